This is an optimization exercise on Yosys and OpenROAD, whose aim is a short achievable clock period and few clock cycles per item, not a production implementation.
At most, simulation tests tie the RTL to the original design; equivalence was not proved.
Order is by start time. A run may have started before the one above it ended, and the first run may already hold edits.
Not every run is shown, and edits may drop behaviour that the tests do not exercise.
The RTL of runs 4 and 6 was laid out without a check of its function.
In runs 6 to 13 and 15 the design's own scripts or RTL, not TritonCTS, make the clock network.
The clock port is modelled as an ideal driver, which makes a skipped or thinned clock tree look cheaper than it is; a real chip needs a root buffer or a tree.
Power is estimated from default activity; no workload was simulated.

<file path="flow/design.v">
package t2t_pkg;
  localparam int DATA_W  = 32;
  localparam int SYM_W   = 4;
  localparam int NUM_SYM = 16;
  localparam int PRICE_W = 16;
  localparam int VOL_W   = 16;
  localparam int OID_W   = 16;
  localparam int MSG_TYPE_HI = 31;
  localparam int MSG_TYPE_LO = 30;
  localparam int SYM_HI = 29;
  localparam int SYM_LO = 26;
  localparam logic [1:0] MSG_NEW    = 2'd0;
  localparam logic [1:0] MSG_TRADE  = 2'd1;
  localparam logic [1:0] MSG_CANCEL = 2'd2;
  localparam logic [1:0] MSG_OTHER  = 2'd3;
  localparam logic [1:0] ST_WAIT  = 2'd0;
  localparam logic [1:0] ST_LD    = 2'd1;
  localparam logic [1:0] ST_CMP   = 2'd2;
  localparam logic [1:0] ST_ISSUE = 2'd3;
  localparam logic [1:0] FLD_ENABLE      = 2'd0;
  localparam logic [1:0] FLD_PRICE_LIMIT = 2'd1;
  localparam logic [1:0] FLD_MIN_VOLUME  = 2'd2;
  localparam logic [1:0] FLD_ORDER_QTY   = 2'd3;
endpackage
import t2t_pkg::*;
module strategy_regs
(
  input  logic               clk,
  input  logic               reset_n,
  input  logic               cfg_wr,
  input  logic [SYM_W-1:0]   cfg_sym,
  input  logic [1:0]         cfg_field,
  input  logic [DATA_W-1:0]  cfg_wdata,
  input  logic               rd_en,
  input  logic [SYM_W-1:0]   rd_sym,
  output logic               sym_enable,
  output logic [PRICE_W-1:0] price_limit,
  output logic [VOL_W-1:0]   min_volume,
  output logic [VOL_W-1:0]   order_qty_cfg
);
  logic [NUM_SYM-1:0] enable_q;
  logic [PRICE_W-1:0] price_limit_q [NUM_SYM];
  logic [VOL_W-1:0]   min_volume_q  [NUM_SYM];
  logic [VOL_W-1:0]   order_qty_q   [NUM_SYM];
  always_ff @(posedge clk) begin
    if (!reset_n) begin
      enable_q <= '0;
      for (int i = 0; i < NUM_SYM; i++) begin
        price_limit_q[i] <= '0;
        min_volume_q[i]  <= '0;
        order_qty_q[i]   <= '0;
      end
    end else if (cfg_wr) begin
      case (cfg_field)
        FLD_ENABLE:      enable_q[cfg_sym]      <= cfg_wdata[0];
        FLD_PRICE_LIMIT: price_limit_q[cfg_sym] <= cfg_wdata[PRICE_W-1:0];
        FLD_MIN_VOLUME:  min_volume_q[cfg_sym]  <= cfg_wdata[VOL_W-1:0];
        FLD_ORDER_QTY:   order_qty_q[cfg_sym]   <= cfg_wdata[VOL_W-1:0];
        default: ;
      endcase
    end
  end
  always_ff @(posedge clk) begin
    if (!reset_n) begin
      sym_enable    <= 1'b0;
      price_limit   <= '0;
      min_volume    <= '0;
      order_qty_cfg <= '0;
    end else if (rd_en) begin
      sym_enable    <= enable_q[rd_sym];
      price_limit   <= price_limit_q[rd_sym];
      min_volume    <= min_volume_q[rd_sym];
      order_qty_cfg <= order_qty_q[rd_sym];
    end
  end
endmodule
import t2t_pkg::*;
module threshold_cmp
#(
  parameter int W = PRICE_W
) (
  input  logic         clk,
  input  logic         reset_n,
  input  logic         load_a,
  input  logic         load_b,
  input  logic [W-1:0] a_in,
  input  logic [W-1:0] b_in,
  output logic         a_le_b
);
  logic [W-1:0] a_q;
  logic [W-1:0] b_q;
  always_ff @(posedge clk) begin
    if (!reset_n) begin
      a_q <= '0;
      b_q <= '0;
    end else begin
      if (load_a) a_q <= a_in;
      if (load_b) b_q <= b_in;
    end
  end
  assign a_le_b = (a_q <= b_q);
endmodule
import t2t_pkg::*;
module strategy_fsm
(
  input  logic              clk,
  input  logic              reset_n,
  input  logic              dec_valid,
  input  logic              dec_sop,
  input  logic [DATA_W-1:0] dec_data,
  output logic              dec_ready,
  output logic              rd_en,
  output logic [SYM_W-1:0]  rd_sym,
  input  logic              sym_enable,
  input  logic              price_ok,
  input  logic              volume_ok,
  output logic              pcmp_load_a,
  output logic              pcmp_load_b,
  output logic              vcmp_load_a,
  output logic              vcmp_load_b,
  output logic              stamp_req,
  output logic              stamp_go,
  input  logic              stamp_done
);
  logic [1:0] state;
  logic [1:0] state_nxt;
  logic [1:0] msg_type;
  logic       new_msg;
  logic       beat2_acc;
  assign msg_type = dec_data[MSG_TYPE_HI:MSG_TYPE_LO];
  assign rd_sym   = dec_data[SYM_HI:SYM_LO];
  assign new_msg  = dec_valid & dec_sop & (msg_type == MSG_NEW);
  assign dec_ready = (state == ST_WAIT) |
                     ((state == ST_LD) & sym_enable & ~dec_sop);
  assign beat2_acc = (state == ST_LD) & sym_enable & dec_valid & ~dec_sop;
  assign rd_en       = (state == ST_WAIT) & new_msg;
  assign pcmp_load_a = rd_en;
  assign stamp_req   = rd_en;
  assign pcmp_load_b = (state == ST_LD);
  assign vcmp_load_a = beat2_acc;
  assign vcmp_load_b = beat2_acc;
  assign stamp_go = (state == ST_CMP) & price_ok & volume_ok;
  always_comb begin
    state_nxt = state;
    case (state)
      ST_WAIT: begin
        if (new_msg) state_nxt = ST_LD;
      end
      ST_LD: begin
        if (!sym_enable || (dec_valid && dec_sop)) state_nxt = ST_WAIT;
        else if (beat2_acc)                        state_nxt = ST_CMP;
      end
      ST_CMP: begin
        state_nxt = (price_ok && volume_ok) ? ST_ISSUE : ST_WAIT;
      end
      ST_ISSUE: begin
        if (stamp_done) state_nxt = ST_WAIT;
      end
      default: state_nxt = ST_WAIT;
    endcase
  end
  always_ff @(posedge clk) begin
    if (!reset_n) begin
      state <= ST_WAIT;
    end else begin
      state <= state_nxt;
    end
  end
endmodule
import t2t_pkg::*;
module order_stamp
(
  input  logic               clk,
  input  logic               reset_n,
  input  logic               stamp_req,
  input  logic               stamp_go,
  input  logic [SYM_W-1:0]   sym_in,
  input  logic [PRICE_W-1:0] price_in,
  input  logic [VOL_W-1:0]   volume_in,
  input  logic [VOL_W-1:0]   order_qty_cfg,
  input  logic               order_ready,
  output logic               order_valid,
  output logic [OID_W-1:0]   order_id,
  output logic [SYM_W-1:0]   order_sym,
  output logic [PRICE_W-1:0] order_price,
  output logic [VOL_W-1:0]   order_qty,
  output logic               stamp_done
);
  logic [VOL_W-1:0] vol_q;
  logic [VOL_W-1:0] qty_nxt;
  logic [OID_W-1:0] id_q;
  assign qty_nxt = (vol_q < order_qty_cfg) ? vol_q : order_qty_cfg;
  assign stamp_done = order_valid & order_ready;
  assign order_id   = id_q;
  always_ff @(posedge clk) begin
    if (!order_valid) vol_q <= volume_in;
    if (stamp_req) begin
      order_sym   <= sym_in;
      order_price <= price_in;
    end
    if (stamp_go) order_qty <= qty_nxt;
  end
  always_ff @(posedge clk) begin
    if (!reset_n) begin
      order_valid <= 1'b0;
      id_q        <= '0;
    end else begin
      if (stamp_go)        order_valid <= 1'b1;
      else if (stamp_done) order_valid <= 1'b0;
      if (stamp_done) id_q <= id_q + 1'b1;
    end
  end
endmodule
import t2t_pkg::*;
module strategy_engine
(
  input  logic               clk,
  input  logic               reset_n,
  input  logic               cfg_wr,
  input  logic [SYM_W-1:0]   cfg_sym,
  input  logic [1:0]         cfg_field,
  input  logic [DATA_W-1:0]  cfg_wdata,
  input  logic               dec_valid,
  input  logic               dec_sop,
  input  logic [DATA_W-1:0]  dec_data,
  output logic               dec_ready,
  input  logic               order_ready,
  output logic               order_valid,
  output logic [OID_W-1:0]   order_id,
  output logic [SYM_W-1:0]   order_sym,
  output logic [PRICE_W-1:0] order_price,
  output logic [VOL_W-1:0]   order_qty
);
  logic               rd_en;
  logic [SYM_W-1:0]   rd_sym;
  logic               sym_enable;
  logic [PRICE_W-1:0] price_limit;
  logic [VOL_W-1:0]   min_volume;
  logic [VOL_W-1:0]   order_qty_cfg;
  logic               pcmp_load_a;
  logic               pcmp_load_b;
  logic               vcmp_load_a;
  logic               vcmp_load_b;
  logic               price_ok;
  logic               volume_ok;
  logic               stamp_req;
  logic               stamp_go;
  logic               stamp_done;
  strategy_regs u_regs (
    .clk           (clk),
    .reset_n       (reset_n),
    .cfg_wr        (cfg_wr),
    .cfg_sym       (cfg_sym),
    .cfg_field     (cfg_field),
    .cfg_wdata     (cfg_wdata),
    .rd_en         (rd_en),
    .rd_sym        (rd_sym),
    .sym_enable    (sym_enable),
    .price_limit   (price_limit),
    .min_volume    (min_volume),
    .order_qty_cfg (order_qty_cfg)
  );
  strategy_fsm u_fsm (
    .clk         (clk),
    .reset_n     (reset_n),
    .dec_valid   (dec_valid),
    .dec_sop     (dec_sop),
    .dec_data    (dec_data),
    .dec_ready   (dec_ready),
    .rd_en       (rd_en),
    .rd_sym      (rd_sym),
    .sym_enable  (sym_enable),
    .price_ok    (price_ok),
    .volume_ok   (volume_ok),
    .pcmp_load_a (pcmp_load_a),
    .pcmp_load_b (pcmp_load_b),
    .vcmp_load_a (vcmp_load_a),
    .vcmp_load_b (vcmp_load_b),
    .stamp_req   (stamp_req),
    .stamp_go    (stamp_go),
    .stamp_done  (stamp_done)
  );
  threshold_cmp #(.W(PRICE_W)) u_price_cmp (
    .clk     (clk),
    .reset_n (reset_n),
    .load_a  (pcmp_load_a),
    .load_b  (pcmp_load_b),
    .a_in    (dec_data[PRICE_W-1:0]),
    .b_in    (price_limit),
    .a_le_b  (price_ok)
  );
  threshold_cmp #(.W(VOL_W)) u_volume_cmp (
    .clk     (clk),
    .reset_n (reset_n),
    .load_a  (vcmp_load_a),
    .load_b  (vcmp_load_b),
    .a_in    (min_volume),
    .b_in    (dec_data[VOL_W-1:0]),
    .a_le_b  (volume_ok)
  );
  order_stamp u_stamp (
    .clk           (clk),
    .reset_n       (reset_n),
    .stamp_req     (stamp_req),
    .stamp_go      (stamp_go),
    .sym_in        (dec_data[SYM_HI:SYM_LO]),
    .price_in      (dec_data[PRICE_W-1:0]),
    .volume_in     (dec_data[VOL_W-1:0]),
    .order_qty_cfg (order_qty_cfg),
    .order_ready   (order_ready),
    .order_valid   (order_valid),
    .order_id      (order_id),
    .order_sym     (order_sym),
    .order_price   (order_price),
    .order_qty     (order_qty),
    .stamp_done    (stamp_done)
  );
endmodule
</file>
<file path="flow/constraint.sdc">
create_clock -name core_clock -period 3.6 [get_ports {clk}]
set_input_delay 0.7200 -clock core_clock [delete_from_list [all_inputs] [get_ports {clk}]]
set_output_delay 0.7200 -clock core_clock [all_outputs]
set_load 0.01 [all_outputs]
</file>
<file path="flow/config.mk">
export PLATFORM = sky130hd
export DESIGN_NAME = strategy_engine
export DESIGN_NICKNAME = strategy_engine
export VERILOG_FILES = /design/flow/design.v
export SDC_FILE = /design/flow/constraint.sdc
export NUM_CORES = 4
export LEC_CHECK = 0
export CAP_MARGIN = 20
export CORE_MARGIN = 2
export CORE_UTILIZATION = 40
export SLEW_MARGIN = 20
</file>
<file path="flow/run.sh">
#!/bin/bash
# synth_recipe.tcl (not shown) runs the flow's synth.tcl, then flattens the netlist and writes it again
# the make line also repeats each setting of config.mk as NAME=value (left out here)
make -C /OpenROAD-flow-scripts/flow DESIGN_CONFIG=/design/flow/config.mk WORK_HOME=/design/flow/orfs CLKGATE_MAP_FILE= SYNTH_SCRIPT=/design/flow/synth_recipe.tcl finish
</file>
==> key figures, run 1 <==
Detailed routing
  – Iter 0 DRT Violations: between 2,000 and 3,000
  – Vias/cell: between 5 and 6
  – Post-DRT Antenna Nets: 0
  – DRT Wirelength: roughly 110 mm
  – WL per Instance: around 25 um
  – Via count: 25,166
  – Pre-antenna DRT Iters: 6
  – DR DRC count: 0

Place
  – Placed cell area: approximately 0.046 mm^2
  – Port Buffers: about 100
  – Post-DP HPWL: around 70 mm
  – GPL Wtd Cong: between 0.8 and 0.9
  – Placed Cells: between 4,000 and 5,000

Floorplan
  – Rows: 120
  – Die area: 0.111 mm^2
  – Die extent in x: between 300 and 400 um
  – Top Ports: 130
  – Initial Utilization: around two fifths
  – Placeable core region: 0.107 mm^2
  – Die Ht: about 330 um

Global routing
  – Vias in the first global route: 25,450
  – Overflow after GRT: 0
  – Initial antenna violation count: 5
  – Largest net degree at the start of global routing: 110
  – Global-route wire length before repair: 167 mm
  – GRT Total Usage: between 20% and 30%

Run
  – Max cap viols: 0

Setup path
  – Startpoint class of the critical path: input pin
  – CP max stage cell: clkdlybuf4s50_1
  – Worst path max stage delay: approximately 0.61 ns
  – Crit path to: dec_ready
  – CP startpoint: dec_sop
  – R2R setup slack: approximately 0.77 ns
  – Arr. time, crit path: approximately 2.3 ns
  – Worst Path Max Fanout: 3
  – Reg2reg start: u_stamp.vol_q[9]
  – Crit-path cells: clkdlybuf4s50_1, nor2b_1, nor2b_1, nor2_1, clkdlybuf4s50_1
  – Critical Path End Type: output pin
  – Worst reg2reg path depth: 7
  – RR Endpoint: u_stamp.order_qty[4]
  – Worst EP required: roughly 2.9 ns
  – CP Class: in -> out

STA
  – # setup viols final: 0
  – Crit share post-route: 84.8%
  – Final Hold Viols: 0
  – Max-slew violation count: 0
  – Slew @ Worst Pin: roughly 1.1 ns
  – Max frequency: between 300 and 400 MHz
  – Fin Hold WS: around 0.36 ns
  – RSZ-0062 raised after global routing: false
  – Min Tclk post-route: around 3.1 ns
  – Final TNS setup: 0 ns
  – Slew HR: roughly a quarter
  – Final Skew: ~0.021 ns

Finish
  – Share of cells above drive strength 1: between 10% and 20%
  – Net count reported at finish: ~3,200
  – Fin area: between 0.04 and 0.05 mm^2
  – Area growth, synth to finish: 14.5%
  – Post-layout util: 46.3%
  – Final Instance Count excl. Fillers: about 4,600

Clocking
  – Deepest clock path buffer count: 3
  – # resized after CTS: 0
  – Post-CTS Hold Fix Bufs: 0
  – Worst-path clk slew: ~0.06 ns
  – # H-tree levels: 3
  – Clk sink count: between 900 and 1,000
  – Total clock buffers created by CTS: about 100
  – CTS root buf: clkbuf_16
  – TritonCTS clock tree: built
  – Worst skew pair latency: 0.68 ns
  – Post-CTS Setup Bufs: 0

Logic synthesis
  – Mapped Area: roughly 0.043 mm^2
  – Netlist cell types: 59
  – Ys Warns: 4
  – Primary FF master, synth: edfxtp_1
  – Synthesized netlist cell count: around 3,000
  – Mapped Nets: about 3,100
  – Async SR Flop Fraction: 0%
  – Sequential area share after synthesis: a little under two thirds
  – Mapped Avg Cell Area: 14.4 um^2
  – Seq cells post-synth: a little under 1,000
  – Post-synth EDFFs: just over 800

Power
  – Peak VDD IR: between 0.0003 and 0.0004 V
  – Power per cell area: between 400 and 500 mW/mm^2
  – LEAKAGE: roughly 0.017 uW

Hold path
  – HP Class: in -> reg

Run status
  – Status: complete, no violations
==> state kept, by name, summed over array words and instances (netlist names) <==
signal,count
u_regs.min_volume_q,256
u_regs.order_qty_q,256
u_regs.price_limit_q,256
u_price_cmp.a_q,16
u_price_cmp.b_q,16
u_regs.enable_q,16
u_regs.min_volume,16
u_regs.order_qty_cfg,16
u_regs.price_limit,16
u_stamp.id_q,16
u_stamp.order_price,16
u_stamp.order_qty,16
u_stamp.vol_q,16
u_volume_cmp.a_q,16
u_volume_cmp.b_q,16
u_stamp.order_sym,4
u_fsm.state,2
u_regs.sym_enable,1
u_stamp.order_valid,1
==> layout by cell type (no fill, tap or decap), types with 4 or more instances in the layout <==
cell,instances
a21oi_1,94
a31oi_1,4
and2_1,774
buf_12,22
buf_2,17
buf_4,122
bufinv_16,7
clkbuf_1,28
clkbuf_16,104
clkbuf_8,5
clkdlybuf4s50_1,82
clkinv_1,17
clkinv_2,16
dfxtp_1,148
edfxtp_1,820
ha_1,53
inv_1,97
inv_6,4
mux2_2,6
mux2_4,10
mux4_2,245
nand2_1,171
nand2b_1,6
nand3_1,32
nand4_1,15
nor2_1,72
nor2_2,5
nor2b_1,11
nor3_1,9
o21a_1,6
o21ai_0,8
o21ai_1,48
o2bb2ai_1,34
o31ai_1,23
or3_1,5
or4_1,5
xnor2_1,11
==> per-stage QoR <==
stage | total power [uW] | setup WS (ns)
CTS | 25000 | 0.441
detailed placement | 14800 | 0.167
finish | 24900 | 0.548
floorplan | 14000 | 0.261
global placement | 14800 | 0.210
global route | 25600 | 0.468
==> worst min path at each step <==
stage               slack, ns               start              endpoint  depth (start not counted)
finish                   0.36        dec_data[26]  u_stamp.order_sym[0]                          1
global route             0.34        dec_data[26]  u_stamp.order_sym[0]                          1
CTS                      0.33        dec_data[26]  u_stamp.order_sym[0]                          1
detailed placement       0.44  u_regs.enable_q[9]    u_regs.enable_q[9]                          2
global placement         0.44  u_regs.enable_q[9]    u_regs.enable_q[9]                          2
floorplan                0.43  u_regs.enable_q[9]    u_regs.enable_q[9]                          2
==> power by group <==
part           internal (uW)  switching [uW]
clock                   5900            4370
sequential             12600             145
combinational            732            1090
total                  19300            5610
==> worst max-delay path: cells and delay by family <==
| kind | cells | cell delay [ns] |
|---|---|---|
| simple gates | 3 | 0.55 |
| buf+inv | 2 | 1.05 |
==> Yosys cell counts (4+ instances only) <==
cell type,number,area share (%)
edfxtp_1,820,57
and2_1,774,11
mux4_2,245,13
clkbuf_1,207,1.8
nand2_1,171,1.5
dfxtp_1,148,6.8
inv_1,99,0.86
a21oi_1,95,1.1
nor2_1,77,0.67
o21ai_0,56,0.65
ha_1,53,1.5
o2bb2ai_1,34,0.69
nand3_1,32,0.37
o31ai_1,23,0.40
buf_2,21,0.24
buf_1,15,0.13
nand4_1,15,0.22
nor2b_1,11,0.16
xnor2_1,11,0.22
mux2_4,10,0.35
nor3_1,9,0.10
mux2_2,6,0.16
nand2b_1,6,0.086
o21a_1,6,0.10
or3_1,5,0.072
or4_1,5,0.086
a31oi_1,4,0.058
buf_4,4,0.069
==> area by class of cell <==
cell class                      count  area, um^2
Fill cell                        9202       57600
Sequential cell                   968       27600
Multi-Input combinational cell   1697       14500
Clock buffer                      136        2760
Timing Repair Buffer              245        2290
Tap cell                         1403        1760
Clock inverter                     52         489
Inverter                           99         373
Antenna cell                        1        2.50
==> routing by layer <==
metal / up-vias / track usage [%] / wire [um]
met2: 889 / 32.2 / 52900
li1: 11152 / - / -
met1: 12936 / 28.4 / 48900
met4: 0 / 7.36 / 3910
met3: 189 / 3.02 / 7160
met5: - / 0 / 0
==> cells by family (layout without fill, tap and decap cells) <==
group                      after synthesis  in the layout  synth area share, %
DFF                                    968            968                 63.5
xor gates and xnor gates                14             14                0.282
and+or+nand+nor                       1119           1119                 14.6
adders and majority gates               53             53                 1.53
muxes                                  263            263                 13.2
AOI/OAI and AO/OA                      248            248                 3.63
buffers and inverters                  349            532                 3.18
other                                    0              1                    0
Testbench counts, summed over its fixed seeds: cycles 10,207, messages 3,200.
==> inputs of run 2 (changes only) <==
==> flow/design.v (replaced) <==
package t2t_pkg;
  localparam int DATA_W  = 32;
  localparam int SYM_W   = 4;
  localparam int NUM_SYM = 16;
  localparam int PRICE_W = 16;
  localparam int VOL_W   = 16;
  localparam int OID_W   = 16;
  localparam int MSG_TYPE_HI = 31;
  localparam int MSG_TYPE_LO = 30;
  localparam int SYM_HI = 29;
  localparam int SYM_LO = 26;
  localparam logic [1:0] MSG_NEW    = 2'd0;
  localparam logic [1:0] MSG_TRADE  = 2'd1;
  localparam logic [1:0] MSG_CANCEL = 2'd2;
  localparam logic [1:0] MSG_OTHER  = 2'd3;
  localparam logic [1:0] ST_WAIT  = 2'd0;
  localparam logic [1:0] ST_LD    = 2'd1;
  localparam logic [1:0] ST_CMP   = 2'd2;
  localparam logic [1:0] ST_ISSUE = 2'd3;
  localparam logic [1:0] FLD_ENABLE      = 2'd0;
  localparam logic [1:0] FLD_PRICE_LIMIT = 2'd1;
  localparam logic [1:0] FLD_MIN_VOLUME  = 2'd2;
  localparam logic [1:0] FLD_ORDER_QTY   = 2'd3;
endpackage
import t2t_pkg::*;
module strategy_engine
(
  input  logic               clk,
  input  logic               reset_n,
  input  logic               cfg_wr,
  input  logic [SYM_W-1:0]   cfg_sym,
  input  logic [1:0]         cfg_field,
  input  logic [DATA_W-1:0]  cfg_wdata,
  input  logic               dec_valid,
  input  logic               dec_sop,
  input  logic [DATA_W-1:0]  dec_data,
  output logic               dec_ready,
  input  logic               order_ready,
  output logic               order_valid,
  output logic [OID_W-1:0]   order_id,
  output logic [SYM_W-1:0]   order_sym,
  output logic [PRICE_W-1:0] order_price,
  output logic [VOL_W-1:0]   order_qty
);
  localparam int SET_W = 1 + PRICE_W + 2*VOL_W;    
  localparam int ORD_W = SYM_W + PRICE_W + VOL_W;
  localparam int DEPTH = 4;                        
  localparam int CAP   = DEPTH + 1;                
  logic [NUM_SYM-1:0] enable_q;
  logic [PRICE_W-1:0] price_limit_q [NUM_SYM];
  logic [VOL_W-1:0]   min_volume_q  [NUM_SYM];
  logic [VOL_W-1:0]   order_qty_q   [NUM_SYM];
  always_ff @(posedge clk) begin
    if (!reset_n) begin
      enable_q <= '0;
      for (int i = 0; i < NUM_SYM; i++) begin
        price_limit_q[i] <= '0;
        min_volume_q[i]  <= '0;
        order_qty_q[i]   <= '0;
      end
    end else if (cfg_wr) begin
      case (cfg_field)
        FLD_ENABLE:      enable_q[cfg_sym]      <= cfg_wdata[0];
        FLD_PRICE_LIMIT: price_limit_q[cfg_sym] <= cfg_wdata[PRICE_W-1:0];
        FLD_MIN_VOLUME:  min_volume_q[cfg_sym]  <= cfg_wdata[VOL_W-1:0];
        FLD_ORDER_QTY:   order_qty_q[cfg_sym]   <= cfg_wdata[VOL_W-1:0];
        default: ;
      endcase
    end
  end
  logic               dec_ready_q;
  logic               v0;        
  logic               sop0;
  logic               new0;      
  logic [SYM_W-1:0]   sym0;
  logic [15:0]        d0;        
  logic [SET_W-1:0]   cand0 [4]; 
  assign dec_ready = dec_ready_q;
  always_ff @(posedge clk) begin
    if (!reset_n) v0 <= 1'b0;
    else          v0 <= dec_valid & dec_ready_q;
    sop0 <= dec_sop;
    new0 <= dec_sop & (dec_data[MSG_TYPE_HI:MSG_TYPE_LO] == MSG_NEW);
    sym0 <= dec_data[SYM_HI:SYM_LO];
    d0   <= dec_data[15:0];
    for (int j = 0; j < 4; j++) begin
      cand0[j] <= {enable_q[{2'(j), dec_data[SYM_LO+1:SYM_LO]}],
                   price_limit_q[{2'(j), dec_data[SYM_LO+1:SYM_LO]}],
                   min_volume_q[{2'(j), dec_data[SYM_LO+1:SYM_LO]}],
                   order_qty_q[{2'(j), dec_data[SYM_LO+1:SYM_LO]}]};
    end
  end
  logic               busy;
  logic               b2_0;
  logic               hd_en;
  logic [SYM_W-1:0]   hd_sym;
  logic [PRICE_W-1:0] hd_price;
  logic [PRICE_W-1:0] hd_lim;
  logic [VOL_W-1:0]   hd_minv;
  logic [VOL_W-1:0]   hd_qty;
  logic               b2_1;      
  logic [VOL_W-1:0]   vol1;
  assign b2_0 = v0 & busy & ~sop0;
  always_ff @(posedge clk) begin
    if (!reset_n) begin
      busy <= 1'b0;
      b2_1 <= 1'b0;
    end else begin
      if (v0) busy <= new0;
      b2_1 <= b2_0;
    end
    if (v0 & new0) begin
      hd_sym   <= sym0;
      hd_price <= d0;
      {hd_en, hd_lim, hd_minv, hd_qty} <= cand0[sym0[SYM_HI-SYM_LO -: 2]];
    end
    vol1 <= d0;
  end
  logic               p_valid;
  logic [ORD_W-1:0]   p_ord;
  always_ff @(posedge clk) begin
    if (!reset_n) p_valid <= 1'b0;
    else          p_valid <= b2_1 & hd_en & (hd_price <= hd_lim) & (hd_minv <= vol1);
    p_ord <= {hd_sym, hd_price, (vol1 < hd_qty) ? vol1 : hd_qty};
  end
  logic [ORD_W-1:0]        fifo [DEPTH];
  logic [1:0] rd_ptr, wr_ptr;
  logic [2:0] fcnt;
  logic [OID_W-1:0]        id_q;
  logic                    take, ld, fifo_ne, push, pop;
  logic [4:0]             pend;
  assign take    = order_valid & order_ready;
  assign ld      = ~order_valid | order_ready;
  assign fifo_ne = (fcnt != '0);
  assign pop     = ld & fifo_ne;
  assign push    = p_valid & ~(ld & ~fifo_ne);
  assign order_id = id_q;
  always_ff @(posedge clk) begin
    if (!reset_n) begin
      order_valid <= 1'b0;
      rd_ptr      <= '0;
      wr_ptr      <= '0;
      fcnt        <= '0;
      id_q        <= '0;
    end else begin
      if (ld) order_valid <= fifo_ne | p_valid;
      if (pop)  rd_ptr <= rd_ptr + 1'b1;
      if (push) wr_ptr <= wr_ptr + 1'b1;
      fcnt <= fcnt + push - pop;
      if (take) id_q <= id_q + 1'b1;
    end
    if (ld) {order_sym, order_price, order_qty} <= fifo_ne ? fifo[rd_ptr] : p_ord;
    if (push) fifo[wr_ptr] <= p_ord;
  end
  assign pend = fcnt + order_valid + p_valid + b2_1 + b2_0 + dec_ready_q;
  always_ff @(posedge clk) begin
    if (!reset_n) dec_ready_q <= 1'b1;
    else          dec_ready_q <= (pend < CAP);
  end
endmodule
==> run 2 against run 1 <==
Compared with the run above: clock-buffer cell count is 79 higher; register-to-register slack gained 0.23 ns; final area increased by 23%; setup slack improved by 0.45 ns; global-route usage down 1.9 points; die area rose by 22%; critical path type is now reg -> reg; sequential cell count is 366 higher; wire length increased by 9.4%; critical path depth is 1 higher; first-iteration DRC count shrank 9.8%; synthesized area rose by 22%; hold slack got worse by 0.020 ns.
==> key figures, run 2 <==
Run status
  – Status: complete, no violations

Setup path
  – Crit-path cells: inv_1, ha_1, a21oi_1, o21ai_0, a221o_1, o311ai_0
  – RR Endpoint: p_ord[15]
  – R2R setup slack: 1.0 ns (+0.23 ns)
  – CP max stage cell: a221o_1
  – Startpoint class of the critical path: register
  – Crit path buf inv count: 1 (-1)
  – Critical path depth: 6 (+1)
  – Worst path top cell family by delay: compound AO/OA/AOI/OAI gates
  – Reg2reg start: hd_qty[5]
  – Worst reg2reg path depth: 6 (-1)
  – CP startpoint: hd_qty[5]
  – Worst path max stage delay: 0.73 ns (+0.12 ns)
  – Critical Path End Type: register
  – CP Class: reg -> reg
  – Worst Path Max Fanout: 32 (+29)
  – Crit path to: p_ord[15]
  – Arr. time, crit path: 3.18 ns (+0.85 ns)
  – Worst EP required: 4.18 ns (+1.30 ns)

Floorplan
  – Die Ht: 368 um (+10%)
  – Die extent in x: 368 um (+10%)
  – Die area: 0.135 mm^2 (+22%)
  – Placeable core region: 0.131 mm^2 (+22%)
  – Rows: 133 (+11%)
  – Top Ports: 130 (unchanged)
  – Initial Utilization: 40.3% (-0.14 points)

STA
  – RSZ-0062 raised after global routing: false
  – Crit share post-route: 72.3% (-12 points)
  – Min Tclk post-route: 2.60 ns (-0.449 ns)
  – Slew @ Worst Pin: 1.13 ns (-0.00740 ns)
  – Max frequency: 384 MHz (+17%)
  – Max-slew violation count: 0 (unchanged)
  – Final Hold Viols: 0 (unchanged)
  – # setup viols final: 0 (unchanged)
  – Final Skew: 0.0233 ns (+0.00232 ns)
  – Slew HR: 24.9% (+0.49 points)
  – Final TNS setup: 0 ns (unchanged)
  – Fin Hold WS: 0.339 ns (-0.0197 ns)

Clocking
  – TritonCTS clock tree: built
  – # H-tree levels: 4 (+1)
  – # resized after CTS: 0 (unchanged)
  – Post-CTS Setup Bufs: 0 (unchanged)
  – Deepest clock path buffer count: 3 (unchanged)
  – Post-CTS Hold Fix Bufs: 0 (unchanged)
  – Worst skew pair latency: 0.76 ns (+0.08 ns)
  – Total clock buffers created by CTS: 137 (+34%)
  – Worst-path clk slew: 0.06 ns (about the same)
  – CTS root buf: clkbuf_16
  – Clk sink count: 1,334 (+38%)

Detailed routing
  – Post-DRT Antenna Nets: 0 (unchanged)
  – Iter 0 DRT Violations: 2,315 (-9.8%)
  – Pre-antenna DRT Iters: 5 (-1)
  – WL per Instance: 23.5 um (-4.1%)
  – Vias/cell: 5.10 (-6.8%)
  – DRT Wirelength: 123 mm (+9.4%)
  – DR DRC count: 0 (unchanged)
  – Via count: 26,744 (+6.3%)

Global routing
  – GRT Total Usage: 18.4% (-1.9 points)
  – Initial antenna violation count: 8 (+3)
  – Global-route wire length before repair: 183 mm (+9.8%)
  – Overflow after GRT: 0 (unchanged)
  – Largest net degree at the start of global routing: 74 (-33%)
  – Vias in the first global route: 27,450 (+7.9%)

Finish
  – Post-layout util: 46.4% (about the same)
  – Commonest non-fill, non-tap cell in the layout: edfxtp_1
  – Commonest cells after routing, fill and taps aside: edfxtp_1 (1,017), and2_1 (790), dfxtp_1 (313)
  – Share of cells above drive strength 1: 19.9% (+1.7 points)
  – Net count reported at finish: 3,521 (+8.6%)
  – Area growth, synth to finish: 15.0%
  – Largest regs: min_volume_q: 256 flops, order_qty_q: 256 flops, price_limit_q: 256 flops

Logic synthesis
  – Async SR Flop Fraction: 0% (unchanged)
  – Mapped Area: 0.0530 mm^2 (+22%)
  – Top post-synthesis cells by count: edfxtp_1 (1,017), and2_1 (795), dfxtp_1 (317)
  – Mapped Avg Cell Area: 16.4 um^2 (+14%)
  – Ys Warns: 2 (-2)
  – Mapped Nets: 3,380 (+7.5%)
  – Seq cells post-synth: 1,334 (+38%)
  – Netlist cell types: 54 (-8.5%)
  – Top-count cell post-synth: edfxtp_1
  – Synthesized netlist cell count: 3,237 (+7.4%)
  – Sequential area share after synthesis: 69.6% (+6.1 points)
  – Top cell type's share of synthesized area: 57.6% (+0.92 points)
  – Synth top area cells: edfxtp_1 (58%), dfxtp_1 (12%), mux4_2 (12%)
  – Primary FF master, synth: edfxtp_1
  – Largest area contributor in the netlist: edfxtp_1
  – Post-synth EDFFs: 1,017 (+24%)

Place
  – Post-DP HPWL: 75.6 mm (+6.4%)
  – Port Buffers: 103 (unchanged)
  – GPL Wtd Cong: 0.813 (-4.7%)

Hold path
  – HP Class: reg -> reg

Run
  – Max cap viols: 0 (unchanged)

Power
  – LEAKAGE: 0.0213 uW (+25%)
  – Peak VDD IR: 0.000486 V (+22%)
  – Power per cell area: 582 mW/mm^2 (+16%)
==> run 2: cell count changes in the layout (fill, tap and decap cells not counted), moves of 17 or more <==
cell       previous run  this run
a21oi_1              94        27
clkbuf_1             28        50
clkbuf_16           104       143
clkbuf_8              5        22
dfxtp_1             148       313
edfxtp_1            820      1017
inv_1                97        65
mux2_2                6        36
mux4_2              245       281
nand2_1             171        87
o2bb2ai_1            34         0
o31ai_1              23         1
==> run 2: per-stage QoR <==
stage,cells,instance area (um^2),worst slack (ns),total power (uW)
after floorplan,3237,53000,0.199,20300
after global placement,4993,56400,0.284,21800
after detailed placement,4993,56400,0.227,21800
after CTS,5245,60900,0.946,35900
after global routing,5246,60900,0.840,36700
final,5247,60900,0.997,35500
==> run 2: worst register-to-register path, cell delays in order, from the launching register on <==
cell and delay (ns):
edfxtp_1 0.39, inv_1 0.09, ha_1 0.24, a21oi_1 0.18, o21ai_0 0.13, a221o_1 0.73
o311ai_0 0.67
==> run 2: logic make-up (layout without fill, tap and decap cells) <==
| kind of cell | Yosys count | count (layout) | synth area share (%) |
|---|---|---|---|
| buf+inv | 299 | 553 | 2.25 |
| compound gates | 152 | 152 | 1.92 |
| xor+xnor | 20 | 20 | 0.330 |
| other cells | 0 | 1 | 0 |
| mux | 321 | 321 | 12.8 |
| flops | 1334 | 1334 | 69.6 |
| simple gates | 1044 | 1044 | 11.5 |
| fa+ha+maj | 67 | 67 | 1.64 |
==> run 2: cell type report <==
class                           count  area (um^2)
Multi-Input combinational cell   1604        15000
Clock inverter                     37          394
Tap cell                         1755         2200
Fill cell                       11293        70500
Timing Repair Buffer              236         2170
Sequential cell                  1334        36900
Clock buffer                      215         4060
Inverter                           65          244
Antenna cell                        1         2.50
==> run 2: routing by layer <==
layer / global-route usage [%] / vias to the layer above / part of all wire [%]
li1: - / 12229 / -
met4: 5.77 / 0 / 2.6
met2: 29.5 / 690 / 48
met3: 2.84 / 172 / 4.9
met5: 0 / - / 0
met1: 25.8 / 13653 / 45
==> run 2: where the power goes <==
group | internal, uW | switching, uW
Clock | 8210 | 5820
Sequential | 17600 | 552
Combinational | 1680 | 1560
Total | 27500 | 7930
==> run 2: worst min-delay path by stage <==
stage              start   endpoint  slack (ns)  cells after the start
3_5_place_dp   hd_sym[3]  p_ord[35]        0.33                      0
2_1_floorplan  hd_sym[0]  p_ord[32]        0.32                      0
4_1_cts        hd_sym[3]  p_ord[35]        0.34                      0
6_report       hd_sym[3]  p_ord[35]        0.34                      0
5_1_grt        hd_sym[1]  p_ord[33]        0.35                      0
3_3_place_gp   hd_sym[3]  p_ord[35]        0.33                      0
Testbench counts for the RTL of run 2, summed over its fixed seeds: cycles 6,326, messages 3,200.
==> inputs of run 3 (changes only) <==
--- a/flow/config.mk
+++ b/flow/config.mk
@@ -7,2 +7,3 @@
 export LEC_CHECK = 0
+export ABC_CLOCK_PERIOD_IN_PS = 1600
 export CAP_MARGIN = 20
@@ -10,2 +11,4 @@
 export CORE_UTILIZATION = 40
+export SETUP_SLACK_MARGIN = 2.0
 export SLEW_MARGIN = 20
+export TNS_END_PERCENT = 100
==> run 3 against run 2 <==
Compared with the run above: still clean; total power grew 5.2%; setup slack improved by 0.076 ns; wire length rose by 11%; sequential power is essentially flat; final cell count grew 3.9%; synthesized area unchanged; first-iteration DRC count increased by 0.69%; sequential cell count did not move.
==> key figures, run 3 <==
Run status
  – Status: complete, no violations

Logic synthesis
  – Mapped Avg Cell Area: 16.4 um^2 (unchanged)
  – Post-synth EDFFs: 1,017 (unchanged)
  – Top post-synthesis cells by count: edfxtp_1 (1,017), and2_1 (795), dfxtp_1 (317)
  – Largest area contributor in the netlist: edfxtp_1
  – Synth top area cells: edfxtp_1 (58%), dfxtp_1 (12%), mux4_2 (12%)
  – Netlist cell types: 54 (unchanged)
  – Top-count cell post-synth: edfxtp_1
  – Mapped Area: 0.0530 mm^2 (unchanged)
  – Mapped Nets: 3,380 (unchanged)
  – Async SR Flop Fraction: 0% (unchanged)
  – Top cell type's share of synthesized area: 57.6% (unchanged)
  – Ys Warns: 2 (unchanged)
  – Sequential area share after synthesis: 69.6% (unchanged)
  – Synthesized netlist cell count: 3,237 (unchanged)
  – Seq cells post-synth: 1,334 (unchanged)
  – Primary FF master, synth: edfxtp_1

Finish
  – Area growth, synth to finish: 26.0%
  – Largest regs: min_volume_q: 256 flops, order_qty_q: 256 flops, price_limit_q: 256 flops
  – Net count reported at finish: 3,721 (+5.7%)
  – Post-layout util: 50.8% (+4.4 points)
  – Commonest non-fill, non-tap cell in the layout: edfxtp_1
  – Share of cells above drive strength 1: 33.0% (+13 points)
  – Commonest cells after routing, fill and taps aside: edfxtp_1 (1,017), and2_1 (790), dfxtp_1 (286)

Place
  – GPL Wtd Cong: 0.809 (-0.44%)
  – Post-DP HPWL: 75.5 mm (about the same)
  – Port Buffers: 103 (unchanged)

Global routing
  – Global-route wire length before repair: 198 mm (+8.2%)
  – GRT Total Usage: 20.1% (+1.7 points)
  – Largest net degree at the start of global routing: 58 (-22%)
  – Vias in the first global route: 29,224 (+6.5%)
  – Initial antenna violation count: 5 (-3)
  – Overflow after GRT: 0 (unchanged)

Floorplan
  – Die area: 0.135 mm^2 (unchanged)
  – Placeable core region: 0.131 mm^2 (unchanged)
  – Initial Utilization: 40.3% (unchanged)
  – Die Ht: 368 um (unchanged)
  – Rows: 133 (unchanged)
  – Top Ports: 130 (unchanged)
  – Die extent in x: 368 um (unchanged)

Power
  – LEAKAGE: 0.0237 uW (+11%)
  – Peak VDD IR: 0.000497 V (+2.3%)
  – Power per cell area: 558 mW/mm^2 (-4.0%)
  – Overall power: 37,300 uW (+5.2%)

Detailed routing
  – Iter 0 DRT Violations: 2,331 (+0.69%)
  – Pre-antenna DRT Iters: 7 (+2)
  – Via count: 28,310 (+5.9%)
  – DRT Wirelength: 138 mm (+11%)
  – Met2 wire length: 67.9 mm (+15%)
  – WL met3: 6.43 mm (+6.2%)
  – Vias/cell: 5.19 (+1.8%)
  – Post-DRT Antenna Nets: 0 (unchanged)
  – WL per Instance: 25.2 um (+7.1%)
  – M1 WL: 58.8 mm (+6.7%)
  – DR DRC count: 0 (unchanged)
  – Uppermost routed layer: met4

Clocking
  – TritonCTS clock tree: built
  – Clk sink count: 1,334 (unchanged)
  – Worst skew pair latency: 0.77 ns (about the same)
  – Deepest clock path buffer count: 3 (unchanged)
  – Total clock buffers created by CTS: 139 (+1.5%)
  – Worst-path clk slew: 0.06 ns (about the same)
  – CTS root buf: clkbuf_16
  – # H-tree levels: 4 (unchanged)

STA
  – Final Skew: 0.0237 ns (+0.000345 ns)
  – Final Hold Viols: 0 (unchanged)
  – Slew @ Worst Pin: 1.15 ns (+0.0271 ns)
  – Crit share post-route: 70.2% (-2.1 points)
  – Max-slew violation count: 0 (unchanged)
  – Min Tclk post-route: 2.53 ns (-0.0762 ns)
  – Max frequency: 396 MHz (+3.0%)
  – # setup viols final: 0 (unchanged)
  – Slew HR: 23.1% (-1.8 points)
  – Final TNS setup: 0 ns (unchanged)
  – Fin Hold WS: 0.352 ns (+0.0128 ns)
  – RSZ-0062 raised after global routing: true

Setup path
  – RR Endpoint: dec_ready_q
  – CP max stage cell: fa_1
  – Arr. time, crit path: 3.14 ns (-0.04 ns)
  – Worst EP required: 4.22 ns (+0.04 ns)
  – R2R setup slack: 1.07 ns (+0.08 ns)
  – Crit-path cells: fa_1, inv_1, fa_1, inv_1, ha_2, fa_2, o22ai_1, a21oi_1, o31ai_1
  – Worst path max stage delay: 0.53 ns (-0.20 ns)
  – Reg2reg start: dec_ready_q
  – Critical Path End Type: register
  – CP Class: reg -> reg
  – Worst Path Max Fanout: 2 (-94%)
  – Worst reg2reg path depth: 9 (+3)
  – Startpoint class of the critical path: register

Hold path
  – Hold_sp: hd_sym[0]
  – WHS Path Cells: 0 (unchanged)
  – Hold Path End: p_ord[32]
  – HP Class: reg -> reg

Run
  – Max cap viols: 0 (unchanged)
run 3: cell counts after synthesis:
Identical to the previous run, type by type.
run 3: cell families after synthesis:
kind of cell | synth area share [%]
XOR/XNOR | 0.330
AND/OR/NAND/NOR | 11.5
adder cells (fa/ha/maj) | 1.64
multiplexers | 12.8
buffers and inverters | 2.25
flip-flops | 69.6
AO/OA/AOI/OAI | 1.92
run 3: how the worst max path moves through the flow:
stage	cells after the start	from	endpoint
2_1_floorplan	9	order_ready	fcnt[2]
3_3_place_gp	4	cfg_sym[1]	min_volume_q[14][2]
3_5_place_dp	4	cfg_sym[1]	min_volume_q[14][2]
4_1_cts	9	dec_ready_q	dec_ready_q
5_1_grt	9	dec_ready_q	dec_ready_q
6_report	9	dec_ready_q	dec_ready_q
run 3: area by class of cell:
cell class	count	area, um^2
well taps	1755	2200
repair buffers	427	5450
multi-input cells	1611	17400
fillers	10597	64700
diodes	2	5.00
clock inverters	41	367
inverters	65	264
flip-flops and latches	1334	37000
clock buffers	219	4180
run 3: worst max-delay path, delay by kind of cell (launching register included):
kind                     cells  cell delay [ns]
buffers and inverters        2             0.10
AO/OA/AOI/OAI                3             0.24
flip-flops                   1             0.35
adder cells (fa/ha/maj)      4             1.70
run 3: per-layer routing:
layer | up-vias | GRT usage (%)
met5 | - | 0
met4 | 0 | 6.97
met3 | 227 | 3.10
met2 | 846 | 33.0
met1 | 14526 | 27.2
li1 | 12711 | -
run 3: what timing repair did:
action,CTS,global route
endpoints found under the setup margin,1882,1095
cloned,45,10
endpoints found under the hold margin,0,0
hold buffers,0,0
resized for setup,540,107
pin swaps,74,28
setup buffers,148,36
run 3: per-stage QoR:
stage | cell area, um^2 | setup WS, ns | std cells
detailed placement | 57500 | 0.491 | 4951
floorplan | 55500 | 1.09 | 3237
finish | 66800 | 1.07 | 5454
global placement | 57500 | 0.478 | 4951
global route | 66800 | 0.974 | 5452
CTS | 65600 | 1.09 | 5404
run 3: report_power, final:
group	leakage, uW	internal, uW	switching, uW
Clock	0.00222	8180	6030
Combinational	0.00918	2710	2280
Sequential	0.0123	17700	441
Total	0.0237	28500	8750
==> inputs of run 4 (changes only) <==
==> flow/design.v (replaced) <==
package t2t_pkg;
  localparam int DATA_W  = 32;
  localparam int SYM_W   = 4;
  localparam int NUM_SYM = 16;
  localparam int PRICE_W = 16;
  localparam int VOL_W   = 16;
  localparam int OID_W   = 16;
  localparam int MSG_TYPE_HI = 31;
  localparam int MSG_TYPE_LO = 30;
  localparam int SYM_HI = 29;
  localparam int SYM_LO = 26;
  localparam logic [1:0] MSG_NEW    = 2'd0;
  localparam logic [1:0] MSG_TRADE  = 2'd1;
  localparam logic [1:0] MSG_CANCEL = 2'd2;
  localparam logic [1:0] MSG_OTHER  = 2'd3;
  localparam logic [1:0] ST_WAIT  = 2'd0;
  localparam logic [1:0] ST_LD    = 2'd1;
  localparam logic [1:0] ST_CMP   = 2'd2;
  localparam logic [1:0] ST_ISSUE = 2'd3;
  localparam logic [1:0] FLD_ENABLE      = 2'd0;
  localparam logic [1:0] FLD_PRICE_LIMIT = 2'd1;
  localparam logic [1:0] FLD_MIN_VOLUME  = 2'd2;
  localparam logic [1:0] FLD_ORDER_QTY   = 2'd3;
endpackage
import t2t_pkg::*;
module strategy_engine
(
  input  logic               clk,
  input  logic               reset_n,
  input  logic               cfg_wr,
  input  logic [SYM_W-1:0]   cfg_sym,
  input  logic [1:0]         cfg_field,
  input  logic [DATA_W-1:0]  cfg_wdata,
  input  logic               dec_valid,
  input  logic               dec_sop,
  input  logic [DATA_W-1:0]  dec_data,
  output logic               dec_ready,
  input  logic               order_ready,
  output logic               order_valid,
  output logic [OID_W-1:0]   order_id,
  output logic [SYM_W-1:0]   order_sym,
  output logic [PRICE_W-1:0] order_price,
  output logic [VOL_W-1:0]   order_qty
);
  localparam int ORD_W = SYM_W + PRICE_W + VOL_W;
  logic [NUM_SYM-1:0] enable_q;
  logic [PRICE_W-1:0] price_limit_q [NUM_SYM];
  logic [VOL_W-1:0]   min_volume_q  [NUM_SYM];
  logic [VOL_W-1:0]   order_qty_q   [NUM_SYM];
  always_ff @(posedge clk) begin
    if (!reset_n) begin
      enable_q <= '0;
      for (int i = 0; i < NUM_SYM; i++) begin
        price_limit_q[i] <= '0;
        min_volume_q[i]  <= '0;
        order_qty_q[i]   <= '0;
      end
    end else if (cfg_wr) begin
      case (cfg_field)
        FLD_ENABLE:      enable_q[cfg_sym]      <= cfg_wdata[0];
        FLD_PRICE_LIMIT: price_limit_q[cfg_sym] <= cfg_wdata[PRICE_W-1:0];
        FLD_MIN_VOLUME:  min_volume_q[cfg_sym]  <= cfg_wdata[VOL_W-1:0];
        FLD_ORDER_QTY:   order_qty_q[cfg_sym]   <= cfg_wdata[VOL_W-1:0];
        default: ;
      endcase
    end
  end
  logic               dec_ready_q;
  logic               xfer;
  logic               beat1;
  logic               beat2;
  logic [SYM_W-1:0]   sym_in;
  logic [VOL_W-1:0]   vol_in;
  logic               busy;
  logic               hd_en;
  logic [SYM_W-1:0]   hd_sym;
  logic [PRICE_W-1:0] hd_price;
  logic [PRICE_W-1:0] hd_lim;
  logic [VOL_W-1:0]   hd_minv;
  logic [VOL_W-1:0]   hd_qty;
  assign dec_ready = dec_ready_q;
  assign xfer   = dec_valid & dec_ready_q;
  assign beat1  = xfer & dec_sop & (dec_data[MSG_TYPE_HI:MSG_TYPE_LO] == MSG_NEW);
  assign beat2  = xfer & busy & ~dec_sop;
  assign sym_in = dec_data[SYM_HI:SYM_LO];
  assign vol_in = dec_data[VOL_W-1:0];
  always_ff @(posedge clk) begin
    if (!reset_n)  busy <= 1'b0;
    else if (xfer) busy <= beat1;
    if (beat1) begin
      hd_sym   <= sym_in;
      hd_price <= dec_data[PRICE_W-1:0];
      hd_en    <= enable_q[sym_in];
      hd_lim   <= price_limit_q[sym_in];
      hd_minv  <= min_volume_q[sym_in];
      hd_qty   <= order_qty_q[sym_in];
    end
  end
  logic               p_valid;
  logic [ORD_W-1:0]   p_ord;
  always_ff @(posedge clk) begin
    if (!reset_n) p_valid <= 1'b0;
    else          p_valid <= beat2 & hd_en & (hd_price <= hd_lim) & (hd_minv <= vol_in);
    p_ord <= {hd_sym, hd_price, (vol_in < hd_qty) ? vol_in : hd_qty};
  end
  logic [ORD_W-1:0]   fifo [2];
  logic               rd_ptr, wr_ptr;
  logic [1:0]         fcnt;
  logic [OID_W-1:0]   id_q;
  logic               take, ld, fifo_ne, push, pop;
  logic [2:0]         pend;
  assign take     = order_valid & order_ready;
  assign ld       = ~order_valid | order_ready;
  assign fifo_ne  = (fcnt != 2'd0);
  assign pop      = ld & fifo_ne;
  assign push     = p_valid & ~(ld & ~fifo_ne);
  assign order_id = id_q;
  always_ff @(posedge clk) begin
    if (!reset_n) begin
      order_valid <= 1'b0;
      rd_ptr      <= 1'b0;
      wr_ptr      <= 1'b0;
      fcnt        <= 2'd0;
      id_q        <= '0;
    end else begin
      if (ld)   order_valid <= fifo_ne | p_valid;
      if (pop)  rd_ptr <= ~rd_ptr;
      if (push) wr_ptr <= ~wr_ptr;
      fcnt <= fcnt + push - pop;
      if (take) id_q <= id_q + 1'b1;
    end
    if (ld)   {order_sym, order_price, order_qty} <= fifo_ne ? fifo[rd_ptr] : p_ord;
    if (push) fifo[wr_ptr] <= p_ord;
  end
  assign pend = 3'(order_valid) + 3'(fcnt) + 3'(p_valid) + 3'(dec_ready_q & busy);
  always_ff @(posedge clk) begin
    if (!reset_n) dec_ready_q <= 1'b1;
    else          dec_ready_q <= (pend < 3'd3);
  end
endmodule
==> run 4 against run 3 <==
Compared with the run above: sequential cell count fell by 312; sequential power fell by 22%; clock power fell by 23%; final cell count fell by 14%; setup slack improved by 0.49 ns; first-iteration DRC count rose by 6.1%; combinational power fell by 33%; sequential share of layout area fell by 1.5 points.
==> key figures, run 4 <==
Floorplan
  – Die extent in x: 339 um (-7.9%)
  – Placeable core region: 0.111 mm^2 (-16%)
  – Die Ht: 339 um (-7.9%)
  – Die area: 0.115 mm^2 (-15%)
  – Rows: 122 (-8.3%)
  – Initial Utilization: 40.5% (+0.13 points)
  – Top Ports: 130 (unchanged)

Logic synthesis
  – Sequential area share after synthesis: 66.6% (-2.9 points)
  – Post-synth EDFFs: 945 (-7.1%)
  – Async SR Flop Fraction: 0% (unchanged)
  – Primary FF master, synth: edfxtp_1
  – Netlist cell types: 54 (unchanged)
  – Ys Warns: 1 (-1)
  – Mapped Nets: 2,966 (-12%)
  – Top post-synthesis cells by count: edfxtp_1 (945), and2_1 (776), mux4_2 (245)
  – Synthesized netlist cell count: 2,832 (-13%)
  – Top-count cell post-synth: edfxtp_1
  – Largest area contributor in the netlist: edfxtp_1
  – Mapped Avg Cell Area: 15.9 um^2 (-3.2%)
  – Synth top area cells: edfxtp_1 (63%), mux4_2 (12%), and2_1 (11%)
  – Seq cells post-synth: 1,022 (-23%)
  – Mapped Area: 0.0449 mm^2 (-15%)
  – Top cell type's share of synthesized area: 63.2% (+5.6 points)

Finish
  – Commonest cells after routing, fill and taps aside: edfxtp_1 (945), and2_1 (773), mux4_2 (245)
  – Share of cells above drive strength 1: 29.1% (-3.9 points)
  – Filler Cell Count: 9,027 (-15%)
  – Area growth, synth to finish: 24.0%
  – Largest regs: min_volume_q: 256 flops, order_qty_q: 256 flops, price_limit_q: 256 flops
  – Net count reported at finish: 3,240 (-13%)
  – Commonest non-fill, non-tap cell in the layout: edfxtp_1

Global routing
  – Largest net degree at the start of global routing: 73 (+26%)
  – Overflow after GRT: 0 (unchanged)
  – GRT Total Usage: 20.9% (+0.77 points)
  – Global-route wire length before repair: 175 mm (-12%)
  – Vias in the first global route: 25,779 (-12%)
  – Initial antenna violation count: 7 (+2)

Clocking
  – CTS root buf: clkbuf_16
  – Clk sink count: 1,022 (-23%)
  – TritonCTS clock tree: built
  – Post-CTS Hold Fix Bufs: 0 (unchanged)
  – Worst skew pair latency: 0.72 ns (-0.05 ns)
  – Worst-path clk slew: 0.06 ns (about the same)
  – Total clock buffers created by CTS: 109 (-22%)
  – Deepest clock path buffer count: 3 (unchanged)
  – # H-tree levels: 3 (-1)

STA
  – RSZ-0062 raised after global routing: true
  – Final Skew: 0.0445 ns (+0.0209 ns)
  – # setup viols final: 0 (unchanged)
  – Slew HR: 29.7% (+6.6 points)
  – Min Tclk post-route: 2.04 ns (-0.486 ns)
  – Crit share post-route: 56.7% (-14 points)
  – Final Hold Viols: 0 (unchanged)
  – Fin Hold WS: 0.290 ns (-0.0623 ns)
  – Max frequency: 490 MHz (+24%)
  – Final TNS setup: 0 ns (unchanged)
  – Slew @ Worst Pin: 1.05 ns (-0.0987 ns)
  – Max-slew violation count: 0 (unchanged)

Detailed routing
  – Iter 0 DRT Violations: 2,473 (+6.1%)
  – DR DRC count: 0 (unchanged)
  – Post-DRT Antenna Nets: 0 (unchanged)
  – WL per Instance: 25.9 um (+2.6%)
  – Pre-antenna DRT Iters: 6 (-1)
  – Via count: 25,353 (-10%)
  – Vias/cell: 5.40 (+4.0%)
  – DRT Wirelength: 122 mm (-12%)

Run
  – Max cap viols: 0 (unchanged)

Setup path
  – CP max stage cell: edfxtp_1
  – Worst reg2reg path depth: 8 (-1)
  – Worst path max stage delay: 0.50 ns (-0.03 ns)
  – Critical Path End Type: register
  – Worst Path Max Fanout: 7 (+5)
  – Worst EP required: 4.18 ns (-0.04 ns)
  – Crit-path cells: inv_2, ha_1, a21oi_2, nand2_1, a21o_1, a211o_4, buf_8, mux2i_4
  – CP Class: reg -> reg
  – Arr. time, crit path: 2.62 ns (-0.52 ns)
  – Startpoint class of the critical path: register

Power
  – Peak VDD IR: 0.000413 V (-17%)
  – LEAKAGE: 0.0197 uW (-17%)
  – Power per cell area: 511 mW/mm^2 (-8.5%)

Run status
  – Status: complete, no violations

Hold path
  – WHS Path Cells: 2 (+2)
  – HP Class: in -> reg

Place
  – Post-DP HPWL: 70.7 mm (-6.4%)
  – GPL Wtd Cong: 0.803 (-0.70%)
  – Port Buffers: 103 (unchanged)
==> run 4: power breakdown <==
group	internal (uW)	switching [uW]
clock network	6350	4700
registers	13800	262
logic	1480	1860
==> run 4: final timing paths <==
path	start	end	slack, ns
max	hd_qty[14]	p_ord[2]	1.56
min	reset_n	dec_ready_q	0.29
max reg2reg	hd_qty[14]	p_ord[2]	1.56
min reg2reg	hd_sym[1]	p_ord[33]	0.34
==> run 4: stage by stage <==
step	instance area, um^2	utilization (%)	setup WS (ns)	instances	total power [uW]
2_1_floorplan	45900	-	0.128	2832	16100
3_3_place_gp	48500	43.7	0.260	4300	17300
3_5_place_dp	48500	43.7	0.102	4301	17400
4_1_cts	55000	49.6	1.55	4659	28600
5_1_grt	55600	50.1	1.51	4690	29400
6_report	55700	50.2	1.56	4698	28400
==> run 4: cell families after synthesis <==
| logic type | synth area share, % |
|---|---|
| DFF | 66.6 |
| and+or+nand+nor | 13.1 |
| muxes | 13.5 |
| buffers and inverters | 2.64 |
| AOI/OAI and AO/OA | 2.06 |
| adders and majority gates | 1.65 |
| xor gates and xnor gates | 0.390 |
==> run 4: worst max-delay path, delay by kind of cell, from the launching register on <==
family / cells / cell delay, ns
adders and majority gates: 1 / 0.32
muxes: 1 / 0.18
AOI/OAI and AO/OA: 3 / 0.63
DFF: 1 / 0.50
buffers and inverters: 2 / 0.23
and+or+nand+nor: 1 / 0.06
==> run 4: final cells by class <==
type | count | area [um^2] | area share [%]
repair buffers | 384 | 4980 | 8.94
clock buffers | 146 | 2910 | 5.22
flip-flops and latches | 1022 | 30000 | 53.8
multi-input cells | 1536 | 15100 | 27.1
clock inverters | 60 | 624 | 1.12
diodes | 9 | 22.5 | 0.0405
well taps | 1488 | 1860 | 3.34
inverters | 53 | 210 | 0.378
==> run 4: layer usage <==
metal | wire length (um) | GRT usage, % | up-vias
li1 | - | - | 11076
met1 | 49500 | 28.0 | 13182
met2 | 59200 | 34.1 | 889
met3 | 9250 | 4.49 | 204
met4 | 3560 | 6.39 | 2
met5 | 16 | 0 | -
==> run 4: timing repair <==
| item | CTS | global route |
|---|---|---|
| cloned | 38 | 9 |
| endpoints found under the setup margin | 1863 | 1072 |
| setup buffers | 114 | 21 |
| endpoints found under the hold margin | 0 | 0 |
| gates resized for setup | 470 | 73 |
| pin swaps | 64 | 21 |
==> inputs of run 5 (changes only) <==
--- a/flow/design.v
+++ b/flow/design.v
@@ -44,3 +44,26 @@
 );
+  localparam int SET_W = 1 + PRICE_W + 2*VOL_W;    
   localparam int ORD_W = SYM_W + PRICE_W + VOL_W;
+  function automatic logic [7:0] cmp_nib(input logic [15:0] a, input logic [15:0] b);
+    logic [15:0] g1, l1;
+    logic [7:0]  g2, l2;
+    g1 = a & ~b;
+    l1 = ~a & b;
+    for (int i = 0; i < 8; i++) begin
+      g2[i] = g1[2*i+1] | (~l1[2*i+1] & g1[2*i]);
+      l2[i] = l1[2*i+1] | (~g1[2*i+1] & l1[2*i]);
+    end
+    for (int i = 0; i < 4; i++) begin
+      cmp_nib[2*i+1] = g2[2*i+1] | (~l2[2*i+1] & g2[2*i]);
+      cmp_nib[2*i]   = l2[2*i+1] | (~g2[2*i+1] & l2[2*i]);
+    end
+  endfunction
+  function automatic logic [1:0] cmp_fin(input logic [7:0] c);
+    logic [1:0] g, l;
+    for (int i = 0; i < 2; i++) begin
+      g[i] = c[4*i+3] | (~c[4*i+2] & c[4*i+1]);
+      l[i] = c[4*i+2] | (~c[4*i+3] & c[4*i]);
+    end
+    cmp_fin = {g[1] | (~l[1] & g[0]), l[1] | (~g[1] & l[0])};
+  endfunction
   logic [NUM_SYM-1:0] enable_q;
@@ -68,7 +91,25 @@
   logic               dec_ready_q;
-  logic               xfer;
-  logic               beat1;
-  logic               beat2;
-  logic [SYM_W-1:0]   sym_in;
-  logic [VOL_W-1:0]   vol_in;
+  logic               v0;        
+  logic               sop0;
+  logic               new0;      
+  logic [1:0]         symhi0;
+  logic [SYM_W-1:0]   sym0;
+  logic [15:0]        d0;        
+  logic [SET_W-1:0]   cand0 [4]; 
+  assign dec_ready = dec_ready_q;
+  always_ff @(posedge clk) begin
+    if (!reset_n) v0 <= 1'b0;
+    else          v0 <= dec_valid & dec_ready_q;
+    sop0   <= dec_sop;
+    new0   <= dec_sop & (dec_data[MSG_TYPE_HI:MSG_TYPE_LO] == MSG_NEW);
+    sym0   <= dec_data[SYM_HI:SYM_LO];
+    symhi0 <= dec_data[SYM_HI:SYM_HI-1];
+    d0     <= dec_data[15:0];
+    for (int j = 0; j < 4; j++) begin
+      cand0[j] <= {enable_q[{2'(j), dec_data[SYM_LO+1:SYM_LO]}],
+                   price_limit_q[{2'(j), dec_data[SYM_LO+1:SYM_LO]}],
+                   min_volume_q[{2'(j), dec_data[SYM_LO+1:SYM_LO]}],
+                   order_qty_q[{2'(j), dec_data[SYM_LO+1:SYM_LO]}]};
+    end
+  end
   logic               busy;
@@ -80,36 +121,47 @@
   logic [VOL_W-1:0]   hd_qty;
-  assign dec_ready = dec_ready_q;
-  assign xfer   = dec_valid & dec_ready_q;
-  assign beat1  = xfer & dec_sop & (dec_data[MSG_TYPE_HI:MSG_TYPE_LO] == MSG_NEW);
-  assign beat2  = xfer & busy & ~dec_sop;
-  assign sym_in = dec_data[SYM_HI:SYM_LO];
-  assign vol_in = dec_data[VOL_W-1:0];
+  logic               b2_1;      
+  logic [VOL_W-1:0]   vol1;
+  logic [7:0]         c_price;   
+  logic [7:0]         c_vol;     
+  logic [7:0]         c_qty;     
   always_ff @(posedge clk) begin
-    if (!reset_n)  busy <= 1'b0;
-    else if (xfer) busy <= beat1;
-    if (beat1) begin
-      hd_sym   <= sym_in;
-      hd_price <= dec_data[PRICE_W-1:0];
-      hd_en    <= enable_q[sym_in];
-      hd_lim   <= price_limit_q[sym_in];
-      hd_minv  <= min_volume_q[sym_in];
-      hd_qty   <= order_qty_q[sym_in];
+    if (!reset_n) begin
+      busy <= 1'b0;
+      b2_1 <= 1'b0;
+    end else begin
+      if (v0) busy <= new0;
+      b2_1 <= v0 & busy & ~sop0;
     end
+    if (v0 & new0) begin
+      hd_sym   <= sym0;
+      hd_price <= d0;
+      {hd_en, hd_lim, hd_minv, hd_qty} <= cand0[symhi0];
+    end
+    vol1 <= d0;
+    c_price <= cmp_nib(hd_price, hd_lim);
+    c_vol   <= cmp_nib(hd_minv, d0);
+    c_qty   <= cmp_nib(d0, hd_qty);
   end
+  logic [1:0]         f_price;
+  logic [1:0]         f_vol;
+  logic [1:0]         f_qty;
   logic               p_valid;
   logic [ORD_W-1:0]   p_ord;
+  assign f_price = cmp_fin(c_price);
+  assign f_vol   = cmp_fin(c_vol);
+  assign f_qty   = cmp_fin(c_qty);
   always_ff @(posedge clk) begin
     if (!reset_n) p_valid <= 1'b0;
-    else          p_valid <= beat2 & hd_en & (hd_price <= hd_lim) & (hd_minv <= vol_in);
-    p_ord <= {hd_sym, hd_price, (vol_in < hd_qty) ? vol_in : hd_qty};
+    else          p_valid <= b2_1 & hd_en & ~f_price[1] & ~f_vol[1];
+    p_ord <= {hd_sym, hd_price, f_qty[0] ? vol1 : hd_qty};
   end
-  logic [ORD_W-1:0]   fifo [2];
-  logic               rd_ptr, wr_ptr;
-  logic [1:0]         fcnt;
+  logic [ORD_W-1:0]   fifo [4];
+  logic [1:0]         rd_ptr, wr_ptr;
+  logic [4:0]         fill;      
   logic [OID_W-1:0]   id_q;
+  logic [OID_W-1:0]   id_inc;
   logic               take, ld, fifo_ne, push, pop;
-  logic [2:0]         pend;
   assign take     = order_valid & order_ready;
   assign ld       = ~order_valid | order_ready;
-  assign fifo_ne  = (fcnt != 2'd0);
+  assign fifo_ne  = ~fill[0];
   assign pop      = ld & fifo_ne;
@@ -117,2 +169,5 @@
   assign order_id = id_q;
+  always_comb begin
+    for (int i = 0; i < OID_W; i++) id_inc[i] = id_q[i] ^ (&(id_q | ~((16'd1 << i) - 16'd1)));
+  end
   always_ff @(posedge clk) begin
@@ -120,5 +175,5 @@
       order_valid <= 1'b0;
-      rd_ptr      <= 1'b0;
-      wr_ptr      <= 1'b0;
-      fcnt        <= 2'd0;
+      rd_ptr      <= 2'd0;
+      wr_ptr      <= 2'd0;
+      fill        <= 5'b00001;
       id_q        <= '0;
@@ -126,6 +181,7 @@
       if (ld)   order_valid <= fifo_ne | p_valid;
-      if (pop)  rd_ptr <= ~rd_ptr;
-      if (push) wr_ptr <= ~wr_ptr;
-      fcnt <= fcnt + push - pop;
-      if (take) id_q <= id_q + 1'b1;
+      if (pop)  rd_ptr <= {rd_ptr[1] ^ rd_ptr[0], ~rd_ptr[0]};
+      if (push) wr_ptr <= {wr_ptr[1] ^ wr_ptr[0], ~wr_ptr[0]};
+      if (push & ~pop)      fill <= {fill[3:0], 1'b0};
+      else if (pop & ~push) fill <= {1'b0, fill[4:1]};
+      if (take) id_q <= id_inc;
     end
@@ -134,6 +190,5 @@
   end
-  assign pend = 3'(order_valid) + 3'(fcnt) + 3'(p_valid) + 3'(dec_ready_q & busy);
   always_ff @(posedge clk) begin
     if (!reset_n) dec_ready_q <= 1'b1;
-    else          dec_ready_q <= (pend < 3'd3);
+    else          dec_ready_q <= fill[0] | (fill[1] & ~order_valid);
   end
==> run 5 against run 4 <==
Compared with the run above: still clean; utilization shrank 1.4 points; first-iteration DRC count shrank 3.8%; hold slack improved by 0.017 ns; fmax up 1.2%; critical endpoint is now order_qty[9].
==> key figures, run 5 <==
Setup path
  – Critical Path End Type: output pin
  – Worst Path Max Fanout: 1 (-6)
  – RR Endpoint: order_qty[13]
  – CP max stage cell: edfxtp_1
  – R2R setup slack: 1.87 ns (+0.31 ns)
  – Startpoint class of the critical path: register
  – Worst path max stage delay: 0.38 ns (-0.12 ns)
  – Worst path top cell family by delay: flip-flops
  – Crit-path cells: buf_2
  – CP Class: reg -> out
  – Arr. time, crit path: 1.30 ns (-1.32 ns)
  – Worst EP required: 2.88 ns (-1.30 ns)
  – Crit path buf inv count: 1 (-1)
  – Worst reg2reg path depth: 4 (-4)

Finish
  – Net count reported at finish: 3,520 (+8.6%)
  – Commonest non-fill, non-tap cell in the layout: edfxtp_1
  – Fin area: 0.0643 mm^2 (+15%)
  – Share of cells above drive strength 1: 29.5% (+0.31 points)
  – Commonest cells after routing, fill and taps aside: edfxtp_1 (1,017), and2_1 (786), dfxtp_1 (307)
  – Filler Cell Count: 10,860 (+20%)
  – Final Instance Count excl. Fillers: 5,306 (+13%)
  – Largest regs: min_volume_q: 256 flops, order_qty_q: 256 flops, price_limit_q: 256 flops
  – Area growth, synth to finish: 20.9%
  – Register area: 0.0374 mm^2 (+25%)
  – Multi-input gate area: 0.0161 mm^2 (+6.8%)

Power
  – Clock share of power: 41.9% (+3.1 points)
  – Sw Share: 21.8% (-2.2 points)
  – Internal power: 27,200 uW (+26%)
  – Comb power frac: 6.3% (-5.4 points)
  – Sequential fraction of design power: 51.8% (+2.4 points)
  – Overall power: 34,800 uW (+22%)
  – Peak VDD IR: 0.000487 V (+18%)
  – Sw Pwr: 7570 uW (+11%)
  – Power per cell area: 541 mW/mm^2 (+5.9%)
  – LEAKAGE: 0.0225 uW (+14%)

Logic synthesis
  – Primary FF master, synth: edfxtp_1
  – Largest area contributor in the netlist: edfxtp_1
  – Async SR Flop Fraction: 0% (unchanged)
  – Ys Warns: 2 (+1)
  – Netlist cell types: 49 (-9.3%)
  – Mapped Avg Cell Area: 16.6 um^2 (+4.9%)
  – Seq cells post-synth: 1,357 (+33%)
  – Synthesized netlist cell count: 3,195 (+13%)
  – Post-synth EDFFs: 1,017 (+7.6%)
  – Top post-synthesis cells by count: edfxtp_1 (1,017), and2_1 (791), dfxtp_1 (340)
  – Top cell type's share of synthesized area: 57.5% (-5.7 points)
  – Synth top area cells: edfxtp_1 (57%), dfxtp_1 (13%), mux4_2 (12%)
  – Mapped Area: 0.0531 mm^2 (+18%)
  – Mapped Nets: 3,284 (+11%)
  – Top-count cell post-synth: edfxtp_1
  – Sequential area share after synthesis: 70.3% (+3.6 points)

Hold path
  – HP Class: in -> reg
  – Hold_sp: dec_data[26]
  – WHS Path Cells: 1 (-1)
  – Hold Path End: sym0[0]

Floorplan
  – Rows: 133 (+9.0%)
  – Die area: 0.136 mm^2 (+18%)
  – Top Ports: 130 (unchanged)
  – Initial Utilization: 40.4% (-0.083 points)
  – Die Ht: 369 um (+8.7%)
  – Die extent in x: 369 um (+8.7%)
  – Placeable core region: 0.132 mm^2 (+19%)

Clocking
  – TritonCTS clock tree: built
  – Worst skew pair latency: 0.76 ns (+0.04 ns)
  – Deepest clock path buffer count: 3 (unchanged)
  – CTS root buf: clkbuf_16
  – # H-tree levels: 4 (+1)
  – Clk sink count: 1,357 (+33%)
  – Total clock buffers created by CTS: 141 (+29%)
  – Worst-path clk slew: 0.06 ns (about the same)

STA
  – Max-slew violation count: 0 (unchanged)
  – Final Skew: 0.0258 ns (-0.0188 ns)
  – Final TNS setup: 0 ns (unchanged)
  – Slew @ Worst Pin: 1.09 ns (+0.0322 ns)
  – Crit share post-route: 56.0% (-0.69 points)
  – RSZ-0062 raised after global routing: true
  – Max frequency: 496 MHz (+1.2%)
  – Fin Hold WS: 0.307 ns (+0.0169 ns)
  – Slew HR: 27.5% (-2.1 points)
  – Min Tclk post-route: 2.02 ns (-0.0247 ns)
  – Final Hold Viols: 0 (unchanged)
  – # setup viols final: 0 (unchanged)

Global routing
  – Initial antenna violation count: 15 (+8)
  – Largest net degree at the start of global routing: 51 (-30%)
  – GRT Total Usage: 19.2% (-1.7 points)
  – Global-route wire length before repair: 190 mm (+8.9%)
  – Vias in the first global route: 27,606 (+7.1%)
  – Overflow after GRT: 0 (unchanged)

Detailed routing
  – Pre-antenna DRT Iters: 5 (-1)
  – Iter 0 DRT Violations: 2,378 (-3.8%)
  – Vias/cell: 5.12 (-5.0%)
  – DRT Wirelength: 130 mm (+6.8%)
  – Via count: 27,190 (+7.2%)
  – WL per Instance: 24.5 um (-5.4%)
  – DR DRC count: 0 (unchanged)
  – Post-DRT Antenna Nets: 0 (unchanged)

Place
  – Post-DP HPWL: 75.8 mm (+7.3%)
  – Placed cell area: 0.0574 mm^2 (+18%)
  – Placed Cells: 4,921 (+14%)
  – GPL Wtd Cong: 0.763 (-5.1%)
  – Port Buffers: 103 (unchanged)

Run
  – Max cap viols: 0 (unchanged)

Run status
  – Status: complete, no violations
run 5: cell types whose count changed after synthesis, moves of 43 or more:
| cell | previous run | this run |
|---|---|---|
| mux2i_1 | 53 | 10 |
| nor2_1 | 123 | 27 |
| ha_1 | 56 | 13 |
| edfxtp_1 | 945 | 1017 |
| a21oi_1 | 55 | 3 |
| dfxtp_1 | 77 | 340 |
run 5: routing by layer:
| metal | track usage (%) | part of all wire, % | vias to the layer above |
|---|---|---|---|
| li1 | - | - | 12250 |
| met1 | 25.7 | 42 | 14056 |
| met2 | 32.1 | 50 | 675 |
| met3 | 2.95 | 4.8 | 201 |
| met4 | 6.12 | 2.8 | 8 |
| met5 | 0 | 0.041 | - |
run 5: final cells by class:
type	instances	area share, %
multi-input cells	1579	25.1
clock buffers	195	6.37
flip-flops and latches	1357	58.2
clock inverters	65	0.892
inverters	31	0.238
diodes	3	0.0117
repair buffers	321	5.73
well taps	1755	3.42
run 5: worst max path at each step:
stage | cells after the start | startpoint | end
after floorplan | 7 | order_ready | fill[1]
after global placement | 6 | cfg_sym[0] | order_qty_q[8][8]
after detailed placement | 6 | cfg_sym[0] | price_limit_q[8][7]
after CTS | 1 | order_price[11] | order_price[11]
after global routing | 1 | order_qty[9] | order_qty[9]
final | 1 | order_qty[9] | order_qty[9]
run 5: what timing repair did:
| action | in CTS | in global routing |
|---|---|---|
| pin swaps | 37 | 17 |
| hold endpoints to repair | 0 | 0 |
| setup buffers | 75 | 27 |
| hold buffers | 0 | 0 |
| resized for setup | 407 | 78 |
| setup endpoints to repair | 1879 | 1288 |
| gates cloned | 16 | 2 |
run 5: metrics by stage:
stage	setup WS, ns	util (%)
finish	1.58	48.8
global placement	0.262	43.6
global route	1.52	48.8
detailed placement	0.194	43.6
CTS	1.52	48.2
floorplan	1.48	-
run 5: logic make-up after synthesis:
group                      share of synthesized area (%)
DFF                                                 70.3
and+or+nand+nor                                     11.8
buffers and inverters                               2.06
adders and majority gates                           1.16
xor gates and xnor gates                           0.264
muxes                                               12.9
AOI/OAI and AO/OA                                   1.57
run 5: power by group through the flow:
stage	logic (uW)	clock network (uW)	registers, uW
floorplan	1340	0	18100
global placement	1970	0	18300
detailed placement	1990	0	18400
CTS	2160	14900	18000
global route	2320	15500	18100
finish	2190	14600	18000
Testbench counts for the RTL of run 5, summed over its fixed seeds: cycles 6,326, messages 3,200.
==> inputs of run 6 (changes only) <==
--- a/flow/design.v
+++ b/flow/design.v
@@ -68,2 +68,31 @@
   endfunction
+  logic               dec_ready_q;
+  logic               v0;        
+  logic               sop0;
+  logic               new0;      
+  logic [SYM_W-1:0]   sym0;
+  logic [3:0]         sello0;    
+  logic [15:0]        d0;        
+  logic [NUM_SYM-1:0] wsym0;     
+  logic [3:0]         wfld0;     
+  logic [15:0]        wdata0;
+  logic               rst0;      
+  assign dec_ready = dec_ready_q;
+  always_ff @(posedge clk) begin
+    if (!reset_n) begin
+      v0    <= 1'b0;
+      wsym0 <= '0;
+    end else begin
+      v0    <= dec_valid & dec_ready_q;
+      for (int i = 0; i < NUM_SYM; i++) wsym0[i] <= cfg_wr & (cfg_sym == SYM_W'(i));
+    end
+    rst0   <= ~reset_n;
+    sop0   <= dec_sop;
+    new0   <= dec_sop & (dec_data[MSG_TYPE_HI:MSG_TYPE_LO] == MSG_NEW);
+    sym0   <= dec_data[SYM_HI:SYM_LO];
+    for (int i = 0; i < 4; i++) sello0[i] <= (dec_data[SYM_LO+1:SYM_LO] == 2'(i));
+    d0     <= dec_data[15:0];
+    for (int f = 0; f < 4; f++) wfld0[f] <= (cfg_field == 2'(f));
+    wdata0 <= cfg_wdata[15:0];
+  end
   logic [NUM_SYM-1:0] enable_q;
@@ -73,3 +102,3 @@
   always_ff @(posedge clk) begin
-    if (!reset_n) begin
+    if (rst0) begin
       enable_q <= '0;
@@ -80,35 +109,41 @@
       end
-    end else if (cfg_wr) begin
-      case (cfg_field)
-        FLD_ENABLE:      enable_q[cfg_sym]      <= cfg_wdata[0];
-        FLD_PRICE_LIMIT: price_limit_q[cfg_sym] <= cfg_wdata[PRICE_W-1:0];
-        FLD_MIN_VOLUME:  min_volume_q[cfg_sym]  <= cfg_wdata[VOL_W-1:0];
-        FLD_ORDER_QTY:   order_qty_q[cfg_sym]   <= cfg_wdata[VOL_W-1:0];
-        default: ;
-      endcase
-    end
-  end
-  logic               dec_ready_q;
-  logic               v0;        
-  logic               sop0;
-  logic               new0;      
-  logic [1:0]         symhi0;
-  logic [SYM_W-1:0]   sym0;
-  logic [15:0]        d0;        
-  logic [SET_W-1:0]   cand0 [4]; 
-  assign dec_ready = dec_ready_q;
-  always_ff @(posedge clk) begin
-    if (!reset_n) v0 <= 1'b0;
-    else          v0 <= dec_valid & dec_ready_q;
-    sop0   <= dec_sop;
-    new0   <= dec_sop & (dec_data[MSG_TYPE_HI:MSG_TYPE_LO] == MSG_NEW);
-    sym0   <= dec_data[SYM_HI:SYM_LO];
-    symhi0 <= dec_data[SYM_HI:SYM_HI-1];
-    d0     <= dec_data[15:0];
+    end else begin
+      for (int i = 0; i < NUM_SYM; i++) begin
+        if (wsym0[i] & wfld0[FLD_ENABLE])      enable_q[i]      <= wdata0[0];
+        if (wsym0[i] & wfld0[FLD_PRICE_LIMIT]) price_limit_q[i] <= wdata0[PRICE_W-1:0];
+        if (wsym0[i] & wfld0[FLD_MIN_VOLUME])  min_volume_q[i]  <= wdata0[VOL_W-1:0];
+        if (wsym0[i] & wfld0[FLD_ORDER_QTY])   order_qty_q[i]   <= wdata0[VOL_W-1:0];
+      end
+    end
+  end
+  logic [SET_W-1:0]   cand1 [4];
+  logic               v1;
+  logic               sop1;
+  logic               new1;
+  logic [3:0]         selhi1;    
+  logic [SYM_W-1:0]   sym1;
+  logic [15:0]        d1;
+  logic [SET_W-1:0]   cand0 [4];
+  always_comb begin
     for (int j = 0; j < 4; j++) begin
-      cand0[j] <= {enable_q[{2'(j), dec_data[SYM_LO+1:SYM_LO]}],
-                   price_limit_q[{2'(j), dec_data[SYM_LO+1:SYM_LO]}],
-                   min_volume_q[{2'(j), dec_data[SYM_LO+1:SYM_LO]}],
-                   order_qty_q[{2'(j), dec_data[SYM_LO+1:SYM_LO]}]};
-    end
+      cand0[j] = '0;
+      for (int k = 0; k < 4; k++)
+        cand0[j] = cand0[j] | ({SET_W{sello0[k]}} &
+                   {enable_q[4*j+k], price_limit_q[4*j+k], min_volume_q[4*j+k], order_qty_q[4*j+k]});
+    end
+  end
+  always_ff @(posedge clk) begin
+    for (int j = 0; j < 4; j++) cand1[j] <= cand0[j];
+    if (!reset_n) v1 <= 1'b0;
+    else          v1 <= v0;
+    sop1 <= sop0;
+    new1 <= new0;
+    sym1 <= sym0;
+    for (int j = 0; j < 4; j++) selhi1[j] <= (sym0[3:2] == 2'(j));
+    d1   <= d0;
+  end
+  logic [SET_W-1:0]   rd1;
+  always_comb begin
+    rd1 = '0;
+    for (int j = 0; j < 4; j++) rd1 = rd1 | ({SET_W{selhi1[j]}} & cand1[j]);
   end
@@ -131,14 +166,14 @@
     end else begin
-      if (v0) busy <= new0;
-      b2_1 <= v0 & busy & ~sop0;
-    end
-    if (v0 & new0) begin
-      hd_sym   <= sym0;
-      hd_price <= d0;
-      {hd_en, hd_lim, hd_minv, hd_qty} <= cand0[symhi0];
-    end
-    vol1 <= d0;
+      if (v1) busy <= new1;
+      b2_1 <= v1 & busy & ~sop1;
+    end
+    if (v1 & new1) begin
+      hd_sym   <= sym1;
+      hd_price <= d1;
+      {hd_en, hd_lim, hd_minv, hd_qty} <= rd1;
+    end
+    vol1 <= d1;
     c_price <= cmp_nib(hd_price, hd_lim);
-    c_vol   <= cmp_nib(hd_minv, d0);
-    c_qty   <= cmp_nib(d0, hd_qty);
+    c_vol   <= cmp_nib(hd_minv, d1);
+    c_qty   <= cmp_nib(d1, hd_qty);
   end
==> flow/flow/run.sh (new file) <==
#!/bin/bash
# The standard layout, with the clock tree built by flow/mycts.tcl (a
# balanced two-level tree: the clock port drives four root buffers, each
# root the leaf buffers of its quadrant, each leaf an equal share of the
# flip-flops) in place of TritonCTS. Everything else is ORFS's own flow.
set -uo pipefail
export PRE_CTS_TCL="$PWD/flow/mycts.tcl"
export MYCTS_NX=8
export MYCTS_NY=6
bash standard.sh > standard.log 2>&1
==> flow/flow/mycts.tcl (new file) <==
# Hand-built two-level clock tree, run as the CTS step's PRE_CTS_TCL hook.
# The clock port drives NROOT root buffers; each root drives the leaf
# buffers of its quadrant; each leaf drives a cluster of flip-flops. The
# clusters hold equal numbers of flip-flops (split by x into columns, then
# each column by y), so every register sees the same two buffer stages.
# clock_tree_synthesis is then made a no-op; the rest of ORFS's CTS step
# (legalisation, timing repair) runs as usual.

set nx    [expr {[info exists ::env(MYCTS_NX)] ? $::env(MYCTS_NX) : 6}]
set ny    [expr {[info exists ::env(MYCTS_NY)] ? $::env(MYCTS_NY) : 6}]
set bufm  [expr {[info exists ::env(MYCTS_BUF)] ? $::env(MYCTS_BUF) : "sky130_fd_sc_hd__clkbuf_16"}]

set db    [ord::get_db]
set block [ord::get_db_block]
set master [$db findMaster $bufm]
set clk_net [$block findNet clk]

# Flip-flop clock pins on the clock net
set sinks {}
foreach it [$clk_net getITerms] {
  if {![$it isInputSignal]} { continue }
  set bb [[$it getInst] getBBox]
  set x [expr {([$bb xMin] + [$bb xMax]) / 2}]
  set y [expr {([$bb yMin] + [$bb yMax]) / 2}]
  lappend sinks [list $it $x $y]
}
set n [llength $sinks]
puts "mycts: $n sinks, $nx x $ny leaf clusters, $bufm"

proc split_even {lst k} {
  set n [llength $lst]
  set out {}
  for {set i 0} {$i < $k} {incr i} {
    set a [expr {($i * $n) / $k}]
    set b [expr {(($i + 1) * $n) / $k - 1}]
    lappend out [lrange $lst $a $b]
  }
  return $out
}

proc centroid {items} {
  set sx 0.0; set sy 0.0
  foreach s $items { set sx [expr {$sx + [lindex $s 1]}]; set sy [expr {$sy + [lindex $s 2]}] }
  set k [llength $items]
  return [list [expr {int($sx / $k)}] [expr {int($sy / $k)}]]
}

proc add_buf {block master name x y} {
  set inst [odb::dbInst_create $block $master $name]
  set w [[$inst getMaster] getWidth]
  set h [[$inst getMaster] getHeight]
  $inst setLocation [expr {$x - $w / 2}] [expr {$y - $h / 2}]
  $inst setPlacementStatus PLACED
  return $inst
}

set cols [split_even [lsort -integer -index 1 $sinks] $nx]
set leaves {}
set ci 0
foreach col $cols {
  set ri 0
  foreach grp [split_even [lsort -integer -index 2 $col] $ny] {
    lassign [centroid $grp] cx cy
    set name "clkleaf_${ci}_${ri}"
    set inst [add_buf $block $master $name $cx $cy]
    set net [odb::dbNet_create $block "clknet_leaf_${ci}_${ri}"]
    $net setSigType CLOCK
    [$inst findITerm X] connect $net
    foreach s $grp {
      set it [lindex $s 0]
      $it disconnect
      $it connect $net
    }
    lappend leaves [list $inst $cx $cy $ci $ri]
    incr ri
  }
  incr ci
}

# Roots: one per quadrant of the leaf grid
set quads [dict create]
foreach l $leaves {
  lassign $l inst cx cy ci ri
  set q [expr {($ci >= $nx / 2 ? 1 : 0) + ($ri >= $ny / 2 ? 2 : 0)}]
  dict lappend quads $q $l
}
dict for {q ls} $quads {
  lassign [centroid $ls] cx cy
  set inst [add_buf $block $master "clkroot_$q" $cx $cy]
  set net [odb::dbNet_create $block "clknet_root_$q"]
  $net setSigType CLOCK
  [$inst findITerm X] connect $net
  [$inst findITerm A] connect $clk_net
  foreach l $ls { [[lindex $l 0] findITerm A] connect $net }
}

global_connect
set_propagated_clock [all_clocks]

# The tree is built: skip TritonCTS
rename clock_tree_synthesis {}
proc clock_tree_synthesis {args} { puts "mycts: clock_tree_synthesis skipped" }
==> flow/standard.sh (new file) <==
#!/bin/bash
# synth_recipe.tcl (not shown) runs the flow's synth.tcl, then flattens the netlist and writes it again
# the make line also repeats each setting of config.mk as NAME=value (left out here)
make -C /OpenROAD-flow-scripts/flow DESIGN_CONFIG=/design/flow/config.mk WORK_HOME=/design/flow/orfs CLKGATE_MAP_FILE= SYNTH_SCRIPT=/design/flow/synth_recipe.tcl "${@:-finish}"
--- a/flow/config.mk
+++ b/flow/config.mk
@@ -10,3 +10,3 @@
 export CORE_MARGIN = 2
-export CORE_UTILIZATION = 40
+export CORE_UTILIZATION = 60
 export SETUP_SLACK_MARGIN = 2.0
removed: flow/run.sh
==> run 6 against run 5 <==
Compared with the run above: still clean on timing, DRC and antenna; fmax is 11% higher; first-iteration DRC count is 73% higher; via count is 41% higher; register-to-register slack worse by 0.07 ns; wire length is 11% higher; critical path type unchanged.
==> key figures, run 6 <==
Run status
  – Status: complete, no violations

Global routing
  – Largest net degree at the start of global routing: 117 (+130%)
  – Global-route wire length before repair: 217 mm (+14%)
  – GRT Total Usage: 31.3% (+12 points)
  – Initial antenna violation count: 1 (-14)
  – Overflow after GRT: 0 (unchanged)
  – Vias in the first global route: 35,563 (+29%)

Power
  – Peak VDD IR: 0.000382 V (-22%)
  – LEAKAGE: 0.0190 uW (-15%)
  – Power per cell area: 448 mW/mm^2 (-17%)

Floorplan
  – Die area: 0.0885 mm^2 (-35%)
  – Die Ht: 297 um (-19%)
  – Rows: 107 (-20%)
  – Die extent in x: 297 um (-19%)
  – Initial Utilization: 60.6% (+20 points)
  – Top Ports: 130 (unchanged)
  – Placeable core region: 0.0853 mm^2 (-35%)

Detailed routing
  – DRT Wirelength: 144 mm (+11%)
  – Post-DRT Antenna Nets: 0 (unchanged)
  – Iter 0 DRT Violations: 4,106 (+73%)
  – Pre-antenna DRT Iters: 6 (+1)
  – Via count: 38,324 (+41%)
  – DR DRC count: 0 (unchanged)
  – WL per Instance: 22.1 um (-9.6%)
  – Vias/cell: 5.88 (+15%)

Setup path
  – CP Class: reg -> out
  – RR Endpoint: order_price[1]
  – Critical Path End Type: output pin
  – Worst path max stage delay: 0.47 ns (+0.09 ns)
  – Startpoint class of the critical path: register
  – Worst EP required: 2.88 ns (about the same)
  – Crit path buf inv count: 1 (unchanged)
  – Worst Path Max Fanout: 1 (unchanged)
  – CP max stage cell: edfxtp_1
  – Worst reg2reg path depth: 4 (unchanged)
  – Worst path top cell family by delay: flip-flops
  – Crit-path cells: buf_2
  – Arr. time, crit path: 1.10 ns (-0.20 ns)
  – R2R setup slack: 1.80 ns (-0.07 ns)

Hold path
  – HP Class: reg -> reg
  – Hold_sp: d0[12]
  – WHS Path Cells: 0 (-1)
  – Hold Path End: d1[12]

Finish
  – Area growth, synth to finish: 7.82%
  – Post-layout util: 65.3% (+17 points)
  – Largest regs: min_volume_q: 256 flops, order_qty_q: 256 flops, price_limit_q: 256 flops
  – Commonest non-fill, non-tap cell in the layout: nand2_1
  – Inserted Diodes: 0 (-3)
  – Share of cells above drive strength 1: 10.1% (-19 points)
  – Net count reported at finish: 5,458 (+55%)
  – Final Instance Count excl. Fillers: 6,515 (+23%)
  – Commonest cells after routing, fill and taps aside: nand2_1 (1,850), dfxtp_1 (1,107), a21oi_1 (794)

STA
  – RSZ-0062 raised after global routing: true
  – Slew HR: 39.5% (+12 points)
  – Max frequency: 551 MHz (+11%)
  – Setup ws final: 1.78 ns (+0.200 ns)
  – Max-slew violation count: 0 (unchanged)
  – Final TNS setup: 0 ns (unchanged)
  – Slew @ Worst Pin: 0.906 ns (-0.181 ns)
  – Final Hold Viols: 0 (unchanged)
  – # setup viols final: 0 (unchanged)
  – Crit share post-route: 50.5% (-5.6 points)
  – Final Skew: 0.0217 ns (-0.00409 ns)
  – Fin Hold WS: 0.327 ns (+0.0204 ns)
  – Min Tclk post-route: 1.82 ns (-0.200 ns)

Place
  – Port Buffers: 103 (unchanged)
  – Post-DP HPWL: 84.3 mm (+11%)
  – DP Worst Slack: 0.932 ns (+0.739 ns)
  – GPL Wtd Cong: 0.817 (+7.1%)
  – Placed Cells: 6,388 (+30%)

Logic synthesis
  – Synthesized netlist cell count: 5,529 (+73%)
  – Mapped Area: 0.0517 mm^2 (-2.8%)
  – Seq cells post-synth: 1,425 (+5.0%)
  – Async SR Flop Fraction: 0% (unchanged)
  – Top cell type's share of synthesized area: 45.6% (-12 points)
  – Top post-synthesis cells by count: nand2_1 (1,898), dfxtp_1 (1,176), a21oi_1 (796)
  – Synth top area cells: dfxtp_1 (46%), edfxtp_1 (14%), nand2_1 (14%)
  – Sequential area share after synthesis: 60.0% (-10 points)
  – Largest area contributor in the netlist: dfxtp_1
  – Post-synth EDFFs: 249 (-76%)
  – Mapped Avg Cell Area: 9.35 um^2 (-44%)
  – Mapped Nets: 5,614 (+71%)
  – Netlist cell types: 49 (unchanged)
  – Top-count cell post-synth: nand2_1
  – Primary FF master, synth: dfxtp_1
  – Ys Warns: 6 (+4)

Clocking
  – Worst skew pair latency: 0.47 ns (-0.29 ns)
  – Post-CTS Hold Fix Bufs: 0 (unchanged)
  – Worst-path clk slew: 0.11 ns (+0.05 ns)

Run
  – Max cap viols: 0 (unchanged)
-- run 6: worst max path at each step --
stage                        start              to  cells past startpoint
floorplan              order_ready      fifo[0][0]                      3
global placement       order_ready      fifo[0][5]                      4
detailed placement     order_ready      fifo[1][9]                      4
CTS                 order_price[7]  order_price[7]                      1
global route         order_qty[13]   order_qty[13]                      1
finish              order_price[7]  order_price[7]                      1
-- run 6: logic make-up after synthesis --
group           after synthesis  synth area share (%)
simple gates               2125                  16.3
flops                      1425                  60.0
compound gates             1346                  15.6
buf+inv                     490                  4.03
mux                          77                  2.71
fa+ha+maj                    54                  1.12
xor+xnor                     12                 0.203
-- run 6: layout make-up --
type / instances / area [um^2]
timing repair buffer: 242 / 2670
fill: 6978 / 29600
buffer: 52 / 1300
tap: 1144 / 1430
inverter: 32 / 128
sequential: 1425 / 31200
multi-input combinational: 3620 / 19000
-- run 6: layer usage --
layer  GRT usage (%)  part of all wire [%]  vias to the layer above
li1                -                     -                    18285
met1            42.3                    41                    18531
met2            53.4                    48                     1308
met3            3.48                   6.8                      200
met4            8.85                   3.5                        0
met5               0                     0                        -
-- run 6: where the power goes --
part           switching, uW  internal, uW  leakage, uW
Sequential               346         16300       0.0117
Clock                   4550          2610     0.000641
Combinational            697           423      0.00663
-- run 6: timing repair --
item	4_1_cts	5_1_grt
setup endpoints to repair	1306	679
pin swaps	14	13
cloned	12	1
endpoints found under the hold margin	0	0
setup buffers	53	9
gates resized for setup	438	63
-- run 6: through the flow --
| step | power, uW | cell area (um^2) |
|---|---|---|
| 4_1_cts | 25000 | 55400 |
| 3_3_place_gp | 18000 | 53000 |
| 5_1_grt | 25700 | 55700 |
| 2_1_floorplan | 17500 | 51700 |
| 6_report | 25000 | 55700 |
| 3_5_place_dp | 18100 | 53000 |
==> inputs of run 7 (changes only) <==
--- a/flow/design.v
+++ b/flow/design.v
@@ -122,2 +122,3 @@
   logic               new1;
+  logic               ld1;       
   logic [3:0]         selhi1;    
@@ -136,4 +137,9 @@
     for (int j = 0; j < 4; j++) cand1[j] <= cand0[j];
-    if (!reset_n) v1 <= 1'b0;
-    else          v1 <= v0;
+    if (!reset_n) begin
+      v1  <= 1'b0;
+      ld1 <= 1'b0;
+    end else begin
+      v1  <= v0;
+      ld1 <= v0 & new0;
+    end
     sop1 <= sop0;
@@ -169,3 +175,3 @@
     end
-    if (v1 & new1) begin
+    if (ld1) begin
       hd_sym   <= sym1;
@@ -195,5 +201,4 @@
   logic [4:0]         fill;      
-  logic [OID_W-1:0]   id_q;
   logic [OID_W-1:0]   id_inc;
-  logic               take, ld, fifo_ne, push, pop;
+  logic               take, ld, fifo_ne, pop;
   assign take     = order_valid & order_ready;
@@ -202,6 +207,4 @@
   assign pop      = ld & fifo_ne;
-  assign push     = p_valid & ~(ld & ~fifo_ne);
-  assign order_id = id_q;
   always_comb begin
-    for (int i = 0; i < OID_W; i++) id_inc[i] = id_q[i] ^ (&(id_q | ~((16'd1 << i) - 16'd1)));
+    for (int i = 0; i < OID_W; i++) id_inc[i] = order_id[i] ^ (&(order_id | ~((16'd1 << i) - 16'd1)));
   end
@@ -210,2 +213,6 @@
       order_valid <= 1'b0;
+      order_id    <= '0;
+      order_sym   <= '0;
+      order_price <= '0;
+      order_qty   <= '0;
       rd_ptr      <= 2'd0;
@@ -213,13 +220,14 @@
       fill        <= 5'b00001;
-      id_q        <= '0;
-    end else begin
-      if (ld)   order_valid <= fifo_ne | p_valid;
+    end else begin
+      if (ld) begin
+        order_valid <= fifo_ne;
+        {order_sym, order_price, order_qty} <= fifo[rd_ptr];
+      end
+      if (take) order_id <= id_inc;
       if (pop)  rd_ptr <= {rd_ptr[1] ^ rd_ptr[0], ~rd_ptr[0]};
-      if (push) wr_ptr <= {wr_ptr[1] ^ wr_ptr[0], ~wr_ptr[0]};
-      if (push & ~pop)      fill <= {fill[3:0], 1'b0};
-      else if (pop & ~push) fill <= {1'b0, fill[4:1]};
-      if (take) id_q <= id_inc;
-    end
-    if (ld)   {order_sym, order_price, order_qty} <= fifo_ne ? fifo[rd_ptr] : p_ord;
-    if (push) fifo[wr_ptr] <= p_ord;
+      if (p_valid) wr_ptr <= {wr_ptr[1] ^ wr_ptr[0], ~wr_ptr[0]};
+      if (p_valid & ~pop)      fill <= {fill[3:0], 1'b0};
+      else if (pop & ~p_valid) fill <= {1'b0, fill[4:1]};
+    end
+    if (p_valid) fifo[wr_ptr] <= p_ord;
   end
==> run 7 against run 6 <==
Compared with the run above: wire length is 5.9% lower; final cell count grew 0.14%; total power down 0.91%; register-to-register slack better by 0.15 ns; synthesized area decreased by 0.97%; critical path type unchanged; largest power group unchanged; highest routed layer is now met5.
==> key figures, run 7 <==
Setup path
  – Crit path buf inv count: 1 (unchanged)
  – Worst path top cell family by delay: flip-flops
  – CP max stage cell: dfxtp_4
  – CP startpoint: order_valid
  – Worst EP required: 2.88 ns (about the same)
  – Worst path max stage delay: 0.37 ns (-0.10 ns)
  – Arr. time, crit path: 0.94 ns (-0.16 ns)
  – Critical Path End Type: output pin
  – CP Class: reg -> out
  – Startpoint class of the critical path: register
  – Worst Path Max Fanout: 2 (+1)
  – Crit-path cells: buf_6
  – Reg2reg start: selhi1[2]

Floorplan
  – Placeable core region: 0.0849 mm^2 (-0.47%)
  – Top Ports: 130 (unchanged)
  – Die extent in x: 296 um (-0.48%)
  – Rows: 107 (unchanged)
  – Die Ht: 296 um (-0.48%)
  – Die area: 0.0876 mm^2 (-0.96%)
  – Initial Utilization: 60.3% (-0.30 points)

STA
  – Crit share post-route: 46.1% (-4.4 points)
  – # setup viols final: 0 (unchanged)
  – Final Hold Viols: 0 (unchanged)
  – Final Skew: 0.0319 ns (+0.0102 ns)
  – RSZ-0062 raised after global routing: true
  – Fin Hold WS: 0.333 ns (+0.00600 ns)
  – Slew @ Worst Pin: 1.03 ns (+0.123 ns)
  – Slew HR: 31.3% (-8.2 points)
  – Final TNS setup: 0 ns (unchanged)
  – Setup ws final: 1.94 ns (+0.158 ns)
  – Min Tclk post-route: 1.66 ns (-0.158 ns)
  – Max frequency: 603 MHz (+9.5%)
  – Max-slew violation count: 0 (unchanged)

Finish
  – Multi-input gate area: 0.0189 mm^2 (-0.34%)
  – Area growth, synth to finish: 6.81%
  – Net count reported at finish: 5,465 (+0.13%)
  – Commonest cells after routing, fill and taps aside: nand2_1 (1,924), dfxtp_1 (1,117), a21oi_1 (830)
  – Commonest non-fill, non-tap cell in the layout: nand2_1
  – Final Instance Count excl. Fillers: 6,524 (+0.14%)
  – Largest regs: min_volume_q: 256 flops, order_qty_q: 256 flops, price_limit_q: 256 flops
  – Share of cells above drive strength 1: 9.02% (-1.1 points)
  – Filler Cell Count: 7,201 (+3.2%)
  – Register area: 0.0308 mm^2 (-1.2%)

Hold path
  – HP Class: reg -> reg
  – Hold_sp: d0[4]

Logic synthesis
  – Mapped Avg Cell Area: 9.13 um^2 (-2.3%)
  – Primary FF master, synth: dfxtp_1
  – Netlist cell types: 44 (-10%)
  – Synth top area cells: dfxtp_1 (47%), nand2_1 (14%), edfxtp_1 (12%)
  – Seq cells post-synth: 1,424 (-0.070%)
  – Sequential area share after synthesis: 59.9% (-0.15 points)
  – Mapped Area: 0.0512 mm^2 (-0.97%)
  – Largest area contributor in the netlist: dfxtp_1
  – Top cell type's share of synthesized area: 47.4% (+1.8 points)
  – Ys Warns: 6 (unchanged)
  – Post-synth EDFFs: 213 (-14%)
  – Mapped Nets: 5,689 (+1.3%)
  – Synthesized netlist cell count: 5,604 (+1.4%)
  – Async SR Flop Fraction: 0% (unchanged)
  – Top-count cell post-synth: nand2_1
  – Top post-synthesis cells by count: nand2_1 (1,973), dfxtp_1 (1,211), a21oi_1 (831)

Power
  – Power per cell area: 452 mW/mm^2 (+1.0%)
  – Overall power: 24,700 uW (-0.91%)
  – LEAKAGE: 0.0185 uW (-2.5%)
  – Peak VDD IR: 0.000429 V (+12%)

Global routing
  – Largest net degree at the start of global routing: 137 (+17%)
  – GRT Total Usage: 29.9% (-1.4 points)
  – Initial antenna violation count: 4 (+3)
  – Vias in the first global route: 34,597 (-2.7%)
  – Global-route wire length before repair: 204 mm (-6.0%)
  – Overflow after GRT: 0 (unchanged)

Place
  – DP Worst Slack: 1.24 ns (+0.306 ns)
  – GPL Wtd Cong: 0.803 (-1.7%)
  – Port Buffers: 103 (unchanged)
  – Placed Cells: 6,441 (+0.83%)
  – Post-DP HPWL: 80.4 mm (-4.6%)

Detailed routing
  – Vias/cell: 5.81 (-1.2%)
  – DRT Wirelength: 136 mm (-5.9%)
  – Via count: 37,901 (-1.1%)
  – Post-DRT Antenna Nets: 0 (unchanged)
  – DR DRC count: 0 (unchanged)
  – Iter 0 DRT Violations: 3,806 (-7.3%)
  – WL per Instance: 20.8 um (-6.1%)
  – Pre-antenna DRT Iters: 8 (+2)

Clocking
  – Worst skew pair latency: 0.48 ns (about the same)
  – Worst-path clk slew: 0.11 ns (about the same)

Run
  – Max cap viols: 0 (unchanged)

Run status
  – Status: complete, no violations
run 7: timing repair:
| item | CTS | global route |
|---|---|---|
| gates cloned | 1 | 1 |
| gates resized for setup | 472 | 54 |
| hold buffers | 0 | 0 |
| pin swaps | 9 | 3 |
| setup buffers | 22 | 5 |
| setup endpoints to repair | 1239 | 646 |
run 7: cell type report:
| class | instances | share of cell area, % |
|---|---|---|
| inverters | 28 | 0.192 |
| well taps | 1144 | 2.62 |
| diodes | 2 | 0.00916 |
| flip-flops and latches | 1424 | 56.4 |
| repair buffers | 187 | 3.76 |
| plain buffers | 52 | 2.38 |
| multi-input cells | 3687 | 34.6 |
run 7: stage by stage:
| step | utilization [%] | cell area (um^2) |
|---|---|---|
| 3_3_place_gp | 61.7 | 52400 |
| 3_5_place_dp | 61.7 | 52400 |
| 4_1_cts | 64.2 | 54500 |
| 2_1_floorplan | - | 51200 |
| 6_report | 64.4 | 54700 |
| 5_1_grt | 64.4 | 54700 |
run 7: worst paths after layout:
| check | to | slack (ns) | cells past startpoint |
|---|---|---|---|
| setup / recovery | order_valid | 1.94 | 1 |
| hold reg to reg | d1[4] | 0.33 | 0 |
| setup reg to reg | hd_lim[11] | 1.95 | 3 |
| hold / removal | d1[4] | 0.33 | 0 |
run 7: kinds of logic (layout without fill, tap and decap cells):
logic type / count (synthesis) / after routing / share of synthesized area [%]
flip-flops: 1424 / 1424 / 59.9
AO/OA/AOI/OAI: 1380 / 1380 / 16.1
other: 0 / 2 / 0
XOR/XNOR: 13 / 13 / 0.222
AND/OR/NAND/NOR: 2198 / 2199 / 17.0
buffers and inverters: 494 / 267 / 4.00
multiplexers: 41 / 41 / 1.68
adder cells (fa/ha/maj): 54 / 54 / 1.15
run 7: power by group:
group | switching, uW | total, uW | leakage, uW | internal [uW]
registers | 320 | 16600 | 0.0117 | 16200
clock network | 4540 | 7150 | 0.000641 | 2610
logic | 663 | 1020 | 0.00622 | 359
total | 5520 | 24700 | 0.0185 | 19200
run 7: per-layer routing:
layer / up-vias / GRT usage (%) / routed length [um]
met1: 18145 / 43.4 / 59400
met4: 4 / 7.61 / 3710
met3: 169 / 3.34 / 9530
met2: 1284 / 47.9 / 62900
li1: 18299 / - / -
met5: - / 0 / 27
Testbench counts for the RTL of run 7, summed over its fixed seeds: cycles 6,336, messages 3,200.
==> inputs of run 8 (changes only) <==
--- a/flow/design.v
+++ b/flow/design.v
@@ -73,3 +73,3 @@
   logic [SYM_W-1:0]   sym0;
-  logic [3:0]         sello0;    
+  logic [7:0]         sello0;    
   logic [15:0]        d0;        
@@ -92,3 +92,3 @@
     sym0   <= dec_data[SYM_HI:SYM_LO];
-    for (int i = 0; i < 4; i++) sello0[i] <= (dec_data[SYM_LO+1:SYM_LO] == 2'(i));
+    for (int i = 0; i < 8; i++) sello0[i] <= (dec_data[SYM_LO+2:SYM_LO] == 3'(i));
     d0     <= dec_data[15:0];
@@ -118,3 +118,3 @@
   end
-  logic [SET_W-1:0]   cand1 [4];
+  logic [SET_W-1:0]   cand1 [2];
   logic               v1;
@@ -123,16 +123,15 @@
   logic               ld1;       
-  logic [3:0]         selhi1;    
   logic [SYM_W-1:0]   sym1;
   logic [15:0]        d1;
-  logic [SET_W-1:0]   cand0 [4];
+  logic [SET_W-1:0]   cand0 [2];
   always_comb begin
-    for (int j = 0; j < 4; j++) begin
+    for (int j = 0; j < 2; j++) begin
       cand0[j] = '0;
-      for (int k = 0; k < 4; k++)
+      for (int k = 0; k < 8; k++)
         cand0[j] = cand0[j] | ({SET_W{sello0[k]}} &
-                   {enable_q[4*j+k], price_limit_q[4*j+k], min_volume_q[4*j+k], order_qty_q[4*j+k]});
-    end
-  end
-  always_ff @(posedge clk) begin
-    for (int j = 0; j < 4; j++) cand1[j] <= cand0[j];
+                   {enable_q[8*j+k], price_limit_q[8*j+k], min_volume_q[8*j+k], order_qty_q[8*j+k]});
+    end
+  end
+  always_ff @(posedge clk) begin
+    for (int j = 0; j < 2; j++) cand1[j] <= cand0[j];
     if (!reset_n) begin
@@ -147,3 +146,2 @@
     sym1 <= sym0;
-    for (int j = 0; j < 4; j++) selhi1[j] <= (sym0[3:2] == 2'(j));
     d1   <= d0;
@@ -151,6 +149,3 @@
   logic [SET_W-1:0]   rd1;
-  always_comb begin
-    rd1 = '0;
-    for (int j = 0; j < 4; j++) rd1 = rd1 | ({SET_W{selhi1[j]}} & cand1[j]);
-  end
+  assign rd1 = sym1[3] ? cand1[1] : cand1[0];
   logic               busy;
@@ -198,5 +193,6 @@
   end
-  logic [ORD_W-1:0]   fifo [4];
-  logic [1:0]         rd_ptr, wr_ptr;
-  logic [4:0]         fill;      
+  logic [ORD_W-1:0]   fifo [3];
+  logic [2:0]         rd_ptr, wr_ptr;    
+  logic [3:0]         fill;              
+  logic [ORD_W-1:0]   head;
   logic [OID_W-1:0]   id_inc;
@@ -208,2 +204,6 @@
   always_comb begin
+    head = '0;
+    for (int i = 0; i < 3; i++) head = head | ({ORD_W{rd_ptr[i]}} & fifo[i]);
+  end
+  always_comb begin
     for (int i = 0; i < OID_W; i++) id_inc[i] = order_id[i] ^ (&(order_id | ~((16'd1 << i) - 16'd1)));
@@ -217,5 +217,5 @@
       order_qty   <= '0;
-      rd_ptr      <= 2'd0;
-      wr_ptr      <= 2'd0;
-      fill        <= 5'b00001;
+      rd_ptr      <= 3'b001;
+      wr_ptr      <= 3'b001;
+      fill        <= 4'b0001;
     end else begin
@@ -223,11 +223,11 @@
         order_valid <= fifo_ne;
-        {order_sym, order_price, order_qty} <= fifo[rd_ptr];
+        {order_sym, order_price, order_qty} <= head;
       end
       if (take) order_id <= id_inc;
-      if (pop)  rd_ptr <= {rd_ptr[1] ^ rd_ptr[0], ~rd_ptr[0]};
-      if (p_valid) wr_ptr <= {wr_ptr[1] ^ wr_ptr[0], ~wr_ptr[0]};
-      if (p_valid & ~pop)      fill <= {fill[3:0], 1'b0};
-      else if (pop & ~p_valid) fill <= {1'b0, fill[4:1]};
-    end
-    if (p_valid) fifo[wr_ptr] <= p_ord;
+      if (pop)  rd_ptr <= {rd_ptr[1:0], rd_ptr[2]};
+      if (p_valid) wr_ptr <= {wr_ptr[1:0], wr_ptr[2]};
+      if (p_valid & ~pop)      fill <= {fill[2:0], 1'b0};
+      else if (pop & ~p_valid) fill <= {1'b0, fill[3:1]};
+    end
+    for (int i = 0; i < 3; i++) if (p_valid & wr_ptr[i]) fifo[i] <= p_ord;
   end
==> run 8 against run 7 <==
Compared with the run above: sequential cell count is 133 lower; sequential power decreased by 9.6%; clock power fell by 4.6%; sequential share of layout area is 1.5 points lower; hold slack worse by 0.00068 ns; synthesized cell count down 6.8%; register-to-register slack lost 0.03 ns; clock skew down 0.012 ns; total power decreased by 7.8%; die area down 7.9%; setup slack got worse by 0.026 ns; highest routed layer unchanged; critical path type is now reg -> reg; largest power group unchanged; via count is 2.0% lower.
==> key figures, run 8 <==
Logic synthesis
  – Seq cells post-synth: 1,291 (-9.3%)
  – Top-count cell post-synth: nand2_1
  – Primary FF master, synth: dfxtp_1
  – Mapped Avg Cell Area: 9.01 um^2 (-1.3%)
  – Sequential area share after synthesis: 58.7% (-1.2 points)
  – Netlist cell types: 44 (unchanged)
  – Largest area contributor in the netlist: dfxtp_1
  – Synthesized netlist cell count: 5,223 (-6.8%)
  – Synth top area cells: dfxtp_1 (47%), nand2_1 (13%), edfxtp_1 (11%)
  – Ys Warns: 7 (+1)
  – Mapped Nets: 5,304 (-6.8%)
  – Async SR Flop Fraction: 0% (unchanged)
  – Top post-synthesis cells by count: nand2_1 (1,658), dfxtp_1 (1,114), a21oi_1 (796)
  – Top cell type's share of synthesized area: 47.4% (about the same)
  – Post-synth EDFFs: 177 (-17%)
  – Mapped Area: 0.0471 mm^2 (-8.0%)

Global routing
  – Overflow after GRT: 0 (unchanged)
  – Vias in the first global route: 33,858 (-2.1%)
  – Largest net degree at the start of global routing: 109 (-20%)
  – Global-route wire length before repair: 209 mm (+2.3%)
  – GRT Total Usage: 33.3% (+3.4 points)
  – Initial antenna violation count: 6 (+2)

Finish
  – Area growth, synth to finish: 7.63%
  – Post-layout util: 65.3% (+0.90 points)
  – Commonest cells after routing, fill and taps aside: nand2_1 (1,613), dfxtp_1 (1,022), a21oi_1 (795)
  – Largest regs: min_volume_q: 256 flops, order_qty_q: 256 flops, price_limit_q: 256 flops
  – Commonest non-fill, non-tap cell in the layout: nand2_1
  – Final Instance Count excl. Fillers: 6,066 (-7.0%)
  – Filler Cell Count: 6,596 (-8.4%)
  – Net count reported at finish: 5,109 (-6.5%)
  – Fin area: 0.0507 mm^2 (-7.3%)
  – Share of cells above drive strength 1: 9.93% (+0.91 points)
  – Inserted Diodes: 0 (-2)

Clocking
  – Worst skew pair latency: 0.47 ns (about the same)
  – Worst-path clk slew: 0.10 ns (about the same)

Floorplan
  – Die extent in x: 284 um (-4.0%)
  – Die Ht: 284 um (-4.0%)
  – Placeable core region: 0.0776 mm^2 (-8.6%)
  – Die area: 0.0807 mm^2 (-7.9%)
  – Top Ports: 130 (unchanged)
  – Rows: 102 (-4.7%)
  – Initial Utilization: 60.7% (+0.37 points)

STA
  – Max-slew violation count: 0 (unchanged)
  – # setup viols final: 0 (unchanged)
  – Slew @ Worst Pin: 1.07 ns (+0.0441 ns)
  – Final TNS setup: 0 ns (unchanged)
  – Crit share post-route: 46.8% (+0.72 points)
  – Max frequency: 594 MHz (-1.5%)
  – RSZ-0062 raised after global routing: true
  – Slew HR: 28.5% (-2.8 points)
  – Fin Hold WS: 0.332 ns (-0.000681 ns)
  – Final Hold Viols: 0 (unchanged)
  – Min Tclk post-route: 1.68 ns (+0.0261 ns)
  – Final Skew: 0.0201 ns (-0.0118 ns)

Setup path
  – Worst Path Max Fanout: 1 (-1)
  – CP max stage cell: edfxtp_1
  – Worst path max stage delay: 0.51 ns (+0.14 ns)
  – Startpoint class of the critical path: register
  – Crit-path cells: nor2b_4, maj3_2, maj3_2, maj3_2
  – CP Class: reg -> reg
  – CP startpoint: hd_minv[0]
  – Worst EP required: 3.95 ns (+1.07 ns)
  – Arr. time, crit path: 2.03 ns (+1.09 ns)
  – CP most frequent cell: maj3_2
  – Reg2reg start: hd_minv[0]
  – R2R setup slack: 1.92 ns (-0.03 ns)
  – Critical Path End Type: register

Detailed routing
  – DR DRC count: 0 (unchanged)
  – WL per Instance: 23.2 um (+11%)
  – Post-DRT Antenna Nets: 0 (unchanged)
  – Via count: 37,150 (-2.0%)
  – DRT Wirelength: 140 mm (+3.6%)
  – Pre-antenna DRT Iters: 7 (-1)
  – Iter 0 DRT Violations: 4,597 (+21%)
  – Vias/cell: 6.12 (+5.4%)

Power
  – Power per cell area: 450 mW/mm^2 (-0.54%)
  – Peak VDD IR: 0.000427 V (-0.42%)
  – LEAKAGE: 0.0163 uW (-12%)

Place
  – Post-DP HPWL: 78.1 mm (-2.9%)
  – GPL Wtd Cong: 0.808 (+0.60%)
  – Placed Cells: 5,963 (-7.4%)
  – Port Buffers: 103 (unchanged)
  – Placed cell area: 0.0483 mm^2 (-7.9%)

Run status
  – Status: complete, no violations

Hold path
  – Hold_sp: d0[9]
  – HP Class: reg -> reg

Run
  – Max cap viols: 0 (unchanged)
-- run 8: cell types whose count changed in the layout (fill, tap and decap cells not counted), sizes merged, moves of 20 or more --
cell,before,now
nor2,38,72
a21oi,832,797
a22oi,490,392
nand4,5,103
mux4,36,0
a222oi,0,36
nand2,1973,1658
mux2,0,49
edfxtp,213,177
buf,138,158
a211oi,2,38
dfxtp,1211,1114
-- run 8: metrics by stage --
stage | power, uW | worst slack (ns)
after CTS | 22800 | 1.88
after detailed placement | 16200 | 1.21
final | 22800 | 1.92
after global routing | 23400 | 1.82
after global placement | 16200 | 1.23
after floorplan | 15700 | 1.81
-- run 8: area by class of cell --
class / count / area [um^2] / area share, %
flip-flops and latches: 1291 / 27800 / 54.9
multi-input cells: 3448 / 17800 / 35.1
plain buffers: 52 / 1300 / 2.57
inverters: 28 / 115 / 0.227
repair buffers: 207 / 2350 / 4.63
well taps: 1040 / 1300 / 2.57
-- run 8: where the power goes --
group	internal, uW	leakage [uW]	switching [uW]
clock	2600	0.000641	4220
combinational	348	0.00515	595
sequential	14700	0.0106	330
-- run 8: logic make-up (layout without fill, tap and decap cells) --
kind of cell	Yosys count	in the layout	synth area share (%)
simple gates	2013	2013	17.5
flops	1291	1291	58.7
compound gates	1320	1320	16.9
xor+xnor	10	10	0.186
buf+inv	484	287	4.28
mux	55	55	1.30
fa+ha+maj	50	50	1.15
-- run 8: final timing paths --
| path | cells past startpoint | endpoint |
|---|---|---|
| min reg2reg | 0 | d1[9] |
| min | 0 | d1[9] |
| max | 4 | c_vol[1] |
| max reg2reg | 4 | c_vol[1] |
-- run 8: worst max-delay path: cells and delay by family (launching register included) --
kind | cells | cell delay [ns]
adder cells (fa/ha/maj) | 3 | 0.90
flip-flops | 1 | 0.51
AND/OR/NAND/NOR | 1 | 0.17
-- run 8: per-layer routing --
| metal | vias up | global-route usage (%) | routed length [um] |
|---|---|---|---|
| li1 | 17330 | - | - |
| met1 | 17757 | 46.7 | 57300 |
| met2 | 1778 | 54.6 | 65500 |
| met3 | 283 | 3.21 | 12600 |
| met4 | 2 | 10.6 | 5020 |
| met5 | - | 0 | 17 |
-- run 8: timing repair --
action | CTS | global route
hold buffers | 0 | 0
pin swaps | 7 | 8
gates cloned | 0 | 0
resized for setup | 463 | 35
endpoints found under the setup margin | 1151 | 274
hold endpoints to repair | 0 | 0
setup buffers | 37 | 13
Testbench counts for the RTL of run 8, summed over its fixed seeds: cycles 6,336, messages 3,200.
==> inputs of run 9 (changes only) <==
--- a/flow/config.mk
+++ b/flow/config.mk
@@ -10,4 +10,4 @@
 export CORE_MARGIN = 2
-export CORE_UTILIZATION = 60
-export SETUP_SLACK_MARGIN = 2.0
+export CORE_UTILIZATION = 70
+export SETUP_SLACK_MARGIN = 2.1
 export SLEW_MARGIN = 20
==> run 9 against run 8 <==
Compared with the run above: still clean on timing, DRC and antenna; sequential power about the same; hold slack got worse by 0.0035 ns; clock power down 0.9%; sequential share of layout area hardly changed; clock skew grew 0.0035 ns; largest power group unchanged.
==> key figures, run 9 <==
Setup path
  – Worst path top cell family by delay: adder cells
  – RR Endpoint: c_vol[1]
  – Worst path max stage delay: 0.55 ns (+0.04 ns)
  – Reg2reg start: hd_minv[0]
  – Crit path buf inv count: 0 (unchanged)
  – Worst reg2reg path depth: 4 (unchanged)
  – Arr. time, crit path: 2.13 ns (+0.10 ns)
  – CP most frequent cell: maj3_2
  – Critical Path End Type: register
  – CP Class: reg -> reg
  – R2R setup slack: 1.81 ns (-0.10 ns)
  – CP max stage cell: edfxtp_1
  – Critical path depth: 4 (unchanged)
  – Worst EP required: 3.94 ns (about the same)
  – Crit-path cells: nor2b_4, maj3_2, maj3_2, maj3_2
  – Worst Path Max Fanout: 1 (unchanged)
  – Startpoint class of the critical path: register

Clocking
  – Worst-path clk slew: 0.10 ns (about the same)
  – Worst skew pair latency: 0.46 ns (about the same)
  – Post-CTS Hold Fix Bufs: 0 (unchanged)

Hold path
  – Hold_sp: d0[13]
  – WHS Path Cells: 0 (unchanged)
  – HP Class: reg -> reg
  – Hold Path End: d1[13]

Finish
  – Post-layout util: 75.9% (+11 points)
  – Net count reported at finish: 5,108 (-0.020%)
  – Area growth, synth to finish: 7.84%
  – Commonest non-fill, non-tap cell in the layout: nand2_1
  – Share of cells above drive strength 1: 10.8% (+0.86 points)
  – Commonest cells after routing, fill and taps aside: nand2_1 (1,610), dfxtp_1 (1,013), a21oi_1 (795)
  – Final Instance Count excl. Fillers: 5,899 (-2.8%)
  – Filler Cell Count: 4,872 (-26%)
  – Largest regs: min_volume_q: 256 flops, order_qty_q: 256 flops, price_limit_q: 256 flops

Floorplan
  – Initial Utilization: 70.3% (+9.7 points)
  – Die area: 0.0693 mm^2 (-14%)
  – Placeable core region: 0.0669 mm^2 (-14%)
  – Rows: 95 (-6.9%)
  – Die extent in x: 263 um (-7.3%)
  – Die Ht: 263 um (-7.3%)
  – Top Ports: 130 (unchanged)

Detailed routing
  – Vias/cell: 6.36 (+3.8%)
  – Iter 0 DRT Violations: 5,026 (+9.3%)
  – Via count: 37,501 (+0.94%)
  – DR DRC count: 0 (unchanged)
  – Pre-antenna DRT Iters: 8 (+1)
  – Post-DRT Antenna Nets: 0 (unchanged)
  – DRT Wirelength: 135 mm (-3.7%)
  – WL per Instance: 22.9 um (-1.0%)

Logic synthesis
  – Synth top area cells: dfxtp_1 (47%), nand2_1 (13%), edfxtp_1 (11%)
  – Top cell type's share of synthesized area: 47.4% (unchanged)
  – Primary FF master, synth: dfxtp_1
  – Netlist cell types: 44 (unchanged)
  – Largest area contributor in the netlist: dfxtp_1
  – Async SR Flop Fraction: 0% (unchanged)
  – Mapped Area: 0.0471 mm^2 (unchanged)
  – Synthesized netlist cell count: 5,223 (unchanged)
  – Top-count cell post-synth: nand2_1
  – Mapped Avg Cell Area: 9.01 um^2 (unchanged)
  – Sequential area share after synthesis: 58.7% (unchanged)
  – Seq cells post-synth: 1,291 (unchanged)
  – Top post-synthesis cells by count: nand2_1 (1,658), dfxtp_1 (1,114), a21oi_1 (796)
  – Mapped Nets: 5,304 (unchanged)
  – Ys Warns: 7 (unchanged)
  – Post-synth EDFFs: 177 (unchanged)

Power
  – Peak VDD IR: 0.000468 V (+9.6%)
  – Power per cell area: 448 mW/mm^2 (-0.50%)
  – LEAKAGE: 0.0167 uW (+2.1%)

STA
  – Slew HR: 31.0% (+2.5 points)
  – Final Skew: 0.0236 ns (+0.00350 ns)
  – Max-slew violation count: 0 (unchanged)
  – Crit share post-route: 49.7% (+2.9 points)
  – # setup viols final: 0 (unchanged)
  – Final TNS setup: 0 ns (unchanged)
  – Max frequency: 559 MHz (-5.9%)
  – Final Hold Viols: 0 (unchanged)
  – Slew @ Worst Pin: 1.04 ns (-0.0379 ns)
  – RSZ-0062 raised after global routing: true
  – Min Tclk post-route: 1.79 ns (+0.105 ns)

Place
  – Port Buffers: 103 (unchanged)
  – Post-DP HPWL: 74.4 mm (-4.8%)
  – GPL Wtd Cong: 0.854 (+5.8%)
  – Placed Cells: 5,783 (-3.0%)

Run status
  – Status: complete, no violations

Global routing
  – Global-route wire length before repair: 203 mm (-3.0%)
  – Vias in the first global route: 34,804 (+2.8%)
  – GRT Total Usage: 37.3% (+4.0 points)
  – Overflow after GRT: 0 (unchanged)
  – Largest net degree at the start of global routing: 106 (-2.8%)
  – Initial antenna violation count: 1 (-5)

Run
  – Max cap viols: 0 (unchanged)
==> run 9: power breakdown <==
part	switching (uW)	internal, uW	total, uW
Clock	4160	2600	6760
Combinational	583	348	931
Sequential	335	14700	15000
==> run 9: worst max-delay path by stage <==
stage	to	from	slack, ns
after floorplan	fill[2]	order_ready	1.81
after global placement	order_qty[9]	order_ready	1.26
after detailed placement	order_qty[2]	order_ready	1.21
after CTS	c_vol[1]	hd_minv[0]	1.87
after global routing	c_vol[1]	hd_minv[0]	1.82
final	c_vol[1]	hd_minv[0]	1.81
==> run 9: what timing repair did <==
action | in CTS | in global routing
setup buffers | 42 | 21
endpoints found under the setup margin | 1167 | 742
gates resized for setup | 501 | 111
pin swaps | 27 | 20
cloned | 0 | 0
==> run 9: per-stage QoR <==
stage               worst slack (ns)  total power, uW  hold slack (ns)  instance area (um^2)
floorplan                       1.81            15700            0.310                 47200
global placement                1.26            16100            0.310                 47900
detailed placement              1.21            16100            0.312                 47900
CTS                             1.87            22600            0.331                 50200
global route                    1.82            23300            0.334                 50800
finish                          1.81            22700            0.329                 50800
==> run 9: kinds of logic after synthesis <==
kind of cell | share of synthesized area (%)
muxes | 1.30
DFF | 58.7
and+or+nand+nor | 17.5
xor gates and xnor gates | 0.186
adders and majority gates | 1.15
buffers and inverters | 4.28
AOI/OAI and AO/OA | 16.9
==> run 9: layout make-up <==
cell class / instances / area, um^2 / area share, %
Timing Repair Buffer: 206 / 2350 / 4.64
Tap cell: 873 / 1090 / 2.15
Inverter: 28 / 111 / 0.219
Sequential cell: 1291 / 27800 / 54.8
Antenna cell: 1 / 2.50 / 0.00493
Buffer: 52 / 1300 / 2.56
Multi-Input combinational cell: 3448 / 18100 / 35.6
==> run 9: worst register-to-register path, cell delays in order (launching register included) <==
cell	delay [ns]
edfxtp_1	0.55
nor2b_4	0.20
maj3_2	0.31
maj3_2	0.31
maj3_2	0.30
==> run 9: layer usage <==
metal | track usage [%] | part of all wire [%] | up-vias
li1 | - | - | 17335
met1 | 49.6 | 38 | 17694
met2 | 61.3 | 47 | 2082
met3 | 5.56 | 11 | 390
met4 | 16.0 | 4.6 | 0
met5 | 0 | 0 | -
==> inputs of run 10 (changes only) <==
--- a/flow/design.v
+++ b/flow/design.v
@@ -164,4 +164,7 @@
     if (!reset_n) begin
-      busy <= 1'b0;
-      b2_1 <= 1'b0;
+      busy     <= 1'b0;
+      b2_1     <= 1'b0;
+      hd_sym   <= '0;
+      hd_price <= '0;
+      {hd_en, hd_lim, hd_minv, hd_qty} <= '0;
     end else begin
@@ -169,7 +172,7 @@
       b2_1 <= v1 & busy & ~sop1;
-    end
-    if (ld1) begin
-      hd_sym   <= sym1;
-      hd_price <= d1;
-      {hd_en, hd_lim, hd_minv, hd_qty} <= rd1;
+      if (ld1) begin
+        hd_sym   <= sym1;
+        hd_price <= d1;
+        {hd_en, hd_lim, hd_minv, hd_qty} <= rd1;
+      end
     end
@@ -185,2 +188,6 @@
   logic [ORD_W-1:0]   p_ord;
+  logic               pass;
+  logic [2:0]         fwe;       
+  logic [2:0]         wr_ptr;    
+  logic [2:0]         wr_nxt;
   assign f_price = cmp_fin(c_price);
@@ -188,5 +195,14 @@
   assign f_qty   = cmp_fin(c_qty);
-  always_ff @(posedge clk) begin
-    if (!reset_n) p_valid <= 1'b0;
-    else          p_valid <= b2_1 & hd_en & ~f_price[1] & ~f_vol[1];
+  assign pass   = b2_1 & hd_en & ~f_price[1] & ~f_vol[1];
+  assign wr_nxt = p_valid ? {wr_ptr[1:0], wr_ptr[2]} : wr_ptr;
+  always_ff @(posedge clk) begin
+    if (!reset_n) begin
+      p_valid <= 1'b0;
+      fwe     <= 3'b000;
+      wr_ptr  <= 3'b001;
+    end else begin
+      p_valid <= pass;
+      fwe     <= {3{pass}} & wr_nxt;
+      wr_ptr  <= wr_nxt;
+    end
     p_ord <= {hd_sym, hd_price, f_qty[0] ? vol1 : hd_qty};
@@ -194,3 +210,3 @@
   logic [ORD_W-1:0]   fifo [3];
-  logic [2:0]         rd_ptr, wr_ptr;    
+  logic [2:0]         rd_ptr;            
   logic [3:0]         fill;              
@@ -218,3 +234,2 @@
       rd_ptr      <= 3'b001;
-      wr_ptr      <= 3'b001;
       fill        <= 4'b0001;
@@ -227,3 +242,2 @@
       if (pop)  rd_ptr <= {rd_ptr[1:0], rd_ptr[2]};
-      if (p_valid) wr_ptr <= {wr_ptr[1:0], wr_ptr[2]};
       if (p_valid & ~pop)      fill <= {fill[2:0], 1'b0};
@@ -231,3 +245,3 @@
     end
-    for (int i = 0; i < 3; i++) if (p_valid & wr_ptr[i]) fifo[i] <= p_ord;
+    for (int i = 0; i < 3; i++) if (fwe[i]) fifo[i] <= p_ord;
   end
--- a/flow/config.mk
+++ b/flow/config.mk
@@ -10,4 +10,4 @@
 export CORE_MARGIN = 2
-export CORE_UTILIZATION = 70
-export SETUP_SLACK_MARGIN = 2.1
+export CORE_UTILIZATION = 60
+export SETUP_SLACK_MARGIN = 2.0
 export SLEW_MARGIN = 20
==> run 10 against run 9 <==
Compared with the run above: still clean; fmax grew 5.5%; final cell count increased by 5.7%; utilization is 10 points lower; setup slack better by 0.093 ns; sequential share of layout area shrank 1.5 points; final area increased by 0.47%; die area up 17%; synthesized area rose by 0.53%; first-iteration DRC count is 16% lower; clock skew is 0.0074 ns lower; global-route usage decreased by 4.6 points; combinational power rose by 5.0%.
==> key figures, run 10 <==
Run status
  – Status: complete, no violations

STA
  – RSZ-0062 raised after global routing: true
  – Final Skew: 0.0162 ns (-0.00735 ns)
  – Max-slew violation count: 0 (unchanged)
  – # setup viols final: 0 (unchanged)
  – Max frequency: 589 MHz (+5.5%)
  – Slew HR: 32.5% (+1.5 points)
  – Min Tclk post-route: 1.70 ns (-0.0929 ns)
  – Final Hold Viols: 0 (unchanged)
  – Final TNS setup: 0 ns (unchanged)
  – Crit share post-route: 47.1% (-2.6 points)
  – Slew @ Worst Pin: 1.01 ns (-0.0240 ns)

Power
  – LEAKAGE: 0.0165 uW (-1.0%)
  – Overall power: 22,700 uW (about the same)
  – Peak VDD IR: 0.000468 V (+0.13%)
  – Power per cell area: 446 mW/mm^2 (-0.42%)

Finish
  – Commonest cells after routing, fill and taps aside: nand2_1 (1,613), dfxtp_1 (1,092), a21oi_1 (794)
  – Area growth, synth to finish: 7.77% (about the same)
  – Filler Cell Count: 6,519 (+34%)
  – Share of cells above drive strength 1: 9.07% (-1.7 points)
  – Post-layout util: 65.6% (-10 points)
  – Net count reported at finish: 5,274 (+3.2%)
  – Commonest non-fill, non-tap cell in the layout: nand2_1
  – Final Instance Count excl. Fillers: 6,233 (+5.7%)
  – Fin area: 0.0510 mm^2 (+0.47%)
  – Largest regs: min_volume_q: 256 flops, order_qty_q: 256 flops, price_limit_q: 256 flops

Hold path
  – HP Class: reg -> reg
  – WHS Path Cells: 0 (unchanged)

Logic synthesis
  – Ys Warns: 7 (unchanged)
  – Post-synth EDFFs: 108 (-39%)
  – Synthesized netlist cell count: 5,388 (+3.2%)
  – Synth top area cells: dfxtp_1 (50%), nand2_1 (13%), a21oi_1 (8.4%)
  – Seq cells post-synth: 1,294 (+0.23%)
  – Primary FF master, synth: dfxtp_1
  – Top cell type's share of synthesized area: 50.2% (+2.8 points)
  – Async SR Flop Fraction: 0% (unchanged)
  – Mapped Nets: 5,469 (+3.1%)
  – Mapped Avg Cell Area: 8.78 um^2 (-2.5%)
  – Top-count cell post-synth: nand2_1
  – Top post-synthesis cells by count: nand2_1 (1,661), dfxtp_1 (1,186), a21oi_1 (794)
  – Largest area contributor in the netlist: dfxtp_1
  – Mapped Area: 0.0473 mm^2 (+0.53%)
  – Netlist cell types: 47 (+6.8%)
  – Sequential area share after synthesis: 57.0% (-1.6 points)

Detailed routing
  – WL per Instance: 22.4 um (-2.1%)
  – Via count: 37,763 (+0.70%)
  – Pre-antenna DRT Iters: 6 (-2)
  – DR DRC count: 0 (unchanged)
  – DRT Wirelength: 140 mm (+3.4%)
  – Vias/cell: 6.06 (-4.7%)
  – Post-DRT Antenna Nets: 0 (unchanged)
  – Iter 0 DRT Violations: 4,213 (-16%)

Setup path
  – CP max stage cell: dfxtp_4
  – Worst path top cell family by delay: flip-flops
  – Crit path buf inv count: 1 (+1)
  – Critical Path End Type: output pin
  – Worst path max stage delay: 0.39 ns (-0.16 ns)
  – Crit-path cells: clkbuf_2
  – CP Class: reg -> out
  – Worst reg2reg path depth: 3 (-1)
  – Worst EP required: 2.88 ns (-1.06 ns)
  – Critical path depth: 1 (-3)
  – Startpoint class of the critical path: register
  – Arr. time, crit path: 0.98 ns (-1.15 ns)
  – Worst Path Max Fanout: 6 (+5)

Global routing
  – GRT Total Usage: 32.7% (-4.6 points)
  – Met3 GRT Util: 4.62% (-0.94 points)
  – Overflow after GRT: 0 (unchanged)
  – Largest net degree at the start of global routing: 111 (+4.7%)
  – Top Usage Layer GRT: met2
  – Initial antenna violation count: 1 (unchanged)
  – M1 GR Usage: 45.9% (-3.7 points)
  – Vias in the first global route: 34,467 (-0.97%)
  – Met2 Track Usage GR: 53.3% (-8.0 points)
  – Global-route wire length before repair: 208 mm (+2.8%)

Place
  – Post-DP HPWL: 79.9 mm (+7.5%)
  – GPL Wtd Cong: 0.812 (-5.0%)
  – Placed cell area: 0.0485 mm^2 (+1.2%)
  – Port Buffers: 103 (unchanged)
  – Placed Cells: 6,125 (+5.9%)

Floorplan
  – Initial Utilization: 60.9% (-9.5 points)
  – Die extent in x: 285 um (+8.2%)
  – Placeable core region: 0.0777 mm^2 (+16%)
  – Die Ht: 285 um (+8.2%)
  – Die area: 0.0811 mm^2 (+17%)
  – Top Ports: 130 (unchanged)
  – Rows: 102 (+7.4%)

Clocking
  – Worst skew pair latency: 0.46 ns (about the same)
  – Worst-path clk slew: 0.10 ns (about the same)

Run
  – Max cap viols: 0 (unchanged)
run 10: cell types whose count changed in the layout (fill, tap and decap cells not counted), moves of 18 or more:
cell      change
and2_4       -47
buf_4        +28
dfxtp_1      +79
edfxtp_1     -69
maj3_1       +18
maj3_2       -18
a211oi_1     +49
nor2_1       +67
mux2i_1      +63
and2_2       +37
mux2_2       -48
run 10: timing repair:
action / in CTS / in global routing
endpoints found under the hold margin: 0 / 0
gates cloned: 2 / 0
pin swaps: 1 / 9
setup endpoints to repair: 1010 / 542
hold buffers: 0 / 0
gates resized for setup: 454 / 41
setup buffers: 30 / 22
run 10: metrics by stage:
stage	hold WS [ns]	setup slack, ns
after floorplan	0.310	1.75
after global placement	0.309	1.10
after detailed placement	0.312	1.06
after CTS	0.331	1.76
after global routing	0.338	1.88
final	0.331	1.90
run 10: path summary, 6_finish.rpt:
check             slack [ns]         from            to
hold / removal          0.33      sym0[3]       sym1[3]
setup reg to reg        1.95    sello0[2]  cand1[0][13]
setup / recovery        1.90  order_valid   order_valid
hold reg to reg         0.33      sym0[3]       sym1[3]
run 10: kinds of logic (layout without fill, tap and decap cells):
logic type	Yosys count	after routing	synth area share [%]
compound gates	1366	1366	17.5
xor+xnor	7	7	0.130
fa+ha+maj	50	50	1.15
buf+inv	504	307	4.40
flops	1294	1294	57.0
mux	81	81	1.72
other cells	0	2	0
simple gates	2086	2086	18.0
run 10: final cells by class:
cell class	count	area [um^2]	share of cell area, %
flip-flops and latches	1294	27200	53.3
multi-input cells	3590	18600	36.4
well taps	1040	1300	2.55
repair buffers	230	2520	4.95
inverters	25	123	0.240
plain buffers	52	1300	2.55
diodes	2	5.00	0.00981
run 10: metal layers:
layer  part of all wire [%]  routed length (um)
met1                     42               58300
met2                     46               64700
met3                    9.2               12900
met4                    2.8                3940
met5                 0.0093                  13
run 10: where the power goes:
part | leakage, uW | internal [uW] | total [uW] | switching [uW]
registers | 0.0106 | 14600 | 14900 | 318
clock network | 0.000641 | 2600 | 6830 | 4230
logic | 0.00523 | 361 | 978 | 616
Testbench counts for the RTL of run 10, summed over its fixed seeds: cycles 6,336, messages 3,200.
==> inputs of run 11 (changes only) <==
--- a/flow/design.v
+++ b/flow/design.v
@@ -73,3 +73,3 @@
   logic [SYM_W-1:0]   sym0;
-  logic [7:0]         sello0;    
+  logic [NUM_SYM-1:0] sel0;      
   logic [15:0]        d0;        
@@ -92,3 +92,3 @@
     sym0   <= dec_data[SYM_HI:SYM_LO];
-    for (int i = 0; i < 8; i++) sello0[i] <= (dec_data[SYM_LO+2:SYM_LO] == 3'(i));
+    for (int i = 0; i < NUM_SYM; i++) sel0[i] <= (dec_data[SYM_HI:SYM_LO] == SYM_W'(i));
     d0     <= dec_data[15:0];
@@ -130,3 +130,3 @@
       for (int k = 0; k < 8; k++)
-        cand0[j] = cand0[j] | ({SET_W{sello0[k]}} &
+        cand0[j] = cand0[j] | ({SET_W{sel0[8*j+k]}} &
                    {enable_q[8*j+k], price_limit_q[8*j+k], min_volume_q[8*j+k], order_qty_q[8*j+k]});
@@ -149,3 +149,3 @@
   logic [SET_W-1:0]   rd1;
-  assign rd1 = sym1[3] ? cand1[1] : cand1[0];
+  assign rd1 = cand1[0] | cand1[1];
   logic               busy;
==> run 11 against run 10 <==
Compared with the run above: global-route usage fell by 0.29 points; final area is 1.4% lower; first-iteration DRC count shrank 11%; combinational power shrank 18%.
==> key figures, run 11 <==
Run status
  – Status: complete, no violations

STA
  – # setup viols final: 0 (unchanged)
  – Final TNS setup: 0 ns (unchanged)
  – Fin Hold WS: 0.333 ns (+0.00130 ns)
  – Max frequency: 588 MHz (-0.21%)
  – RSZ-0062 raised after global routing: true
  – Max-slew violation count: 0 (unchanged)
  – Slew @ Worst Pin: 1.06 ns (+0.0477 ns)
  – Min Tclk post-route: 1.70 ns (+0.00355 ns)
  – Crit share post-route: 47.2% (+0.099 points)
  – Final Hold Viols: 0 (unchanged)
  – Final Skew: 0.0292 ns (+0.0130 ns)
  – Slew HR: 29.3% (-3.2 points)

Global routing
  – Initial antenna violation count: 2 (+1)
  – Global-route wire length before repair: 207 mm (-0.84%)
  – GRT Total Usage: 32.4% (-0.29 points)
  – Overflow after GRT: 0 (unchanged)
  – Largest net degree at the start of global routing: 151 (+36%)
  – Vias in the first global route: 34,725 (+0.75%)

Finish
  – Largest regs: min_volume_q: 256 flops, order_qty_q: 256 flops, price_limit_q: 256 flops
  – Filler Cell Count: 6,664 (+2.2%)
  – Net count reported at finish: 5,263 (-0.21%)
  – Commonest non-fill, non-tap cell in the layout: nand2_1
  – Register area: 0.0274 mm^2 (+0.63%)
  – Inserted Diodes: 0 (-2)
  – Share of cells above drive strength 1: 8.34% (-0.73 points)
  – Commonest cells after routing, fill and taps aside: nand2_1 (1,614), dfxtp_1 (1,092), a21oi_1 (843)
  – Multi-input gate area: 0.0182 mm^2 (-2.0%)
  – Area growth, synth to finish: 6.77%

Setup path
  – CP Class: reg -> out
  – Reg2reg start: sel0[10]
  – Worst path top cell family by delay: flip-flops
  – CP max stage cell: dfxtp_4
  – RR Endpoint: cand1[1][20]
  – R2R setup slack: 2.01 ns (+0.06 ns)
  – Critical Path End Type: output pin
  – Worst Path Max Fanout: 6 (unchanged)
  – Worst path max stage delay: 0.39 ns (about the same)
  – Worst reg2reg path depth: 3 (unchanged)
  – Worst EP required: 2.88 ns (about the same)
  – Crit-path cells: clkbuf_2
  – Startpoint class of the critical path: register
  – Arr. time, crit path: 0.98 ns (about the same)
  – Crit path buf inv count: 1 (unchanged)

Hold path
  – Hold_sp: d0[5]
  – Hold Path End: d1[5]
  – WHS Path Cells: 0 (unchanged)
  – HP Class: reg -> reg

Logic synthesis
  – Post-synth EDFFs: 108 (unchanged)
  – Primary FF master, synth: dfxtp_1
  – Largest area contributor in the netlist: dfxtp_1
  – Ys Warns: 7 (unchanged)
  – Top cell type's share of synthesized area: 50.8% (+0.59 points)
  – Mapped Area: 0.0471 mm^2 (-0.49%)
  – Netlist cell types: 48 (+2.1%)
  – Mapped Nets: 5,475 (+0.11%)
  – Async SR Flop Fraction: 0% (unchanged)
  – Seq cells post-synth: 1,302 (+0.62%)
  – Synth top area cells: dfxtp_1 (51%), nand2_1 (13%), a21oi_1 (9.0%)
  – Synthesized netlist cell count: 5,394 (+0.11%)
  – Mapped Avg Cell Area: 8.73 um^2 (-0.60%)
  – Top-count cell post-synth: nand2_1
  – Top post-synthesis cells by count: nand2_1 (1,662), dfxtp_1 (1,194), a21oi_1 (843)
  – Sequential area share after synthesis: 57.6% (+0.62 points)

Power
  – Overall power: 22,700 uW (-0.37%)
  – Peak VDD IR: 0.000393 V (-16%)
  – Power per cell area: 451 mW/mm^2 (+1.1%)
  – LEAKAGE: 0.0163 uW (-1.6%)

Place
  – Post-DP HPWL: 78.6 mm (-1.7%)
  – Port Buffers: 103 (unchanged)
  – GPL Wtd Cong: 0.829 (+2.2%)

Clocking
  – Worst skew pair latency: 0.47 ns (about the same)
  – Post-CTS Hold Fix Bufs: 0 (unchanged)
  – Worst-path clk slew: 0.10 ns (about the same)

Floorplan
  – Die extent in x: 284 um (-0.24%)
  – Rows: 102 (unchanged)
  – Placeable core region: 0.0776 mm^2 (-0.16%)
  – Initial Utilization: 60.7% (-0.20 points)
  – Die area: 0.0807 mm^2 (-0.48%)
  – Die Ht: 284 um (-0.24%)
  – Top Ports: 130 (unchanged)

Detailed routing
  – DRT Wirelength: 137 mm (-2.2%)
  – Pre-antenna DRT Iters: 6 (unchanged)
  – DR DRC count: 0 (unchanged)
  – Post-DRT Antenna Nets: 0 (unchanged)
  – Vias/cell: 6.02 (-0.57%)
  – WL per Instance: 22.0 um (-2.0%)
  – Via count: 37,468 (-0.78%)
  – Iter 0 DRT Violations: 3,750 (-11%)

Run
  – Max cap viols: 0 (unchanged)
==> run 11: report_power, final <==
part	switching [uW]	leakage [uW]	internal (uW)
Sequential	336	0.0107	14700
Combinational	500	0.00492	306
Clock	4210	0.000641	2600
Total	5050	0.0163	17600
==> run 11: metrics by stage <==
stage	std cells	setup slack, ns	area [um^2]	util, %
after floorplan	5394	1.75	47100	-
after global placement	6139	1.24	48200	62.1
after detailed placement	6140	1.19	48200	62.1
after CTS	6212	1.74	50100	64.6
after global routing	6220	1.87	50300	64.8
final	6220	1.90	50300	64.8
==> run 11: worst max-delay path by stage <==
stage                      startpoint      endpoint  slack, ns  cells past startpoint
after floorplan           order_ready       fill[1]       1.75                      8
after global placement    order_ready  order_qty[7]       1.24                      5
after detailed placement  order_ready  order_sym[2]       1.19                      5
after CTS                 order_valid   order_valid       1.74                      1
after global routing      order_valid   order_valid       1.87                      1
final                     order_valid   order_valid       1.90                      1
==> run 11: final cells by class <==
type,instances,area share [%]
sequential,1302,54.4
multi-input combinational,3602,36.2
timing repair buffer,198,4.03
buffer,52,2.59
tap,1040,2.59
inverter,26,0.204
==> run 11: routing by layer <==
metal / global-route usage, % / wire length [um]
met1: 45.4 / 57600
met2: 52.8 / 62900
met3: 4.33 / 12300
met4: 9.00 / 3980
met5: 0 / 0
==> run 11: repair_timing <==
| item | in CTS | in global routing |
|---|---|---|
| gates resized for setup | 458 | 41 |
| endpoints found under the hold margin | 0 | 0 |
| setup buffers | 19 | 8 |
| cloned | 1 | 0 |
| pin swaps | 1 | 6 |
| endpoints found under the setup margin | 1006 | 563 |
==> run 11: cell families (layout without fill, tap and decap cells) <==
family | Yosys count | after routing | share of synthesized area [%]
simple gates | 2098 | 2098 | 18.2
mux | 32 | 32 | 0.683
buf+inv | 490 | 276 | 4.29
flops | 1302 | 1302 | 57.6
xor+xnor | 7 | 7 | 0.130
compound gates | 1415 | 1415 | 17.9
fa+ha+maj | 50 | 50 | 1.15
Testbench counts for the RTL of run 11, summed over its fixed seeds: cycles 6,336, messages 3,200.
==> inputs of run 12 (changes only) <==
--- a/flow/config.mk
+++ b/flow/config.mk
@@ -11,3 +11,3 @@
 export CORE_UTILIZATION = 60
-export SETUP_SLACK_MARGIN = 2.0
+export SETUP_SLACK_MARGIN = 2.3
 export SLEW_MARGIN = 20
==> run 12 against run 11 <==
Compared with the run above: final cell count is 3.2% higher; setup slack better by 0.044 ns; largest power group unchanged; critical endpoint is now order_id[11]; sequential cell count unchanged; register-to-register slack got worse by 0.03 ns; sequential power barely moved; via count grew 7.7%; total power rose by 2.3%; combinational power grew 69%; utilization is 5.5 points higher; clock skew down 0.0068 ns; die area stayed put; wire length is 19% higher; still clean.
==> key figures, run 12 <==
Setup path
  – CP startpoint: order_id[11]
  – Worst Path Max Fanout: 2 (-4)
  – Worst path top cell family by delay: flip-flops
  – CP max stage cell: dfxtp_4
  – Startpoint class of the critical path: register
  – CP Class: reg -> out
  – Worst path max stage delay: 0.37 ns (-0.02 ns)
  – Reg2reg start: order_id[0]
  – Critical Path End Type: output pin
  – Arr. time, crit path: 0.94 ns (-0.04 ns)
  – Crit-path cells: buf_6
  – Worst EP required: 2.88 ns (about the same)
  – Crit path buf inv count: 1 (unchanged)

Logic synthesis
  – Mapped Avg Cell Area: 8.73 um^2 (unchanged)
  – Synth top area cells: dfxtp_1 (51%), nand2_1 (13%), a21oi_1 (9.0%)
  – Seq cells post-synth: 1,302 (unchanged)
  – Largest area contributor in the netlist: dfxtp_1
  – Primary FF master, synth: dfxtp_1
  – Async SR Flop Fraction: 0% (unchanged)
  – Sequential area share after synthesis: 57.6% (unchanged)
  – Top post-synthesis cells by count: nand2_1 (1,662), dfxtp_1 (1,194), a21oi_1 (843)
  – Ys Warns: 7 (unchanged)
  – Post-synth EDFFs: 108 (unchanged)
  – Synthesized netlist cell count: 5,394 (unchanged)
  – Netlist cell types: 48 (unchanged)
  – Top-count cell post-synth: nand2_1
  – Top cell type's share of synthesized area: 50.8% (unchanged)
  – Mapped Nets: 5,475 (unchanged)
  – Mapped Area: 0.0471 mm^2 (unchanged)

STA
  – Final TNS setup: 0 ns (unchanged)
  – Final Hold Viols: 0 (unchanged)
  – Max frequency: 604 MHz (+2.7%)
  – RSZ-0062 raised after global routing: true
  – Slew @ Worst Pin: 0.593 ns (-0.466 ns)
  – Crit share post-route: 46.0% (-1.2 points)
  – Max-slew violation count: 0 (unchanged)
  – Slew HR: 60.4% (+31 points)
  – Min Tclk post-route: 1.66 ns (-0.0445 ns)
  – # setup viols final: 0 (unchanged)
  – Final Skew: 0.0224 ns (-0.00683 ns)

Detailed routing
  – Pre-antenna DRT Iters: 7 (+1)
  – Iter 0 DRT Violations: 5,604 (+49%)
  – DR DRC count: 0 (unchanged)
  – WL per Instance: 25.4 um (+16%)
  – Via count: 40,360 (+7.7%)
  – Post-DRT Antenna Nets: 0 (unchanged)
  – Vias/cell: 6.29 (+4.3%)
  – DRT Wirelength: 163 mm (+19%)

Finish
  – Filler Cell Count: 6,092 (-8.6%)
  – Commonest cells after routing, fill and taps aside: nand2_1 (1,572), dfxtp_1 (1,057), a21oi_1 (795)
  – Register area: 0.0275 mm^2 (+0.47%)
  – Commonest non-fill, non-tap cell in the layout: nand2_1
  – Multi-input gate area: 0.0196 mm^2 (+7.6%)
  – Area growth, synth to finish: 15.9%
  – Largest regs: min_volume_q: 256 flops, order_qty_q: 256 flops, price_limit_q: 256 flops
  – Final Instance Count excl. Fillers: 6,421 (+3.2%)
  – Share of cells above drive strength 1: 15.9% (+7.6 points)
  – Net count reported at finish: 5,463 (+3.8%)

Floorplan
  – Die area: 0.0807 mm^2 (unchanged)
  – Initial Utilization: 60.7% (unchanged)
  – Die extent in x: 284 um (unchanged)
  – Die Ht: 284 um (unchanged)
  – Top Ports: 130 (unchanged)
  – Rows: 102 (unchanged)
  – Placeable core region: 0.0776 mm^2 (unchanged)

Global routing
  – GRT Total Usage: 35.5% (+3.1 points)
  – Largest net degree at the start of global routing: 152 (+0.66%)
  – Initial antenna violation count: 2 (unchanged)
  – Global-route wire length before repair: 222 mm (+7.3%)
  – Overflow after GRT: 0 (unchanged)
  – Vias in the first global route: 35,665 (+2.7%)

Place
  – Port Buffers: 103 (unchanged)
  – GPL Wtd Cong: 0.810 (-2.3%)
  – Post-DP HPWL: 78.6 mm (about the same)
  – Placed Cells: 6,127 (-0.21%)

Clocking
  – Worst skew pair latency: 0.47 ns (about the same)
  – Post-CTS Hold Fix Bufs: 0 (unchanged)
  – Worst-path clk slew: 0.10 ns (about the same)

Hold path
  – Hold_sp: sym0[3]
  – HP Class: reg -> reg

Power
  – Peak VDD IR: 0.000493 V (+25%)
  – Power per cell area: 425 mW/mm^2 (-5.8%)
  – LEAKAGE: 0.0185 uW (+14%)

Run
  – Max cap viols: 0 (unchanged)

Run status
  – Status: complete, no violations
## run 12: area by class of cell
| class | count | share of cell area, % |
|---|---|---|
| antenna | 1 | 0.00458 |
| sequential | 1302 | 50.4 |
| inverter | 26 | 0.202 |
| timing repair buffer | 377 | 8.81 |
| multi-input combinational | 3623 | 35.9 |
| buffer | 52 | 2.38 |
| tap | 1040 | 2.38 |
## run 12: power breakdown
| group | switching [uW] | total, uW | internal [uW] |
|---|---|---|---|
| Combinational | 833 | 1360 | 529 |
| Clock | 4300 | 6890 | 2600 |
| Sequential | 234 | 14900 | 14700 |
| Total | 5360 | 23200 | 17800 |
## run 12: per-layer routing
| layer | track usage, % | routed length [um] |
|---|---|---|
| met3 | 4.63 | 19200 |
| met4 | 13.2 | 7730 |
| met1 | 48.4 | 61600 |
| met2 | 58.0 | 74600 |
| met5 | 0 | 13 |
## run 12: kinds of logic (layout without fill, tap and decap cells)
group | after synthesis | count (layout) | share of synthesized area, %
adders and majority gates | 50 | 50 | 1.15
AOI/OAI and AO/OA | 1415 | 1416 | 17.9
and+or+nand+nor | 2098 | 2118 | 18.2
xor gates and xnor gates | 7 | 7 | 0.130
buffers and inverters | 490 | 455 | 4.29
muxes | 32 | 32 | 0.683
other | 0 | 1 | 0
DFF | 1302 | 1302 | 57.6
## run 12: repair_timing
| item | 4_1_cts | 5_1_grt |
|---|---|---|
| setup buffers | 104 | 83 |
| pin swaps | 35 | 111 |
| gates resized for setup | 670 | 330 |
| cloned | 13 | 41 |
| setup endpoints to repair | 1252 | 816 |
## run 12: path summary, 6_finish.rpt
path / to / slack, ns / cells past startpoint
worst max-delay path: order_id[11] / 1.94 / 1
worst min-delay path: sym1[3] / 0.33 / 0
worst max register to register: order_id[13] / 1.98 / 7
worst min register to register: sym1[3] / 0.33 / 0
## run 12: metrics by stage
stage / hold WS [ns] / utilization, % / area [um^2] / setup slack, ns / power [uW]
6_report: 0.326 / 70.3 / 54600 / 1.94 / 23200
5_1_grt: 0.336 / 70.3 / 54600 / 1.87 / 23700
4_1_cts: 0.331 / 66.9 / 51900 / 1.93 / 22900
3_5_place_dp: 0.312 / 62.0 / 48100 / 1.15 / 16100
3_3_place_gp: 0.310 / 62.0 / 48100 / 1.22 / 16100
2_1_floorplan: 0.310 / - / 47300 / 1.76 / 15700
==> inputs of run 13 (changes only) <==
--- a/flow/design.v
+++ b/flow/design.v
@@ -213,6 +213,8 @@
   logic [ORD_W-1:0]   head;
-  logic [OID_W-1:0]   id_inc;
+  logic               ov_n;              
+  logic [OID_W-1:0]   nid;               
+  logic [OID_W-1:0]   nid_inc;
   logic               take, ld, fifo_ne, pop;
-  assign take     = order_valid & order_ready;
-  assign ld       = ~order_valid | order_ready;
+  assign take     = ~ov_n & order_ready;
+  assign ld       = ov_n | order_ready;
   assign fifo_ne  = ~fill[0];
@@ -224,3 +226,3 @@
   always_comb begin
-    for (int i = 0; i < OID_W; i++) id_inc[i] = order_id[i] ^ (&(order_id | ~((16'd1 << i) - 16'd1)));
+    for (int i = 0; i < OID_W; i++) nid_inc[i] = nid[i] ^ (&(nid | ~((16'd1 << i) - 16'd1)));
   end
@@ -229,3 +231,5 @@
       order_valid <= 1'b0;
+      ov_n        <= 1'b1;
       order_id    <= '0;
+      nid         <= 16'd1;
       order_sym   <= '0;
@@ -236,7 +240,9 @@
     end else begin
-      if (ld) begin
-        order_valid <= fifo_ne;
-        {order_sym, order_price, order_qty} <= head;
-      end
-      if (take) order_id <= id_inc;
+      order_valid <= ~ld | fifo_ne;
+      ov_n        <= ld & ~fifo_ne;
+      if (ld) {order_sym, order_price, order_qty} <= head;
+      if (take) begin
+        order_id <= nid;
+        nid      <= nid_inc;
+      end
       if (pop)  rd_ptr <= {rd_ptr[1:0], rd_ptr[2]};
@@ -249,3 +255,3 @@
     if (!reset_n) dec_ready_q <= 1'b1;
-    else          dec_ready_q <= fill[0] | (fill[1] & ~order_valid);
+    else          dec_ready_q <= fill[0] | (fill[1] & ov_n);
   end
==> run 13 against run 12 <==
Compared with the run above: fmax is 1.4% lower; clock power barely moved; setup slack got worse by 0.023 ns; wire length shrank 3.8%; final area rose by 0.82%; combinational power hardly changed; sequential cell count increased by 17; sequential power about the same; global-route usage rose by 0.056 points.
==> key figures, run 13 <==
Run status
  – Status: complete, no violations

Finish
  – Commonest non-fill, non-tap cell in the layout: nand2_1
  – Largest regs: min_volume_q: 256 flops, order_qty_q: 256 flops, price_limit_q: 256 flops
  – Final Instance Count excl. Fillers: 6,465 (+0.69%)
  – Fin area: 0.0550 mm^2 (+0.82%)
  – Net count reported at finish: 5,498 (+0.64%)
  – Commonest cells after routing, fill and taps aside: nand2_1 (1,637), dfxtp_1 (1,070), a21oi_1 (858)
  – Area growth, synth to finish: 16.0% (about the same)
  – Share of cells above drive strength 1: 15.3% (-0.62 points)
  – Filler Cell Count: 6,053 (-0.64%)
  – Inserted Diodes: 0 (-1)

Setup path
  – Worst path max stage delay: 0.38 ns (about the same)
  – Crit-path cells: buf_6
  – Crit path buf inv count: 1 (unchanged)
  – Worst path top cell family by delay: flip-flops
  – CP startpoint: order_qty[12]
  – Startpoint class of the critical path: register
  – Reg2reg start: nid[5]
  – CP max stage cell: dfxtp_2
  – CP Class: reg -> out
  – Worst Path Max Fanout: 2 (unchanged)
  – Arr. time, crit path: 0.96 ns (+0.02 ns)
  – Worst EP required: 2.88 ns (about the same)
  – Critical Path End Type: output pin

Power
  – Comb power frac: 5.9% (about the same)
  – Sw Pwr: 5390 uW (+0.58%)
  – Internal power: 18,000 uW (+1.3%)
  – Sequential fraction of design power: 64.6% (+0.2 points)
  – Overall power: 23,400 uW (+1.1%)
  – Clock share of power: 29.5% (-0.2 points)
  – Sw Share: 23.0% (-0.12 points)
  – LEAKAGE: 0.0185 uW (about the same)
  – Power per cell area: 426 mW/mm^2 (+0.30%)
  – Peak VDD IR: 0.000485 V (-1.5%)

Detailed routing
  – DR DRC count: 0 (unchanged)
  – WL per Instance: 24.3 um (-4.4%)
  – Vias/cell: 6.16 (-2.0%)
  – Post-DRT Antenna Nets: 0 (unchanged)
  – Pre-antenna DRT Iters: 7 (unchanged)
  – DRT Wirelength: 157 mm (-3.8%)
  – Iter 0 DRT Violations: 4,677 (-17%)
  – Via count: 39,812 (-1.4%)

Place
  – Port Buffers: 103 (unchanged)
  – Placed cell area: 0.0488 mm^2 (+1.4%)
  – GPL Wtd Cong: 0.810 (about the same)
  – Post-DP HPWL: 79.6 mm (+1.3%)
  – Placed Cells: 6,208 (+1.3%)

STA
  – Final Hold Viols: 0 (unchanged)
  – Min Tclk post-route: 1.68 ns (+0.0229 ns)
  – Crit share post-route: 46.6% (+0.64 points)
  – Slew @ Worst Pin: 0.682 ns (+0.0889 ns)
  – Max-slew violation count: 0 (unchanged)
  – Slew HR: 54.5% (-5.9 points)
  – Final TNS setup: 0 ns (unchanged)
  – Final Skew: 0.0264 ns (+0.00397 ns)
  – # setup viols final: 0 (unchanged)
  – Max frequency: 596 MHz (-1.4%)
  – RSZ-0062 raised after global routing: true

Logic synthesis
  – Seq cells post-synth: 1,319 (+1.3%)
  – Post-synth EDFFs: 108 (unchanged)
  – Top post-synthesis cells by count: nand2_1 (1,690), dfxtp_1 (1,211), a21oi_1 (861)
  – Sequential area share after synthesis: 57.9% (+0.28 points)
  – Async SR Flop Fraction: 0% (unchanged)
  – Synth top area cells: dfxtp_1 (51%), nand2_1 (13%), a21oi_1 (9.1%)
  – Largest area contributor in the netlist: dfxtp_1
  – Mapped Avg Cell Area: 8.69 um^2 (-0.50%)
  – Primary FF master, synth: dfxtp_1
  – Synthesized netlist cell count: 5,463 (+1.3%)
  – Mapped Nets: 5,544 (+1.3%)
  – Top-count cell post-synth: nand2_1
  – Mapped Area: 0.0475 mm^2 (+0.77%)
  – Ys Warns: 7 (unchanged)
  – Top cell type's share of synthesized area: 51.1% (+0.33 points)
  – Netlist cell types: 45 (-6.3%)

Run
  – Max cap viols: 0 (unchanged)

Floorplan
  – Placeable core region: 0.0786 mm^2 (+1.3%)
  – Rows: 103 (+0.98%)
  – Top Ports: 130 (unchanged)
  – Die extent in x: 285 um (+0.38%)
  – Die Ht: 285 um (+0.38%)
  – Initial Utilization: 60.4% (-0.33 points)
  – Die area: 0.0814 mm^2 (+0.76%)

Global routing
  – Global-route wire length before repair: 223 mm (+0.83%)
  – Largest net degree at the start of global routing: 69 (-55%)
  – Vias in the first global route: 35,891 (+0.63%)
  – Initial antenna violation count: 4 (+2)
  – Overflow after GRT: 0 (unchanged)
  – GRT Total Usage: 35.6% (+0.056 points)

Hold path
  – Hold_sp: d0[0]
  – HP Class: reg -> reg

Clocking
  – Worst-path clk slew: 0.10 ns (about the same)
  – Worst skew pair latency: 0.48 ns (about the same)
## run 13: changes by cell type in the layout (fill, tap and decap cells not counted), sizes merged, moves of 3 or more
cell and change:
a21oi +17, buf -11, clkbuf -14, dfxtp +17
mux2i -4, nand2 +23, nand2b -3, nand4 -3
nor2b +3
## run 13: worst paths after layout
path / end / cells past startpoint / slack (ns)
worst min register to register: d1[0] / 0 / 0.33
worst min-delay path: d1[0] / 0 / 0.33
worst max-delay path: order_qty[12] / 1 / 1.92
worst max register to register: nid[14] / 4 / 1.94
## run 13: cells by family after synthesis
kind of cell	synth area share, %
adder cells (fa/ha/maj)	1.08
AND/OR/NAND/NOR	18.4
flip-flops	57.9
AO/OA/AOI/OAI	17.9
XOR/XNOR	0.166
buffers and inverters	3.93
multiplexers	0.593
## run 13: cell type report
type	count	area [um^2]	share of cell area, %
flip-flops and latches	1319	27800	50.6
inverters	28	119	0.216
repair buffers	352	4700	8.53
plain buffers	52	1300	2.36
well taps	1050	1310	2.39
multi-input cells	3664	19800	35.9
## run 13: repair_timing
| action | in CTS | in global routing |
|---|---|---|
| hold buffers | 0 | 0 |
| resized for setup | 791 | 189 |
| setup buffers | 80 | 77 |
| gates cloned | 25 | 23 |
| pin swaps | 59 | 88 |
| setup endpoints to repair | 1261 | 697 |
| endpoints found under the hold margin | 0 | 0 |
## run 13: power groups by stage
stage	clock [uW]	combinational, uW	sequential (uW)
6_report	6920	1390	15100
5_1_grt	7430	1440	15100
3_5_place_dp	0	807	15500
2_1_floorplan	0	579	15300
3_3_place_gp	0	806	15500
4_1_cts	6950	1170	15100
## run 13: stage by stage
| stage | util (%) | hold slack, ns | setup slack, ns |
|---|---|---|---|
| after detailed placement | 62.1 | 0.312 | 1.06 |
| after global routing | 70.0 | 0.334 | 1.88 |
| after floorplan | - | 0.310 | 1.76 |
| after global placement | 62.1 | 0.311 | 1.07 |
| final | 70.0 | 0.330 | 1.92 |
| after CTS | 67.7 | 0.332 | 1.88 |
## run 13: routing by layer
metal  routed length (um)  part of all wire [%]  up-vias  GRT usage, %
met5                   13                0.0083        -             0
li1                     -                     -    18401             -
met3                16000                    10      416          5.14
met1                60400                    38    18836          47.7
met4                 7930                   5.1        2          13.5
met2                72700                    46     2157          58.5
Testbench counts for the RTL of run 13, summed over its fixed seeds: cycles 6,336, messages 3,200.
==> inputs of run 14 (changes only) <==
--- a/flow/config.mk
+++ b/flow/config.mk
@@ -11,3 +11,3 @@
 export CORE_UTILIZATION = 60
-export SETUP_SLACK_MARGIN = 2.3
+export SETUP_SLACK_MARGIN = 2.5
 export SLEW_MARGIN = 20
==> run 14 against run 13 <==
Compared with the run above: the run now fails in global routing; synthesized cell count unchanged; synthesized area stayed put.
==> key figures, run 14 <==
Floorplan
  – Rows: 103 (unchanged)
  – Die Ht: 285 um (unchanged)
  – Initial Utilization: 60.4% (unchanged)
  – Top Ports: 130 (unchanged)
  – Die extent in x: 285 um (unchanged)

Logic synthesis
  – Top post-synthesis cells by count: nand2_1 (1,690), dfxtp_1 (1,211), a21oi_1 (861)
  – Top-count cell post-synth: nand2_1
  – Top cell type's share of synthesized area: 51.1% (unchanged)
  – Sequential area share after synthesis: 57.9% (unchanged)
  – Netlist cell types: 45 (unchanged)
  – Synthesized netlist cell count: 5,463 (unchanged)
  – Primary FF master, synth: dfxtp_1
  – Largest area contributor in the netlist: dfxtp_1
  – Post-synth EDFFs: 108 (unchanged)
  – Synth top area cells: dfxtp_1 (51%), nand2_1 (13%), a21oi_1 (9.1%)
  – Seq cells post-synth: 1,319 (unchanged)
  – Async SR Flop Fraction: 0% (unchanged)
  – Mapped Avg Cell Area: 8.69 um^2 (unchanged)
  – Mapped Nets: 5,544 (unchanged)
  – Ys Warns: 7 (unchanged)
  – Mapped Area: 0.0475 mm^2 (unchanged)

STA
  – Worst EP kind: register data pin
  – Worst setup endpoint GRT: nid[14]$_SDFFE_PN0P_/D

Run status
  – Failing step: global routing
  – Tool error: [ERROR GRT-0232] Routing congestion too high. Check the congestion heatmap in the GUI.
  – Status: aborted with a tool error

Global routing
  – GRT Total Usage: approximately four fifths
  – Initial antenna violation count: 29
  – Largest net degree at the start of global routing: 101
  – Overflow after GRT: between 80 and 90

Clocking
  – Post-CTS Hold Fix Bufs: 0 (unchanged)

Place
  – Placed cell area: 0.0491 mm^2 (+0.73%)
  – Port Buffers: 103 (unchanged)
  – Post-DP HPWL: 78.9 mm (-0.86%)
  – GPL Wtd Cong: 0.824 (+1.8%)
-- run 14: cell counts after synthesis --
Identical to the previous run, type by type.
-- run 14: kinds of logic after synthesis --
| group | share of synthesized area (%) |
|---|---|
| adders and majority gates | 1.08 |
| xor gates and xnor gates | 0.166 |
| and+or+nand+nor | 18.4 |
| DFF | 57.9 |
| muxes | 0.593 |
| AOI/OAI and AO/OA | 17.9 |
| buffers and inverters | 3.93 |
-- run 14: what timing repair did --
action                                  4_1_cts
pin swaps                                   488
endpoints found under the setup margin     1278
endpoints found under the hold margin         0
resized for setup                          1794
cloned                                      221
setup buffers                               335
-- run 14: per-stage QoR --
| step | setup WS [ns] | total power, uW | instances | hold slack (ns) |
|---|---|---|---|---|
| 2_1_floorplan | 1.76 | 16000 | 5463 | 0.309 |
| 3_5_place_dp | 1.02 | 16300 | 6199 | 0.312 |
| 4_1_cts | 1.92 | 24300 | 6807 | 0.332 |
| 3_3_place_gp | 1.03 | 16300 | 6199 | 0.310 |
-- run 14: metal layers --
metal / GRT overflow / global-route usage (%)
met5: 1 / 59.5
met4: 38 / 76.9
met3: 10 / 70.7
met2: 29 / 93.9
met1: 5 / 81.3
-- run 14: worst min path at each step --
stage / startpoint / end / slack, ns / depth (start not counted)
3_3_place_gp: sym0[1] / sym1[1] / 0.31 / 0
2_1_floorplan: d0[12] / d1[12] / 0.31 / 0
3_5_place_dp: d0[6] / d1[6] / 0.31 / 0
4_1_cts: d0[4] / d1[4] / 0.33 / 0
-- run 14: power groups by stage --
| stage | clock network, uW | logic, uW | registers (uW) |
|---|---|---|---|
| after global placement | 0 | 785 | 15600 |
| after CTS | 6920 | 2340 | 15100 |
| after detailed placement | 0 | 790 | 15600 |
| after floorplan | 0 | 641 | 15300 |
==> inputs of run 15 (changes only) <==
--- a/flow/design.v
+++ b/flow/design.v
@@ -215,3 +215,5 @@
   logic [OID_W-1:0]   nid;               
-  logic [OID_W-1:0]   nid_inc;
+  logic               nid_lo1;           
+  logic [7:0]         nid_lo_inc;
+  logic [7:0]         nid_hi_inc;
   logic               take, ld, fifo_ne, pop;
@@ -226,3 +228,6 @@
   always_comb begin
-    for (int i = 0; i < OID_W; i++) nid_inc[i] = nid[i] ^ (&(nid | ~((16'd1 << i) - 16'd1)));
+    for (int i = 0; i < 8; i++) begin
+      nid_lo_inc[i] = nid[i]   ^ (&(nid[7:0]  | ~((8'd1 << i) - 8'd1)));
+      nid_hi_inc[i] = nid[8+i] ^ (&(nid[15:8] | ~((8'd1 << i) - 8'd1)));
+    end
   end
@@ -234,2 +239,3 @@
       nid         <= 16'd1;
+      nid_lo1     <= 1'b0;
       order_sym   <= '0;
@@ -245,3 +251,5 @@
         order_id <= nid;
-        nid      <= nid_inc;
+        nid[7:0] <= nid_lo_inc;
+        if (nid_lo1) nid[15:8] <= nid_hi_inc;
+        nid_lo1  <= (nid[7:0] == 8'hFE);
       end
--- a/flow/config.mk
+++ b/flow/config.mk
@@ -11,3 +11,3 @@
 export CORE_UTILIZATION = 60
-export SETUP_SLACK_MARGIN = 2.5
+export SETUP_SLACK_MARGIN = 2.3
 export SLEW_MARGIN = 20
==> run 15 against run 14 <==
Compared with the run above: synthesized area is 0.21% lower; synthesized cell count is 1.3% lower; now clean on timing, DRC and antenna.
==> key figures, run 15 <==
Power
  – Power per cell area: between 400 and 500 mW/mm^2
  – LEAKAGE: 0.0182 uW
  – Internal power: 18,000 uW
  – Sw Share: 22.7%
  – Peak VDD IR: roughly 0.00038 V
  – Clock share of power: between 20 and 30%
  – Sw Pwr: between 5000 and 6000 uW
  – Comb power frac: around 5.6%
  – Sequential fraction of design power: about two thirds

Logic synthesis
  – Async SR Flop Fraction: 0% (unchanged)
  – Combinational family with the most area after synthesis: simple AND/OR/NAND/NOR gates
  – Mapped Area: 0.0474 mm^2 (-0.21%)
  – XOR/XNOR Fraction of Synth Area: 0.166% (+0.00036 points)
  – Top post-synthesis cells by count: nand2_1 (1,671), dfxtp_1 (1,212), a21oi_1 (856)
  – Netlist cell types: 44 (-2.2%)
  – Seq cells post-synth: 1,320 (+0.076%)
  – Largest area contributor in the netlist: dfxtp_1
  – Ys Warns: 7 (unchanged)
  – Synthesized netlist cell count: 5,392 (-1.3%)
  – Mapped Avg Cell Area: 8.78 um^2 (+1.1%)
  – Post-synth EDFFs: 108 (unchanged)
  – Top-count cell post-synth: nand2_1
  – Simple-gate share of the synthesized area: 17.7% (-0.67 points)
  – Top cell type's share of synthesized area: 51.2% (+0.15 points)
  – Mapped Nets: 5,476 (-1.2%)
  – Primary FF master, synth: dfxtp_1
  – Sequential area share after synthesis: 58.1% (+0.17 points)
  – Adder-Cell Fraction of Synth Area: 1.23% (+0.14 points)
  – Mux cell area share after synthesis: 1.04% (+0.45 points)
  – Synth top area cells: dfxtp_1 (51%), nand2_1 (13%), a21oi_1 (9.0%)
  – Compound-cell area share of the yosys netlist: 17.6% (-0.39 points)

STA
  – Final Hold Viols: 0
  – Crit share post-route: a little under half
  – Max frequency: 606 MHz
  – Min Tclk post-route: 1.65 ns
  – Final Skew: roughly 0.022 ns
  – Max-slew violation count: 0
  – RSZ-0062 raised after global routing: true
  – Setup ws final: 1.95 ns
  – Slew @ Worst Pin: 0.675 ns
  – Final TNS setup: 0 ns
  – # setup viols final: 0
  – Slew HR: between 50 and 60%

Finish
  – Inserted Diodes: 0
  – Area growth, synth to finish: 13.1%
  – Commonest cells after routing, fill and taps aside: nand2_1 (1,619), dfxtp_1 (1,071), a21oi_1 (855)
  – Net count reported at finish: 5,397
  – Commonest non-fill, non-tap cell in the layout: nand2_1
  – Largest regs: min_volume_q: 256 flops, order_qty_q: 256 flops, price_limit_q: 256 flops
  – Share of cells above drive strength 1: approximately 14%
  – Fin area: ~0.054 mm^2
  – Register area: about 0.028 mm^2
  – Filler Cell Count: 6,280
  – Multi-input gate area: 0.0189 mm^2

Setup path
  – Crit-path cells: buf_6
  – CP Class: reg -> out
  – Worst EP required: 2.88 ns
  – CP max stage cell: dfxtp_2
  – Worst Path Max Fanout: 2
  – Worst path max stage delay: roughly 0.37 ns
  – Arr. time, crit path: a little over 0.9 ns
  – Startpoint class of the critical path: register
  – Crit path buf inv count: 1
  – Critical Path End Type: output pin
  – Worst path top cell family by delay: flip-flops

Run
  – Max cap viols: 0

Global routing
  – Global-route wire length before repair: approximately 220 mm
  – Vias in the first global route: between 30,000 and 40,000
  – GRT Total Usage: about a third
  – Largest net degree at the start of global routing: between 100 and 150
  – Initial antenna violation count: 1
  – Overflow after GRT: 0

Detailed routing
  – DRT Wirelength: between 100 and 150 mm
  – Post-DRT Antenna Nets: 0
  – Via count: roughly 39,000
  – Vias/cell: around 6.1
  – DR DRC count: 0
  – WL per Instance: 23.3 um
  – Pre-antenna DRT Iters: 6
  – Iter 0 DRT Violations: roughly 4,300

Place
  – Post-DP HPWL: 79.3 mm (+0.43%)
  – DP Worst Slack: 1.19 ns (+0.174 ns)
  – Port Buffers: 103 (unchanged)
  – GPL Wtd Cong: 0.838 (+1.7%)
  – Placed cell area: 0.0485 mm^2 (-1.3%)

Floorplan
  – Die Ht: 285 um (-0.11%)
  – Die area: between 0.08 and 0.09 mm^2
  – Initial Utilization: 60.2% (-0.13 points)
  – Die extent in x: 285 um (-0.11%)
  – Top Ports: 130 (unchanged)
  – Rows: 103 (unchanged)
  – Placeable core region: ~0.079 mm^2

Hold path
  – HP Class: reg -> reg

Run status
  – Status: complete, no violations

Clocking
  – Worst-path clk slew: about 0.1 ns
  – Worst skew pair latency: about 0.47 ns
[run 15: cell count changes after synthesis, sizes merged, moves of 4 or more]
cell    previous run  this run
clkbuf           422       305
buf               46       157
nand2           1690      1671
nand2b            42        25
nor2b             44        27
mux2               1        17
o211ai            16         0
o21ai             75        59
nor2             146       154
a21oi            861       857
nor4               5         1
[run 15: layer usage]
layer / routed length, um / GRT usage (%) / share of wire [%] / vias to the layer above
li1: - / - / - / 18064
met1: 59300 / 46.5 / 40 / 18692
met2: 69400 / 56.7 / 47 / 1821
met3: 13300 / 4.68 / 9.0 / 292
met4: 5910 / 10.9 / 4.0 / 2
met5: 27 / 0 / 0.018 / -
[run 15: cells by family (layout without fill, tap and decap cells)]
| logic type | after synthesis | count (layout) |
|---|---|---|
| flip-flops | 1320 | 1320 |
| buffers and inverters | 491 | 407 |
| adder cells (fa/ha/maj) | 53 | 53 |
| multiplexers | 47 | 47 |
| AO/OA/AOI/OAI | 1398 | 1398 |
| XOR/XNOR | 9 | 9 |
| AND/OR/NAND/NOR | 2074 | 2077 |
[run 15: metrics by stage]
| stage | hold WS (ns) | cells | util [%] | total power (uW) |
|---|---|---|---|---|
| floorplan | 0.310 | 5392 | - | 15900 |
| global placement | 0.310 | 6141 | 61.7 | 16300 |
| detailed placement | 0.314 | 6142 | 61.7 | 16300 |
| CTS | 0.335 | 6283 | 66.4 | 23200 |
| global route | 0.337 | 6361 | 68.1 | 23900 |
| finish | 0.333 | 6361 | 68.1 | 23300 |
[run 15: final timing paths]
path / startpoint / endpoint / slack (ns) / cells after the start
max reg2reg: hd_price[0] / c_price[1] / 2.09 / 4
min reg2reg: d0[9] / d1[9] / 0.33 / 0
max: order_id[15] / order_id[15] / 1.95 / 1
min: d0[9] / d1[9] / 0.33 / 0
[run 15: area by class of cell]
cell class,count,area share (%)
well taps,1050,2.45
flip-flops and latches,1320,51.9
repair buffers,326,7.67
plain buffers,52,2.43
multi-input cells,3584,35.3
inverters,29,0.236
[run 15: repair_timing]
action,4_1_cts,5_1_grt
setup buffers,82,65
pin swaps,55,59
cloned,7,13
endpoints found under the setup margin,1270,872
gates resized for setup,721,118
hold buffers,0,0
[run 15: power by group through the flow]
stage               sequential, uW  combinational [uW]  clock [uW]
finish                       15100                1300        6910
global route                 15100                1350        7390
CTS                          15100                1080        6940
detailed placement           15500                 805           0
global placement             15500                 795           0
floorplan                    15300                 566           0
Testbench counts for the RTL of run 15, summed over its fixed seeds: cycles 6,336, messages 3,200.

what the ideal ports hide:
The results above use ideal ports. As a check the final layouts listed here were re-extracted and re-timed, cells and wires unchanged. Step 1 assumes that a clkbuf_16 drives the clock port and a buf_2 every other input. Step 2 also shifts input and output timing later by t, the mid clock arrival at the registers, as if the neighbouring blocks saw the same clock. Slacks: ideal / step 1 / step 2; pairs: ideal / step 1.
run | t (ns) | setup WS [ns] | worst setup path after step 2 | clock arrival spread, ns | worst register clock-pin slew, ns
run 1 | 0.742 | 0.548 / 0.479 / 0.121 | input to register | 0.028 / 0.028 | 0.06 / 0.06
run 2 | 0.819 | 0.997 / 0.957 / 0.239 | input to register | 0.034 / 0.034 | 0.07 / 0.07
run 3 | 0.841 | 1.073 / 1.073 / 0.860 | input to register | 0.035 / 0.035 | 0.06 / 0.06
run 4 | 0.769 | 1.559 / 1.449 / 0.680 | input to register | 0.051 / 0.050 | 0.07 / 0.07
run 5 | 0.828 | 1.584 / 1.501 / 1.198 | input to register | 0.031 / 0.031 | 0.07 / 0.07
run 6 | 0.605 | 1.784 / 1.636 / 1.464 | input to register | 0.026 / 0.026 | 0.11 / 0.11
run 7 | 0.613 | 1.942 / 1.791 / 1.593 | input to register | 0.040 / 0.040 | 0.12 / 0.12
run 8 | 0.601 | 1.915 / 1.791 / 1.666 | input to register | 0.027 / 0.026 | 0.11 / 0.11
run 9 | 0.594 | 1.811 / 1.795 / 1.687 | input to register | 0.026 / 0.026 | 0.11 / 0.11
run 10 | 0.603 | 1.904 / 1.754 / 1.597 | input to register | 0.021 / 0.022 | 0.11 / 0.11
run 11 | 0.605 | 1.900 / 1.750 / 1.617 | input to register | 0.034 / 0.035 | 0.11 / 0.11
run 12 | 0.610 | 1.945 / 1.794 / 1.642 | input to register | 0.030 / 0.030 | 0.11 / 0.11
run 13 | 0.608 | 1.922 / 1.776 / 1.523 | input to register | 0.032 / 0.032 | 0.11 / 0.11
run 15 | 0.605 | 1.951 / 1.800 / 1.609 | input to register | 0.030 / 0.030 | 0.11 / 0.11
After both steps setup and hold are still met in every run listed. For run 4, which loses most, drivers alone change the setup slack by -0.110 ns; drivers and shift together by -0.879 ns.
